What follows belongs to an exercise in optimizing a design on an open flow for a short achievable clock period and few clock cycles; a production flow would make more cautious choices.
Function was checked by simulation only, so behaviour that the tests miss may differ from the original.
The runs stand in the order in which they began. Some may have run side by side, so a run need not build on the results above it, and the first need not be the original design.
Some runs may be left out. An edit can pass the tests and still lose a function that they never use.
The clock cells of runs 5 to 9 come from the design's own scripts or RTL, not from TritonCTS.
No driver is modelled on the clock port, so clock power and skew are understated where the tree is cut down; a real chip needs a root buffer or a tree.

File: flow/config.mk
export PLATFORM = sky130hd
export DESIGN_NAME = l2_ctrl_top
export DESIGN_NICKNAME = l2_ctrl_top
export VERILOG_FILES = /design/flow/design.v
export SDC_FILE = /design/flow/constraint.sdc
export NUM_CORES = 4
export LEC_CHECK = 0
export CAP_MARGIN = 20
export CORE_MARGIN = 2
export CORE_UTILIZATION = 40
export SETUP_SLACK_MARGIN = 0.2
export SLEW_MARGIN = 20
File: flow/constraint.sdc
create_clock -name core_clock -period 5.5 [get_ports {clk}]
set_input_delay 1.1000 -clock core_clock [delete_from_list [all_inputs] [get_ports {clk}]]
set_output_delay 1.1000 -clock core_clock [all_outputs]
set_load 0.01 [all_outputs]
File: flow/design.v
`timescale 1ns/100ps
package l2_cfg_pkg;
    localparam int L2_SETS        = 16;
    localparam int L2_SET_BITS    = 4;
    localparam int L2_WAYS        = 4;
    localparam int L2_WAY_BITS    = 2;
    localparam int OFFSET_BITS    = 4;                             
    localparam int ADDR_BITS      = 16;
    localparam int LINE_ADDR_BITS = ADDR_BITS - OFFSET_BITS;       
    localparam int L2_TAG_BITS    = LINE_ADDR_BITS - L2_SET_BITS;  
    typedef logic [L2_SET_BITS-1:0]    l2_set_t;
    typedef logic [L2_WAY_BITS-1:0]    l2_way_t;
    typedef logic [L2_TAG_BITS-1:0]    l2_tag_t;
    typedef logic [LINE_ADDR_BITS-1:0] line_addr_t;
    typedef logic [OFFSET_BITS-1:0]    offset_t;
    typedef struct packed {
        l2_tag_t tag;
        l2_set_t set;
        offset_t offset;
    } addr_fields_t;
    typedef struct packed {
        line_addr_t line_addr;
        offset_t    offset;
    } addr_line_t;
    typedef union packed {
        addr_fields_t f;
        addr_line_t   l;
    } addr_u;
endpackage
`timescale 1ns/100ps
package l2_coh_pkg;
    typedef enum logic [1:0] {
        INVALID   = 2'b00,
        SHARED    = 2'b01,
        EXCLUSIVE = 2'b10,
        MODIFIED  = 2'b11
    } state_t;
    typedef enum logic [1:0] {
        READ        = 2'b00,
        READ_ATOMIC = 2'b01,
        WRITE       = 2'b10
    } cpu_msg_t;
    typedef enum logic [1:0] {
        REQ_S = 2'b00,
        REQ_E = 2'b01,
        REQ_M = 2'b10
    } coh_msg_t;
endpackage
`timescale 1ns/100ps
module l2_tag_store
(
    input  logic       clk,
    input  logic       rst,
    input  l2_cfg_pkg::l2_set_t    set_i,
    input  logic       wr_en_i,
    input  l2_cfg_pkg::l2_way_t    wr_way_i,        
    input  logic [1:0] wr_state_i,
    input  l2_cfg_pkg::l2_tag_t    wr_tag_i,
    input  l2_cfg_pkg::l2_tag_t    lookup_tag_i,
    output logic       hit_o,
    output l2_cfg_pkg::l2_way_t    hit_way_o,
    output logic [1:0] hit_state_o,
    output logic       empty_found_o,
    output l2_cfg_pkg::l2_way_t    empty_way_o,
    output l2_cfg_pkg::l2_tag_t    way_tag_o        
);
    l2_coh_pkg::state_t  states [l2_cfg_pkg::L2_SETS][l2_cfg_pkg::L2_WAYS];
    l2_cfg_pkg::l2_tag_t tags   [l2_cfg_pkg::L2_SETS][l2_cfg_pkg::L2_WAYS];
    always_ff @(posedge clk or negedge rst) begin
        if (!rst) begin
            for (int s = 0; s < l2_cfg_pkg::L2_SETS; s++) begin
                for (int w = 0; w < l2_cfg_pkg::L2_WAYS; w++) begin
                    states[s][w] <= l2_coh_pkg::INVALID;
                end
            end
        end else if (wr_en_i) begin
            if (wr_state_i == l2_coh_pkg::INVALID) begin
                for (int w = 0; w < l2_cfg_pkg::L2_WAYS; w++) begin
                    states[set_i][w] <= l2_coh_pkg::INVALID;  
                end
            end else begin
                states[set_i][wr_way_i] <= l2_coh_pkg::state_t'(wr_state_i);
            end
        end
    end
    always_ff @(posedge clk) begin
        if (wr_en_i) begin
            tags[set_i][wr_way_i] <= wr_tag_i;
        end
    end
    always_comb begin
        hit_o         = 1'b0;
        hit_way_o     = '0;
        hit_state_o   = l2_coh_pkg::INVALID;
        empty_found_o = 1'b0;
        empty_way_o   = '0;
        for (int w = 0; w < l2_cfg_pkg::L2_WAYS; w++) begin
            if (states[set_i][w] != l2_coh_pkg::INVALID && tags[set_i][w] == lookup_tag_i) begin
                hit_o       = 1'b1;
                hit_way_o   = l2_cfg_pkg::L2_WAY_BITS'(w);
                hit_state_o = states[set_i][w];
            end
        end
        for (int w = l2_cfg_pkg::L2_WAYS - 1; w >= 0; w--) begin
            if (states[set_i][w] == l2_coh_pkg::INVALID) begin
                empty_found_o = 1'b1;
                empty_way_o   = l2_cfg_pkg::L2_WAY_BITS'(w);  
            end
        end
    end
    assign way_tag_o = tags[set_i][wr_way_i];
endmodule
`timescale 1ns/100ps
module l2_sweep_counter
(
    input  logic    clk,
    input  logic    rst,
    input  logic    sweep_en_i,
    input  logic    victim_adv_i,
    output l2_cfg_pkg::l2_set_t sweep_set_o,
    output logic    sweep_last_o,
    output l2_cfg_pkg::l2_way_t victim_way_o
);
    l2_cfg_pkg::l2_set_t sweep_set;
    l2_cfg_pkg::l2_way_t victim_way;
    always_ff @(posedge clk or negedge rst) begin
        if (!rst) begin
            sweep_set <= '0;
        end else if (sweep_en_i) begin
            sweep_set <= sweep_set + 1'b1;
        end
    end
    always_ff @(posedge clk or negedge rst) begin
        if (!rst) begin
            victim_way <= '0;
        end else if (victim_adv_i) begin
            if (victim_way == l2_cfg_pkg::L2_WAY_BITS'(l2_cfg_pkg::L2_WAYS - 1)) begin
                victim_way <= '0;
            end else begin
                victim_way <= victim_way + 1'b1;
            end
        end
    end
    assign sweep_set_o  = sweep_set;
    assign sweep_last_o = (sweep_set == l2_cfg_pkg::L2_SET_BITS'(l2_cfg_pkg::L2_SETS - 1));
    assign victim_way_o = victim_way;
endmodule
`timescale 1ns/100ps
module l2_ctrl_fsm
(
    input  logic       clk,
    input  logic       rst,
    output l2_cfg_pkg::l2_set_t    arr_set_o,
    output logic       arr_wr_en_o,
    output l2_cfg_pkg::l2_way_t    arr_wr_way_o,
    output logic [1:0] arr_wr_state_o,
    output l2_cfg_pkg::l2_tag_t    arr_wr_tag_o,
    output l2_cfg_pkg::l2_tag_t    arr_lookup_tag_o,
    input  logic       arr_hit_i,
    input  l2_cfg_pkg::l2_way_t    arr_hit_way_i,
    input  logic [1:0] arr_hit_state_i,
    input  logic       arr_empty_found_i,
    input  l2_cfg_pkg::l2_way_t    arr_empty_way_i,
    input  l2_cfg_pkg::l2_tag_t    arr_way_tag_i,
    input  l2_cfg_pkg::l2_set_t    sweep_set_i,
    input  logic       sweep_last_i,
    input  l2_cfg_pkg::l2_way_t    victim_way_i,
    output logic       sweep_en_o,
    output logic       victim_adv_o,
    input  logic       cpu_req_valid_i,
    input  l2_coh_pkg::cpu_msg_t   cpu_req_msg_i,
    input  l2_cfg_pkg::addr_u      cpu_req_addr_i,
    output logic       cpu_req_ready_o,
    input  logic       rd_rsp_ready_i,
    output logic       rd_rsp_valid_o,
    output l2_cfg_pkg::line_addr_t rd_rsp_addr_o,
    input  logic       req_out_ready_i,
    output logic       req_out_valid_o,
    output l2_coh_pkg::coh_msg_t   req_out_msg_o,
    output l2_cfg_pkg::line_addr_t req_out_addr_o,
    input  logic       inval_ready_i,
    output logic       inval_valid_o,
    output l2_cfg_pkg::line_addr_t inval_addr_o
);
    typedef enum logic [3:0] {
        RESET, DECODE, TAG_LOOKUP, READ_EM, READ_HIT,
        UPGRADE_S, WRITE_EM, EMPTY_WAY, EVICT
    } fsm_state_t;
    fsm_state_t state, next_state;
    l2_coh_pkg::cpu_msg_t   req_msg_q;
    l2_cfg_pkg::addr_u      req_addr_q;
    l2_cfg_pkg::l2_way_t    way_q;
    l2_cfg_pkg::l2_tag_t    victim_tag_q;
    logic [1:0] ready_bits;      
    l2_coh_pkg::state_t     hit_st;
    logic       hit_em;
    logic       evict_done;
    logic       action_done;
    l2_coh_pkg::state_t     fill_state;
    l2_coh_pkg::coh_msg_t   fill_msg;
    always_ff @(posedge clk or negedge rst) begin
        if (!rst) begin
            state <= RESET;
        end else begin
            state <= next_state;
        end
    end
    always_ff @(posedge clk) begin
        if (cpu_req_valid_i && cpu_req_ready_o) begin
            req_msg_q  <= cpu_req_msg_i;
            req_addr_q <= cpu_req_addr_i;
        end
        if (state == TAG_LOOKUP) begin
            if (arr_hit_i) begin
                way_q <= arr_hit_way_i;
            end else if (arr_empty_found_i) begin
                way_q <= arr_empty_way_i;
            end else begin
                way_q <= victim_way_i;
            end
            victim_tag_q <= arr_way_tag_i;
        end
    end
    always_ff @(posedge clk or negedge rst) begin
        if (!rst) begin
            ready_bits <= '0;
        end else if (state == DECODE) begin
            ready_bits <= '0;
        end else if (state == EVICT) begin
            if (inval_valid_o && inval_ready_i) begin
                ready_bits[0] <= 1'b1;
            end
            if (req_out_valid_o && req_out_ready_i) begin
                ready_bits[1] <= 1'b1;
            end
        end
    end
    assign hit_st     = l2_coh_pkg::state_t'(arr_hit_state_i);
    assign hit_em     = (hit_st == l2_coh_pkg::EXCLUSIVE) || (hit_st == l2_coh_pkg::MODIFIED);
    assign evict_done = (ready_bits[0] || inval_ready_i) && (ready_bits[1] || req_out_ready_i);
    always_comb begin
        case (req_msg_q)
            l2_coh_pkg::READ_ATOMIC: begin
                fill_state = l2_coh_pkg::EXCLUSIVE;
                fill_msg   = l2_coh_pkg::REQ_E;
            end
            l2_coh_pkg::WRITE: begin
                fill_state = l2_coh_pkg::MODIFIED;
                fill_msg   = l2_coh_pkg::REQ_M;
            end
            default: begin
                fill_state = l2_coh_pkg::SHARED;
                fill_msg   = l2_coh_pkg::REQ_S;
            end
        endcase
    end
    always_comb begin
        next_state = state;
        case (state)
            RESET: begin
                if (sweep_last_i) begin
                    next_state = DECODE;
                end
            end
            DECODE: begin
                if (cpu_req_valid_i) begin
                    next_state = TAG_LOOKUP;
                end
            end
            TAG_LOOKUP: begin
                if (arr_hit_i) begin
                    if (req_msg_q == l2_coh_pkg::READ) begin
                        next_state = READ_HIT;
                    end else if (hit_em) begin
                        next_state = (req_msg_q == l2_coh_pkg::READ_ATOMIC) ? READ_EM : WRITE_EM;
                    end else begin
                        next_state = UPGRADE_S;
                    end
                end else if (arr_empty_found_i) begin
                    next_state = EMPTY_WAY;
                end else begin
                    next_state = EVICT;
                end
            end
            READ_HIT, READ_EM: begin
                if (rd_rsp_ready_i) begin
                    next_state = DECODE;
                end
            end
            UPGRADE_S, EMPTY_WAY: begin
                if (req_out_ready_i) begin
                    next_state = DECODE;
                end
            end
            WRITE_EM: begin
                next_state = DECODE;
            end
            EVICT: begin
                if (evict_done) begin
                    next_state = DECODE;
                end
            end
            default: begin
                next_state = RESET;
            end
        endcase
    end
    assign action_done = (state == READ_EM && rd_rsp_ready_i)
                      || (state == UPGRADE_S && req_out_ready_i)
                      || (state == WRITE_EM)
                      || (state == EMPTY_WAY && req_out_ready_i)
                      || (state == EVICT && evict_done);
    assign arr_set_o        = (state == RESET) ? sweep_set_i : req_addr_q.f.set;
    assign arr_lookup_tag_o = req_addr_q.f.tag;
    assign arr_wr_tag_o     = req_addr_q.f.tag;
    assign arr_wr_way_o     = (state == TAG_LOOKUP) ? victim_way_i : way_q;
    assign arr_wr_en_o      = (state == RESET) || action_done;
    always_comb begin
        if (state == RESET) begin
            arr_wr_state_o = l2_coh_pkg::INVALID;
        end else if (state == EMPTY_WAY || state == EVICT) begin
            arr_wr_state_o = fill_state;
        end else begin
            arr_wr_state_o = l2_coh_pkg::MODIFIED;  
        end
    end
    assign sweep_en_o      = (state == RESET);
    assign victim_adv_o    = (state == EVICT) && evict_done;
    assign cpu_req_ready_o = (state == DECODE);
    assign rd_rsp_valid_o  = (state == READ_HIT) || (state == READ_EM);
    assign req_out_valid_o = (state == UPGRADE_S) || (state == EMPTY_WAY)
                          || (state == EVICT && !ready_bits[1]);
    assign inval_valid_o   = (state == EVICT) && !ready_bits[0];
    assign rd_rsp_addr_o  = req_addr_q.l.line_addr;
    assign req_out_addr_o = req_addr_q.l.line_addr;
    assign req_out_msg_o  = (state == UPGRADE_S) ? l2_coh_pkg::REQ_M : fill_msg;
    assign inval_addr_o   = {victim_tag_q, req_addr_q.f.set};
endmodule
`timescale 1ns/100ps
module l2_ctrl_top
(
    input  logic       clk,
    input  logic       rst,
    input  logic       cpu_req_valid_i,
    input  logic [1:0] cpu_req_msg_i,     
    input  logic [15:0] cpu_req_addr_i,   
    output logic       cpu_req_ready_o,
    output logic       rd_rsp_valid_o,
    output logic [11:0] rd_rsp_addr_o,
    input  logic       rd_rsp_ready_i,
    output logic       req_out_valid_o,
    output logic [1:0] req_out_msg_o,     
    output logic [11:0] req_out_addr_o,
    input  logic       req_out_ready_i,
    output logic       inval_valid_o,
    output logic [11:0] inval_addr_o,
    input  logic       inval_ready_i
);
    logic    sweep_en;
    logic    victim_adv;
    l2_cfg_pkg::l2_set_t sweep_set;
    logic    sweep_last;
    l2_cfg_pkg::l2_way_t victim_way;
    l2_cfg_pkg::l2_set_t    arr_set;
    logic       arr_wr_en;
    l2_cfg_pkg::l2_way_t    arr_wr_way;
    logic [1:0] arr_wr_state;
    l2_cfg_pkg::l2_tag_t    arr_wr_tag;
    l2_cfg_pkg::l2_tag_t    arr_lookup_tag;
    logic       arr_hit;
    l2_cfg_pkg::l2_way_t    arr_hit_way;
    logic [1:0] arr_hit_state;
    logic       arr_empty_found;
    l2_cfg_pkg::l2_way_t    arr_empty_way;
    l2_cfg_pkg::l2_tag_t    arr_way_tag;
    l2_tag_store store_i (
        .clk   (clk),
        .rst   (rst),
        .set_i         (arr_set),
        .wr_en_i       (arr_wr_en),
        .wr_way_i      (arr_wr_way),
        .wr_state_i    (arr_wr_state),
        .wr_tag_i      (arr_wr_tag),
        .lookup_tag_i  (arr_lookup_tag),
        .hit_o         (arr_hit),
        .hit_way_o     (arr_hit_way),
        .hit_state_o   (arr_hit_state),
        .empty_found_o (arr_empty_found),
        .empty_way_o   (arr_empty_way),
        .way_tag_o     (arr_way_tag)
    );
    l2_sweep_counter counter_i (
        .clk          (clk),
        .rst          (rst),
        .sweep_en_i   (sweep_en),
        .victim_adv_i (victim_adv),
        .sweep_set_o  (sweep_set),
        .sweep_last_o (sweep_last),
        .victim_way_o (victim_way)
    );
    l2_ctrl_fsm fsm_i (
        .clk             (clk),
        .rst             (rst),
        .arr_set_o        (arr_set),
        .arr_wr_en_o      (arr_wr_en),
        .arr_wr_way_o     (arr_wr_way),
        .arr_wr_state_o   (arr_wr_state),
        .arr_wr_tag_o     (arr_wr_tag),
        .arr_lookup_tag_o (arr_lookup_tag),
        .arr_hit_i        (arr_hit),
        .arr_hit_way_i    (arr_hit_way),
        .arr_hit_state_i  (arr_hit_state),
        .arr_empty_found_i (arr_empty_found),
        .arr_empty_way_i  (arr_empty_way),
        .arr_way_tag_i    (arr_way_tag),
        .sweep_set_i     (sweep_set),
        .sweep_last_i    (sweep_last),
        .victim_way_i    (victim_way),
        .sweep_en_o      (sweep_en),
        .victim_adv_o    (victim_adv),
        .cpu_req_valid_i (cpu_req_valid_i),
        .cpu_req_msg_i   (l2_coh_pkg::cpu_msg_t'(cpu_req_msg_i)),
        .cpu_req_addr_i  (l2_cfg_pkg::addr_u'(cpu_req_addr_i)),
        .cpu_req_ready_o (cpu_req_ready_o),
        .rd_rsp_ready_i  (rd_rsp_ready_i),
        .rd_rsp_valid_o  (rd_rsp_valid_o),
        .rd_rsp_addr_o   (rd_rsp_addr_o),
        .req_out_ready_i (req_out_ready_i),
        .req_out_valid_o (req_out_valid_o),
        .req_out_msg_o   (req_out_msg_o),
        .req_out_addr_o  (req_out_addr_o),
        .inval_ready_i   (inval_ready_i),
        .inval_valid_o   (inval_valid_o),
        .inval_addr_o    (inval_addr_o)
    );
endmodule
File: flow/run.sh
#!/bin/bash
# synth_recipe.tcl (not shown) runs the flow's synth.tcl, then flattens the netlist and writes it again
# the make line also repeats each setting of config.mk as NAME=value (left out here)
make -C /OpenROAD-flow-scripts/flow DESIGN_CONFIG=/design/flow/config.mk WORK_HOME=/design/flow/orfs CLKGATE_MAP_FILE= SYNTH_SCRIPT=/design/flow/synth_recipe.tcl finish
==> results of run 1 <==
## state kept, by name (all words and copies together), names as in the netlist
name,count
counter_i.sweep_set,4
counter_i.victim_way,2
fsm_i.ready_bits,2
fsm_i.req_addr_q,12
fsm_i.req_msg_q,2
fsm_i.state,4
fsm_i.victim_tag_q,8
fsm_i.way_q,2
store_i.states,128
store_i.tags,512
## timing repair
| action | in CTS | in global routing |
|---|---|---|
| endpoints found under the setup margin | 0 | 3 |
| resized for setup | 0 | 1 |
| setup buffers | 0 | 5 |
## layout by cell type (no fill, tap or decap), types with 23 or more instances in the layout
master                              n
sky130_fd_sc_hd__a211oi_1          77
sky130_fd_sc_hd__a21oi_1           92
sky130_fd_sc_hd__a22o_1            33
sky130_fd_sc_hd__a22oi_1           37
sky130_fd_sc_hd__a32oi_1           37
sky130_fd_sc_hd__buf_4            245
sky130_fd_sc_hd__clkbuf_16         75
sky130_fd_sc_hd__clkdlybuf4s50_1   60
sky130_fd_sc_hd__dfrtp_1          139
sky130_fd_sc_hd__edfxtp_1         536
sky130_fd_sc_hd__inv_1             44
sky130_fd_sc_hd__mux2_2           138
sky130_fd_sc_hd__mux2i_1          149
sky130_fd_sc_hd__mux4_2           134
sky130_fd_sc_hd__nand2_1          341
sky130_fd_sc_hd__nand3_1           84
sky130_fd_sc_hd__nor2_1           136
sky130_fd_sc_hd__o21ai_0           23
sky130_fd_sc_hd__o22ai_1           49
sky130_fd_sc_hd__xnor2_1           23
## cell usage after synthesis (23+ instances only)
library cell / n
sky130_fd_sc_hd__xnor2_1: 23
sky130_fd_sc_hd__edfxtp_1: 536
sky130_fd_sc_hd__buf_6: 27
sky130_fd_sc_hd__inv_1: 44
sky130_fd_sc_hd__dfrtp_1: 140
sky130_fd_sc_hd__nand3_1: 84
sky130_fd_sc_hd__buf_2: 45
sky130_fd_sc_hd__o22ai_1: 50
sky130_fd_sc_hd__clkbuf_1: 91
sky130_fd_sc_hd__mux2i_1: 154
sky130_fd_sc_hd__nor4_1: 23
sky130_fd_sc_hd__mux2_2: 138
sky130_fd_sc_hd__nand2_1: 341
sky130_fd_sc_hd__o21ai_0: 23
sky130_fd_sc_hd__a32oi_1: 37
sky130_fd_sc_hd__a22oi_1: 37
sky130_fd_sc_hd__a211oi_1: 77
sky130_fd_sc_hd__mux4_2: 134
sky130_fd_sc_hd__a22o_1: 33
sky130_fd_sc_hd__nor2_1: 136
sky130_fd_sc_hd__buf_4: 26
sky130_fd_sc_hd__a21oi_1: 96
## worst reg2reg max path: cells and delay by family, from the launching register on
family                    cells  cell delay, ns
AOI/OAI and AO/OA             5            2.06
xor gates and xnor gates      1            0.17
buffers and inverters         1            0.43
DFF                           1            0.59
muxes                         1            0.30
and+or+nand+nor               5            1.63
## per-stage QoR
step	hold WS, ns	util	area (sq um)
after floorplan	0.4651	-	34210
after global placement	0.4842	0.4403	37430
after detailed placement	0.4879	0.4403	37430
after CTS	0.5003	0.4706	40000
after global routing	0.3749	0.4716	40100
final	0.3593	0.4717	40100
## area by class of cell
type | count | area, sq um
diodes | 1 | 2.502
clock buffers | 94 | 1978
clock inverters | 45 | 595.6
fillers | 7458 | 44910
inverters | 44 | 165.2
multi-input cells | 1654 | 13450
flip-flops and latches | 676 | 19600
well taps | 1144 | 1431
repair buffers | 327 | 2879
## worst paths after layout
kind | slack (ns) | start | endpoint
worst max-delay path | 0.23 | fsm_i.state[2] | fsm_i.state[1]
min in group core_clock | 0.50 | store_i.states[40][0] | store_i.states[40][0]
worst min-delay path | 0.36 | rst | store_i.states[44][1]
worst max register to register | 0.23 | fsm_i.state[2] | fsm_i.state[1]
max in group asynchronous | 4.32 | rst | counter_i.sweep_set[1]
worst min register to register | 0.50 | store_i.states[40][0] | store_i.states[40][0]
## metal layers
metal / track usage / vias to the layer above
met1: 0.3982 / 13190
met4: 0.1619 / 2
met3: 0.09295 / 423
li1: - / 10450
met5: 0 / -
met2: 0.4508 / 2112
## cell families (layout without fill, tap and decap cells)
kind of cell	after synthesis	count (layout)	synth area share
and+or+nand+nor	726	727	0.09841
AOI/OAI and AO/OA	450	450	0.09490
adders and majority gates	5	5	0.001828
muxes	441	441	0.1857
other	0	1	0
buffers and inverters	255	510	0.03840
xor gates and xnor gates	31	31	0.007936
DFF	676	676	0.5728
==> impl_metrics.sql, run 1 <==
INSERT INTO impl_metrics (metric_group, metric, value, unit) VALUES
('run_status', 'outcome', 'no timing/DRC/antenna violations', ''),
('floorplan', 'core', '0.08501', 'sq mm'),
('placement', 'finalWeightedCongestion', '1.023', ''),
('timing', 'setup_viol', '0', ''),
('clock_network', 'tritoncts', 'built', ''),
('routing', 'viasPerCell', '6.568', ''),
('yosys', 'yosys_warnings', '4', ''),
('global_routing', 'vias_in_the_first_global_route', '25340', ''),
('timing', 'final.period_utilization', '0.9581', ''),
('min_path', 'holdCritPathClass', 'primary input to async pin', ''),
('placement', 'dp_worst_setup_slack', '0.3736', 'ns'),
('setup_path', 'worstPathRequired', '6.07', 'ns'),
('yosys', 'netlist_area', '0.03421', 'sq mm'),
('clock_network', 'htreeDepth', '3', ''),
('setup_path', 'cpLargestDelayFamily', 'compound AO/OA/AOI/OAI gates', ''),
('routing', 'detail_route.wl_per_cell', '33.66', 'um'),
('setup_path', 'worstRegToRegCells', '13', ''),
('floorplan', 'chipHeight', '296.5', 'um'),
('yosys', 'ys_async_sr_fraction', '0.2071', ''),
('clock_network', 'cts-root-buf', 'sky130_fd_sc_hd__clkbuf_16', ''),
('clock_network', 'hold_buffers', '0', ''),
('yosys', 'synth.net_count', '2613', ''),
('flow_run', 'timing.max_cap.violations', '0', ''),
('setup_path', 'worst-path-buf-inv', '1', ''),
('clock_network', 'cts_made_buffers', '75', ''),
('yosys', 'yosys.area.top_type_share', '0.4704', ''),
('final_layout', 'layoutNonFillerInstCount', '3985', ''),
('clock_network', 'cts.reportedPaths.clkPinSlew', '0.06', 'ns'),
('setup_path', 'crit_type', 'flop to flop', ''),
('final_layout', 'finish.net_count', '2807', ''),
('yosys', 'synth_enable_flop_cells', '536', ''),
('yosys', 'syn-instance-count', '2584', ''),
('routing', 'detail_route.drc_violations', '0', ''),
('setup_path', 'worst_setup_path_start_kind', 'flop', ''),
('placement', 'dp_hpwl', '94160', 'um'),
('routing', 'detailroute.wirelength.met2', '58290', 'um'),
('timing', 'maxSlewViolCount', '0', ''),
('timing', 'min_period', '5.270', 'ns'),
('setup_path', 'critical_path_depth', '13', ''),
('routing', 'highest_signal_layer', 'met5', ''),
('timing', 'worst_slack', '0.2302', 'ns'),
('global_routing', 'globalRouteOverflowTotal', '0', ''),
('floorplan', 'num_rows', '107', ''),
('routing', 'vias', '26180', ''),
('global_routing', 'grt_start_max_net_pins', '109', ''),
('timing', 'clock-skew-final', '0.05444', 'ns'),
('clock_network', 'cts.path.max_buffers', '3', ''),
('setup_path', 'cpMaxStageDelayCell', 'sky130_fd_sc_hd__nor4_2', ''),
('routing', 'detail_route.wirelength', '134100', 'um'),
('timing', 'timing.max_slew.rel_slack', '0.2727', ''),
('placement', 'placed_cells_incl_taps', '3838', ''),
('placement', 'io_buffers', '61', ''),
('final_layout', 'syn_to_final_growth', '17.20', '%'),
('yosys', 'syn_avg_cell_area', '13.24', 'sq um'),
('routing', 'detailedRoute.firstPassIterationCount', '8', ''),
('timing', 'worst_slew_pin_slew', '1.091', 'ns'),
('timing', 'unrepaired_setup_endpoints_after_global_routing', 'false', ''),
('yosys', 'post_synth_num_cell_types', '83', ''),
('floorplan', 'die_x', '296.5', 'um'),
('timing', 'hold_violations', '0', ''),
('routing', 'drt_first_iter_violations', '4496', ''),
('floorplan', 'initial_utilization', '0.4025', ''),
('clock_network', 'cts.sink_count', '676', ''),
('floorplan', 'design.die.area', '0.08789', 'sq mm'),
('yosys', 'yosysTopAreaCell', 'sky130_fd_sc_hd__edfxtp_1', ''),
('yosys', 'yosys_register_bits', '676', ''),
('yosys', 'synthTopCellsByArea', 'sky130_fd_sc_hd__edfxtp_1 47%, sky130_fd_sc_hd__dfrtp_1 10%, sky130_fd_sc_hd__mux4_2 8.8%', ''),
('setup_path', 'critPathMaxStageDelay', '0.61', 'ns'),
('routing', 'detail_route.wirelength.met1', '49780', 'um'),
('final_layout', 'drive_above_1_share', '0.2504', ''),
('routing', 'route.antenna.remaining_nets', '0', '');
Testbench counts, summed over its fixed seeds: cycles 14,524.
Power of run 1 is not shown: the default activity estimate is doubtful for this run.
==> inputs of run 2 (changes only) <==
==> flow/design.v (replaced) <==
`timescale 1ns/100ps
package l2_cfg_pkg;
    localparam int L2_SETS        = 16;
    localparam int L2_SET_BITS    = 4;
    localparam int L2_WAYS        = 4;
    localparam int L2_WAY_BITS    = 2;
    localparam int OFFSET_BITS    = 4;                             
    localparam int ADDR_BITS      = 16;
    localparam int LINE_ADDR_BITS = ADDR_BITS - OFFSET_BITS;       
    localparam int L2_TAG_BITS    = LINE_ADDR_BITS - L2_SET_BITS;  
    typedef logic [L2_SET_BITS-1:0]    l2_set_t;
    typedef logic [L2_WAY_BITS-1:0]    l2_way_t;
    typedef logic [L2_TAG_BITS-1:0]    l2_tag_t;
    typedef logic [LINE_ADDR_BITS-1:0] line_addr_t;
    typedef logic [OFFSET_BITS-1:0]    offset_t;
    typedef struct packed {
        l2_tag_t tag;
        l2_set_t set;
        offset_t offset;
    } addr_fields_t;
    typedef struct packed {
        line_addr_t line_addr;
        offset_t    offset;
    } addr_line_t;
    typedef union packed {
        addr_fields_t f;
        addr_line_t   l;
    } addr_u;
endpackage
`timescale 1ns/100ps
package l2_coh_pkg;
    typedef enum logic [1:0] {
        INVALID   = 2'b00,
        SHARED    = 2'b01,
        EXCLUSIVE = 2'b10,
        MODIFIED  = 2'b11
    } state_t;
    typedef enum logic [1:0] {
        READ        = 2'b00,
        READ_ATOMIC = 2'b01,
        WRITE       = 2'b10
    } cpu_msg_t;
    typedef enum logic [1:0] {
        REQ_S = 2'b00,
        REQ_E = 2'b01,
        REQ_M = 2'b10
    } coh_msg_t;
endpackage
`timescale 1ns/100ps
`timescale 1ns/100ps
`timescale 1ns/100ps
`timescale 1ns/100ps
module l2_out_q #(
    parameter int W = 12
) (
    input  logic         clk,
    input  logic         rst,
    input  logic         push_i,
    input  logic [W-1:0] data_i,
    input  logic         ready_i,
    output logic         valid_o,
    output logic [W-1:0] data_o,
    output logic [2:0]   occ_o        
);
    logic [W-1:0] head_q;
    logic         head_v_q;
    logic [W-1:0] mem_q [4];
    logic [1:0]   rptr_q, wptr_q;
    logic [2:0]   mcnt_q;
    logic         take;
    logic         mem_ne;
    assign take   = !head_v_q || ready_i;
    assign mem_ne = (mcnt_q != 3'd0);
    always_ff @(posedge clk or negedge rst) begin
        if (!rst) begin
            head_v_q <= 1'b0;
            rptr_q   <= '0;
            wptr_q   <= '0;
            mcnt_q   <= '0;
        end else begin
            if (take) begin
                head_v_q <= mem_ne || push_i;
                if (mem_ne) begin
                    rptr_q <= rptr_q + 2'd1;
                    if (push_i) begin
                        wptr_q <= wptr_q + 2'd1;
                    end else begin
                        mcnt_q <= mcnt_q - 3'd1;
                    end
                end
            end else if (push_i) begin
                wptr_q <= wptr_q + 2'd1;
                mcnt_q <= mcnt_q + 3'd1;
            end
        end
    end
    always_ff @(posedge clk) begin
        if (take) begin
            head_q <= mem_ne ? mem_q[rptr_q] : data_i;
        end
        if (push_i && !(take && !mem_ne)) begin
            mem_q[wptr_q] <= data_i;
        end
    end
    assign valid_o = head_v_q;
    assign data_o  = head_q;
    assign occ_o   = {2'b00, head_v_q} + mcnt_q;
endmodule
module l2_ctrl_top
(
    input  logic       clk,
    input  logic       rst,
    input  logic       cpu_req_valid_i,
    input  logic [1:0] cpu_req_msg_i,     
    input  logic [15:0] cpu_req_addr_i,   
    output logic       cpu_req_ready_o,
    output logic       rd_rsp_valid_o,
    output logic [11:0] rd_rsp_addr_o,
    input  logic       rd_rsp_ready_i,
    output logic       req_out_valid_o,
    output logic [1:0] req_out_msg_o,     
    output logic [11:0] req_out_addr_o,
    input  logic       req_out_ready_i,
    output logic       inval_valid_o,
    output logic [11:0] inval_addr_o,
    input  logic       inval_ready_i
);
    localparam int NS = l2_cfg_pkg::L2_SETS;
    localparam int NW = l2_cfg_pkg::L2_WAYS;
    logic [NS*NW-1:0] arr_vld_q, arr_exc_q, arr_dty_q;
    logic [7:0]       arr_tag_q [NS*NW];
    logic        a_v_q;
    logic [1:0]  a_msg_q;
    logic [7:0]  a_tag_q;
    logic [3:0]  a_set_q;
    logic [NS-1:0] a_sdec_q;
    logic        p_v_q;
    logic        p_rd_q, p_at_q, p_wr_q;
    logic [7:0]  p_tag_q;
    logic [3:0]  p_set_q;
    logic [NS-1:0] p_sdec_q;
    logic [NW-1:0] p_vld_q, p_exc_q, p_dty_q, p_mat_q;
    logic [7:0]  p_wtag_q [NW];
    logic        w_v_q;
    logic [3:0]  w_set_q;
    logic [NS-1:0] w_sdec_q;
    logic [NW-1:0] w_way_q;
    logic        w_exc_q, w_dty_q;
    logic [7:0]  w_tag_q;
    logic [NW-1:0] vic_q;
    logic        rdy_q;
    logic a_acc;
    assign a_acc = cpu_req_valid_i && rdy_q;
    always_ff @(posedge clk or negedge rst) begin
        if (!rst) begin
            a_v_q <= 1'b0;
        end else begin
            a_v_q <= a_acc;
        end
    end
    always_ff @(posedge clk) begin
        a_msg_q <= cpu_req_msg_i;
        a_tag_q <= cpu_req_addr_i[15:8];
        a_set_q <= cpu_req_addr_i[7:4];
        for (int s = 0; s < NS; s++) begin
            a_sdec_q[s] <= (cpu_req_addr_i[7:4] == 4'(s));
        end
    end
    logic [NW-1:0] s1_vld, s1_exc, s1_dty, s1_mat;
    logic [7:0]    s1_tag [NW];
    logic          s1_same, s1_teq, s1_wset, s1_wteq;
    always_comb begin
        for (int w = 0; w < NW; w++) begin
            s1_vld[w] = 1'b0;
            s1_exc[w] = 1'b0;
            s1_dty[w] = 1'b0;
            s1_mat[w] = 1'b0;
            s1_tag[w] = '0;
            for (int s = 0; s < NS; s++) begin
                if (a_sdec_q[s]) begin
                    s1_vld[w] = s1_vld[w] | arr_vld_q[s*NW+w];
                    s1_exc[w] = s1_exc[w] | arr_exc_q[s*NW+w];
                    s1_dty[w] = s1_dty[w] | arr_dty_q[s*NW+w];
                    s1_mat[w] = s1_mat[w] | (arr_tag_q[s*NW+w] == a_tag_q);
                    s1_tag[w] = s1_tag[w] | arr_tag_q[s*NW+w];
                end
            end
        end
        s1_wset = w_v_q && (w_set_q == a_set_q);
        s1_wteq = (w_tag_q == a_tag_q);
        for (int w = 0; w < NW; w++) begin
            if (s1_wset && w_way_q[w]) begin
                s1_vld[w] = 1'b1;
                s1_exc[w] = w_exc_q;
                s1_dty[w] = w_dty_q;
                s1_mat[w] = s1_wteq;
                s1_tag[w] = w_tag_q;
            end
        end
        s1_same = p_v_q && (p_set_q == a_set_q);
        s1_teq  = (p_tag_q == a_tag_q);
    end
    logic [NW-1:0] hit, fill, sel, low_inv;
    logic          hit_any, hit_exc, hit_dty, all_vld, evict;
    logic          new_exc, new_dty;
    logic          rd_push, req_push, inv_push;
    logic [1:0]    req_msg;
    logic [7:0]    vic_tag;
    always_comb begin
        hit     = p_vld_q & p_mat_q;
        hit_any = |hit;
        hit_exc = |(hit & p_exc_q);
        hit_dty = |(hit & p_dty_q);
        all_vld = &p_vld_q;
        for (int w = 0; w < NW; w++) begin
            low_inv[w] = !p_vld_q[w];
            for (int u = 0; u < w; u++) begin
                low_inv[w] = low_inv[w] && p_vld_q[u];
            end
        end
        fill    = hit_any ? '0 : (all_vld ? vic_q : low_inv);
        sel     = hit | fill;
        evict   = p_v_q && !hit_any && all_vld;
        new_exc = !p_rd_q || (hit_any && hit_exc);
        new_dty = hit_any ? (hit_dty || !p_rd_q) : p_wr_q;
        rd_push  = p_v_q && hit_any && (p_rd_q || (p_at_q && hit_exc));
        req_push = p_v_q && (!hit_any || (!p_rd_q && !hit_exc));
        req_msg  = (hit_any || p_wr_q) ? 2'd2 : (p_at_q ? 2'd1 : 2'd0);
        inv_push = evict;
        vic_tag  = '0;
        for (int w = 0; w < NW; w++) begin
            if (vic_q[w]) begin
                vic_tag = vic_tag | p_wtag_q[w];
            end
        end
    end
    always_ff @(posedge clk or negedge rst) begin
        if (!rst) begin
            p_v_q <= 1'b0;
            w_v_q <= 1'b0;
            vic_q <= 4'b0001;
        end else begin
            p_v_q <= a_v_q;
            w_v_q <= p_v_q;
            if (evict) begin
                vic_q <= {vic_q[NW-2:0], vic_q[NW-1]};
            end
        end
    end
    always_ff @(posedge clk) begin
        p_rd_q   <= (a_msg_q == 2'd0);
        p_at_q   <= (a_msg_q == 2'd1);
        p_wr_q   <= a_msg_q[1];
        p_tag_q  <= a_tag_q;
        p_set_q  <= a_set_q;
        p_sdec_q <= a_sdec_q;
        for (int w = 0; w < NW; w++) begin
            if (s1_same && sel[w]) begin
                p_vld_q[w]  <= 1'b1;
                p_exc_q[w]  <= new_exc;
                p_dty_q[w]  <= new_dty;
                p_mat_q[w]  <= s1_teq;
                p_wtag_q[w] <= p_tag_q;
            end else begin
                p_vld_q[w]  <= s1_vld[w];
                p_exc_q[w]  <= s1_exc[w];
                p_dty_q[w]  <= s1_dty[w];
                p_mat_q[w]  <= s1_mat[w];
                p_wtag_q[w] <= s1_tag[w];
            end
        end
        w_set_q  <= p_set_q;
        w_sdec_q <= p_sdec_q;
        w_way_q  <= sel;
        w_exc_q  <= new_exc;
        w_dty_q  <= new_dty;
        w_tag_q  <= p_tag_q;
    end
    always_ff @(posedge clk or negedge rst) begin
        if (!rst) begin
            arr_vld_q <= '0;
        end else begin
            for (int s = 0; s < NS; s++) begin
                for (int w = 0; w < NW; w++) begin
                    if (w_v_q && w_sdec_q[s] && w_way_q[w]) begin
                        arr_vld_q[s*NW+w] <= 1'b1;
                    end
                end
            end
        end
    end
    always_ff @(posedge clk) begin
        for (int s = 0; s < NS; s++) begin
            for (int w = 0; w < NW; w++) begin
                if (w_v_q && w_sdec_q[s] && w_way_q[w]) begin
                    arr_exc_q[s*NW+w] <= w_exc_q;
                    arr_dty_q[s*NW+w] <= w_dty_q;
                    arr_tag_q[s*NW+w] <= w_tag_q;
                end
            end
        end
    end
    logic [2:0] rd_occ, req_occ, inv_occ;
    l2_out_q #(.W(12)) rd_q_i (
        .clk     (clk),
        .rst     (rst),
        .push_i  (rd_push),
        .data_i  ({p_tag_q, p_set_q}),
        .ready_i (rd_rsp_ready_i),
        .valid_o (rd_rsp_valid_o),
        .data_o  (rd_rsp_addr_o),
        .occ_o   (rd_occ)
    );
    l2_out_q #(.W(14)) req_q_i (
        .clk     (clk),
        .rst     (rst),
        .push_i  (req_push),
        .data_i  ({req_msg, p_tag_q, p_set_q}),
        .ready_i (req_out_ready_i),
        .valid_o (req_out_valid_o),
        .data_o  ({req_out_msg_o, req_out_addr_o}),
        .occ_o   (req_occ)
    );
    l2_out_q #(.W(12)) inv_q_i (
        .clk     (clk),
        .rst     (rst),
        .push_i  (inv_push),
        .data_i  ({vic_tag, p_set_q}),
        .ready_i (inval_ready_i),
        .valid_o (inval_valid_o),
        .data_o  (inval_addr_o),
        .occ_o   (inv_occ)
    );
    logic [3:0] rd_x, req_x, inv_x;
    logic       rd_ok, req_ok, inv_ok;
    logic [3:0] inflight;
    assign inflight = {3'b000, p_v_q} + {3'b000, a_v_q} + {3'b000, rdy_q};
    assign rd_x  = {1'b0, rd_occ}  + inflight;
    assign req_x = {1'b0, req_occ} + inflight;
    assign inv_x = {1'b0, inv_occ} + inflight;
    assign rd_ok  = (rd_x  <= 4'd4) || (rd_rsp_valid_o  && rd_rsp_ready_i  && rd_x  <= 4'd5);
    assign req_ok = (req_x <= 4'd4) || (req_out_valid_o && req_out_ready_i && req_x <= 4'd5);
    assign inv_ok = (inv_x <= 4'd4) || (inval_valid_o   && inval_ready_i   && inv_x <= 4'd5);
    always_ff @(posedge clk or negedge rst) begin
        if (!rst) begin
            rdy_q <= 1'b1;
        end else begin
            rdy_q <= rd_ok && req_ok && inv_ok;
        end
    end
    assign cpu_req_ready_o = rdy_q;
endmodule
==> impl_metrics.sql, run 2 <==
INSERT INTO impl_metrics (metric_group, metric, value, unit) VALUES
('setup_path', 'critPathMaxStageDelay', '0.97', 'ns'),
('final_layout', 'regs_by_ff_count', 'arr_tag_q (512), arr_exc_q (64), arr_vld_q (64)', ''),
('yosys', 'syn_avg_cell_area', '14.63', 'sq um'),
('flow_run', 'timing.max_cap.violations', '0', ''),
('setup_path', 'worst_setup_path_start_kind', 'flop', ''),
('global_routing', 'global_route_wire_length_before_repair', '192000', 'um'),
('floorplan', 'chipHeight', '330.0', 'um'),
('setup_path', 'crit_path_max_fanout', '35', ''),
('final_layout', 'max_flop_register', 'arr_tag_q', ''),
('floorplan', 'core', '0.1054', 'sq mm'),
('placement', 'io_buffers', '61', ''),
('floorplan', 'initial_utilization', '0.4032', ''),
('timing', 'setup_viol', '0', ''),
('setup_path', 'worstPathRequired', '6.02', 'ns'),
('yosys', 'synth_mux_area_frac', '0.03306', ''),
('yosys', 'yosys_register_bits', '1000', ''),
('yosys', 'synthTopCellsByArea', 'sky130_fd_sc_hd__edfxtp_1 54%, sky130_fd_sc_hd__xor2_1 9.4%, sky130_fd_sc_hd__dfxtp_1 6.5%', ''),
('placement', 'dp_hpwl', '83670', 'um'),
('routing', 'detail_route.drc_violations', '0', ''),
('yosys', 'synth_comb_area_leader', 'XOR/XNOR gates', ''),
('min_path', 'holdCritPathClass', 'flop to flop', ''),
('setup_path', 'cpMaxStageDelayCell', 'sky130_fd_sc_hd__dfxtp_4', ''),
('final_layout', 'syn_to_final_growth', '13.16', '%'),
('timing', 'timing.max_slew.rel_slack', '0.2417', ''),
('clock_network', 'hold_buffers', '0', ''),
('yosys', 'synth_enable_flop_cells', '766', ''),
('final_layout', 'layoutNonFillerInstCount', '4422', ''),
('yosys', 'synth_compound_gate_area_share', '0.08098', ''),
('timing', 'clock-skew-final', '0.04350', 'ns'),
('setup_path', 'timing.critical_path.cells', 'buf_4 -> xor2_1 -> nor4_1 -> nand4_1 -> o41ai_1 -> nor4_1 -> a221oi_1', ''),
('timing', 'hold_violations', '0', ''),
('routing', 'detail_route.wirelength', '133100', 'um'),
('routing', 'drt_first_iter_violations', '3380', ''),
('clock_network', 'clk-insertion-delay-late', '0.70', 'ns'),
('timing', 'worst_slew_pin_slew', '1.137', 'ns'),
('final_layout', 'final_common_cell', 'sky130_fd_sc_hd__edfxtp_1', ''),
('setup_path', 'cpLargestDelayFamily', 'flip-flops', ''),
('setup_path', 'worst-path-buf-inv', '1', ''),
('setup_path', 'critical_path.endpoint_type', 'flop', ''),
('final_layout', 'postLayoutCoreUtil', '0.4563', ''),
('routing', 'vias', '26870', ''),
('final_layout', 'most-common-layout-cells', '766 x sky130_fd_sc_hd__edfxtp_1, 456 x sky130_fd_sc_hd__xor2_1, 120 x sky130_fd_sc_hd__a22oi_1', ''),
('yosys', 'synth.top_cells.by_count', '766 x sky130_fd_sc_hd__edfxtp_1, 456 x sky130_fd_sc_hd__xor2_1, 138 x sky130_fd_sc_hd__dfxtp_1, 120 x sky130_fd_sc_hd__a22oi_1, 112 x sky130_fd_sc_hd__clkbuf_1', ''),
('timing', 'final.period_utilization', '0.5965', ''),
('timing', 'setup-tns-final', '0', 'ns'),
('yosys', 'synth-seq-area-share', '0.6627', ''),
('floorplan', 'design.die.area', '0.1089', 'sq mm'),
('floorplan', 'die_x', '330.0', 'um'),
('yosys', 'synth_xor_area_frac', '0.1146', ''),
('clock_network', 'cts.path.max_buffers', '3', ''),
('timing', 'min_period', '3.281', 'ns'),
('routing', 'detailedRoute.firstPassIterationCount', '17', ''),
('yosys', 'post_synth_num_cell_types', '54', ''),
('clock_network', 'post_cts.repair.setup_buffers', '0', ''),
('timing', 'unrepaired_setup_endpoints_after_global_routing', 'false', ''),
('clock_network', 'cts-root-buf', 'sky130_fd_sc_hd__clkbuf_16', ''),
('placement', 'placed_cells_incl_taps', '4229', ''),
('yosys', 'synthAdderAreaFrac', '0.01036', ''),
('yosys', 'yosysTopAreaCell', 'sky130_fd_sc_hd__edfxtp_1', ''),
('yosys', 'ys_async_sr_fraction', '0.09600', ''),
('timing', 'maxSlewViolCount', '0', ''),
('yosys', 'yosys.area.top_type_share', '0.5411', ''),
('global_routing', 'antenna_found_initial', '3', ''),
('clock_network', 'tritoncts', 'built', ''),
('final_layout', 'max_ffs_per_register', '512', ''),
('setup_path', 'crit_path_frequent_cell', 'sky130_fd_sc_hd__nor4_1', ''),
('clock_network', 'cts_made_buffers', '102', ''),
('yosys', 'yosys_warnings', '6', ''),
('timing', 'max_clock_freq', '304.8', 'MHz'),
('final_layout', 'drive_above_1_share', '0.1330', ''),
('routing', 'detail_route.wl_per_cell', '30.09', 'um'),
('setup_path', 'crit_type', 'flop to flop', ''),
('run_status', 'outcome', 'no timing/DRC/antenna violations', ''),
('clock_network', 'cts.sink_count', '1000', ''),
('floorplan', 'pin_count', '66', ''),
('final_layout', 'finish.net_count', '2997', ''),
('global_routing', 'globalRouteOverflowTotal', '0', ''),
('yosys', 'netlist_area', '0.04251', 'sq mm'),
('floorplan', 'num_rows', '119', ''),
('yosys', 'simple_gate_fraction_of_synth_area', '0.07809', ''),
('yosys', 'yosys.cell_count.top_type', 'sky130_fd_sc_hd__edfxtp_1', ''),
('yosys', 'synth-main-ff-cell', 'sky130_fd_sc_hd__edfxtp_1', ''),
('yosys', 'syn-instance-count', '2905', ''),
('setup_path', 'cp.arrival', '3.80', 'ns'),
('clock_network', 'cts.reportedPaths.clkPinSlew', '0.06', 'ns'),
('global_routing', 'grt_start_max_net_pins', '69', ''),
('clock_network', 'htreeDepth', '3', ''),
('global_routing', 'vias_in_the_first_global_route', '27060', ''),
('routing', 'viasPerCell', '6.076', ''),
('yosys', 'synth.net_count', '2960', ''),
('clock_network', 'cts_resized', '0', ''),
('routing', 'route.antenna.remaining_nets', '0', ''),
('global_routing', 'grt.total_usage', '0.2427', ''),
('placement', 'finalWeightedCongestion', '0.9174', '');
## run 2: worst register-to-register path: stages (launching register included)
cell and delay, ns:
sky130_fd_sc_hd__dfxtp_4 0.97, sky130_fd_sc_hd__buf_4 0.46, sky130_fd_sc_hd__xor2_1 0.12, sky130_fd_sc_hd__nor4_1 0.44, sky130_fd_sc_hd__nand4_1 0.22, sky130_fd_sc_hd__o41ai_1 0.14, sky130_fd_sc_hd__nor4_1 0.13, sky130_fd_sc_hd__a221oi_1 0.62
## run 2: metal layers
layer	up-vias	track usage	wire, um
met3	307	0.04108	11400
li1	11210	-	-
met5	-	0	12
met4	2	0.09306	5442
met1	13760	0.3392	55620
met2	1596	0.3802	60600
## run 2: cell type report
type / instances / area (sq um)
fill: 9194 / 57310
inverter: 19 / 71.32
timing repair buffer: 115 / 1064
multi-input combinational: 1704 / 13500
clock buffer: 143 / 2974
sequential: 1000 / 28230
antenna: 1 / 2.502
clock inverter: 49 / 514.2
tap: 1391 / 1740
## run 2: logic make-up (layout without fill, tap and decap cells)
kind of cell | count (synthesis) | in the layout
multiplexers | 87 | 87
buffers and inverters | 201 | 326
XOR/XNOR | 556 | 556
AO/OA/AOI/OAI | 448 | 448
AND/OR/NAND/NOR | 582 | 582
adder cells (fa/ha/maj) | 31 | 31
flip-flops | 1000 | 1000
other | 0 | 1
## run 2: path summary, 6_finish.rpt
path | startpoint | end | slack (ns) | cells after the start
setup / recovery | a_tag_q[0] | p_mat_q[2] | 2.22 | 7
hold / removal | p_sdec_q[10] | w_sdec_q[10] | 0.30 | 0
setup reg to reg | a_tag_q[0] | p_mat_q[2] | 2.22 | 7
hold reg to reg | p_sdec_q[10] | w_sdec_q[10] | 0.30 | 0
max in group asynchronous | rst | arr_vld_q[26] | 3.78 | 2
min in group asynchronous | rst | req_q_i.wptr_q[0] | 0.47 | 1
## run 2: metrics by stage
step	setup slack [ns]	hold slack [ns]	instance area (sq um)
finish	2.219	0.3015	48100
global route	2.084	0.3143	48100
CTS	2.303	0.2999	48090
detailed placement	2.119	0.3121	44610
global placement	2.226	0.3101	44610
floorplan	2.982	0.3096	42510
Testbench counts for the RTL of run 2, summed over its fixed seeds: cycles 4,822.
Power of run 2 is not shown: the default activity estimate is doubtful for this run.
==> inputs of run 3 (changes only) <==
--- a/flow/config.mk
+++ b/flow/config.mk
@@ -6,7 +6,8 @@
 export NUM_CORES = 4
 export LEC_CHECK = 0
+export ABC_CLOCK_PERIOD_IN_PS = 1900
 export CAP_MARGIN = 20
 export CORE_MARGIN = 2
 export CORE_UTILIZATION = 40
-export SETUP_SLACK_MARGIN = 0.2
+export SETUP_SLACK_MARGIN = 3.6
 export SLEW_MARGIN = 20
==> impl_metrics.sql, run 3 <==
INSERT INTO impl_metrics (metric_group, metric, value, unit) VALUES
('final_layout', 'finish.net_count', '3202', ''),
('setup_path', 'timing.critical_path.cells', 'buf_6', ''),
('placement', 'io_buffers', '61', ''),
('yosys', 'yosys_warnings', '6', ''),
('setup_path', 'crit_type', 'flop to output pin', ''),
('final_layout', 'multiInputGateArea', '0.01527', 'sq mm'),
('yosys', 'synth.top_cells.by_count', '766 x sky130_fd_sc_hd__edfxtp_1, 456 x sky130_fd_sc_hd__xor2_1, 138 x sky130_fd_sc_hd__dfxtp_1, 120 x sky130_fd_sc_hd__a22oi_1, 112 x sky130_fd_sc_hd__clkbuf_1', ''),
('timing', 'unrepaired_setup_endpoints_after_global_routing', 'true', ''),
('floorplan', 'num_rows', '119', ''),
('yosys', 'yosysTopAreaCell', 'sky130_fd_sc_hd__edfxtp_1', ''),
('yosys', 'yosys.cell_count.top_type', 'sky130_fd_sc_hd__edfxtp_1', ''),
('routing', 'drt_first_iter_violations', '3780', ''),
('timing', 'clock-skew-final', '0.03606', 'ns'),
('clock_network', 'cts-root-buf', 'sky130_fd_sc_hd__clkbuf_16', ''),
('yosys', 'netlist_area', '0.04251', 'sq mm'),
('placement', 'placed_instance_area', '0.04475', 'sq mm'),
('clock_network', 'htreeDepth', '3', ''),
('clock_network', 'hold_buffers', '0', ''),
('yosys', 'post_synth_num_cell_types', '54', ''),
('yosys', 'syn-instance-count', '2905', ''),
('yosys', 'synth-main-ff-cell', 'sky130_fd_sc_hd__edfxtp_1', ''),
('floorplan', 'chipHeight', '330.0', 'um'),
('yosys', 'synthTopCellsByArea', 'sky130_fd_sc_hd__edfxtp_1 54%, sky130_fd_sc_hd__xor2_1 9.4%, sky130_fd_sc_hd__dfxtp_1 6.5%', ''),
('clock_network', 'cts.path.max_buffers', '3', ''),
('setup_path', 'worst_setup_path_start_kind', 'flop', ''),
('clock_network', 'cts.sink_count', '1000', ''),
('global_routing', 'grt.total_usage', '0.2616', ''),
('global_routing', 'global_route_wire_length_before_repair', '204000', 'um'),
('clock_network', 'tritoncts', 'built', ''),
('min_path', 'holdCritPathClass', 'flop to flop', ''),
('timing', 'min_period', '2.419', 'ns'),
('run_status', 'outcome', 'no timing/DRC/antenna violations', ''),
('setup_path', 'critPathMaxStageDelay', '0.55', 'ns'),
('clock_network', 'clk-insertion-delay-late', '0.68', 'ns'),
('setup_path', 'worst-path-buf-inv', '1', ''),
('floorplan', 'die_x', '330.0', 'um'),
('routing', 'route.antenna.remaining_nets', '0', ''),
('final_layout', 'drive_above_1_share', '0.2844', ''),
('setup_path', 'critical_path.endpoint_type', 'output pin', ''),
('routing', 'vias', '28540', ''),
('timing', 'timing.max_slew.rel_slack', '0.2179', ''),
('final_layout', 'finish.instance_area', '0.05202', 'sq mm'),
('setup_path', 'worstPathRequired', '4.40', 'ns'),
('timing', 'setup-tns-final', '0', 'ns'),
('placement', 'finalWeightedCongestion', '0.9306', ''),
('floorplan', 'initial_utilization', '0.4032', ''),
('final_layout', 'most-common-layout-cells', '766 x sky130_fd_sc_hd__edfxtp_1, 451 x sky130_fd_sc_hd__xor2_1, 118 x sky130_fd_sc_hd__a22oi_1, 118 x sky130_fd_sc_hd__buf_4, 113 x sky130_fd_sc_hd__clkbuf_16', ''),
('global_routing', 'grt_start_max_net_pins', '69', ''),
('routing', 'detail_route.drc_violations', '0', ''),
('routing', 'detailedRoute.firstPassIterationCount', '16', ''),
('global_routing', 'vias_in_the_first_global_route', '27850', ''),
('yosys', 'synth-seq-area-share', '0.6627', ''),
('yosys', 'synth.net_count', '2960', ''),
('timing', 'final.period_utilization', '0.4399', ''),
('yosys', 'synth_enable_flop_cells', '766', ''),
('timing', 'worst_slew_pin_slew', '1.173', 'ns'),
('routing', 'detail_route.wl_per_cell', '31.83', 'um'),
('final_layout', 'syn_to_final_growth', '22.39', '%'),
('floorplan', 'design.die.area', '0.1089', 'sq mm'),
('placement', 'dp_hpwl', '82360', 'um'),
('setup_path', 'cpMaxStageDelayCell', 'sky130_fd_sc_hd__dfstp_2', ''),
('routing', 'viasPerCell', '6.165', ''),
('final_layout', 'final_common_cell', 'sky130_fd_sc_hd__edfxtp_1', ''),
('setup_path', 'cpLargestDelayFamily', 'flip-flops', ''),
('global_routing', 'antenna_found_initial', '6', ''),
('routing', 'detail_route.wirelength', '147300', 'um'),
('final_layout', 'sequential_cell_area', '0.02833', 'sq mm'),
('floorplan', 'core', '0.1054', 'sq mm'),
('yosys', 'ys_async_sr_fraction', '0.09600', ''),
('clock_network', 'cts_made_buffers', '102', ''),
('timing', 'setup_viol', '0', ''),
('yosys', 'yosys.area.top_type_share', '0.5411', ''),
('final_layout', 'max_flop_register', 'arr_tag_q', ''),
('setup_path', 'cp.arrival', '1.32', 'ns'),
('final_layout', 'regs_by_ff_count', 'arr_tag_q (512), arr_exc_q (64), arr_vld_q (64)', ''),
('yosys', 'syn_avg_cell_area', '14.63', 'sq um'),
('clock_network', 'cts.reportedPaths.clkPinSlew', '0.06', 'ns'),
('timing', 'maxSlewViolCount', '0', ''),
('global_routing', 'globalRouteOverflowTotal', '0', ''),
('setup_path', 'crit_path_max_fanout', '2', ''),
('final_layout', 'max_ffs_per_register', '512', ''),
('timing', 'max_clock_freq', '413.4', 'MHz'),
('flow_run', 'timing.max_cap.violations', '0', ''),
('floorplan', 'pin_count', '66', ''),
('final_layout', 'fillCellCount', '8819', ''),
('timing', 'hold_violations', '0', ''),
('yosys', 'yosys_register_bits', '1000', '');
[run 3: cell counts after synthesis]
Identical to the previous run, type by type.
[run 3: cells by family after synthesis]
kind of cell,count (synthesis),share of synthesized area
buffers and inverters,201,0.02025
AND/OR/NAND/NOR,582,0.07809
flip-flops,1000,0.6627
adder cells (fa/ha/maj),31,0.01036
XOR/XNOR,556,0.1146
AO/OA/AOI/OAI,448,0.08098
multiplexers,87,0.03306
[run 3: per-stage QoR]
stage          utilization  cells  hold slack (ns)  setup slack (ns)
2_1_floorplan            -   2905           0.3096             3.071
3_3_place_gp        0.4245   4231           0.3097             2.416
3_5_place_dp        0.4245   4231           0.3121             2.397
4_1_cts             0.4802   4559           0.3195             3.053
5_1_grt             0.4935   4627           0.3279             3.039
6_report            0.4935   4629           0.3184             3.081
[run 3: worst reg2reg max path: stages, from the launching register on]
cell                      delay [ns]
sky130_fd_sc_hd__dfstp_2        0.38
sky130_fd_sc_hd__buf_6          0.11
sky130_fd_sc_hd__fa_2           0.64
sky130_fd_sc_hd__ha_4           0.17
sky130_fd_sc_hd__inv_2          0.04
sky130_fd_sc_hd__fa_1           0.49
sky130_fd_sc_hd__nand2_1        0.05
sky130_fd_sc_hd__o21ai_1        0.06
sky130_fd_sc_hd__a21oi_1        0.06
sky130_fd_sc_hd__nor4_1         0.29
[run 3: cell type report]
type,instances,share of cell area
clock buffers,157,0.05926
inverters,19,0.001684
clock inverters,35,0.004137
flip-flops and latches,1000,0.5446
repair buffers,293,0.06330
well taps,1391,0.03345
diodes,3,0.0001443
multi-input cells,1731,0.2934
[run 3: final timing paths]
| path | startpoint | to | slack, ns | cells after the start |
|---|---|---|---|---|
| worst max-delay path | rdy_q | cpu_req_ready_o | 3.08 | 1 |
| min in group asynchronous | rst | req_q_i.rptr_q[1] | 0.51 | 1 |
| worst min register to register | p_sdec_q[10] | w_sdec_q[10] | 0.32 | 0 |
| max in group asynchronous | rst | vic_q[2] | 3.80 | 2 |
| worst max register to register | rdy_q | rdy_q | 3.11 | 9 |
| worst min-delay path | p_sdec_q[10] | w_sdec_q[10] | 0.32 | 0 |
[run 3: timing repair]
item / in CTS / in global routing
pin swaps: 89 / 100
setup buffers: 109 / 60
gates cloned: 27 / 7
resized for setup: 541 / 169
setup endpoints to repair: 766 / 635
[run 3: layer usage]
| metal | global-route usage | up-vias | routed length, um |
|---|---|---|---|
| met5 | 0 | - | 107 |
| met4 | 0.1355 | 6 | 8919 |
| met3 | 0.05585 | 444 | 15860 |
| met2 | 0.4051 | 1992 | 66150 |
| met1 | 0.3478 | 14410 | 56310 |
| li1 | - | 11690 | - |
Power of run 3 is not shown: the default activity estimate is doubtful for this run.
==> inputs of run 4 (changes only) <==
--- a/flow/design.v
+++ b/flow/design.v
@@ -61,35 +61,38 @@
     output logic         valid_o,
     output logic [W-1:0] data_o,
-    output logic [2:0]   occ_o        
+    output logic         room_o       
 );
     logic [W-1:0] head_q;
-    logic         head_v_q;
-    logic [W-1:0] mem_q [4];
-    logic [1:0]   rptr_q, wptr_q;
-    logic [2:0]   mcnt_q;
-    logic         take;
-    logic         mem_ne;
-    assign take   = !head_v_q || ready_i;
-    assign mem_ne = (mcnt_q != 3'd0);
+    logic [W-1:0] mem_q [5];
+    logic [4:0]   rptr_q, wptr_q;     
+    logic [5:1]   occ_q;              
+    logic         take, pop;
+    logic [W-1:0] mem_rd;
+    assign take = !occ_q[1] || ready_i;
+    assign pop  = occ_q[1] && ready_i;
+    always_comb begin
+        mem_rd = '0;
+        for (int i = 0; i < 5; i++) begin
+            if (rptr_q[i]) begin
+                mem_rd = mem_rd | mem_q[i];
+            end
+        end
+    end
     always_ff @(posedge clk or negedge rst) begin
         if (!rst) begin
-            head_v_q <= 1'b0;
-            rptr_q   <= '0;
-            wptr_q   <= '0;
-            mcnt_q   <= '0;
+            occ_q  <= '0;
+            rptr_q <= 5'b00001;
+            wptr_q <= 5'b00001;
         end else begin
-            if (take) begin
-                head_v_q <= mem_ne || push_i;
-                if (mem_ne) begin
-                    rptr_q <= rptr_q + 2'd1;
-                    if (push_i) begin
-                        wptr_q <= wptr_q + 2'd1;
-                    end else begin
-                        mcnt_q <= mcnt_q - 3'd1;
-                    end
-                end
-            end else if (push_i) begin
-                wptr_q <= wptr_q + 2'd1;
-                mcnt_q <= mcnt_q + 3'd1;
+            if (push_i && !pop) begin
+                occ_q <= {occ_q[4:1], 1'b1};
+            end else if (pop && !push_i) begin
+                occ_q <= {1'b0, occ_q[5:2]};
+            end
+            if (take && occ_q[2]) begin
+                rptr_q <= {rptr_q[3:0], rptr_q[4]};
+            end
+            if (push_i && (occ_q[2] || !take)) begin
+                wptr_q <= {wptr_q[3:0], wptr_q[4]};
             end
         end
@@ -97,13 +100,15 @@
     always_ff @(posedge clk) begin
         if (take) begin
-            head_q <= mem_ne ? mem_q[rptr_q] : data_i;
+            head_q <= occ_q[2] ? mem_rd : data_i;
         end
-        if (push_i && !(take && !mem_ne)) begin
-            mem_q[wptr_q] <= data_i;
+        for (int i = 0; i < 5; i++) begin
+            if (wptr_q[i]) begin
+                mem_q[i] <= data_i;
+            end
         end
     end
-    assign valid_o = head_v_q;
+    assign valid_o = occ_q[1];
     assign data_o  = head_q;
-    assign occ_o   = {2'b00, head_v_q} + mcnt_q;
+    assign room_o  = !occ_q[2] || (ready_i && !occ_q[3]);
 endmodule
 module l2_ctrl_top
@@ -135,4 +140,5 @@
     logic [3:0]  a_set_q;
     logic [NS-1:0] a_sdec_q;
+    logic [NS*NW-1:0] a_cmp_q;        
     logic        p_v_q;
     logic        p_rd_q, p_at_q, p_wr_q;
@@ -148,4 +154,8 @@
     logic        w_exc_q, w_dty_q;
     logic [7:0]  w_tag_q;
+    logic        w2_v_q;
+    logic [3:0]  w2_set_q;
+    logic [NW-1:0] w2_way_q;
+    logic [7:0]  w2_tag_q;
     logic [NW-1:0] vic_q;
     logic        rdy_q;
@@ -166,8 +176,11 @@
             a_sdec_q[s] <= (cpu_req_addr_i[7:4] == 4'(s));
         end
+        for (int i = 0; i < NS*NW; i++) begin
+            a_cmp_q[i] <= (arr_tag_q[i] == cpu_req_addr_i[15:8]);
+        end
     end
     logic [NW-1:0] s1_vld, s1_exc, s1_dty, s1_mat;
     logic [7:0]    s1_tag [NW];
-    logic          s1_same, s1_teq, s1_wset, s1_wteq;
+    logic          s1_same, s1_teq, s1_wset, s1_wteq, s1_w2set, s1_w2teq;
     always_comb begin
         for (int w = 0; w < NW; w++) begin
@@ -182,9 +195,16 @@
                     s1_exc[w] = s1_exc[w] | arr_exc_q[s*NW+w];
                     s1_dty[w] = s1_dty[w] | arr_dty_q[s*NW+w];
-                    s1_mat[w] = s1_mat[w] | (arr_tag_q[s*NW+w] == a_tag_q);
+                    s1_mat[w] = s1_mat[w] | a_cmp_q[s*NW+w];
                     s1_tag[w] = s1_tag[w] | arr_tag_q[s*NW+w];
                 end
             end
         end
+        s1_w2set = w2_v_q && (w2_set_q == a_set_q);
+        s1_w2teq = (w2_tag_q == a_tag_q);
+        for (int w = 0; w < NW; w++) begin
+            if (s1_w2set && w2_way_q[w]) begin
+                s1_mat[w] = s1_w2teq;
+            end
+        end
         s1_wset = w_v_q && (w_set_q == a_set_q);
         s1_wteq = (w_tag_q == a_tag_q);
@@ -239,8 +259,10 @@
             p_v_q <= 1'b0;
             w_v_q <= 1'b0;
+            w2_v_q <= 1'b0;
             vic_q <= 4'b0001;
         end else begin
             p_v_q <= a_v_q;
             w_v_q <= p_v_q;
+            w2_v_q <= w_v_q;
             if (evict) begin
                 vic_q <= {vic_q[NW-2:0], vic_q[NW-1]};
@@ -276,4 +298,7 @@
         w_dty_q  <= new_dty;
         w_tag_q  <= p_tag_q;
+        w2_set_q <= w_set_q;
+        w2_way_q <= w_way_q;
+        w2_tag_q <= w_tag_q;
     end
     always_ff @(posedge clk or negedge rst) begin
@@ -301,5 +326,5 @@
         end
     end
-    logic [2:0] rd_occ, req_occ, inv_occ;
+    logic rd_room, req_room, inv_room;
     l2_out_q #(.W(12)) rd_q_i (
         .clk     (clk),
@@ -310,5 +335,5 @@
         .valid_o (rd_rsp_valid_o),
         .data_o  (rd_rsp_addr_o),
-        .occ_o   (rd_occ)
+        .room_o  (rd_room)
     );
     l2_out_q #(.W(14)) req_q_i (
@@ -320,5 +345,5 @@
         .valid_o (req_out_valid_o),
         .data_o  ({req_out_msg_o, req_out_addr_o}),
-        .occ_o   (req_occ)
+        .room_o  (req_room)
     );
     l2_out_q #(.W(12)) inv_q_i (
@@ -330,22 +355,8 @@
         .valid_o (inval_valid_o),
         .data_o  (inval_addr_o),
-        .occ_o   (inv_occ)
+        .room_o  (inv_room)
     );
-    logic [3:0] rd_x, req_x, inv_x;
-    logic       rd_ok, req_ok, inv_ok;
-    logic [3:0] inflight;
-    assign inflight = {3'b000, p_v_q} + {3'b000, a_v_q} + {3'b000, rdy_q};
-    assign rd_x  = {1'b0, rd_occ}  + inflight;
-    assign req_x = {1'b0, req_occ} + inflight;
-    assign inv_x = {1'b0, inv_occ} + inflight;
-    assign rd_ok  = (rd_x  <= 4'd4) || (rd_rsp_valid_o  && rd_rsp_ready_i  && rd_x  <= 4'd5);
-    assign req_ok = (req_x <= 4'd4) || (req_out_valid_o && req_out_ready_i && req_x <= 4'd5);
-    assign inv_ok = (inv_x <= 4'd4) || (inval_valid_o   && inval_ready_i   && inv_x <= 4'd5);
-    always_ff @(posedge clk or negedge rst) begin
-        if (!rst) begin
-            rdy_q <= 1'b1;
-        end else begin
-            rdy_q <= rd_ok && req_ok && inv_ok;
-        end
+    always_ff @(posedge clk) begin
+        rdy_q <= rd_room && req_room && inv_room;
     end
     assign cpu_req_ready_o = rdy_q;
==> impl_metrics.sql, run 4 <==
INSERT INTO impl_metrics (metric_group, metric, value, unit) VALUES
('clock_network', 'cts_made_buffers', '111', ''),
('final_layout', 'max_ffs_per_register', '512', ''),
('min_path', 'hold_depth', '0', ''),
('timing', 'final.hold.worst_slack', '0.3220', 'ns'),
('yosys', 'netlist_area', '0.04555', 'sq mm'),
('timing', 'timing.max_slew.rel_slack', '0.4362', ''),
('clock_network', 'htreeDepth', '3', ''),
('yosys', 'synth-seq-area-share', '0.6907', ''),
('placement', 'finalWeightedCongestion', '0.8585', ''),
('yosys', 'yosysTopAreaCell', 'sky130_fd_sc_hd__edfxtp_1', ''),
('floorplan', 'chipHeight', '341.5', 'um'),
('floorplan', 'pin_count', '66', ''),
('final_layout', 'finish.net_count', '3314', ''),
('yosys', 'synthTopCellsByArea', 'sky130_fd_sc_hd__edfxtp_1 53%, sky130_fd_sc_hd__xnor2_1 10%, sky130_fd_sc_hd__dfxtp_1 9.6%', ''),
('setup_path', 'critical_path.reg2reg.startpoint', 'a_sdec_q[0]', ''),
('timing', 'worst_slew_pin_slew', '0.8445', 'ns'),
('final_layout', 'drive_above_1_share', '0.2394', ''),
('yosys', 'synth.top_cells.by_count', '804 x sky130_fd_sc_hd__edfxtp_1, 529 x sky130_fd_sc_hd__xnor2_1, 219 x sky130_fd_sc_hd__dfxtp_1, 185 x sky130_fd_sc_hd__nand4_1, 161 x sky130_fd_sc_hd__clkbuf_1', ''),
('yosys', 'syn-instance-count', '3114', ''),
('global_routing', 'global_route_wire_length_before_repair', '204400', 'um'),
('clock_network', 'hold_buffers', '0', ''),
('setup_path', 'cpLargestDelayFamily', 'flip-flops', ''),
('min_path', 'hold_path_end', 'w_sdec_q[12]', ''),
('final_layout', 'max_flop_register', 'arr_tag_q', ''),
('timing', 'final.period_utilization', '0.4219', ''),
('timing', 'min_period', '2.320', 'ns'),
('global_routing', 'globalRouteOverflowTotal', '0', ''),
('timing', 'max_clock_freq', '431.0', 'MHz'),
('setup_path', 'worst_setup_path_start_kind', 'flop', ''),
('flow_run', 'timing.max_cap.violations', '0', ''),
('clock_network', 'clk-insertion-delay-late', '0.70', 'ns'),
('routing', 'route.antenna.remaining_nets', '0', ''),
('setup_path', 'worstRegToRegCells', '7', ''),
('placement', 'io_buffers', '61', ''),
('timing', 'hold_violations', '0', ''),
('clock_network', 'cts.reportedPaths.clkPinSlew', '0.06', 'ns'),
('timing', 'setup_viol', '0', ''),
('final_layout', 'most-common-layout-cells', '804 x sky130_fd_sc_hd__edfxtp_1, 529 x sky130_fd_sc_hd__xnor2_1, 185 x sky130_fd_sc_hd__nand4_1', ''),
('placement', 'placed_instance_area', '0.04772', 'sq mm'),
('final_layout', 'finish.instance_area', '0.05534', 'sq mm'),
('setup_path', 'crit_path_max_fanout', '2', ''),
('final_layout', 'antennaDiodeCount', '0', ''),
('final_layout', 'postLayoutCoreUtil', '0.4913', ''),
('min_path', 'holdCritPathClass', 'flop to flop', ''),
('setup_path', 'regToRegEndpoint', 'p_wtag_q[1][7]', ''),
('yosys', 'ys_async_sr_fraction', '0.1026', ''),
('routing', 'detail_route.wirelength', '148900', 'um'),
('setup_path', 'critPathMaxStageDelay', '0.41', 'ns'),
('timing', 'maxSlewViolCount', '0', ''),
('yosys', 'post_synth_num_cell_types', '47', ''),
('floorplan', 'num_rows', '123', ''),
('yosys', 'synth-main-ff-cell', 'sky130_fd_sc_hd__edfxtp_1', ''),
('clock_network', 'tritoncts', 'built', ''),
('global_routing', 'grt.total_usage', '0.2429', ''),
('floorplan', 'design.die.area', '0.1166', 'sq mm'),
('placement', 'dp_hpwl', '82130', 'um'),
('setup_path', 'cp.arrival', '1.22', 'ns'),
('setup_path', 'worstPathRequired', '4.40', 'ns'),
('timing', 'clock-skew-final', '0.03662', 'ns'),
('yosys', 'synth_enable_flop_cells', '804', ''),
('yosys', 'yosys.cell_count.top_type', 'sky130_fd_sc_hd__edfxtp_1', ''),
('routing', 'detail_route.wl_per_cell', '30.49', 'um'),
('yosys', 'yosys.area.top_type_share', '0.5300', ''),
('floorplan', 'core', '0.1127', 'sq mm'),
('yosys', 'syn_avg_cell_area', '14.63', 'sq um'),
('global_routing', 'grt_start_max_net_pins', '74', ''),
('yosys', 'synth.net_count', '3141', ''),
('floorplan', 'die_x', '341.5', 'um'),
('timing', 'setup-tns-final', '0', 'ns'),
('global_routing', 'vias_in_the_first_global_route', '27810', ''),
('setup_path', 'regToRegSetupSlack', '3.36', 'ns'),
('final_layout', 'final_common_cell', 'sky130_fd_sc_hd__edfxtp_1', ''),
('routing', 'detail_route.drc_violations', '0', ''),
('final_layout', 'fillCellCount', '9491', ''),
('clock_network', 'cts-root-buf', 'sky130_fd_sc_hd__clkbuf_16', ''),
('routing', 'viasPerCell', '5.954', ''),
('setup_path', 'critical_path.endpoint_type', 'output pin', ''),
('final_layout', 'regs_by_ff_count', 'arr_tag_q (512), req_q_i.mem_q (70)', ''),
('run_status', 'outcome', 'no timing/DRC/antenna violations', ''),
('yosys', 'yosys_register_bits', '1140', ''),
('routing', 'detailedRoute.firstPassIterationCount', '6', ''),
('yosys', 'yosys_warnings', '8', ''),
('routing', 'drt_first_iter_violations', '3759', ''),
('setup_path', 'timing.critical_path.cells', 'buf_6', ''),
('clock_network', 'cts.path.max_buffers', '3', ''),
('final_layout', 'syn_to_final_growth', '21.48', '%'),
('global_routing', 'antenna_found_initial', '7', ''),
('floorplan', 'initial_utilization', '0.4044', ''),
('routing', 'vias', '29080', ''),
('min_path', 'min-delay-start', 'p_sdec_q[12]', ''),
('setup_path', 'crit_type', 'flop to output pin', ''),
('setup_path', 'worst-path-buf-inv', '1', ''),
('setup_path', 'cpMaxStageDelayCell', 'sky130_fd_sc_hd__dfrtp_2', ''),
('clock_network', 'cts.sink_count', '1140', ''),
('timing', 'unrepaired_setup_endpoints_after_global_routing', 'true', '');
==> run 4: cell types whose count changed after synthesis, moves of 47 or more <==
cell,delta
sky130_fd_sc_hd__nor4_1,-77
sky130_fd_sc_hd__a221oi_1,+47
sky130_fd_sc_hd__xnor2_1,+429
sky130_fd_sc_hd__a22o_1,+48
sky130_fd_sc_hd__nor3_1,-54
sky130_fd_sc_hd__clkbuf_1,+49
sky130_fd_sc_hd__xor2_1,-440
sky130_fd_sc_hd__nor2_1,+115
sky130_fd_sc_hd__dfxtp_1,+81
sky130_fd_sc_hd__nand4_1,+80
sky130_fd_sc_hd__o21ai_0,-48
==> run 4: per-stage QoR <==
stage          setup slack, ns  instances
2_1_floorplan            3.424       3114
3_3_place_gp             2.498       4515
3_5_place_dp             2.478       4515
4_1_cts                  3.138       4831
5_1_grt                  3.131       4884
6_report                 3.180       4884
==> run 4: timing repair <==
| item | in CTS | in global routing |
|---|---|---|
| hold endpoints to repair | 0 | 0 |
| pin swaps | 50 | 91 |
| gates cloned | 16 | 9 |
| setup endpoints to repair | 811 | 418 |
| gates resized for setup | 449 | 169 |
| setup buffers | 90 | 44 |
==> run 4: worst reg2reg max path: stages, from the launching register on <==
cell and delay, ns:
sky130_fd_sc_hd__dfxtp_4 0.40, sky130_fd_sc_hd__buf_12 0.16, sky130_fd_sc_hd__clkbuf_16 0.20, sky130_fd_sc_hd__a22o_1 0.23, sky130_fd_sc_hd__a221oi_2 0.22, sky130_fd_sc_hd__nand4_1 0.36, sky130_fd_sc_hd__mux2i_4 0.34, sky130_fd_sc_hd__a21oi_1 0.11
==> run 4: logic make-up after synthesis <==
group / count (synthesis) / synth area share
AOI/OAI and AO/OA: 554 / 0.09827
xor gates and xnor gates: 545 / 0.1048
buffers and inverters: 216 / 0.01816
and+or+nand+nor: 574 / 0.06834
muxes: 82 / 0.01895
DFF: 1140 / 0.6907
adders and majority gates: 3 / 0.0008241
==> run 4: how the worst max path moves through the flow <==
stage | to | cells past startpoint | from
2_1_floorplan | req_q_i.wptr_q[1] | 5 | req_out_ready_i
6_report | req_out_valid_o | 1 | req_q_i.occ_q[1]
5_1_grt | rd_rsp_addr_o[9] | 1 | rd_q_i.head_q[9]
3_5_place_dp | a_cmp_q[61] | 5 | cpu_req_addr_i[13]
3_3_place_gp | a_cmp_q[61] | 5 | cpu_req_addr_i[13]
4_1_cts | inval_addr_o[7] | 1 | inv_q_i.head_q[7]
==> run 4: per-layer routing <==
metal,vias to the layer above,routed length (um),global-route usage
li1,12350,-,-
met3,331,14200,0.04700
met2,1617,68510,0.3768
met5,-,36,0
met1,14770,59630,0.3365
met4,6,6533,0.09664
==> run 4: cell type report <==
| cell class | count | area [sq um] | area share |
|---|---|---|---|
| sequential | 1140 | 31600 | 0.5710 |
| multi-input combinational | 1760 | 14870 | 0.2686 |
| clock buffer | 164 | 3333 | 0.06023 |
| timing repair buffer | 264 | 3221 | 0.05819 |
| tap | 1500 | 1877 | 0.03391 |
| clock inverter | 46 | 404.1 | 0.007303 |
| inverter | 10 | 37.54 | 0.0006783 |
Testbench counts for the RTL of run 4, summed over its fixed seeds: cycles 4,822.
Power of run 4 is not shown: the default activity estimate is doubtful for this run.
==> inputs of run 5 (changes only) <==
==> flow/design.v (replaced) <==
`timescale 1ns/100ps
package l2_cfg_pkg;
    localparam int L2_SETS        = 16;
    localparam int L2_SET_BITS    = 4;
    localparam int L2_WAYS        = 4;
    localparam int L2_WAY_BITS    = 2;
    localparam int OFFSET_BITS    = 4;                             
    localparam int ADDR_BITS      = 16;
    localparam int LINE_ADDR_BITS = ADDR_BITS - OFFSET_BITS;       
    localparam int L2_TAG_BITS    = LINE_ADDR_BITS - L2_SET_BITS;  
    typedef logic [L2_SET_BITS-1:0]    l2_set_t;
    typedef logic [L2_WAY_BITS-1:0]    l2_way_t;
    typedef logic [L2_TAG_BITS-1:0]    l2_tag_t;
    typedef logic [LINE_ADDR_BITS-1:0] line_addr_t;
    typedef logic [OFFSET_BITS-1:0]    offset_t;
    typedef struct packed {
        l2_tag_t tag;
        l2_set_t set;
        offset_t offset;
    } addr_fields_t;
    typedef struct packed {
        line_addr_t line_addr;
        offset_t    offset;
    } addr_line_t;
    typedef union packed {
        addr_fields_t f;
        addr_line_t   l;
    } addr_u;
endpackage
`timescale 1ns/100ps
package l2_coh_pkg;
    typedef enum logic [1:0] {
        INVALID   = 2'b00,
        SHARED    = 2'b01,
        EXCLUSIVE = 2'b10,
        MODIFIED  = 2'b11
    } state_t;
    typedef enum logic [1:0] {
        READ        = 2'b00,
        READ_ATOMIC = 2'b01,
        WRITE       = 2'b10
    } cpu_msg_t;
    typedef enum logic [1:0] {
        REQ_S = 2'b00,
        REQ_E = 2'b01,
        REQ_M = 2'b10
    } coh_msg_t;
endpackage
`timescale 1ns/100ps
`timescale 1ns/100ps
`timescale 1ns/100ps
`timescale 1ns/100ps
module l2_out_q #(
    parameter int W    = 12,
    parameter int LATE = 0
) (
    input  logic         clk,
    input  logic         rst,
    input  logic         push_i,
    input  logic [W-1:0] data_i,
    input  logic         ready_i,
    output logic         valid_o,
    output logic [W-1:0] data_o,
    output logic         room_o       
);
    logic [W-1:0] head_q;
    logic [W-1:0] mem_q [5];
    logic [4:0]   rptr_q, wptr_q;     
    logic [5:1]   occ_q;              
    logic         take, pop, from_mem, from_in;
    logic [W-1:0] mem_rd;
    assign take     = !occ_q[1] || ready_i;
    assign pop      = occ_q[1] && ready_i;
    assign from_mem = take && occ_q[2];
    assign from_in  = take && !occ_q[2];
    always_comb begin
        mem_rd = '0;
        for (int i = 0; i < 5; i++) begin
            if (rptr_q[i]) begin
                mem_rd = mem_rd | mem_q[i];
            end
        end
    end
    always_ff @(posedge clk or negedge rst) begin
        if (!rst) begin
            occ_q  <= '0;
            rptr_q <= 5'b00001;
            wptr_q <= 5'b00001;
        end else begin
            if (push_i && !pop) begin
                occ_q <= {occ_q[4:1], 1'b1};
            end else if (pop && !push_i) begin
                occ_q <= {1'b0, occ_q[5:2]};
            end
            if (from_mem) begin
                rptr_q <= {rptr_q[3:0], rptr_q[4]};
            end
            if (push_i && !from_in) begin
                wptr_q <= {wptr_q[3:0], wptr_q[4]};
            end
        end
    end
    always_ff @(posedge clk) begin
        head_q <= ({W{from_mem}} & mem_rd) | ({W{from_in}} & data_i) | ({W{!take}} & head_q);
        for (int i = 0; i < 5; i++) begin
            if (wptr_q[i]) begin
                mem_q[i] <= data_i;
            end
        end
    end
    assign valid_o = occ_q[1];
    assign data_o  = head_q;
    generate
        if (LATE == 0) begin : g_room
            assign room_o = !occ_q[2] || (ready_i && !occ_q[3]);
        end else begin : g_room
            assign room_o = !occ_q[2] && (ready_i || !occ_q[1]);
        end
    endgenerate
endmodule
module l2_ctrl_top
(
    input  logic       clk,
    input  logic       rst,
    input  logic       cpu_req_valid_i,
    input  logic [1:0] cpu_req_msg_i,     
    input  logic [15:0] cpu_req_addr_i,   
    output logic       cpu_req_ready_o,
    output logic       rd_rsp_valid_o,
    output logic [11:0] rd_rsp_addr_o,
    input  logic       rd_rsp_ready_i,
    output logic       req_out_valid_o,
    output logic [1:0] req_out_msg_o,     
    output logic [11:0] req_out_addr_o,
    input  logic       req_out_ready_i,
    output logic       inval_valid_o,
    output logic [11:0] inval_addr_o,
    input  logic       inval_ready_i
);
    localparam int NS = l2_cfg_pkg::L2_SETS;
    localparam int NW = l2_cfg_pkg::L2_WAYS;
    localparam int NE = NS * NW;
    logic [NE-1:0] arr_vld_q, arr_exc_q, arr_dty_q;
    logic [7:0]    arr_tag_q [NE];
    logic          a_v_q;
    logic [1:0]    a_msg_q;
    logic [7:0]    a_tag_q;
    logic [3:0]    a_set_q;
    logic [NS-1:0] a_sdec_q;
    logic [NE-1:0] a_cmp_q;           
    logic          p_v_q;
    logic          p_rd_q, p_at_q, p_wr_q;
    logic [7:0]    p_tag_q;
    logic [3:0]    p_set_q;
    logic [NS-1:0] p_sdecv_q;         
    logic [NW-1:0] p_vld_q, p_exc_q, p_mat_q;
    logic          w_v_q;
    logic [3:0]    w_set_q;
    logic [NW-1:0] w_way_q;
    logic [NE-1:0] w_ent_q;           
    logic          w_exc_we_q, w_exc_q, w_dty_we_q, w_dty_q;
    logic [7:0]    w_tag_q;
    logic          w_evict_q;
    logic [7:0]    w_vtag_q [NW];     
    logic          w2_v_q;
    logic [3:0]    w2_set_q;
    logic [NW-1:0] w2_way_q;
    logic [7:0]    w2_tag_q;
    logic [NW-1:0] vic_q;
    logic          rdy_q;
    always_ff @(posedge clk or negedge rst) begin
        if (!rst) begin
            a_v_q <= 1'b0;
        end else begin
            a_v_q <= cpu_req_valid_i && rdy_q;
        end
    end
    always_ff @(posedge clk) begin
        a_msg_q <= cpu_req_msg_i;
        a_tag_q <= cpu_req_addr_i[15:8];
        a_set_q <= cpu_req_addr_i[7:4];
        for (int s = 0; s < NS; s++) begin
            a_sdec_q[s] <= (cpu_req_addr_i[7:4] == 4'(s));
        end
        for (int e = 0; e < NE; e++) begin
            a_cmp_q[e] <= (arr_tag_q[e] == cpu_req_addr_i[15:8]);
        end
    end
    logic [NW-1:0] s1_vld, s1_exc, s1_mat;
    logic          s1_same, s1_teq, s1_wset, s1_wteq, s1_w2set, s1_w2teq;
    always_comb begin
        for (int w = 0; w < NW; w++) begin
            s1_vld[w] = 1'b0;
            s1_exc[w] = 1'b0;
            s1_mat[w] = 1'b0;
            for (int s = 0; s < NS; s++) begin
                s1_vld[w] = s1_vld[w] | (a_sdec_q[s] & arr_vld_q[s*NW+w]);
                s1_exc[w] = s1_exc[w] | (a_sdec_q[s] & arr_exc_q[s*NW+w]);
                s1_mat[w] = s1_mat[w] | (a_sdec_q[s] & a_cmp_q[s*NW+w]);
            end
        end
        s1_w2set = w2_v_q && (w2_set_q == a_set_q);
        s1_w2teq = (w2_tag_q == a_tag_q);
        s1_wset  = w_v_q && (w_set_q == a_set_q);
        s1_wteq  = (w_tag_q == a_tag_q);
        for (int w = 0; w < NW; w++) begin
            if (s1_w2set && w2_way_q[w]) begin
                s1_mat[w] = s1_w2teq;
            end
            if (s1_wset && w_way_q[w]) begin
                s1_vld[w] = 1'b1;
                s1_mat[w] = s1_wteq;
                if (w_exc_we_q) begin
                    s1_exc[w] = w_exc_q;
                end
            end
        end
        s1_same = p_v_q && (p_set_q == a_set_q);
        s1_teq  = (p_tag_q == a_tag_q);
    end
    logic [NW-1:0] hit, fill, sel, low_inv;
    logic          hit_any, hit_exc, all_vld, evict;
    logic          exc_we, dty_we, new_dty;
    logic          rd_push, req_push;
    logic [1:0]    req_msg;
    always_comb begin
        hit     = p_vld_q & p_mat_q;
        hit_any = |hit;
        hit_exc = |(hit & p_exc_q);
        all_vld = &p_vld_q;
        for (int w = 0; w < NW; w++) begin
            low_inv[w] = !p_vld_q[w];
            for (int u = 0; u < w; u++) begin
                low_inv[w] = low_inv[w] && p_vld_q[u];
            end
        end
        fill    = hit_any ? '0 : (all_vld ? vic_q : low_inv);
        sel     = hit | fill;
        evict   = p_v_q && !hit_any && all_vld;
        exc_we  = !(hit_any && p_rd_q);
        dty_we  = exc_we;
        new_dty = hit_any || p_wr_q;
        rd_push  = p_v_q && hit_any && (p_rd_q || (p_at_q && hit_exc));
        req_push = p_v_q && (!hit_any || (!p_rd_q && !hit_exc));
        req_msg  = (hit_any || p_wr_q) ? 2'd2 : (p_at_q ? 2'd1 : 2'd0);
    end
    always_ff @(posedge clk or negedge rst) begin
        if (!rst) begin
            p_v_q  <= 1'b0;
            w_v_q  <= 1'b0;
            w2_v_q <= 1'b0;
            vic_q  <= 4'b0001;
            p_sdecv_q <= '0;
            w_ent_q   <= '0;
        end else begin
            p_v_q  <= a_v_q;
            p_sdecv_q <= a_sdec_q & {NS{a_v_q}};
            for (int s = 0; s < NS; s++) begin
                for (int w = 0; w < NW; w++) begin
                    w_ent_q[s*NW+w] <= p_sdecv_q[s] & sel[w];
                end
            end
            w_v_q  <= p_v_q;
            w2_v_q <= w_v_q;
            if (evict) begin
                vic_q <= {vic_q[NW-2:0], vic_q[NW-1]};
            end
        end
    end
    always_ff @(posedge clk) begin
        p_rd_q    <= (a_msg_q == 2'd0);
        p_at_q    <= (a_msg_q == 2'd1);
        p_wr_q    <= a_msg_q[1];
        p_tag_q   <= a_tag_q;
        p_set_q   <= a_set_q;
        for (int w = 0; w < NW; w++) begin
            if (s1_same && sel[w]) begin
                p_vld_q[w] <= 1'b1;
                p_exc_q[w] <= exc_we ? !p_rd_q : p_exc_q[w];
                p_mat_q[w] <= s1_teq;
            end else begin
                p_vld_q[w] <= s1_vld[w];
                p_exc_q[w] <= s1_exc[w];
                p_mat_q[w] <= s1_mat[w];
            end
        end
        w_set_q    <= p_set_q;
        w_way_q    <= sel;
        w_exc_we_q <= exc_we;
        w_exc_q    <= !p_rd_q;
        w_dty_we_q <= dty_we;
        w_dty_q    <= new_dty;
        w_tag_q    <= p_tag_q;
        w_evict_q  <= evict;
        w2_set_q   <= w_set_q;
        w2_way_q   <= w_way_q;
        w2_tag_q   <= w_tag_q;
    end
    logic [7:0] p_rtag [NW];
    logic [7:0] vic_tag;
    logic       w2_same;
    always_comb begin
        for (int w = 0; w < NW; w++) begin
            p_rtag[w] = '0;
            for (int s = 0; s < NS; s++) begin
                p_rtag[w] = p_rtag[w] | ({8{p_sdecv_q[s]}} & arr_tag_q[s*NW+w]);
            end
        end
        w2_same = w2_v_q && (w2_set_q == w_set_q);
        vic_tag = '0;
        for (int w = 0; w < NW; w++) begin
            if (w_way_q[w]) begin
                vic_tag = vic_tag | ((w2_same && w2_way_q[w]) ? w2_tag_q : w_vtag_q[w]);
            end
        end
    end
    always_ff @(posedge clk) begin
        for (int w = 0; w < NW; w++) begin
            w_vtag_q[w] <= p_rtag[w];
        end
    end
    always_ff @(posedge clk or negedge rst) begin
        if (!rst) begin
            arr_vld_q <= '0;
        end else begin
            arr_vld_q <= arr_vld_q | w_ent_q;
        end
    end
    always_ff @(posedge clk) begin
        for (int e = 0; e < NE; e++) begin
            if (w_ent_q[e]) begin
                arr_tag_q[e] <= w_tag_q;
                if (w_exc_we_q) begin
                    arr_exc_q[e] <= w_exc_q;
                end
                if (w_dty_we_q) begin
                    arr_dty_q[e] <= w_dty_q;
                end
            end
        end
    end
    logic rd_room, req_room, inv_room;
    l2_out_q #(.W(12), .LATE(0)) rd_q_i (
        .clk     (clk),
        .rst     (rst),
        .push_i  (rd_push),
        .data_i  ({p_tag_q, p_set_q}),
        .ready_i (rd_rsp_ready_i),
        .valid_o (rd_rsp_valid_o),
        .data_o  (rd_rsp_addr_o),
        .room_o  (rd_room)
    );
    l2_out_q #(.W(14), .LATE(0)) req_q_i (
        .clk     (clk),
        .rst     (rst),
        .push_i  (req_push),
        .data_i  ({req_msg, p_tag_q, p_set_q}),
        .ready_i (req_out_ready_i),
        .valid_o (req_out_valid_o),
        .data_o  ({req_out_msg_o, req_out_addr_o}),
        .room_o  (req_room)
    );
    l2_out_q #(.W(12), .LATE(1)) inv_q_i (
        .clk     (clk),
        .rst     (rst),
        .push_i  (w_v_q && w_evict_q),
        .data_i  ({vic_tag, w_set_q}),
        .ready_i (inval_ready_i),
        .valid_o (inval_valid_o),
        .data_o  (inval_addr_o),
        .room_o  (inv_room)
    );
    always_ff @(posedge clk) begin
        rdy_q <= rd_room && req_room && inv_room;
    end
    assign cpu_req_ready_o = rdy_q;
endmodule
==> flow/flow/run.sh (new file) <==
#!/bin/bash
set -euo pipefail
here=$(pwd)
export PRE_CTS_TCL="$here/flow/cts_hook.tcl"
bash standard.sh finish "PRE_CTS_TCL=$here/flow/cts_hook.tcl" > "$here/flow_make.log" 2>&1
==> flow/flow/clock_tree.tcl (new file) <==
# Two-level clock tree: the clock port drives NROOT root buffers, each root
# drives the leaf buffers of its region, each leaf buffer drives a cluster of
# clock pins. Clusters come from recursive median bisection, so every leaf has
# the same number of sinks (within one) and every root the same number of leaves.

proc ct_split {items depth} {
  # items: list of {x y payload}; returns list of groups after depth bisections
  if {$depth == 0 || [llength $items] < 2} {
    return [list $items]
  }
  set xs [lmap i $items {lindex $i 0}]
  set ys [lmap i $items {lindex $i 1}]
  set dx [expr {[tcl::mathfunc::max {*}$xs] - [tcl::mathfunc::min {*}$xs]}]
  set dy [expr {[tcl::mathfunc::max {*}$ys] - [tcl::mathfunc::min {*}$ys]}]
  set k [expr {$dx >= $dy ? 0 : 1}]
  set sorted [lsort -real -index $k $items]
  set h [expr {[llength $sorted] / 2}]
  set a [lrange $sorted 0 [expr {$h - 1}]]
  set b [lrange $sorted $h end]
  return [concat [ct_split $a [expr {$depth - 1}]] [ct_split $b [expr {$depth - 1}]]]
}

proc ct_centroid {items} {
  set sx 0.0; set sy 0.0
  foreach i $items {
    set sx [expr {$sx + [lindex $i 0]}]
    set sy [expr {$sy + [lindex $i 1]}]
  }
  set n [llength $items]
  return [list [expr {int($sx / $n)}] [expr {int($sy / $n)}]]
}

proc build_clock_tree {clk_name root_depth leaf_depth root_master leaf_master} {
  set db [ord::get_db]
  set block [ord::get_db_block]
  set clk [$block findNet $clk_name]
  set rootm [$db findMaster $root_master]
  set leafm [$db findMaster $leaf_master]
  set sinks {}
  foreach it [$clk getITerms] {
    set inst [$it getInst]
    set bb [$inst getBBox]
    set x [expr {([$bb xMin] + [$bb xMax]) / 2}]
    set y [expr {([$bb yMin] + [$bb yMax]) / 2}]
    lappend sinks [list $x $y $it]
  }
  puts "clock tree: [llength $sinks] sinks"
  set regions [ct_split $sinks $root_depth]
  set r 0
  set nleaf 0
  foreach reg $regions {
    set rnet [odb::dbNet_create $block "ctree_root_${r}_net"]
    $rnet setSigType CLOCK
    set leaves [ct_split $reg $leaf_depth]
    set lpos {}
    foreach lf $leaves {
      set c [ct_centroid $lf]
      set b [odb::dbInst_create $block $leafm "ctree_leaf_${nleaf}"]
      $b setLocation [lindex $c 0] [lindex $c 1]
      $b setPlacementStatus PLACED
      set lnet [odb::dbNet_create $block "ctree_leaf_${nleaf}_net"]
      $lnet setSigType CLOCK
      foreach s $lf {
        set it [lindex $s 2]
        $it disconnect
        $it connect $lnet
      }
      [$b findITerm X] connect $lnet
      [$b findITerm A] connect $rnet
      lappend lpos [list [lindex $c 0] [lindex $c 1] $b]
      incr nleaf
    }
    set c [ct_centroid $lpos]
    set rb [odb::dbInst_create $block $rootm "ctree_root_${r}"]
    $rb setLocation [lindex $c 0] [lindex $c 1]
    $rb setPlacementStatus PLACED
    [$rb findITerm X] connect $rnet
    [$rb findITerm A] connect $clk
    incr r
  }
  puts "clock tree: $r roots, $nleaf leaves"
}
==> flow/flow/cts_hook.tcl (new file) <==
# PRE_CTS_TCL hook: replace TritonCTS by a balanced two-level tree built by
# clock_tree.tcl (four root buffers on the clock port, 64 leaf buffers), then
# let the stage go on as usual (legalisation, setup and hold repair).
source [file join [file dirname [info script]] clock_tree.tcl]

rename clock_tree_synthesis triton_clock_tree_synthesis
proc clock_tree_synthesis {args} {
  build_clock_tree clk 2 4 sky130_fd_sc_hd__buf_16 sky130_fd_sc_hd__buf_12
  global_connect
  set_propagated_clock [all_clocks]
}
==> flow/standard.sh (new file) <==
#!/bin/bash
# synth_recipe.tcl (not shown) runs the flow's synth.tcl, then flattens the netlist and writes it again
# the make line also repeats each setting of config.mk as NAME=value (left out here)
make -C /OpenROAD-flow-scripts/flow DESIGN_CONFIG=/design/flow/config.mk WORK_HOME=/design/flow/orfs CLKGATE_MAP_FILE= SYNTH_SCRIPT=/design/flow/synth_recipe.tcl "${@:-finish}"
removed: flow/run.sh
==> impl_metrics.sql, run 5 <==
INSERT INTO impl_metrics (metric_group, metric, value, unit) VALUES
('global_routing', 'antenna_found_initial', '5', ''),
('yosys', 'ys_async_sr_fraction', '0.1655', ''),
('floorplan', 'initial_utilization', '0.4033', ''),
('timing', 'worst_slew_pin_slew', '1.073', 'ns'),
('yosys', 'syn-instance-count', '3326', ''),
('yosys', 'synth.net_count', '3353', ''),
('final_layout', 'finish.net_count', '3426', ''),
('routing', 'route.antenna.remaining_nets', '0', ''),
('yosys', 'synth.top_cells.by_count', '770 x sky130_fd_sc_hd__edfxtp_1, 524 x sky130_fd_sc_hd__xnor2_1, 223 x sky130_fd_sc_hd__dfxtp_1, 190 x sky130_fd_sc_hd__dfrtp_1, 176 x sky130_fd_sc_hd__clkbuf_1', ''),
('routing', 'detailedRoute.firstPassIterationCount', '6', ''),
('setup_path', 'critical_path.endpoint_type', 'flop', ''),
('yosys', 'netlist_area', '0.04756', 'sq mm'),
('clock_network', 'cts.reportedPaths.clkPinSlew', '0.08', 'ns'),
('yosys', 'synth_enable_flop_cells', '770', ''),
('setup_path', 'worst_setup_path_start_kind', 'flop', ''),
('setup_path', 'cp.arrival', '2.49', 'ns'),
('timing', 'min_period', '2.154', 'ns'),
('yosys', 'post_synth_num_cell_types', '55', ''),
('final_layout', 'layoutNonFillerInstCount', '4934', ''),
('timing', 'clock-skew-final', '0.02904', 'ns'),
('placement', 'dp_worst_setup_slack', '2.415', 'ns'),
('routing', 'drt_first_iter_violations', '3178', ''),
('global_routing', 'grt_start_max_net_pins', '86', ''),
('min_path', 'hold_depth', '0', ''),
('routing', 'detail_route.wl_per_cell', '29.04', 'um'),
('placement', 'placed_cells_incl_taps', '4780', ''),
('floorplan', 'design.die.area', '0.1217', 'sq mm'),
('final_layout', 'regs_by_ff_count', 'arr_tag_q (512), req_q_i.mem_q (70)', ''),
('setup_path', 'crit_type', 'flop to flop', ''),
('yosys', 'yosys_register_bits', '1190', ''),
('timing', 'hold_violations', '0', ''),
('timing', 'timing.max_slew.rel_slack', '0.2849', ''),
('floorplan', 'pin_count', '66', ''),
('final_layout', 'final_common_cell', 'sky130_fd_sc_hd__edfxtp_1', ''),
('min_path', 'hold_path_end', 'p_wr_q', ''),
('setup_path', 'crit_path_max_fanout', '8', ''),
('yosys', 'synth-main-ff-cell', 'sky130_fd_sc_hd__edfxtp_1', ''),
('yosys', 'synthTopCellsByArea', 'sky130_fd_sc_hd__edfxtp_1 49%, sky130_fd_sc_hd__dfrtp_1 10%, sky130_fd_sc_hd__xnor2_1 9.6%', ''),
('setup_path', 'regToRegEndpoint', 'inv_q_i.head_q[4]', ''),
('global_routing', 'global_route_wire_length_before_repair', '203300', 'um'),
('timing', 'setup-tns-final', '0', 'ns'),
('setup_path', 'critical_path.reg2reg.startpoint', 'w2_set_q[3]', ''),
('timing', 'max_clock_freq', '464.3', 'MHz'),
('clock_network', 'clk-insertion-delay-late', '0.45', 'ns'),
('flow_run', 'timing.max_cap.violations', '0', ''),
('routing', 'detail_route.drc_violations', '0', ''),
('global_routing', 'use_met3', '0.02730', ''),
('timing', 'setup_viol', '0', ''),
('placement', 'io_buffers', '61', ''),
('yosys', 'syn_avg_cell_area', '14.30', 'sq um'),
('setup_path', 'worstPathRequired', '5.83', 'ns'),
('global_routing', 'grtUsageMet1', '0.3226', ''),
('final_layout', 'max_flop_register', 'arr_tag_q', ''),
('global_routing', 'grt.total_usage', '0.2271', ''),
('timing', 'final.period_utilization', '0.3916', ''),
('final_layout', 'syn_to_final_growth', '12.61', '%'),
('timing', 'unrepaired_setup_endpoints_after_global_routing', 'true', ''),
('final_layout', 'multiInputGateArea', '0.01499', 'sq mm'),
('routing', 'viasPerCell', '5.874', ''),
('final_layout', 'drive_above_1_share', '0.1666', ''),
('setup_path', 'worstRegToRegCells', '7', ''),
('global_routing', 'gr-max-usage-layer', 'met2', ''),
('global_routing', 'globalRouteOverflowTotal', '0', ''),
('global_routing', 'vias_in_the_first_global_route', '28480', ''),
('timing', 'worst_slack', '3.346', 'ns'),
('run_status', 'outcome', 'no timing/DRC/antenna violations', ''),
('floorplan', 'core', '0.1179', 'sq mm'),
('yosys', 'yosys_warnings', '10', ''),
('placement', 'finalWeightedCongestion', '0.8847', ''),
('yosys', 'synth-seq-area-share', '0.6839', ''),
('min_path', 'holdCritPathClass', 'flop to flop', ''),
('floorplan', 'die_x', '348.8', 'um'),
('timing', 'maxSlewViolCount', '0', ''),
('global_routing', 'use_met2', '0.3665', ''),
('setup_path', 'regToRegSetupSlack', '3.35', 'ns'),
('min_path', 'min-delay-start', 'a_msg_q[1]', ''),
('final_layout', 'fillCellCount', '10360', ''),
('yosys', 'yosys.cell_count.top_type', 'sky130_fd_sc_hd__edfxtp_1', ''),
('final_layout', 'max_ffs_per_register', '512', ''),
('final_layout', 'sequential_cell_area', '0.03267', 'sq mm'),
('floorplan', 'num_rows', '126', ''),
('final_layout', 'most-common-layout-cells', '770 x sky130_fd_sc_hd__edfxtp_1, 523 x sky130_fd_sc_hd__xnor2_1, 182 x sky130_fd_sc_hd__dfrtp_1', ''),
('placement', 'dp_hpwl', '86160', 'um'),
('yosys', 'yosys.area.top_type_share', '0.4862', ''),
('yosys', 'yosysTopAreaCell', 'sky130_fd_sc_hd__edfxtp_1', ''),
('routing', 'vias', '28980', ''),
('floorplan', 'chipHeight', '348.8', 'um'),
('routing', 'detail_route.wirelength', '143300', 'um');
run 5: cells by family (layout without fill, tap and decap cells):
logic type,after synthesis,in the layout,share of synthesized area
AOI/OAI and AO/OA,555,555,0.09339
xor gates and xnor gates,551,551,0.1018
adders and majority gates,3,3,0.0007893
buffers and inverters,217,287,0.01786
DFF,1190,1190,0.6839
muxes,82,82,0.01807
other,0,1,0
and+or+nand+nor,728,729,0.08424
run 5: through the flow:
step,util,cell area (sq um),hold WS [ns]
after floorplan,-,48160,0.3290
after global placement,0.4236,49960,0.3982
after detailed placement,0.4236,49960,0.3987
after CTS,0.4488,52920,0.4252
after global routing,0.4542,53560,0.4244
final,0.4542,53560,0.4144
run 5: worst max-delay path by stage:
stage,start,to,slack [ns],cells past startpoint
6_report,w2_set_q[3],inv_q_i.head_q[4],3.35,7
5_1_grt,w2_set_q[2],inv_q_i.head_q[4],3.28,7
4_1_cts,w2_set_q[0],inv_q_i.head_q[4],3.33,7
3_5_place_dp,inval_ready_i,inv_q_i.wptr_q[3],2.41,4
3_3_place_gp,inval_ready_i,inv_q_i.wptr_q[2],2.44,4
2_1_floorplan,w_set_q[2],inv_q_i.head_q[11],3.40,6
run 5: final cells by class:
| class | count | share of cell area |
|---|---|---|
| timing repair buffer | 204 | 0.04691 |
| tap | 1536 | 0.03588 |
| antenna | 1 | 0.00004672 |
| inverter | 15 | 0.001308 |
| buffer | 68 | 0.02598 |
| multi-input combinational | 1920 | 0.2799 |
| sequential | 1190 | 0.6099 |
run 5: what timing repair did:
action	4_1_cts	5_1_grt
cloned	3	4
setup buffers	62	16
setup endpoints to repair	299	165
hold buffers	0	0
pin swaps	36	41
gates resized for setup	449	101
run 5: routing by layer:
layer | routed length [um] | up-vias
met1 | 60920 | 14880
li1 | - | 12580
met2 | 65890 | 1271
met4 | 5275 | 2
met5 | 7 | -
met3 | 11190 | 249
run 5: critical path: stages (launching register included):
cell,delay (ns)
sky130_fd_sc_hd__dfxtp_2,0.36
sky130_fd_sc_hd__xnor2_4,0.18
sky130_fd_sc_hd__nand3_4,0.17
sky130_fd_sc_hd__nor3_4,0.24
sky130_fd_sc_hd__buf_12,0.16
sky130_fd_sc_hd__mux2i_1,0.07
sky130_fd_sc_hd__or4_4,0.60
sky130_fd_sc_hd__o31a_1,0.27
Testbench counts for the RTL of run 5, summed over its fixed seeds: cycles 4,824.
Power of run 5 is not shown: the default activity estimate is doubtful for this run.
==> inputs of run 6 (changes only) <==
--- a/flow/design.v
+++ b/flow/design.v
@@ -184,5 +184,5 @@
         end
         for (int e = 0; e < NE; e++) begin
-            a_cmp_q[e] <= (arr_tag_q[e] == cpu_req_addr_i[15:8]);
+            a_cmp_q[e] <= (cpu_req_addr_i[7:4] == 4'(e / NW)) && (arr_tag_q[e] == cpu_req_addr_i[15:8]);
         end
     end
@@ -197,5 +197,5 @@
                 s1_vld[w] = s1_vld[w] | (a_sdec_q[s] & arr_vld_q[s*NW+w]);
                 s1_exc[w] = s1_exc[w] | (a_sdec_q[s] & arr_exc_q[s*NW+w]);
-                s1_mat[w] = s1_mat[w] | (a_sdec_q[s] & a_cmp_q[s*NW+w]);
+                s1_mat[w] = s1_mat[w] | a_cmp_q[s*NW+w];
             end
         end
@@ -299,6 +299,7 @@
     logic [7:0] p_rtag [NW];
     logic [7:0] vic_tag;
-    logic       w2_same;
+    logic       p_wsame;
     always_comb begin
+        p_wsame = w_v_q && (w_set_q == p_set_q);
         for (int w = 0; w < NW; w++) begin
             p_rtag[w] = '0;
@@ -306,11 +307,11 @@
                 p_rtag[w] = p_rtag[w] | ({8{p_sdecv_q[s]}} & arr_tag_q[s*NW+w]);
             end
+            if (p_wsame && w_way_q[w]) begin
+                p_rtag[w] = w_tag_q;
+            end
         end
-        w2_same = w2_v_q && (w2_set_q == w_set_q);
         vic_tag = '0;
         for (int w = 0; w < NW; w++) begin
-            if (w_way_q[w]) begin
-                vic_tag = vic_tag | ((w2_same && w2_way_q[w]) ? w2_tag_q : w_vtag_q[w]);
-            end
+            vic_tag = vic_tag | ({8{w_way_q[w]}} & w_vtag_q[w]);
         end
     end
==> impl_metrics.sql, run 6 <==
INSERT INTO impl_metrics (metric_group, metric, value, unit) VALUES
('timing', 'maxSlewViolCount', '0', ''),
('final_layout', 'max_ffs_per_register', '512', ''),
('yosys', 'synth_compound_gate_area_share', '0.09161', ''),
('yosys', 'yosysTopAreaCell', 'sky130_fd_sc_hd__edfxtp_1', ''),
('yosys', 'syn-instance-count', '3257', ''),
('setup_path', 'cpMaxStageDelayCell', 'sky130_fd_sc_hd__dfrtp_4', ''),
('final_layout', 'final_common_cell', 'sky130_fd_sc_hd__edfxtp_1', ''),
('min_path', 'hold_path_end', 'p_wr_q', ''),
('clock_network', 'hold_buffers', '0', ''),
('yosys', 'synth_comb_area_leader', 'XOR/XNOR gates', ''),
('final_layout', 'fillCellCount', '10020', ''),
('yosys', 'synth-main-ff-cell', 'sky130_fd_sc_hd__edfxtp_1', ''),
('min_path', 'holdCritPathClass', 'flop to flop', ''),
('yosys', 'yosys.area.top_type_share', '0.4889', ''),
('setup_path', 'regToRegSetupSlack', '3.41', 'ns'),
('setup_path', 'timing.critical_path.cells', 'buf_12 -> buf_16 -> buf_4 -> buf_4 -> a221oi_2 -> nand4_1 -> mux2_2', ''),
('yosys', 'post_synth_num_cell_types', '59', ''),
('min_path', 'hold_depth', '0', ''),
('setup_path', 'worst_setup_path_start_kind', 'flop', ''),
('final_layout', 'finish.instance_area', '0.05635', 'sq mm'),
('final_layout', 'postLayoutCoreUtil', '0.4792', ''),
('placement', 'dp_worst_setup_slack', '1.902', 'ns'),
('clock_network', 'cts.reportedPaths.clkPinSlew', '0.08', 'ns'),
('routing', 'vias', '30060', ''),
('final_layout', 'syn_to_final_growth', '19.15', '%'),
('yosys', 'syn_avg_cell_area', '14.52', 'sq um'),
('yosys', 'ys_async_sr_fraction', '0.1655', ''),
('routing', 'detailedRoute.firstPassIterationCount', '7', ''),
('timing', 'setup-tns-final', '0', 'ns'),
('routing', 'detail_route.wl_per_cell', '31.81', 'um'),
('floorplan', 'num_rows', '126', ''),
('global_routing', 'grt.total_usage', '0.2451', ''),
('setup_path', 'worstPathRequired', '5.83', 'ns'),
('yosys', 'yosys_warnings', '10', ''),
('run_status', 'outcome', 'no timing/DRC/antenna violations', ''),
('timing', 'min_period', '2.094', 'ns'),
('timing', 'max_clock_freq', '477.5', 'MHz'),
('final_layout', 'finish.net_count', '3445', ''),
('yosys', 'synth.top_cells.by_count', '770 x sky130_fd_sc_hd__edfxtp_1, 415 x sky130_fd_sc_hd__xnor2_1, 223 x sky130_fd_sc_hd__dfxtp_1, 190 x sky130_fd_sc_hd__dfrtp_1, 164 x sky130_fd_sc_hd__clkbuf_1', ''),
('setup_path', 'regToRegEndpoint', 'w_vtag_q[0][4]', ''),
('yosys', 'synth_xor_area_frac', '0.1022', ''),
('placement', 'finalWeightedCongestion', '0.8929', ''),
('floorplan', 'core', '0.1176', 'sq mm'),
('placement', 'dp_hpwl', '92240', 'um'),
('global_routing', 'antenna_found_initial', '7', ''),
('timing', 'worst_slack', '3.406', 'ns'),
('global_routing', 'vias_in_the_first_global_route', '28810', ''),
('final_layout', 'regs_by_ff_count', 'arr_tag_q (512), req_q_i.mem_q (70)', ''),
('floorplan', 'chipHeight', '347.9', 'um'),
('floorplan', 'initial_utilization', '0.4022', ''),
('placement', 'placed_instance_area', '0.05040', 'sq mm'),
('setup_path', 'cp.arrival', '2.43', 'ns'),
('timing', 'worst_slew_pin_slew', '1.106', 'ns'),
('global_routing', 'global_route_wire_length_before_repair', '215000', 'um'),
('timing', 'final.period_utilization', '0.3808', ''),
('yosys', 'synthAdderAreaFrac', '0.0007936', ''),
('setup_path', 'worstRegToRegCells', '7', ''),
('routing', 'viasPerCell', '6.068', ''),
('setup_path', 'crit_path_frequent_cell', 'sky130_fd_sc_hd__buf_4', ''),
('timing', 'setup_viol', '0', ''),
('routing', 'drt_first_iter_violations', '3691', ''),
('timing', 'timing.max_slew.rel_slack', '0.2628', ''),
('routing', 'route.antenna.remaining_nets', '0', ''),
('setup_path', 'critical_path.endpoint_type', 'flop', ''),
('min_path', 'min-delay-start', 'a_msg_q[1]', ''),
('routing', 'detail_route.drc_violations', '0', ''),
('final_layout', 'drive_above_1_share', '0.2652', ''),
('timing', 'unrepaired_setup_endpoints_after_global_routing', 'true', ''),
('global_routing', 'grt_start_max_net_pins', '88', ''),
('setup_path', 'critPathMaxStageDelay', '0.52', 'ns'),
('yosys', 'synthTopCellsByArea', 'sky130_fd_sc_hd__edfxtp_1 49%, sky130_fd_sc_hd__dfrtp_1 10%, sky130_fd_sc_hd__dfxtp_1 9.4%', ''),
('setup_path', 'critical_path.reg2reg.startpoint', 'p_sdecv_q[1]', ''),
('yosys', 'netlist_area', '0.04730', 'sq mm'),
('timing', 'clock-skew-final', '0.03364', 'ns'),
('yosys', 'synth_mux_area_frac', '0.01878', ''),
('timing', 'hold_violations', '0', ''),
('global_routing', 'globalRouteOverflowTotal', '0', ''),
('flow_run', 'timing.max_cap.violations', '0', ''),
('floorplan', 'die_x', '347.9', 'um'),
('yosys', 'synth.net_count', '3284', ''),
('setup_path', 'crit_type', 'flop to flop', ''),
('routing', 'detail_route.wirelength', '157500', 'um'),
('yosys', 'yosys_register_bits', '1190', ''),
('floorplan', 'pin_count', '66', ''),
('placement', 'io_buffers', '61', ''),
('yosys', 'synth_enable_flop_cells', '770', ''),
('yosys', 'synth-seq-area-share', '0.6877', ''),
('final_layout', 'most-common-layout-cells', '770 x sky130_fd_sc_hd__edfxtp_1, 320 x sky130_fd_sc_hd__xnor2_1, 177 x sky130_fd_sc_hd__dfrtp_1', ''),
('clock_network', 'clk-insertion-delay-late', '0.46', 'ns'),
('yosys', 'simple_gate_fraction_of_synth_area', '0.08158', ''),
('floorplan', 'design.die.area', '0.1210', 'sq mm'),
('final_layout', 'max_flop_register', 'arr_tag_q', ''),
('setup_path', 'crit_path_max_fanout', '5', ''),
('yosys', 'yosys.cell_count.top_type', 'sky130_fd_sc_hd__edfxtp_1', '');
[run 6: worst max path at each step]
stage / endpoint / cells past startpoint / start / slack, ns
2_1_floorplan: rd_q_i.wptr_q[1] / 5 / rd_rsp_ready_i / 3.36
3_3_place_gp: a_cmp_q[29] / 5 / cpu_req_addr_i[7] / 1.92
3_5_place_dp: a_cmp_q[29] / 5 / cpu_req_addr_i[7] / 1.90
4_1_cts: inval_valid_o / 1 / inv_q_i.occ_q[1] / 3.41
5_1_grt: inval_valid_o / 1 / inv_q_i.occ_q[1] / 3.39
6_report: w_vtag_q[0][4] / 7 / p_sdecv_q[1] / 3.41
[run 6: per-stage QoR]
stage | hold slack [ns] | std cells
3_5_place_dp | 0.3600 | 4711
4_1_cts | 0.3729 | 4868
6_report | 0.3749 | 4953
2_1_floorplan | 0.3489 | 3257
3_3_place_gp | 0.3591 | 4710
5_1_grt | 0.3814 | 4952
[run 6: kinds of logic (layout without fill, tap and decap cells)]
kind of cell | after synthesis | in the layout
DFF | 1190 | 1190
and+or+nand+nor | 684 | 685
xor gates and xnor gates | 552 | 552
AOI/OAI and AO/OA | 537 | 537
buffers and inverters | 212 | 370
muxes | 79 | 79
adders and majority gates | 3 | 3
other | 0 | 1
[run 6: metal layers]
metal / track usage / wire length [um]
met4: 0.07651 / 6786
met2: 0.3844 / 71040
met3: 0.04665 / 16180
met5: 0 / 32
met1: 0.3445 / 63510
[run 6: area by class of cell]
class	instances	area (sq um)	area share
Sequential cell	1190	32740	0.5810
Inverter	11	45.04	0.0007993
Buffer	68	1391	0.02469
Antenna cell	1	2.502	0.00004441
Timing Repair Buffer	291	3785	0.06716
Tap cell	1536	1922	0.03410
Multi-Input combinational cell	1856	16470	0.2922
[run 6: repair_timing]
item | 4_1_cts | 5_1_grt
endpoints found under the setup margin | 278 | 236
pin swaps | 51 | 65
gates cloned | 10 | 11
setup buffers | 79 | 73
gates resized for setup | 596 | 191
[run 6: worst max-delay path: cells and delay by family (launching register included)]
kind	cells	cell delay [ns]
AND/OR/NAND/NOR	1	0.25
buffers and inverters	4	0.57
AO/OA/AOI/OAI	1	0.30
flip-flops	1	0.52
multiplexers	1	0.33
Testbench counts for the RTL of run 6, summed over its fixed seeds: cycles 4,824.
Power of run 6 is not shown: the default activity estimate is doubtful for this run.
==> inputs of run 7 (changes only) <==
--- a/flow/flow/clock_tree.tcl
+++ b/flow/flow/clock_tree.tcl
@@ -1,5 +1,5 @@
-# Two-level clock tree: the clock port drives NROOT root buffers, each root
-# drives the leaf buffers of its region, each leaf buffer drives a cluster of
-# clock pins. Clusters come from recursive median bisection, so every leaf has
+# Two-level clock tree: the clock port drives four root buffers (or
+# inverters), each root drives the leaf buffers (or inverters) of its region,
+# each leaf drives a cluster of clock pins. Clusters come from recursive median bisection, so every leaf has
 # the same number of sinks (within one) and every root the same number of leaves.
 
@@ -21,4 +21,22 @@
 }
 
+proc ct_split_k {items k} {
+  # items: list of {x y payload}; returns k groups of near-equal size
+  if {$k <= 1 || [llength $items] < 2} {
+    return [list $items]
+  }
+  set xs [lmap i $items {lindex $i 0}]
+  set ys [lmap i $items {lindex $i 1}]
+  set dx [expr {[tcl::mathfunc::max {*}$xs] - [tcl::mathfunc::min {*}$xs]}]
+  set dy [expr {[tcl::mathfunc::max {*}$ys] - [tcl::mathfunc::min {*}$ys]}]
+  set ix [expr {$dx >= $dy ? 0 : 1}]
+  set sorted [lsort -real -index $ix $items]
+  set k1 [expr {$k / 2}]
+  set h [expr {[llength $sorted] * $k1 / $k}]
+  set a [lrange $sorted 0 [expr {$h - 1}]]
+  set b [lrange $sorted $h end]
+  return [concat [ct_split_k $a $k1] [ct_split_k $b [expr {$k - $k1}]]]
+}
+
 proc ct_centroid {items} {
   set sx 0.0; set sy 0.0
@@ -29,4 +47,12 @@
   set n [llength $items]
   return [list [expr {int($sx / $n)}] [expr {int($sy / $n)}]]
+}
+
+proc ct_out {inst} {
+  set it [$inst findITerm X]
+  if {$it == "NULL" || $it == ""} {
+    set it [$inst findITerm Y]
+  }
+  return $it
 }
 
@@ -52,5 +78,5 @@
     set rnet [odb::dbNet_create $block "ctree_root_${r}_net"]
     $rnet setSigType CLOCK
-    set leaves [ct_split $reg $leaf_depth]
+    set leaves [ct_split_k $reg $leaf_depth]
     set lpos {}
     foreach lf $leaves {
@@ -66,5 +92,5 @@
         $it connect $lnet
       }
-      [$b findITerm X] connect $lnet
+      [ct_out $b] connect $lnet
       [$b findITerm A] connect $rnet
       lappend lpos [list [lindex $c 0] [lindex $c 1] $b]
@@ -75,5 +101,5 @@
     $rb setLocation [lindex $c 0] [lindex $c 1]
     $rb setPlacementStatus PLACED
-    [$rb findITerm X] connect $rnet
+    [ct_out $rb] connect $rnet
     [$rb findITerm A] connect $clk
     incr r
==> flow/flow/cts_hook.tcl (replaced) <==
# PRE_CTS_TCL hook: replace TritonCTS by a balanced two-level tree built by
# clock_tree.tcl: the clock port drives four inv_16 roots, each root drives
# 14 inv_12 leaves, each leaf a cluster of about 21 clock pins. The two
# inversions cancel, so the registers still see the rising edge. The stage
# then goes on as usual (legalisation, setup and hold repair).
source [file join [file dirname [info script]] clock_tree.tcl]

rename clock_tree_synthesis triton_clock_tree_synthesis
proc clock_tree_synthesis {args} {
  build_clock_tree clk 2 14 sky130_fd_sc_hd__inv_16 sky130_fd_sc_hd__inv_12
  global_connect
  set_propagated_clock [all_clocks]
}
==> impl_metrics.sql, run 7 <==
INSERT INTO impl_metrics (metric_group, metric, value, unit) VALUES
('run_status', 'outcome', 'no timing/DRC/antenna violations', ''),
('floorplan', 'initial_utilization', '0.4022', ''),
('final_layout', 'final_common_cell', 'sky130_fd_sc_hd__edfxtp_1', ''),
('timing', 'min_period', '2.044', 'ns'),
('clock_network', 'clk-insertion-delay-late', '0.30', 'ns'),
('yosys', 'synth.net_count', '3284', ''),
('global_routing', 'grt_start_max_net_pins', '88', ''),
('setup_path', 'cp.arrival', '2.23', 'ns'),
('timing', 'setup-tns-final', '0', 'ns'),
('routing', 'vias', '30850', ''),
('timing', 'clock-skew-final', '0.02168', 'ns'),
('global_routing', 'vias_in_the_first_global_route', '29750', ''),
('yosys', 'yosys.area.top_type_share', '0.4889', ''),
('yosys', 'yosys_register_bits', '1190', ''),
('global_routing', 'globalRouteOverflowTotal', '0', ''),
('final_layout', 'regs_by_ff_count', 'arr_tag_q (512), req_q_i.mem_q (70)', ''),
('final_layout', 'drive_above_1_share', '0.3025', ''),
('yosys', 'syn-instance-count', '3257', ''),
('routing', 'detailedRoute.firstPassIterationCount', '6', ''),
('timing', 'worst_slew_pin_slew', '1.138', 'ns'),
('global_routing', 'antenna_found_initial', '8', ''),
('timing', 'worst_slack', '3.456', 'ns'),
('timing', 'timing.max_slew.rel_slack', '0.2413', ''),
('setup_path', 'worstPathRequired', '5.69', 'ns'),
('routing', 'viasPerCell', '6.123', ''),
('yosys', 'synth-seq-area-share', '0.6877', ''),
('timing', 'unrepaired_setup_endpoints_after_global_routing', 'true', ''),
('timing', 'maxSlewViolCount', '0', ''),
('flow_run', 'timing.max_cap.violations', '0', ''),
('setup_path', 'critical_path.endpoint_type', 'flop', ''),
('min_path', 'holdCritPathClass', 'flop to flop', ''),
('yosys', 'post_synth_num_cell_types', '59', ''),
('floorplan', 'die_x', '347.9', 'um'),
('final_layout', 'most-common-layout-cells', '770 x sky130_fd_sc_hd__edfxtp_1, 280 x sky130_fd_sc_hd__xnor2_1, 176 x sky130_fd_sc_hd__dfrtp_1', ''),
('setup_path', 'crit_type', 'flop to flop', ''),
('yosys', 'yosys_warnings', '10', ''),
('final_layout', 'fillCellCount', '9894', ''),
('global_routing', 'global_route_wire_length_before_repair', '225300', 'um'),
('yosys', 'yosysTopAreaCell', 'sky130_fd_sc_hd__edfxtp_1', ''),
('yosys', 'synth-main-ff-cell', 'sky130_fd_sc_hd__edfxtp_1', ''),
('yosys', 'ys_async_sr_fraction', '0.1655', ''),
('yosys', 'syn_avg_cell_area', '14.52', 'sq um'),
('timing', 'final.period_utilization', '0.3717', ''),
('placement', 'dp_hpwl', '92240', 'um'),
('clock_network', 'hold_buffers', '0', ''),
('floorplan', 'pin_count', '66', ''),
('yosys', 'yosys.cell_count.top_type', 'sky130_fd_sc_hd__edfxtp_1', ''),
('routing', 'drt_first_iter_violations', '4279', ''),
('global_routing', 'grt.total_usage', '0.2590', ''),
('routing', 'detail_route.wl_per_cell', '32.31', 'um'),
('floorplan', 'chipHeight', '347.9', 'um'),
('final_layout', 'max_ffs_per_register', '512', ''),
('final_layout', 'max_flop_register', 'arr_tag_q', ''),
('yosys', 'synth_enable_flop_cells', '770', ''),
('routing', 'route.antenna.remaining_nets', '0', ''),
('floorplan', 'design.die.area', '0.1210', 'sq mm'),
('setup_path', 'crit_path_max_fanout', '7', ''),
('setup_path', 'worst_setup_path_start_kind', 'flop', ''),
('placement', 'dp_worst_setup_slack', '1.902', 'ns'),
('placement', 'finalWeightedCongestion', '0.8929', ''),
('timing', 'setup_viol', '0', ''),
('yosys', 'netlist_area', '0.04730', 'sq mm'),
('timing', 'max_clock_freq', '489.1', 'MHz'),
('floorplan', 'core', '0.1176', 'sq mm'),
('final_layout', 'syn_to_final_growth', '21.94', '%'),
('routing', 'detail_route.wirelength', '162800', 'um'),
('final_layout', 'finish.net_count', '3530', ''),
('clock_network', 'cts.reportedPaths.clkPinSlew', '0.10', 'ns'),
('timing', 'hold_violations', '0', ''),
('yosys', 'synth.top_cells.by_count', '770 x sky130_fd_sc_hd__edfxtp_1, 415 x sky130_fd_sc_hd__xnor2_1, 223 x sky130_fd_sc_hd__dfxtp_1, 190 x sky130_fd_sc_hd__dfrtp_1, 164 x sky130_fd_sc_hd__clkbuf_1', ''),
('placement', 'io_buffers', '61', ''),
('yosys', 'synthTopCellsByArea', 'sky130_fd_sc_hd__edfxtp_1 49%, sky130_fd_sc_hd__dfrtp_1 10%, sky130_fd_sc_hd__dfxtp_1 9.4%', ''),
('routing', 'detail_route.drc_violations', '0', ''),
('floorplan', 'num_rows', '126', '');
run 7: cell type report:
cell class	instances	area, sq um	share of cell area
antenna	1	2.502	0.00004339
inverter	71	1036	0.01796
multi-input combinational	1856	16960	0.2941
sequential	1190	32730	0.5675
tap	1536	1922	0.03332
timing repair buffer	384	5024	0.08710
run 7: cells by family (layout without fill, tap and decap cells):
kind of cell,Yosys count,count (layout),synth area share
AO/OA/AOI/OAI,537,537,0.09161
XOR/XNOR,552,552,0.1022
adder cells (fa/ha/maj),3,3,0.0007937
buffers and inverters,212,455,0.01735
flip-flops,1190,1190,0.6877
multiplexers,79,79,0.01878
other,0,1,0
AND/OR/NAND/NOR,684,685,0.08158
run 7: through the flow:
| stage | cells | hold WS [ns] | utilization | area, sq um |
|---|---|---|---|---|
| CTS | 4959 | 0.3742 | 0.4731 | 55640 |
| finish | 5038 | 0.3733 | 0.4904 | 57670 |
| global placement | 4710 | 0.3591 | 0.4285 | 50390 |
| detailed placement | 4711 | 0.3600 | 0.4286 | 50400 |
| floorplan | 3257 | 0.3489 | - | 49000 |
| global route | 5037 | 0.3831 | 0.4904 | 57670 |
run 7: final timing paths:
path | from | to | slack, ns | depth (start not counted)
setup / recovery | p_sdecv_q[1] | w_vtag_q[3][3] | 3.46 | 6
max in group asynchronous | rst | rd_q_i.rptr_q[3] | 3.79 | 2
hold reg to reg | a_msg_q[1] | p_wr_q | 0.37 | 0
hold / removal | a_msg_q[1] | p_wr_q | 0.37 | 0
min in group asynchronous | rst | w_ent_q[0] | 0.73 | 1
setup reg to reg | p_sdecv_q[1] | w_vtag_q[3][3] | 3.46 | 6
run 7: timing repair:
item	in CTS	in global routing
pin swaps	98	94
setup buffers	160	73
gates resized for setup	653	232
endpoints found under the setup margin	336	228
cloned	28	5
run 7: worst max-delay path: stages, from the launching register on:
cell and delay (ns):
sky130_fd_sc_hd__dfrtp_4 0.54, sky130_fd_sc_hd__buf_12 0.17, sky130_fd_sc_hd__buf_12 0.15, sky130_fd_sc_hd__a22o_1 0.23
sky130_fd_sc_hd__a221oi_4 0.27, sky130_fd_sc_hd__nand4_1 0.24, sky130_fd_sc_hd__mux2_4 0.32
run 7: layer usage:
layer  vias to the layer above  global-route usage  share of wire
met5                         -                   0        0.00017
met4                         4             0.09895          0.049
met3                       366             0.05204           0.11
met2                      1966              0.3980           0.45
met1                     15690              0.3623           0.39
li1                      12830                   -              -
Power of run 7 is not shown: the default activity estimate is doubtful for this run.
==> inputs of run 8 (changes only) <==
--- a/flow/design.v
+++ b/flow/design.v
@@ -88,9 +88,6 @@
             wptr_q <= 5'b00001;
         end else begin
-            if (push_i && !pop) begin
-                occ_q <= {occ_q[4:1], 1'b1};
-            end else if (pop && !push_i) begin
-                occ_q <= {1'b0, occ_q[5:2]};
-            end
+            occ_q <= push_i ? (pop ? occ_q : {occ_q[4:1], 1'b1})
+                            : (pop ? {1'b0, occ_q[5:2]} : occ_q);
             if (from_mem) begin
                 rptr_q <= {rptr_q[3:0], rptr_q[4]};
@@ -143,4 +140,5 @@
     logic [NE-1:0] arr_vld_q, arr_exc_q, arr_dty_q;
     logic [7:0]    arr_tag_q [NE];
+    logic [7:0]    arr_tag_nx [NE];   
     logic          a_v_q;
     logic [1:0]    a_msg_q;
@@ -154,4 +152,5 @@
     logic [3:0]    p_set_q;
     logic [NS-1:0] p_sdecv_q;         
+    logic [NS-1:0] p_sdec_q;          
     logic [NW-1:0] p_vld_q, p_exc_q, p_mat_q;
     logic          w_v_q;
@@ -163,7 +162,5 @@
     logic          w_evict_q;
     logic [7:0]    w_vtag_q [NW];     
-    logic          w2_v_q;
-    logic [3:0]    w2_set_q;
-    logic [NW-1:0] w2_way_q;
+    logic [NW-1:0] w_byp_q;           
     logic [7:0]    w2_tag_q;
     logic [NW-1:0] vic_q;
@@ -184,9 +181,9 @@
         end
         for (int e = 0; e < NE; e++) begin
-            a_cmp_q[e] <= (cpu_req_addr_i[7:4] == 4'(e / NW)) && (arr_tag_q[e] == cpu_req_addr_i[15:8]);
+            a_cmp_q[e] <= (arr_tag_nx[e] == cpu_req_addr_i[15:8]);
         end
     end
     logic [NW-1:0] s1_vld, s1_exc, s1_mat;
-    logic          s1_same, s1_teq, s1_wset, s1_wteq, s1_w2set, s1_w2teq;
+    logic          s1_same, s1_teq, s1_wset, s1_wteq;
     always_comb begin
         for (int w = 0; w < NW; w++) begin
@@ -197,15 +194,10 @@
                 s1_vld[w] = s1_vld[w] | (a_sdec_q[s] & arr_vld_q[s*NW+w]);
                 s1_exc[w] = s1_exc[w] | (a_sdec_q[s] & arr_exc_q[s*NW+w]);
-                s1_mat[w] = s1_mat[w] | a_cmp_q[s*NW+w];
+                s1_mat[w] = s1_mat[w] | (a_sdec_q[s] & a_cmp_q[s*NW+w]);
             end
         end
-        s1_w2set = w2_v_q && (w2_set_q == a_set_q);
-        s1_w2teq = (w2_tag_q == a_tag_q);
         s1_wset  = w_v_q && (w_set_q == a_set_q);
         s1_wteq  = (w_tag_q == a_tag_q);
         for (int w = 0; w < NW; w++) begin
-            if (s1_w2set && w2_way_q[w]) begin
-                s1_mat[w] = s1_w2teq;
-            end
             if (s1_wset && w_way_q[w]) begin
                 s1_vld[w] = 1'b1;
@@ -249,5 +241,4 @@
             p_v_q  <= 1'b0;
             w_v_q  <= 1'b0;
-            w2_v_q <= 1'b0;
             vic_q  <= 4'b0001;
             p_sdecv_q <= '0;
@@ -262,5 +253,4 @@
             end
             w_v_q  <= p_v_q;
-            w2_v_q <= w_v_q;
             if (evict) begin
                 vic_q <= {vic_q[NW-2:0], vic_q[NW-1]};
@@ -273,4 +263,5 @@
         p_wr_q    <= a_msg_q[1];
         p_tag_q   <= a_tag_q;
+        p_sdec_q  <= a_sdec_q;
         p_set_q   <= a_set_q;
         for (int w = 0; w < NW; w++) begin
@@ -293,6 +284,4 @@
         w_tag_q    <= p_tag_q;
         w_evict_q  <= evict;
-        w2_set_q   <= w_set_q;
-        w2_way_q   <= w_way_q;
         w2_tag_q   <= w_tag_q;
     end
@@ -305,13 +294,10 @@
             p_rtag[w] = '0;
             for (int s = 0; s < NS; s++) begin
-                p_rtag[w] = p_rtag[w] | ({8{p_sdecv_q[s]}} & arr_tag_q[s*NW+w]);
-            end
-            if (p_wsame && w_way_q[w]) begin
-                p_rtag[w] = w_tag_q;
+                p_rtag[w] = p_rtag[w] | ({8{p_sdec_q[s]}} & arr_tag_q[s*NW+w]);
             end
         end
         vic_tag = '0;
         for (int w = 0; w < NW; w++) begin
-            vic_tag = vic_tag | ({8{w_way_q[w]}} & w_vtag_q[w]);
+            vic_tag = vic_tag | ({8{w_way_q[w]}} & (w_byp_q[w] ? w2_tag_q : w_vtag_q[w]));
         end
     end
@@ -319,4 +305,5 @@
         for (int w = 0; w < NW; w++) begin
             w_vtag_q[w] <= p_rtag[w];
+            w_byp_q[w]  <= p_wsame && w_way_q[w];
         end
     end
@@ -328,4 +315,9 @@
         end
     end
+    always_comb begin
+        for (int e = 0; e < NE; e++) begin
+            arr_tag_nx[e] = w_ent_q[e] ? w_tag_q : arr_tag_q[e];
+        end
+    end
     always_ff @(posedge clk) begin
         for (int e = 0; e < NE; e++) begin
==> impl_metrics.sql, run 8 <==
INSERT INTO impl_metrics (metric_group, metric, value, unit) VALUES
('setup_path', 'worstPathRequired', '5.60', 'ns'),
('final_layout', 'finish.net_count', '4353', ''),
('routing', 'detail_route.wirelength', '182100', 'um'),
('yosys', 'synth-seq-area-share', '0.5570', ''),
('run_status', 'outcome', 'no timing/DRC/antenna violations', ''),
('setup_path', 'worst-path-buf-inv', '1', ''),
('timing', 'worst_slew_pin_slew', '0.7514', 'ns'),
('clock_network', 'clk-insertion-delay-late', '0.31', 'ns'),
('yosys', 'synth.net_count', '4307', ''),
('yosys', 'yosys.area.top_type_share', '0.3016', ''),
('routing', 'drt_first_iter_violations', '4623', ''),
('yosys', 'ys_async_sr_fraction', '0.1632', ''),
('timing', 'timing.max_slew.rel_slack', '0.4991', ''),
('setup_path', 'crit_type', 'flop to flop', ''),
('yosys', 'yosys.cell_count.top_type', 'sky130_fd_sc_hd__dfxtp_1', ''),
('routing', 'vias', '36000', ''),
('setup_path', 'timing.critical_path.cells', 'buf_6 -> a22o_1 -> a221oi_1 -> nand4_1', ''),
('setup_path', 'critPathMaxStageDelay', '0.48', 'ns'),
('global_routing', 'global_route_wire_length_before_repair', '247800', 'um'),
('final_layout', 'drive_above_1_share', '0.3030', ''),
('setup_path', 'crit_path_max_fanout', '17', ''),
('setup_path', 'worst_setup_path_start_kind', 'flop', ''),
('floorplan', 'pin_count', '66', ''),
('global_routing', 'vias_in_the_first_global_route', '33390', ''),
('floorplan', 'initial_utilization', '0.4020', ''),
('yosys', 'yosysTopAreaCell', 'sky130_fd_sc_hd__dfxtp_1', ''),
('global_routing', 'globalRouteOverflowTotal', '0', ''),
('clock_network', 'hold_buffers', '0', ''),
('final_layout', 'most-common-layout-cells', '668 x sky130_fd_sc_hd__dfxtp_1, 555 x sky130_fd_sc_hd__mux2_2, 345 x sky130_fd_sc_hd__nor2_1', ''),
('timing', 'setup_viol', '0', ''),
('routing', 'detailedRoute.firstPassIterationCount', '6', ''),
('setup_path', 'cpMaxStageDelayCell', 'sky130_fd_sc_hd__a221oi_1', ''),
('routing', 'route.antenna.remaining_nets', '0', ''),
('timing', 'clock-skew-final', '0.02870', 'ns'),
('final_layout', 'max_ffs_per_register', '512', ''),
('yosys', 'yosys_register_bits', '1201', ''),
('placement', 'io_buffers', '61', ''),
('routing', 'detail_route.wl_per_cell', '30.48', 'um'),
('setup_path', 'cpLargestDelayFamily', 'compound AO/OA/AOI/OAI gates', ''),
('timing', 'maxSlewViolCount', '0', ''),
('yosys', 'yosys_warnings', '11', ''),
('setup_path', 'cp.arrival', '2.12', 'ns'),
('timing', 'unrepaired_setup_endpoints_after_global_routing', 'true', ''),
('final_layout', 'postLayoutCoreUtil', '0.4628', ''),
('yosys', 'syn-instance-count', '4283', ''),
('clock_network', 'cts.reportedPaths.clkPinSlew', '0.10', 'ns'),
('yosys', 'synth_enable_flop_cells', '258', ''),
('timing', 'min_period', '2.017', 'ns'),
('final_layout', 'max_flop_register', 'arr_tag_q', ''),
('placement', 'finalWeightedCongestion', '0.8872', ''),
('setup_path', 'critical_path.endpoint_type', 'flop', ''),
('yosys', 'synth.top_cells.by_count', '747 x sky130_fd_sc_hd__dfxtp_1, 577 x sky130_fd_sc_hd__mux2_2, 358 x sky130_fd_sc_hd__nor2_1, 276 x sky130_fd_sc_hd__clkbuf_1, 258 x sky130_fd_sc_hd__edfxtp_1', ''),
('timing', 'final.period_utilization', '0.3667', ''),
('flow_run', 'timing.max_cap.violations', '0', ''),
('routing', 'viasPerCell', '6.026', ''),
('floorplan', 'design.die.area', '0.1268', 'sq mm'),
('floorplan', 'num_rows', '129', ''),
('timing', 'setup-tns-final', '0', 'ns'),
('floorplan', 'chipHeight', '356.1', 'um'),
('floorplan', 'core', '0.1233', 'sq mm'),
('global_routing', 'grt.total_usage', '0.2690', ''),
('global_routing', 'grt_start_max_net_pins', '102', ''),
('yosys', 'netlist_area', '0.04958', 'sq mm'),
('final_layout', 'regs_by_ff_count', 'arr_tag_q (512), req_q_i.mem_q (70)', ''),
('yosys', 'syn_avg_cell_area', '11.58', 'sq um'),
('placement', 'dp_hpwl', '101000', 'um'),
('timing', 'max_clock_freq', '495.8', 'MHz'),
('min_path', 'holdCritPathClass', 'flop to flop', ''),
('final_layout', 'syn_to_final_growth', '15.11', '%'),
('routing', 'detail_route.drc_violations', '0', ''),
('global_routing', 'antenna_found_initial', '22', ''),
('yosys', 'post_synth_num_cell_types', '57', ''),
('yosys', 'synth-main-ff-cell', 'sky130_fd_sc_hd__dfxtp_1', ''),
('floorplan', 'die_x', '356.1', 'um'),
('timing', 'hold_violations', '0', ''),
('yosys', 'synthTopCellsByArea', 'sky130_fd_sc_hd__dfxtp_1 30%, sky130_fd_sc_hd__edfxtp_1 16%, sky130_fd_sc_hd__mux2_2 13%', ''),
('final_layout', 'final_common_cell', 'sky130_fd_sc_hd__dfxtp_1', '');
-- run 8: cell types whose count changed after synthesis, moves of 115 or more --
cell | before | now
sky130_fd_sc_hd__mux2_2 | 62 | 577
sky130_fd_sc_hd__dfxtp_1 | 223 | 747
sky130_fd_sc_hd__xnor2_1 | 415 | 242
sky130_fd_sc_hd__nand4b_1 | 1 | 128
sky130_fd_sc_hd__nor2_1 | 36 | 358
sky130_fd_sc_hd__edfxtp_1 | 770 | 258
sky130_fd_sc_hd__nand2_1 | 80 | 195
-- run 8: cell type report --
type | count | area, sq um
fill | 11220 | 66240
antenna | 10 | 25.02
tap | 1637 | 2048
timing repair buffer | 285 | 3775
timing repair inverter | 24 | 400.4
multi-input combinational | 2737 | 21850
sequential | 1201 | 27780
inverter | 80 | 1189
-- run 8: per-stage QoR --
stage	setup WS (ns)	cells	hold WS [ns]	instance area, sq um
after floorplan	3.480	4283	0.3443	50060
after global placement	1.826	5723	0.3799	51690
after detailed placement	1.835	5723	0.3827	51690
after CTS	3.521	5897	0.3955	55280
after global routing	3.441	5964	0.4069	57050
final	3.483	5974	0.3937	57070
-- run 8: worst paths after layout --
| path | startpoint | to | slack [ns] | cells past startpoint |
|---|---|---|---|---|
| max | p_sdec_q[10] | w_vtag_q[1][6] | 3.48 | 4 |
| min | a_tag_q[5] | p_tag_q[5] | 0.39 | 0 |
| max reg2reg | p_sdec_q[10] | w_vtag_q[1][6] | 3.48 | 4 |
| min reg2reg | a_tag_q[5] | p_tag_q[5] | 0.39 | 0 |
| max in group asynchronous | rst | w_ent_q[40] | 3.76 | 2 |
| min in group asynchronous | rst | req_q_i.occ_q[1] | 0.72 | 1 |
-- run 8: cells by family after synthesis --
group           after synthesis  share of synthesized area
flops                      1201                     0.5570
mux                         594                     0.1350
compound gates              570                    0.09212
buf+inv                     346                    0.02751
simple gates               1269                     0.1348
xor+xnor                    303                    0.05353
-- run 8: what timing repair did --
action,CTS,global route
setup buffers,74,51
gates cloned,40,16
setup endpoints to repair,463,186
pin swaps,83,161
resized for setup,560,201
-- run 8: per-layer routing --
metal / up-vias / wire (um) / GRT usage
li1: 15480 / - / -
met1: 18160 / 75340 / 0.3718
met2: 1932 / 80070 / 0.4177
met4: 8 / 8760 / 0.1025
met5: - / 50 / 0
met3: 425 / 17890 / 0.05024
Testbench counts for the RTL of run 8, summed over its fixed seeds: cycles 4,824.
Power of run 8 is not shown: the default activity estimate is doubtful for this run.
==> inputs of run 9 (changes only) <==
--- a/flow/design.v
+++ b/flow/design.v
@@ -146,5 +146,5 @@
     logic [3:0]    a_set_q;
     logic [NS-1:0] a_sdec_q;
-    logic [NE-1:0] a_cmp_q;           
+    logic [NE-1:0] a_cmph_q, a_cmpl_q;  
     logic          p_v_q;
     logic          p_rd_q, p_at_q, p_wr_q;
@@ -181,5 +181,6 @@
         end
         for (int e = 0; e < NE; e++) begin
-            a_cmp_q[e] <= (arr_tag_nx[e] == cpu_req_addr_i[15:8]);
+            a_cmph_q[e] <= (arr_tag_nx[e][7:4] == cpu_req_addr_i[15:12]);
+            a_cmpl_q[e] <= (arr_tag_nx[e][3:0] == cpu_req_addr_i[11:8]);
         end
     end
@@ -194,5 +195,5 @@
                 s1_vld[w] = s1_vld[w] | (a_sdec_q[s] & arr_vld_q[s*NW+w]);
                 s1_exc[w] = s1_exc[w] | (a_sdec_q[s] & arr_exc_q[s*NW+w]);
-                s1_mat[w] = s1_mat[w] | (a_sdec_q[s] & a_cmp_q[s*NW+w]);
+                s1_mat[w] = s1_mat[w] | (a_sdec_q[s] & a_cmph_q[s*NW+w] & a_cmpl_q[s*NW+w]);
             end
         end
@@ -268,5 +269,5 @@
             if (s1_same && sel[w]) begin
                 p_vld_q[w] <= 1'b1;
-                p_exc_q[w] <= exc_we ? !p_rd_q : p_exc_q[w];
+                p_exc_q[w] <= !p_rd_q || (hit_any && p_exc_q[w]);
                 p_mat_q[w] <= s1_teq;
             end else begin
==> impl_metrics.sql, run 9 <==
INSERT INTO impl_metrics (metric_group, metric, value, unit) VALUES
('setup_path', 'worst-path-buf-inv', '1', ''),
('floorplan', 'die_x', '356.1', 'um'),
('final_layout', 'finish.net_count', '3873', ''),
('final_layout', 'drive_above_1_share', '0.2727', ''),
('yosys', 'syn-instance-count', '3918', ''),
('setup_path', 'critical_path.endpoint_type', 'output pin', ''),
('timing', 'setup-tns-final', '0', 'ns'),
('timing', 'min_period', '2.011', 'ns'),
('yosys', 'yosys_register_bits', '1265', ''),
('min_path', 'holdCritPathClass', 'flop to flop', ''),
('final_layout', 'sequential_cell_area', '0.02902', 'sq mm'),
('routing', 'viasPerCell', '5.772', ''),
('setup_path', 'cp.arrival', '0.91', 'ns'),
('placement', 'finalWeightedCongestion', '0.8340', ''),
('clock_network', 'hold_buffers', '0', ''),
('yosys', 'post_synth_num_cell_types', '50', ''),
('yosys', 'synth.net_count', '3942', ''),
('floorplan', 'pin_count', '66', ''),
('routing', 'detail_route.drc_violations', '0', ''),
('final_layout', 'final_common_cell', 'sky130_fd_sc_hd__dfxtp_1', ''),
('floorplan', 'core', '0.1233', 'sq mm'),
('timing', 'unrepaired_setup_endpoints_after_global_routing', 'true', ''),
('global_routing', 'antenna_found_initial', '14', ''),
('yosys', 'yosys.cell_count.top_type', 'sky130_fd_sc_hd__dfxtp_1', ''),
('yosys', 'synth_enable_flop_cells', '254', ''),
('final_layout', 'antennaDiodeCount', '0', ''),
('clock_network', 'cts.reportedPaths.clkPinSlew', '0.10', 'ns'),
('final_layout', 'syn_to_final_growth', '9.619', '%'),
('timing', 'timing.max_slew.rel_slack', '0.4496', ''),
('final_layout', 'fillCellCount', '11300', ''),
('setup_path', 'worstPathRequired', '4.40', 'ns'),
('floorplan', 'initial_utilization', '0.4022', ''),
('routing', 'detail_route.wl_per_cell', '28.61', 'um'),
('global_routing', 'grt_start_max_net_pins', '113', ''),
('floorplan', 'num_rows', '129', ''),
('timing', 'clock-skew-final', '0.02422', 'ns'),
('setup_path', 'timing.critical_path.cells', 'buf_6', ''),
('routing', 'vias', '31660', ''),
('yosys', 'syn_avg_cell_area', '12.66', 'sq um'),
('routing', 'detail_route.wirelength', '156900', 'um'),
('setup_path', 'cpLargestDelayFamily', 'flip-flops', ''),
('yosys', 'yosys_warnings', '11', ''),
('global_routing', 'grt.total_usage', '0.2347', ''),
('placement', 'io_buffers', '61', ''),
('final_layout', 'max_ffs_per_register', '512', ''),
('flow_run', 'timing.max_cap.violations', '0', ''),
('final_layout', 'multiInputGateArea', '0.02001', 'sq mm'),
('global_routing', 'vias_in_the_first_global_route', '30710', ''),
('yosys', 'synth-main-ff-cell', 'sky130_fd_sc_hd__dfxtp_1', ''),
('yosys', 'yosys.area.top_type_share', '0.3290', ''),
('global_routing', 'global_route_wire_length_before_repair', '220900', 'um'),
('run_status', 'outcome', 'no timing/DRC/antenna violations', ''),
('routing', 'drt_first_iter_violations', '3570', ''),
('setup_path', 'critPathMaxStageDelay', '0.47', 'ns'),
('timing', 'setup_viol', '0', ''),
('timing', 'hold_violations', '0', ''),
('timing', 'maxSlewViolCount', '0', ''),
('placement', 'dp_hpwl', '95990', 'um'),
('yosys', 'netlist_area', '0.04960', 'sq mm'),
('final_layout', 'regs_by_ff_count', 'arr_tag_q (512), req_q_i.mem_q (70)', ''),
('floorplan', 'design.die.area', '0.1268', 'sq mm'),
('final_layout', 'most-common-layout-cells', '733 x sky130_fd_sc_hd__dfxtp_1, 559 x sky130_fd_sc_hd__mux2_2, 526 x sky130_fd_sc_hd__xor2_1', ''),
('setup_path', 'crit_type', 'flop to output pin', ''),
('setup_path', 'cpMaxStageDelayCell', 'sky130_fd_sc_hd__dfrtp_2', ''),
('setup_path', 'crit_path_max_fanout', '2', ''),
('setup_path', 'worst_setup_path_start_kind', 'flop', ''),
('yosys', 'synthTopCellsByArea', 'sky130_fd_sc_hd__dfxtp_1 33%, sky130_fd_sc_hd__edfxtp_1 15%, sky130_fd_sc_hd__mux2_2 13%', ''),
('yosys', 'synth.top_cells.by_count', '815 x sky130_fd_sc_hd__dfxtp_1, 577 x sky130_fd_sc_hd__mux2_2, 526 x sky130_fd_sc_hd__xor2_1, 256 x sky130_fd_sc_hd__clkbuf_1, 254 x sky130_fd_sc_hd__edfxtp_1', ''),
('timing', 'worst_slew_pin_slew', '0.8256', 'ns'),
('floorplan', 'chipHeight', '356.1', 'um'),
('timing', 'final.period_utilization', '0.3656', ''),
('yosys', 'ys_async_sr_fraction', '0.1549', ''),
('global_routing', 'globalRouteOverflowTotal', '0', ''),
('clock_network', 'clk-insertion-delay-late', '0.31', 'ns'),
('routing', 'detailedRoute.firstPassIterationCount', '8', ''),
('timing', 'max_clock_freq', '497.3', 'MHz'),
('yosys', 'yosysTopAreaCell', 'sky130_fd_sc_hd__dfxtp_1', ''),
('routing', 'route.antenna.remaining_nets', '0', ''),
('final_layout', 'max_flop_register', 'arr_tag_q', ''),
('yosys', 'synth-seq-area-share', '0.5818', '');
run 9: changes by cell type after synthesis, moves of 68 or more:
cell,previous run,this run
sky130_fd_sc_hd__nand2_1,195,58
sky130_fd_sc_hd__nor2_1,358,39
sky130_fd_sc_hd__nand4b_1,128,0
sky130_fd_sc_hd__nor4_1,4,137
sky130_fd_sc_hd__and2_1,231,117
sky130_fd_sc_hd__dfxtp_1,747,815
sky130_fd_sc_hd__xor2_1,61,526
sky130_fd_sc_hd__nor3_1,127,8
sky130_fd_sc_hd__xnor2_1,242,15
sky130_fd_sc_hd__nand3_1,45,118
run 9: per-stage QoR:
stage / setup slack, ns / std cells / util / hold WS, ns / instance area (sq um)
detailed placement: 2.459 / 5371 / 0.4192 / 0.3838 / 51690
floorplan: 3.352 / 3918 / - / 0.3475 / 50020
finish: 3.489 / 5484 / 0.4409 / 0.3968 / 54370
global placement: 2.438 / 5371 / 0.4192 / 0.3810 / 51690
global route: 3.465 / 5484 / 0.4409 / 0.4035 / 54370
CTS: 3.471 / 5462 / 0.4360 / 0.3975 / 53770
run 9: kinds of logic (layout without fill, tap and decap cells):
| family | after synthesis | count (layout) | synth area share |
|---|---|---|---|
| and+or+nand+nor | 664 | 665 | 0.07618 |
| muxes | 600 | 600 | 0.1361 |
| buffers and inverters | 317 | 245 | 0.02462 |
| AOI/OAI and AO/OA | 531 | 531 | 0.08572 |
| DFF | 1265 | 1265 | 0.5818 |
| xor gates and xnor gates | 541 | 541 | 0.09553 |
run 9: area by class of cell:
| type | instances | area share |
|---|---|---|
| Sequential cell | 1265 | 0.5338 |
| Multi-Input combinational cell | 2337 | 0.3681 |
| Timing Repair Buffer | 171 | 0.04119 |
| Tap cell | 1637 | 0.03767 |
| Inverter | 74 | 0.01919 |
run 9: final timing paths:
kind | startpoint | to | slack [ns] | cells after the start
min reg2reg | a_tag_q[7] | p_tag_q[7] | 0.40 | 0
max reg2reg | a_sdec_q[14] | p_mat_q[1] | 3.54 | 6
max in group asynchronous | rst | w_ent_q[55] | 3.77 | 2
min in group asynchronous | rst | rd_q_i.rptr_q[3] | 0.75 | 1
min | a_tag_q[7] | p_tag_q[7] | 0.40 | 0
max | rd_q_i.occ_q[1] | rd_rsp_valid_o | 3.49 | 1
run 9: metal layers:
metal  wire length [um]  track usage  vias up
met2              71860       0.3829     1111
met5                 13            0        -
li1                   -            -    14070
met1              69970       0.3333    16250
met4               4533      0.05511        2
met3              10500      0.02737      231
run 9: repair_timing:
item,CTS,global route
endpoints found under the setup margin,429,199
setup buffers,21,15
resized for setup,404,73
pin swaps,20,18
cloned,10,7
Testbench counts for the RTL of run 9, summed over its fixed seeds: cycles 4,824.
Power of run 9 is not shown: the default activity estimate is doubtful for this run.

## re-timing with driven ports
The flow's constraints put no driver on any port. The routed layouts listed below were extracted and timed again, unchanged, in two steps. Step 1 (the two cells are an assumption about what drives the block):
set clk [get_ports {clk}]
set_driving_cell -lib_cell sky130_fd_sc_hd__clkbuf_16 $clk
set_driving_cell -lib_cell sky130_fd_sc_hd__buf_2 [delete_from_list [all_inputs] $clk]
Step 2 adds t to the input delays and takes it off the output delays; t is the mean of the earliest and latest rising clock arrival at the registers after step 1. Input paths then give back, and output paths get back, about the clock's delay inside the block. Slacks: ideal / step 1 / step 2; pairs: ideal / step 1.
run	t (ns)	slack for setup (ns)	pins driven straight from the clock port
run 1	0.701	0.230 / 0.230 / 0.230	1
run 2	0.750	2.219 / 2.219 / 2.076	1
run 3	0.742	3.081 / 3.010 / 2.841	1
run 4	0.752	3.180 / 3.108 / 2.822	1
run 5	0.603	3.346 / 3.265 / 3.017	4
run 6	0.614	3.406 / 3.264 / 2.924	4
run 7	0.568	3.456 / 3.291 / 2.942	4
run 8	0.568	3.483 / 3.281 / 2.994	4
run 9	0.558	3.489 / 3.221 / 3.048	4
After both steps setup and hold are still met in every run listed. The setup slack of run 7, which loses most, moves by -0.165 ns with the drivers and by -0.514 ns with both steps.
